Context: an optimization exercise on an open-source flow, tuned for small area. The choices shown serve that exercise and are no tape-out recipe.
Where RTL was checked, it was by simulation tests only, not by an equivalence proof against the original.
Order is by start time. A run may have started before the one above it ended, and the first run may already hold edits.
Some runs may be left out. An edit can pass the tests and still lose a function that they never use.
Only the layout flow was run in run 1; the RTL was not checked for function there.
Power figures rest on the tool's default switching activity, not on a simulated workload.

--- flow/design.v ---
`default_nettype none
package pc_pkg;
    typedef enum logic [2:0] {
        F3_BEQ  = 3'b000,
        F3_BNE  = 3'b001,
        F3_BLT  = 3'b100,
        F3_BGE  = 3'b101,
        F3_BLTU = 3'b110,
        F3_BGEU = 3'b111
    } funct3_e;
    typedef logic [1:0] cnt_t;
    localparam cnt_t CNT_RESET = 2'b01;    
    localparam cnt_t CNT_MAX   = 2'b11;    
    localparam cnt_t CNT_MIN   = 2'b00;    
    function automatic cnt_t cnt_step(input cnt_t cnt, input logic taken);
        if (taken) begin
            cnt_step = (cnt == CNT_MAX) ? CNT_MAX : cnt + 2'b01;
        end else begin
            cnt_step = (cnt == CNT_MIN) ? CNT_MIN : cnt - 2'b01;
        end
    endfunction
endpackage
`default_nettype wire
`default_nettype none
module bht_btb
#(
    parameter int XLEN  = 32,
    parameter int IDX_W = 6,
    parameter int TAG_W = 8
) (
    input  logic             clk,
    input  logic             rst,
    input  logic [IDX_W-1:0] rd_idx,
    output logic             rd_valid,
    output logic [TAG_W-1:0] rd_tag,
    output pc_pkg::cnt_t     rd_cnt,
    output logic [XLEN-1:0]  rd_tgt,
    input  logic             upd_en,
    input  logic             upd_branch,
    input  logic             upd_jump,
    input  logic             upd_taken,
    input  logic [IDX_W-1:0] upd_idx,
    input  logic [TAG_W-1:0] upd_tag,
    input  logic [XLEN-1:0]  upd_tgt
);
    localparam int ENTRIES = 1 << IDX_W;
    logic             w_valid_arr [ENTRIES];
    logic [TAG_W-1:0] w_tag_arr   [ENTRIES];
    pc_pkg::cnt_t             w_cnt_arr   [ENTRIES];
    logic [XLEN-1:0]  w_tgt_arr   [ENTRIES];
    for (genvar i = 0; i < ENTRIES; i++) begin : g_entry
        logic             r_valid;
        logic [TAG_W-1:0] r_tag;
        pc_pkg::cnt_t             r_cnt;
        logic [XLEN-1:0]  r_tgt;
        logic             w_hit;
        assign w_hit = upd_en & (upd_idx == IDX_W'(i));
        always_ff @(posedge clk or posedge rst) begin
            if (rst) begin
                r_valid <= 1'b0;
                r_tag   <= '0;
                r_cnt   <= pc_pkg::CNT_RESET;
                r_tgt   <= '0;
            end else if (w_hit) begin
                if (upd_jump) begin
                    r_cnt <= pc_pkg::CNT_MAX;
                end else if (upd_branch) begin
                    r_cnt <= pc_pkg::cnt_step(r_cnt, upd_taken);
                end
                if (upd_taken) begin
                    r_valid <= 1'b1;
                    r_tag   <= upd_tag;
                    r_tgt   <= upd_tgt;
                end
            end
        end
        assign w_valid_arr[i] = r_valid;
        assign w_tag_arr[i]   = r_tag;
        assign w_cnt_arr[i]   = r_cnt;
        assign w_tgt_arr[i]   = r_tgt;
    end
    assign rd_valid = w_valid_arr[rd_idx];
    assign rd_tag   = w_tag_arr[rd_idx];
    assign rd_cnt   = w_cnt_arr[rd_idx];
    assign rd_tgt   = w_tgt_arr[rd_idx];
endmodule
`default_nettype wire
`default_nettype none
module next_pc_predictor
#(
    parameter int              XLEN        = 32,
    parameter logic [XLEN-1:0] RESET_PC    = '0,
    parameter int              BHT_ENTRIES = 64,
    parameter int              TAG_W       = 8
) (
    input  logic            clk,
    input  logic            rst,
    input  logic            stall,
    output logic [XLEN-1:0] pc,
    output logic            pred_taken,
    output logic [XLEN-1:0] pred_target,
    input  logic            ex_valid,
    input  logic [XLEN-1:0] ex_pc,
    input  logic            ex_branch,
    input  logic            ex_jump,
    input  logic            ex_jalr,
    input  logic [2:0]      ex_funct3,
    input  logic            zero,
    input  logic            less,
    input  logic            less_unsigned,
    input  logic [XLEN-1:0] ex_branch_target,
    input  logic [XLEN-1:0] ex_jalr_target,
    input  logic            ex_pred_taken,
    input  logic [XLEN-1:0] ex_pred_target,
    input  logic            is_ecall,
    input  logic            is_mret,
    input  logic [XLEN-1:0] mtvec,
    input  logic [XLEN-1:0] mepc,
    output logic            flush,
    output logic [31:0]     mispredict_cnt
);
    localparam int IDX_W = $clog2(BHT_ENTRIES);
    logic [XLEN-1:0]  r_pc;
    logic [31:0]      r_mispredict_cnt;
    logic             w_rd_valid;
    logic [TAG_W-1:0] w_rd_tag;
    pc_pkg::cnt_t             w_rd_cnt;
    logic [XLEN-1:0]  w_rd_tgt;
    logic             w_cond;
    logic             w_act_taken;
    logic [XLEN-1:0]  w_act_tgt;
    logic             w_mispredict;
    logic [XLEN-1:0]  w_pc_next;
    logic             w_upd_en;
    logic             w_unused_jalr_lsb;
    assign w_unused_jalr_lsb = ex_jalr_target[0];
    assign w_upd_en = ex_valid & ~is_ecall & ~is_mret;
    bht_btb #(
        .XLEN  (XLEN),
        .IDX_W (IDX_W),
        .TAG_W (TAG_W)
    ) u_bht_btb (
        .clk        (clk),
        .rst        (rst),
        .rd_idx     (r_pc[IDX_W+1:2]),
        .rd_valid   (w_rd_valid),
        .rd_tag     (w_rd_tag),
        .rd_cnt     (w_rd_cnt),
        .rd_tgt     (w_rd_tgt),
        .upd_en     (w_upd_en),
        .upd_branch (ex_branch),
        .upd_jump   (ex_jump),
        .upd_taken  (w_act_taken),
        .upd_idx    (ex_pc[IDX_W+1:2]),
        .upd_tag    (ex_pc[IDX_W+2 +: TAG_W]),
        .upd_tgt    (w_act_tgt)
    );
    assign pred_taken  = w_rd_valid & (w_rd_tag == r_pc[IDX_W+2 +: TAG_W]) & w_rd_cnt[1];
    assign pred_target = pred_taken ? w_rd_tgt : r_pc + XLEN'(4);
    always_comb begin
        w_cond = 1'b0;
        case (ex_funct3)
            pc_pkg::F3_BEQ:  w_cond = zero;
            pc_pkg::F3_BNE:  w_cond = ~zero;
            pc_pkg::F3_BLT:  w_cond = less;
            pc_pkg::F3_BGE:  w_cond = ~less;
            pc_pkg::F3_BLTU: w_cond = less_unsigned;
            pc_pkg::F3_BGEU: w_cond = ~less_unsigned;
            default: w_cond = 1'b0;
        endcase
    end
    assign w_act_taken = ex_jump | (ex_branch & w_cond);
    assign w_act_tgt   = (ex_jump & ex_jalr) ? {ex_jalr_target[XLEN-1:1], 1'b0}
                                             : ex_branch_target;
    assign w_mispredict = ex_valid & (ex_branch | ex_jump) &
                          ((w_act_taken != ex_pred_taken) |
                           (w_act_taken & (w_act_tgt != ex_pred_target)));
    assign flush = is_ecall | is_mret | w_mispredict;
    always_comb begin
        w_pc_next = pred_target;
        if (is_ecall) begin
            w_pc_next = mtvec;
        end else if (is_mret) begin
            w_pc_next = mepc;
        end else if (w_mispredict) begin
            w_pc_next = w_act_taken ? w_act_tgt : ex_pc + XLEN'(4);
        end else if (stall) begin
            w_pc_next = r_pc;
        end
    end
    always_ff @(posedge clk or posedge rst) begin
        if (rst) begin
            r_pc             <= RESET_PC;
            r_mispredict_cnt <= '0;
        end else begin
            r_pc <= w_pc_next;
            if (w_mispredict) begin
                r_mispredict_cnt <= r_mispredict_cnt + 32'd1;
            end
        end
    end
    assign pc             = r_pc;
    assign mispredict_cnt = r_mispredict_cnt;
endmodule
`default_nettype wire
--- flow/run.sh ---
#!/bin/bash
# synth_recipe.tcl (not shown) runs the flow's synth.tcl, then flattens the netlist and writes it again
# the make line also repeats each setting of config.mk as NAME=value (left out here)
make -C /OpenROAD-flow-scripts/flow DESIGN_CONFIG=/design/flow/config.mk WORK_HOME=/design/flow/orfs CLKGATE_MAP_FILE= SYNTH_SCRIPT=/design/flow/synth_recipe.tcl finish
--- flow/config.mk ---
export PLATFORM = sky130hd
export DESIGN_NAME = next_pc_predictor
export DESIGN_NICKNAME = next_pc_predictor
export VERILOG_FILES = /design/flow/design.v
export SDC_FILE = /design/flow/constraint.sdc
export NUM_CORES = 8
export LEC_CHECK = 0
export CAP_MARGIN = 20
export CORE_MARGIN = 2
export CORE_UTILIZATION = 40
export SETUP_SLACK_MARGIN = 0.5
export SLEW_MARGIN = 20
--- flow/constraint.sdc ---
create_clock -name core_clock -period 10.0 [get_ports {clk}]
set_input_delay 2.0000 -clock core_clock [delete_from_list [all_inputs] [get_ports {clk}]]
set_output_delay 2.0000 -clock core_clock [all_outputs]
set_load 0.01 [all_outputs]
==> results of run 1 <==
## sequential cells by signal, summed over array words and instances (netlist names)
name	flops
u_bht_btb.g_entry.r_cnt	128
u_bht_btb.g_entry.r_tgt	2048
r_pc	32
r_mispredict_cnt	32
u_bht_btb.g_entry.r_valid	64
u_bht_btb.g_entry.r_tag	512
## stage by stage
| stage | hold slack (ns) | instance area, um^2 |
|---|---|---|
| floorplan | 0.414 | 122000 |
| global placement | 0.427 | 131000 |
| detailed placement | 0.433 | 131000 |
| CTS | 0.446 | 141000 |
| global route | 0.470 | 141000 |
| finish | 0.445 | 141000 |
## power by group
part / switching [mW] / internal, mW / total, mW
Sequential: 0.285 / 11.8 / 12.1
Clock: 4.99 / 6.58 / 11.6
Combinational: 1.78 / 0.626 / 2.41
Total: 7.06 / 19.0 / 26.1
## area by class of cell
| type | count | area (um^2) |
|---|---|---|
| Fill cell | 29131 | 164000 |
| Antenna cell | 41 | 103 |
| Inverter | 26 | 101 |
| Tap cell | 4100 | 5130 |
| Clock buffer | 458 | 9070 |
| Sequential cell | 2816 | 70600 |
| Timing Repair Buffer | 733 | 6630 |
| Clock inverter | 80 | 878 |
| Multi-Input combinational cell | 8818 | 48700 |
## layer usage
layer	share of wire (%)	vias to the layer above	wire (um)
met4	9.0	56	55100
met5	0.070	-	431
li1	-	44724	-
met1	36	54385	221000
met3	14	2394	88200
met2	41	8662	250000
## logic make-up (layout without fill, tap and decap cells)
family / count (synthesis) / count (layout)
adder cells (fa/ha/maj): 9 / 9
XOR/XNOR: 129 / 129
other: 0 / 41
AO/OA/AOI/OAI: 3890 / 3890
multiplexers: 326 / 326
AND/OR/NAND/NOR: 4464 / 4464
buffers and inverters: 1171 / 1297
flip-flops: 2816 / 2816
## final timing paths
| check | from | end | cells after the start |
|---|---|---|---|
| worst max register to register | r_pc[2] | r_pc[2] | 15 |
| worst max-delay path | r_pc[2] | pred_target[11] | 15 |
| worst min-delay path | u_bht_btb.g_entry[1].r_valid | u_bht_btb.g_entry[1].r_valid | 2 |
| min in group asynchronous | rst | r_mispredict_cnt[10] | 2 |
| max in group asynchronous | rst | u_bht_btb.g_entry[27].r_tgt[9] | 4 |
| worst min register to register | u_bht_btb.g_entry[1].r_valid | u_bht_btb.g_entry[1].r_valid | 2 |
## tightest hold or removal path, stage by stage (launching register included)
cell     delay [ns]
dfrtp_1        0.32
inv_1          0.04
nand2_1        0.05
## layout by cell type (no fill, tap or decap), types with 54 or more instances in the layout
| cell type | Yosys | routed |
|---|---|---|
| nand3_1 | 132 | 132 |
| o22a_1 | 128 | 128 |
| clkbuf_16 | 0 | 314 |
| a22oi_1 | 1094 | 1094 |
| a22o_1 | 61 | 61 |
| nor4_1 | 97 | 91 |
| o21ai_0 | 1618 | 1617 |
| nand4_1 | 210 | 210 |
| nand2_1 | 2813 | 2762 |
| nand2b_1 | 56 | 54 |
| a221oi_1 | 59 | 59 |
| clkbuf_1 | 969 | 77 |
| nor2_4 | 0 | 62 |
| nor3_1 | 142 | 119 |
| a31oi_1 | 68 | 68 |
| clkdlybuf4s50_1 | 0 | 293 |
| clkbuf_8 | 0 | 67 |
| mux2_2 | 250 | 250 |
| nor2_1 | 874 | 812 |
| buf_4 | 6 | 394 |
| xnor2_1 | 82 | 82 |
| dfstp_2 | 64 | 64 |
| dfrtp_1 | 2752 | 2748 |
| a21oi_1 | 672 | 668 |
## repair_timing
item / CTS / global route
hold buffers: 0 / 0
setup buffers: 0 / 2
endpoints found under the setup margin: 0 / 5
==> summary.txt, run 1 <==
* Power Total at 26.1 mW
* Worst-case clock buffer depth at 4
* Crit-path most repeated cell: buf_4
* Util after Layout at 46.2%
* H-tree depth at 5
* Cells after synthesis at 12805
* Status: no timing/DRC/antenna violations
* Syn_nets at 13022
* Global Route met1 Usage at between 40 and 50%
* IO Port Bufs at 304
* Die H at 557 um
* Detailed Route Iter0 Violations at 19883
* Share of synthesized registers carrying an async set or reset at 100%
* WL final at 614 mm
* DRC violations left at 0
* # Max-Cap Violations at 0
* Initial antenna violation count at 58
* Place WS at 1.12 ns
* WP buf/inv at 5
* GRT Overall Usage at 38.7%
* Clock slew at reported path FFs at 0.06 ns
* Clk_skew at ~0.064 ns
* Fin cells at 17072
* Crit path kind: reg -> out
* Xor/xnor cell area share of the yosys netlist at less than 1%
* Gpl congestion at 1.01
* Simple-gate share of the synthesized area at 15.1%
* Fin Setup TNS at 0 ns
* Commonest cells post-synth: nand2_1, dfrtp_1, o21ai_0
* HPWL Detailed at 365 mm
* Max-slew violation count at 0
* Post-layout min period at between 9 and 10 ns
* Relative slew slack at 12.8%
* Site Rows at about 200
* VDD IR max at about 0.00013 V
* Grt met2 use at 53.8%
* LEAKAGE at 64.8 nW
* Flop2flop setup slack at roughly 3.3 ns
* Max incr delay on CP at 0.80 ns
* Fmax achieved at 0.103 GHz
* Clock latency on the worst-skew pair at roughly 0.93 ns
* DR vias at 110221
* CTS tree: built
* Largest net degree at the start of global routing at 174
* Placed cells at 16488
* Required time worst endpoint at approximately 8.0 ns
* First-pass iteration count of the detailed router at 12
* Die width at between 500 and 600 um
* Wire per inst at 36.0 um
* CTS sink cnt at 2816
* Vias in the first global route at around 100000
* Final WS setup at approximately 0.3 ns
* DRT antenna net count at 0
* Share of cells above drive strength 1 at a little under an eighth
* Met3 usage at 15.2%
* Global route hottest layer: met2
* IO Pins at 306
* Synth Warn # at 6
* Largest family of logic cells by synthesized area: compound AO/OA/AOI/OAI gates
* FF+latch count, synth at approximately 2800
* Post-Syn Area per Cell at 9.56 um^2
* Sequential-to-total area share from yosys stat at 57.6%
* Hold Crit Class: reg -> reg
* Die Footprint at 310000 um^2
* Final hold violations at 0
* Area Overhead vs Synth at 15.3%
* Data arrival time of the worst path at 7.70 ns
* Cell family with most CP delay: simple AND/OR/NAND/NOR gates
* Slew @ Worst Pin at 1.31 ns
* Pwr dens at between 150 and 200 nW/um^2
* Crit end category: output pin
* RSZ-0062 raised after global routing: false
* Mux cell area share after synthesis at 2.92%
* Post-CTS Resized at 0
* Tcrit/Tclk final at 97.0%
* Nets at around 13000
* Top-count cell post-synth: nand2_1
* Area leader, netlist: dfrtp_1
* Adder-Cell Fraction of Synth Area at 0.0920%
* Slowest cell on crit path: nor3_4
* Vias/cell at 6.46
* Wire length of the first global-routing pass at 835 mm
* Mapped Area at between 100000 and 150000 um^2
* Area contributors post-synth: dfrtp_1, nand2_1, a22oi_1
* Initial core utilization at 40.1%
* Post-synth EDFFs at 0
* CORE AREA at ~310000 um^2
* Post-synthesis compound-gate area fraction at 19.6%
* Synth Flop Type: dfrtp_1
* Synth top area share at 56.3%
* Crit-path max FO at 26
* CTS buffer count at 309
* Critical-path cell list: inv_1 > ha_1 > buf_4 > nand3b_1 > nor2_4 > buf_4 > a221oi_1 > and4_1 > a41oi_1 > xor2_1 > nor3_4 > nand3_4 > buf_4 > mux2i_1 > clkdlybuf4s50_1
* Total gr overflow at 0
* CP Launch Type: flip-flop
* Root Driver: clkbuf_16
* Yosys cell types at 96
* Final setup viols at 0
==> inputs of run 2 (changes only) <==
--- a/flow/design.v
+++ b/flow/design.v
@@ -32,7 +32,6 @@
     input  logic             rst,
     input  logic [IDX_W-1:0] rd_idx,
-    output logic             rd_valid,
-    output logic [TAG_W-1:0] rd_tag,
-    output pc_pkg::cnt_t     rd_cnt,
+    input  logic [TAG_W-1:0] rd_tag_cmp,
+    output logic             rd_hit,
     output logic [XLEN-1:0]  rd_tgt,
     input  logic             upd_en,
@@ -45,43 +44,155 @@
 );
     localparam int ENTRIES = 1 << IDX_W;
-    logic             w_valid_arr [ENTRIES];
-    logic [TAG_W-1:0] w_tag_arr   [ENTRIES];
-    pc_pkg::cnt_t             w_cnt_arr   [ENTRIES];
-    logic [XLEN-1:0]  w_tgt_arr   [ENTRIES];
+    localparam int DW      = TAG_W + XLEN;    
+    localparam int RW      = DW + 1;          
+    logic r_pol;
+    always_ff @(posedge clk or posedge rst) begin
+        if (rst) r_pol <= 1'b0;
+        else     r_pol <= ~r_pol;
+    end
+    logic [ENTRIES-1:0] w_upd_oh;
+    logic [ENTRIES-1:0] w_rd_oh;
+    assign w_upd_oh = ENTRIES'(1) << upd_idx;
+    assign w_rd_oh  = ENTRIES'(1) << rd_idx;
+    logic w_cnt_en;
+    logic w_dat_en;
+    assign w_cnt_en = upd_en & (upd_branch | upd_jump);
+    assign w_dat_en = upd_en & upd_taken;
+    logic [1:0] w_cu_raw;
+    logic       w_cu1;
+    logic       w_cu0;
+    logic       w_cn1;
+    logic       w_cn0;
+    assign w_cu1 = w_cu_raw[1] ^ r_pol;
+    assign w_cu0 = ~(w_cu_raw[0] ^ r_pol);
+    always_comb begin
+        if (upd_jump) begin
+            w_cn1 = 1'b1;
+            w_cn0 = 1'b1;
+        end else if (upd_taken) begin
+            w_cn1 = w_cu1 | w_cu0;
+            w_cn0 = w_cu1 | ~w_cu0;
+        end else begin
+            w_cn1 = w_cu1 & w_cu0;
+            w_cn0 = w_cu1 & ~w_cu0;
+        end
+    end
+    logic [1:0]    w_cw;
+    logic [DW-1:0] w_dw;
+    assign w_cw = {w_cn1, ~w_cn0} ^ {2{r_pol}};
+    assign w_dw = {upd_tag, upd_tgt} ^ {DW{r_pol}};
+    logic [1:0]    w_c_arr [ENTRIES];
+    logic [DW-1:0] w_d_arr [ENTRIES];
     for (genvar i = 0; i < ENTRIES; i++) begin : g_entry
-        logic             r_valid;
-        logic [TAG_W-1:0] r_tag;
-        pc_pkg::cnt_t             r_cnt;
-        logic [XLEN-1:0]  r_tgt;
-        logic             w_hit;
-        assign w_hit = upd_en & (upd_idx == IDX_W'(i));
+        logic [1:0]    r_cnt;     
+        logic [DW-1:0] r_data;    
+        logic [1:0]    w_cnt_nx;
+        logic [DW-1:0] w_data_nx;
+        logic          w_cwe;
+        logic          w_ckeep;
+        logic          w_dwe;
+        logic          w_dkeep;
+        assign w_cwe   = w_cnt_en & w_upd_oh[i];
+        assign w_ckeep = ~w_cwe;
+        assign w_dwe   = w_dat_en & w_upd_oh[i];
+        assign w_dkeep = ~w_dwe;
+        for (genvar b = 0; b < 2; b++) begin : g_cbit
+            npc_o22ai u_sel (.a1(r_cnt[b]), .a2(w_cwe), .b1(w_cw[b]), .b2(w_ckeep), .y(w_cnt_nx[b]));
+        end
+        for (genvar b = 0; b < DW; b++) begin : g_dbit
+            npc_o22ai u_sel (.a1(r_data[b]), .a2(w_dwe), .b1(w_dw[b]), .b2(w_dkeep), .y(w_data_nx[b]));
+        end
         always_ff @(posedge clk or posedge rst) begin
-            if (rst) begin
-                r_valid <= 1'b0;
-                r_tag   <= '0;
-                r_cnt   <= pc_pkg::CNT_RESET;
-                r_tgt   <= '0;
-            end else if (w_hit) begin
-                if (upd_jump) begin
-                    r_cnt <= pc_pkg::CNT_MAX;
-                end else if (upd_branch) begin
-                    r_cnt <= pc_pkg::cnt_step(r_cnt, upd_taken);
-                end
-                if (upd_taken) begin
-                    r_valid <= 1'b1;
-                    r_tag   <= upd_tag;
-                    r_tgt   <= upd_tgt;
-                end
+            if (rst) r_cnt <= 2'b00;
+            else     r_cnt <= w_cnt_nx;
+        end
+        always_ff @(posedge clk) begin
+            r_data <= w_data_nx;
+        end
+        assign w_c_arr[i] = r_cnt;
+        assign w_d_arr[i] = r_data;
+    end
+    logic [RW-1:0] w_rd_raw;
+    logic [RW-1:0] w_rd;
+    for (genvar b = 0; b < RW; b++) begin : g_rbit
+        logic [ENTRIES-1:0] w_col;
+        for (genvar i = 0; i < ENTRIES; i++) begin : g_col
+            if (b < DW) begin : g_d
+                assign w_col[i] = w_d_arr[i][b];
+            end else begin : g_c
+                assign w_col[i] = w_c_arr[i][1];
             end
         end
-        assign w_valid_arr[i] = r_valid;
-        assign w_tag_arr[i]   = r_tag;
-        assign w_cnt_arr[i]   = r_cnt;
-        assign w_tgt_arr[i]   = r_tgt;
-    end
-    assign rd_valid = w_valid_arr[rd_idx];
-    assign rd_tag   = w_tag_arr[rd_idx];
-    assign rd_cnt   = w_cnt_arr[rd_idx];
-    assign rd_tgt   = w_tgt_arr[rd_idx];
+        npc_rdmux64 u_mux (.sel(w_rd_oh), .d(w_col), .y(w_rd_raw[b]));
+    end
+    for (genvar b = 0; b < 2; b++) begin : g_ubit
+        logic [ENTRIES-1:0] w_col;
+        for (genvar i = 0; i < ENTRIES; i++) begin : g_col
+            assign w_col[i] = w_c_arr[i][b];
+        end
+        npc_rdmux64 u_mux (.sel(w_upd_oh), .d(w_col), .y(w_cu_raw[b]));
+    end
+    assign w_rd   = w_rd_raw ^ {RW{r_pol}};
+    assign rd_hit = w_rd[DW] & (w_rd[XLEN +: TAG_W] == rd_tag_cmp);
+    assign rd_tgt = w_rd[XLEN-1:0];
+endmodule
+module npc_rdmux64 (
+    input  logic [63:0] sel,
+    input  logic [63:0] d,
+    output logic        y
+);
+    logic [21:0] w_g;     
+    logic [5:0]  w_h;     
+    logic [2:0]  w_k;     
+    for (genvar k = 0; k < 21; k++) begin : g_a
+        npc_a222oi u_g (.a1(sel[3*k]),   .a2(d[3*k]),
+                        .b1(sel[3*k+1]), .b2(d[3*k+1]),
+                        .c1(sel[3*k+2]), .c2(d[3*k+2]), .y(w_g[k]));
+    end
+    npc_nand2 u_g21 (.a(sel[63]), .b(d[63]), .y(w_g[21]));
+    for (genvar k = 0; k < 5; k++) begin : g_b
+        npc_nand4 u_h (.a(w_g[4*k]), .b(w_g[4*k+1]), .c(w_g[4*k+2]), .d(w_g[4*k+3]), .y(w_h[k]));
+    end
+    npc_nand2 u_h5 (.a(w_g[20]), .b(w_g[21]), .y(w_h[5]));
+    for (genvar k = 0; k < 3; k++) begin : g_c
+        npc_nor2 u_k (.a(w_h[2*k]), .b(w_h[2*k+1]), .y(w_k[k]));
+    end
+    npc_nand3 u_y (.a(w_k[0]), .b(w_k[1]), .c(w_k[2]), .y(y));
+endmodule
+module npc_o22ai (
+    input  logic a1, a2, b1, b2,
+    output logic y
+);
+    assign y = ~((a1 | a2) & (b1 | b2));
+endmodule
+module npc_a222oi (
+    input  logic a1, a2, b1, b2, c1, c2,
+    output logic y
+);
+    assign y = ~((a1 & a2) | (b1 & b2) | (c1 & c2));
+endmodule
+module npc_nand2 (
+    input  logic a, b,
+    output logic y
+);
+    assign y = ~(a & b);
+endmodule
+module npc_nand4 (
+    input  logic a, b, c, d,
+    output logic y
+);
+    assign y = ~(a & b & c & d);
+endmodule
+module npc_nand3 (
+    input  logic a, b, c,
+    output logic y
+);
+    assign y = ~(a & b & c);
+endmodule
+module npc_nor2 (
+    input  logic a, b,
+    output logic y
+);
+    assign y = ~(a | b);
 endmodule
 `default_nettype wire
@@ -123,7 +234,5 @@
     logic [XLEN-1:0]  r_pc;
     logic [31:0]      r_mispredict_cnt;
-    logic             w_rd_valid;
-    logic [TAG_W-1:0] w_rd_tag;
-    pc_pkg::cnt_t             w_rd_cnt;
+    logic             w_rd_hit;
     logic [XLEN-1:0]  w_rd_tgt;
     logic             w_cond;
@@ -144,7 +253,6 @@
         .rst        (rst),
         .rd_idx     (r_pc[IDX_W+1:2]),
-        .rd_valid   (w_rd_valid),
-        .rd_tag     (w_rd_tag),
-        .rd_cnt     (w_rd_cnt),
+        .rd_tag_cmp (r_pc[IDX_W+2 +: TAG_W]),
+        .rd_hit     (w_rd_hit),
         .rd_tgt     (w_rd_tgt),
         .upd_en     (w_upd_en),
@@ -156,5 +264,5 @@
         .upd_tgt    (w_act_tgt)
     );
-    assign pred_taken  = w_rd_valid & (w_rd_tag == r_pc[IDX_W+2 +: TAG_W]) & w_rd_cnt[1];
+    assign pred_taken  = w_rd_hit;
     assign pred_target = pred_taken ? w_rd_tgt : r_pc + XLEN'(4);
     always_comb begin
--- a/flow/config.mk
+++ b/flow/config.mk
@@ -6,7 +6,11 @@
 export NUM_CORES = 8
 export LEC_CHECK = 0
-export CAP_MARGIN = 20
+export CAP_MARGIN = 10
 export CORE_MARGIN = 2
-export CORE_UTILIZATION = 40
-export SETUP_SLACK_MARGIN = 0.5
-export SLEW_MARGIN = 20
+export CORE_UTILIZATION = 45
+export CTS_BUF_LIST = sky130_fd_sc_hd__clkbuf_16
+export CTS_CLUSTER_DIAMETER = 100
+export CTS_CLUSTER_SIZE = 25
+export SETUP_SLACK_MARGIN = 0.1
+export SLEW_MARGIN = 10
+export SYNTH_HIERARCHICAL = 1
==> run 2 against run 1 <==
  * Sequential power hardly changed
  * Highest routed layer unchanged
  * Largest cell class unchanged
  * Synthesized area is 25% lower
  * First-iteration DRC count is 10% lower
  * Critical path type unchanged
  * Register-to-register slack worse by 0.26 ns
  * Global-route usage is 0.53 points higher
==> summary.txt, run 2 <==
* CTS sink cnt at 2753
* Yosys cell types at 76
* DRT antenna net count at 0
* Fin Setup TNS at 0 ns
* FF+latch count, synth at ~2800
* GRT Overall Usage at 39.2%
* Crit end category: output pin
* Worst-case clock buffer depth at 3
* Slew @ Worst Pin at 1.43 ns
* Number of fill cells in the layout at 18095
* Data arrival time of the worst path at about 7.7 ns
* Largest net degree at the start of global routing at 69
* Commonest non-fill, non-tap cell in the layout: o22ai_1
* Share of synthesized registers carrying an async set or reset at about 7.0%
* Clock power share at 30.7%
* Clock latency on the worst-skew pair at between 0.8 and 0.9 ns
* Cells after synthesis at 8281
* Post-synthesis compound-gate area fraction at 29.9%
* # Max-Cap Violations at 0
* Biggest register: u_bht_btb.g_entry.r_data
* Synth Warn # at 10
* Area contributors post-synth: dfxtp_1, o22ai_1, a222oi_1
* Post-CTS Hold Fix Bufs at 0
* H-tree depth at 4
* Share of cells above drive strength 1 at 7.36%
* IO Pins at between 300 and 400
* DR vias at 88042
* Sequential power share at 59.9%
* Commonest cells post-synth: o22ai_1, dfxtp_1, a222oi_1
* Sw frac at 26.2%
* Post-Syn Area per Cell at 11.1 um^2
* Status: no timing/DRC/antenna violations
* Multi-input gate area at ~37000 um^2
* RSZ-0062 raised after global routing: false
* VDD IR max at roughly 0.00019 V
* DRC violations left at 0
* Area leader, netlist: dfxtp_1
* Vias in the first global route at 82038
* Required time worst endpoint at 8.00 ns
* Clock slew at reported path FFs at 0.11 ns
* Syn_nets at about 8500
* Relative slew slack at between 4 and 5%
* Area Overhead vs Synth at 14.5%
* Sequential cell area at 56100 um^2
* Commonest non-fill, non-tap cells in the layout: o22ai_1, dfxtp_1, a222oi_1, nand2_1, clkdlybuf4s50_1
* CP Launch Type: flip-flop
* Initial antenna violation count at 27
* Total gr overflow at 0
* Simple-gate share of the synthesized area at 6.28%
* Mapped Area at 92200 um^2
* Die Footprint at 209000 um^2
* Tcrit/Tclk final at between 90% and 100%
* CORE AREA at 204000 um^2
* Clk_skew at ~0.045 ns
* Sequential-to-total area share from yosys stat at 60.8%
* Comb pwr share at 9.4%
* Largest family of logic cells by synthesized area: compound AO/OA/AOI/OAI gates
* First-pass iteration count of the detailed router at 11
* Synth top area share at a little under three fifths
* Post-CTS Resized at 0
* Setup bufs post-CTS at 0
* HPWL Detailed at 265 mm
* Nets at 9069
* Crit path kind: reg -> out
* Pwr dens at between 150 and 200 nW/um^2
* Final setup viols at 0
* Gpl congestion at 0.979
* Root Driver: clkbuf_16
* Vias/cell at 7.59
* Crit-path max FO at between 60 and 70
* Adder-Cell Fraction of Synth Area at less than 1%
* CTS buffer count at 130
* IO Port Bufs at 304
* LEAKAGE at 37.4 nW
* Largest register FFs at 2560
* Place WS at 1.52 ns
* Initial core utilization at 45.2%
* Final WS setup at between 0.3 and 0.4 ns
* Synth Flop Type: dfxtp_1
* Largest regs: u_bht_btb.g_entry.r_data x2560, u_bht_btb.g_entry.r_cnt x128
* Post-layout min period at 9.67 ns
* Die H at 457 um
* Max-slew violation count at 0
* Site Rows at 166
* Cell-internal power at 14.7 mW
* Final hold violations at 0
* Wire length of the first global-routing pass at 604 mm
* Detailed Route Iter0 Violations at 17871
* Post-synth EDFFs at 0
* Top-count cell post-synth: o22ai_1
* Hold Crit Class: reg -> reg
* Net switching power at between 5 and 6 mW
* Die width at 457 um
* Xor/xnor cell area share of the yosys netlist at 1.87%
* WL final at 431 mm
* Fmax achieved at 0.103 GHz
* Wire per inst at 37.1 um
* CTS tree: built
* Mux cell area share after synthesis at 0.163%
-- run 2: changes by cell type in the layout (fill, tap and decap cells not counted), sizes merged, moves of 324 or more --
| cell | delta |
|---|---|
| o22ai | +2687 |
| dfxtp | +2560 |
| dfrtp | -2559 |
| nand2 | -2379 |
| o21ai | -1537 |
| a22oi | -1081 |
| a222oi | +877 |
| a21oi | -646 |
| nor2 | -491 |
| clkbuf | -324 |
-- run 2: cell type report --
class,count,area share [%]
clock buffers,134,3.18
flip-flops and latches,2753,53.1
well taps,2688,3.18
repair buffers,543,4.60
diodes,10,0.0237
clock inverters,41,0.321
multi-input cells,5315,35.2
inverters,115,0.415
-- run 2: cells by family after synthesis --
kind of cell / Yosys count
AND/OR/NAND/NOR: 1268
adder cells (fa/ha/maj): 3
buffers and inverters: 213
multiplexers: 14
AO/OA/AOI/OAI: 3833
XOR/XNOR: 197
flip-flops: 2753
-- run 2: worst max-delay path, cell delays in order, from the launching register on --
cell and delay, ns:
dfrtp_1 0.55, nand2b_1 0.15, buf_4 0.40, or2_2 0.67
nor2_4 0.36, a222oi_1 0.44, nand4_1 0.32, nor2_1 0.71
nand3_1 0.19, xor2_1 0.22, or4_1 0.53, a222oi_1 0.54
buf_12 0.36, nand2_1 0.09, o21ai_1 0.51, clkdlybuf4s50_1 0.69
-- run 2: metal layers --
metal  vias up  wire length [um]  GRT usage [%]
met1     44256            161000           50.4
li1      36324                 -              -
met3      1226             61900           15.3
met5         -               186              0
met4        28             33000           25.9
met2      6208            175000           54.3
-- run 2: final timing paths --
check	cells past startpoint	slack (ns)	endpoint	from
hold reg to reg	1	0.45	u_bht_btb.g_entry[52].r_data[14]	u_bht_btb.g_entry[52].r_data[14]
max in group asynchronous	3	6.51	u_bht_btb.r_pol	rst
setup reg to reg	18	3.02	r_pc[12]	r_pc[2]
setup / recovery	15	0.33	pred_target[17]	r_pc[2]
min in group asynchronous	2	2.00	r_pc[26]	rst
hold / removal	1	0.45	u_bht_btb.g_entry[52].r_data[14]	u_bht_btb.g_entry[52].r_data[14]
-- run 2: Yosys stat by module (local to each module, per instance), a selection --
module	copies in the design	flops+latches	cells inside	cell area, um^2
next_pc_predictor	1	64	854	6420
npc_nand2	86	0	1	3.75
npc_nor2	129	0	1	3.75
npc_nand4	215	0	1	6.26
npc_a222oi	903	0	1	10.0
npc_o22ai	2688	0	1	6.26
npc_nand3	43	0	1	5.00
-- run 2: power groups by stage --
stage | combinational [mW] | clock, mW | sequential, mW
after floorplan | 0.887 | 0 | 12.0
after global placement | 1.75 | 0 | 12.1
after detailed placement | 1.79 | 0 | 12.1
after CTS | 1.80 | 6.14 | 11.9
after global routing | 1.92 | 6.51 | 12.0
final | 1.88 | 6.10 | 11.9
-- run 2: through the flow --
step,instances,hold slack [ns],cell area [um^2],util [%],power (mW)
2_1_floorplan,8281,0.421,92200,-,12.9
5_1_grt,11594,0.456,106000,51.7,20.4
3_3_place_gp,11414,0.428,102000,49.9,13.9
3_5_place_dp,11414,0.436,102000,49.9,13.9
6_report,11599,0.446,106000,51.7,19.9
4_1_cts,11589,0.449,106000,51.7,19.8
==> inputs of run 3 (changes only) <==
--- a/flow/design.v
+++ b/flow/design.v
@@ -198,4 +198,24 @@
 `default_nettype wire
 `default_nettype none
+module npc_a22o (
+    input  logic a1, a2, b1, b2,
+    output logic y
+);
+    assign y = (a1 & a2) | (b1 & b2);
+endmodule
+module npc_xor2 (
+    input  logic a, b,
+    output logic y
+);
+    assign y = a ^ b;
+endmodule
+module npc_xnor2 (
+    input  logic a, b,
+    output logic y
+);
+    assign y = ~(a ^ b);
+endmodule
+`default_nettype wire
+`default_nettype none
 module next_pc_predictor
 #(
@@ -238,8 +258,13 @@
     logic             w_cond;
     logic             w_act_taken;
+    logic             w_jalr_sel;
     logic [XLEN-1:0]  w_act_tgt;
+    logic [XLEN-1:0]  w_tgt_diff;
     logic             w_mispredict;
     logic [XLEN-1:0]  w_pc_next;
     logic             w_upd_en;
+    logic [XLEN-1:0]  w_pc_plus4;
+    logic [XLEN-1:0]  w_ex_pc_plus4;
+    logic [31:0]      w_cnt_next;
     logic             w_unused_jalr_lsb;
     assign w_unused_jalr_lsb = ex_jalr_target[0];
@@ -264,6 +289,23 @@
         .upd_tgt    (w_act_tgt)
     );
-    assign pred_taken  = w_rd_hit;
-    assign pred_target = pred_taken ? w_rd_tgt : r_pc + XLEN'(4);
+    logic [XLEN:2] w_pc_c;
+    logic [XLEN:2] w_ex_c;
+    assign w_pc_c[2] = 1'b1;
+    assign w_ex_c[2] = 1'b1;
+    for (genvar i = 2; i < XLEN; i++) begin : g_inc
+        assign w_pc_plus4[i]    = r_pc[i] ^ w_pc_c[i];
+        assign w_pc_c[i+1]      = r_pc[i] & w_pc_c[i];
+        assign w_ex_pc_plus4[i] = ex_pc[i] ^ w_ex_c[i];
+        assign w_ex_c[i+1]      = ex_pc[i] & w_ex_c[i];
+    end
+    assign w_pc_plus4[1:0]    = r_pc[1:0];
+    assign w_ex_pc_plus4[1:0] = ex_pc[1:0];
+    logic w_pred_taken_n;
+    assign pred_taken     = w_rd_hit;
+    assign w_pred_taken_n = ~w_rd_hit;
+    for (genvar i = 0; i < XLEN; i++) begin : g_ptgt
+        npc_a22o u_m (.a1(pred_taken), .a2(w_rd_tgt[i]), .b1(w_pred_taken_n), .b2(w_pc_plus4[i]),
+                      .y(pred_target[i]));
+    end
     always_comb begin
         w_cond = 1'b0;
@@ -279,21 +321,49 @@
     end
     assign w_act_taken = ex_jump | (ex_branch & w_cond);
-    assign w_act_tgt   = (ex_jump & ex_jalr) ? {ex_jalr_target[XLEN-1:1], 1'b0}
-                                             : ex_branch_target;
+    assign w_jalr_sel  = ex_jump & ex_jalr;
+    logic w_jalr_sel_n;
+    assign w_jalr_sel_n = ~w_jalr_sel;
+    assign w_act_tgt[0] = w_jalr_sel_n & ex_branch_target[0];
+    for (genvar i = 1; i < XLEN; i++) begin : g_act
+        npc_a22o u_m (.a1(w_jalr_sel), .a2(ex_jalr_target[i]), .b1(w_jalr_sel_n), .b2(ex_branch_target[i]),
+                      .y(w_act_tgt[i]));
+    end
+    for (genvar i = 0; i < XLEN; i++) begin : g_diff
+        npc_xor2 u_x (.a(w_act_tgt[i]), .b(ex_pred_target[i]), .y(w_tgt_diff[i]));
+    end
     assign w_mispredict = ex_valid & (ex_branch | ex_jump) &
                           ((w_act_taken != ex_pred_taken) |
-                           (w_act_taken & (w_act_tgt != ex_pred_target)));
+                           (w_act_taken & (|w_tgt_diff)));
     assign flush = is_ecall | is_mret | w_mispredict;
-    always_comb begin
-        w_pc_next = pred_target;
-        if (is_ecall) begin
-            w_pc_next = mtvec;
-        end else if (is_mret) begin
-            w_pc_next = mepc;
-        end else if (w_mispredict) begin
-            w_pc_next = w_act_taken ? w_act_tgt : ex_pc + XLEN'(4);
-        end else if (stall) begin
-            w_pc_next = r_pc;
-        end
+    logic w_sel_mtvec;
+    logic w_sel_mepc;
+    logic w_sel_act;
+    logic w_sel_seq;
+    logic w_sel_hold;
+    logic w_sel_pred;
+    assign w_sel_mtvec = is_ecall;
+    assign w_sel_mepc  = ~is_ecall & is_mret;
+    assign w_sel_act   = ~is_ecall & ~is_mret & w_mispredict & w_act_taken;
+    assign w_sel_seq   = ~is_ecall & ~is_mret & w_mispredict & ~w_act_taken;
+    assign w_sel_hold  = ~flush & stall;
+    assign w_sel_pred  = ~flush & ~stall;
+    for (genvar i = 0; i < XLEN; i++) begin : g_next
+        logic w_g0;
+        logic w_g1;
+        npc_a222oi u_g0 (.a1(w_sel_mtvec), .a2(mtvec[i]),
+                         .b1(w_sel_mepc),  .b2(mepc[i]),
+                         .c1(w_sel_act),   .c2(w_act_tgt[i]), .y(w_g0));
+        npc_a222oi u_g1 (.a1(w_sel_seq),   .a2(w_ex_pc_plus4[i]),
+                         .b1(w_sel_hold),  .b2(r_pc[i]),
+                         .c1(w_sel_pred),  .c2(pred_target[i]), .y(w_g1));
+        npc_nand2 u_y (.a(w_g0), .b(w_g1), .y(w_pc_next[i]));
+    end
+    logic [32:0] w_cnt_ones;
+    assign w_cnt_ones[0] = 1'b1;
+    for (genvar i = 0; i < 32; i++) begin : g_cnt
+        logic w_flip_n;
+        assign w_cnt_ones[i+1] = r_mispredict_cnt[i] & w_cnt_ones[i];
+        npc_nand2 u_f (.a(w_mispredict), .b(w_cnt_ones[i]), .y(w_flip_n));
+        npc_xnor2 u_x (.a(r_mispredict_cnt[i]), .b(w_flip_n), .y(w_cnt_next[i]));
     end
     always_ff @(posedge clk or posedge rst) begin
@@ -302,8 +372,6 @@
             r_mispredict_cnt <= '0;
         end else begin
-            r_pc <= w_pc_next;
-            if (w_mispredict) begin
-                r_mispredict_cnt <= r_mispredict_cnt + 32'd1;
-            end
+            r_pc             <= w_pc_next;
+            r_mispredict_cnt <= w_cnt_next;
         end
     end
==> flow/flow/run.sh (new file) <==
#!/bin/bash
# Own layout flow: the standard layout (standard.sh, all ORFS steps),
# except that the buffers ORFS puts on the ports use the smallest buffer
# cell instead of the one buffer_ports picks by default.
# make's full output goes to standard.log; ORFS keeps each step's log
# under orfs/logs/.
set -euo pipefail
export BUFFER_PORTS_ARGS="-buffer_cell sky130_fd_sc_hd__buf_1"
bash standard.sh > standard.log 2>&1
==> flow/standard.sh (new file) <==
#!/bin/bash
# synth_recipe.tcl (not shown) runs the flow's synth.tcl, then flattens the netlist and writes it again
# the make line also repeats each setting of config.mk as NAME=value (left out here)
make -C /OpenROAD-flow-scripts/flow DESIGN_CONFIG=/design/flow/config.mk WORK_HOME=/design/flow/orfs CLKGATE_MAP_FILE= SYNTH_SCRIPT=/design/flow/synth_recipe.tcl "${@:-finish}"
removed: flow/run.sh
==> run 3 against run 2 <==
  * Sequential share of layout area increased by 2.0 points
  * Total power decreased by 3.4%
  * Synthesized cell count decreased by 4.7%
  * Critical path type unchanged
  * Largest power group unchanged
==> summary.txt, run 3 <==
* Status: no timing/DRC/antenna violations
* # Max-Cap Violations at 0
* Sequential-to-total area share from yosys stat at 61.9%
* LEAKAGE at 36.1 nW
* Relative slew slack at about a tenth
* VDD IR max at 0.000159 V
* Root Driver: clkbuf_16
* Crit end category: output pin
* Finished layout cell area at slightly above 100000 um^2
* Max incr delay on CP at 0.51 ns
* Clock latency on the worst-skew pair at 0.88 ns
* Adder-Cell Fraction of Synth Area at 0.773%
* Post-layout min period at 9.61 ns
* Power Total at approximately 19 mW
* DRT antenna net count at 0
* Cells after synthesis at between 7000 and 8000
* Area leader, netlist: dfxtp_1
* Largest net degree at the start of global routing at 71
* Die H at 453 um
* Vias in the first global route at around 79000
* DRC violations left at 0
* Clk_skew at 0.0691 ns
* Initial antenna violation count at 44
* Synth Flop Type: dfxtp_1
* Final hold violations at 0
* Detailed Route Iter0 Violations at 17710
* Wire length of the first global-routing pass at ~570 mm
* Die Footprint at 205000 um^2
* Mapped Area at 90600 um^2
* Commonest non-fill, non-tap cells in the layout: o22ai_1, dfxtp_1, a222oi_1, nand2_1, buf_1
* Clock slew at reported path FFs at roughly 0.11 ns
* Max-slew violation count at 0
* Flop2flop setup slack at 2.94 ns
* Wire per inst at between 30 and 40 um
* Cells on worst reg2reg path at 32
* Slew @ Worst Pin at 1.35 ns
* IO Pins at 306
* FF+latch count, synth at 2753
* Share of cells above drive strength 1 at 7.70%
* Post-CTS Resized at 0
* Worst-case clock buffer depth at 3
* Largest family of logic cells by synthesized area: compound AO/OA/AOI/OAI gates
* Nets at 8734
* IO Port Bufs at 304
* Fmax achieved at 0.104 GHz
* RSZ-0062 raised after global routing: false
* Share of synthesized registers carrying an async set or reset at 7.01%
* Biggest register: u_bht_btb.g_entry.r_data
* GRT Overall Usage at a little under two fifths
* Synth top area share at 56.6%
* H-tree depth at 3
* CP Launch Type: flip-flop
* DR vias at 85101
* Dpl cell area at roughly 98000 um^2
* Commonest cells post-synth: o22ai_1, dfxtp_1, a222oi_1
* Xor/xnor cell area share of the yosys netlist at under 10%
* Post-synthesis compound-gate area fraction at ~30%
* Pwr dens at approximately 190 nW/um^2
* Fin Setup TNS at 0 ns
* Hold WS at ~0.45 ns
* Largest regs: u_bht_btb.g_entry.r_data x2560, u_bht_btb.g_entry.r_cnt x128
* Crit-path max FO at 11
* Simple-gate share of the synthesized area at 5.31%
* Initial core utilization at 45.3%
* HPWL Detailed at 241 mm
* Required time worst endpoint at roughly 8 ns
* Die width at between 400 and 500 um
* Final setup viols at 0
* Placed cells at 11003
* CTS sink cnt at 2753
* Largest register FFs at 2560
* Yosys cell types at 47
* Mux cell area share after synthesis at less than 1%
* Site Rows at 164
* Crit path kind: reg -> out
* Tcrit/Tclk final at 96.1%
* CTS buffer count at 121
* Gpl congestion at 1.05
* Post-synth EDFFs at 0
* Total gr overflow at 0
* Fin cells at 11193
* Hold Crit Class: reg -> reg
* Setup bufs post-CTS at 0
* Commonest non-fill, non-tap cell in the layout: o22ai_1
* Hold path depth at 1
* CTS tree: built
* First-pass iteration count of the detailed router at 10
* Vias/cell at 7.60
* CORE AREA at 200000 um^2
* Area contributors post-synth: dfxtp_1, o22ai_1, a222oi_1
* Synth Warn # at 10
* Data arrival time of the worst path at 7.61 ns
* Area Overhead vs Synth at 12.4%
* Syn_nets at around 8200
* WL final at approximately 410 mm
* Top-count cell post-synth: o22ai_1
* Crit-path most repeated cell: ha_1
* Post-Syn Area per Cell at 11.5 um^2
* Post-CTS Hold Fix Bufs at 0
* Slowest cell on crit path: dfrtp_2
==> run 3: changes by cell type after synthesis, moves of 38 or more <==
cell,before,now
nor2_1,385,347
o21ai_0,71,2
a222oi_1,910,968
nand3_1,95,53
ha_1,3,56
inv_1,113,23
a22o_1,3,63
inv_2,0,58
nand2_1,436,365
==> run 3: critical path: cells and delay by family (launching register included) <==
family                     cells  cell delay [ns]
adders and majority gates     28             5.75
DFF                            1             0.51
AOI/OAI and AO/OA              1             0.19
xor gates and xnor gates       1             0.16
buffers and inverters          1             0.13
==> run 3: path summary, 6_finish.rpt <==
kind / from / end
setup / recovery: r_pc[2] / pred_target[31]
hold / removal: u_bht_btb.g_entry[29].r_data[17] / u_bht_btb.g_entry[29].r_data[17]
setup reg to reg: r_pc[2] / r_pc[31]
hold reg to reg: u_bht_btb.g_entry[29].r_data[17] / u_bht_btb.g_entry[29].r_data[17]
max in group asynchronous: rst / u_bht_btb.g_entry[49].r_cnt[1]
min in group asynchronous: rst / r_pc[3]
==> run 3: cell families (layout without fill, tap and decap cells) <==
group,Yosys count,after routing
other,1,33
buffers and inverters,131,748
muxes,1,1
DFF,2753,2753
adders and majority gates,56,56
AOI/OAI and AO/OA,3742,3742
xor gates and xnor gates,143,143
and+or+nand+nor,1061,1061
==> run 3: layout make-up <==
cell class              count  area, um^2
fillers                 17814       98000
flip-flops and latches   2753       56100
multi-input cells        5004       36000
well taps                2656        3320
clock buffers             125        3130
repair buffers            509        2680
inverters                  81         310
clock inverters            33         280
diodes                     32        80.1
==> run 3: where the power goes <==
group	switching [mW]	internal [mW]
clock network	3.54	2.29
registers	0.317	11.5
logic	1.11	0.467
total	4.97	14.3
==> run 3: routing by layer <==
| metal | share of wire [%] | global-route usage (%) | up-vias | wire length (um) |
|---|---|---|---|---|
| li1 | - | - | 35226 | - |
| met1 | 38 | 49.1 | 42817 | 154000 |
| met2 | 41 | 52.8 | 6076 | 168000 |
| met3 | 14 | 14.6 | 960 | 57300 |
| met4 | 6.9 | 23.2 | 22 | 28300 |
| met5 | 0.069 | 0.583 | - | 283 |
==> run 3: per-module statistics from Yosys, one instance, submodules excluded, a selection <==
| module | times used | cells inside | flops+latches |
|---|---|---|---|
| npc_xnor2 | 32 | 1 | 0 |
| next_pc_predictor | 1 | 212 | 64 |
| npc_nand2 | 150 | 1 | 0 |
| npc_a222oi | 967 | 1 | 0 |
| npc_xor2 | 32 | 1 | 0 |
| npc_nand4 | 215 | 1 | 0 |
| npc_o22ai | 2688 | 1 | 0 |
| npc_nand3 | 43 | 1 | 0 |
| npc_a22o | 63 | 1 | 0 |
| npc_nor2 | 129 | 1 | 0 |
==> run 3: through the flow <==
step	worst slack, ns	utilization [%]
after global routing	0.134	50.9
after detailed placement	1.07	49.2
after floorplan	0.681	-
after CTS	0.384	50.9
after global placement	1.05	49.2
final	0.388	51.0
==> inputs of run 4 (changes only) <==
--- a/flow/config.mk
+++ b/flow/config.mk
@@ -6,5 +6,5 @@
 export NUM_CORES = 8
 export LEC_CHECK = 0
-export CAP_MARGIN = 10
+export CAP_MARGIN = 20
 export CORE_MARGIN = 2
 export CORE_UTILIZATION = 45
@@ -13,4 +13,4 @@
 export CTS_CLUSTER_SIZE = 25
 export SETUP_SLACK_MARGIN = 0.1
-export SLEW_MARGIN = 10
+export SLEW_MARGIN = 20
 export SYNTH_HIERARCHICAL = 1
==> run 4 against run 3 <==
  * Via count increased by 0.29%
  * Worst setup slack got worse by 0.091 ns
  * Final cell count increased by 0.30%
  * Global-route usage about the same
  * Synthesized cell count unchanged
  * Still clean on timing, DRC and antenna
  * Largest cell class unchanged
  * Combinational power about the same
  * Register-to-register slack got worse by 0.10 ns
  * Core utilization increased by 0.38 points
  * Critical path type unchanged
==> summary.txt, run 4 <==
* Share of synthesized registers carrying an async set or reset at 7.01%
* CTS sink cnt at 2753
* Vias in the first global route at 78882
* Wire per inst at 36.4 um
* Root Driver: clkbuf_16
* WL final at 408 mm
* Die width at 453 um
* Slowest cell on crit path: dfrtp_1
* Max-slew violation count at 0
* Area leader, netlist: dfxtp_1
* Cells after synthesis at ~7900
* Place WS at 1.05 ns
* Tcrit/Tclk final at 97.0%
* Worst-case clock buffer depth at 3
* Site Rows at 164
* Fin Setup TNS at 0 ns
* Area Overhead vs Synth at 13.2%
* FF+latch count, synth at 2753
* Commonest non-fill, non-tap cells in the layout: o22ai_1, dfxtp_1, a222oi_1, nand2_1, buf_1
* LEAKAGE at 36.6 nW
* CTS tree: built
* Largest net degree at the start of global routing at 71
* Synth Warn # at 10
* Fmax achieved at ~0.1 GHz
* Mapped Area at 90600 um^2
* Crit path kind: reg -> out
* Fin cells at 11227
* CORE AREA at 200000 um^2
* Commonest cells post-synth: o22ai_1, dfxtp_1, a222oi_1
* Final hold violations at 0
* Clock slew at reported path FFs at 0.12 ns
* Dpl cell area at 98600 um^2
* Hold Crit Class: reg -> reg
* Largest regs: u_bht_btb.g_entry.r_data x2560, u_bht_btb.g_entry.r_cnt x128
* Vias/cell at 7.60
* DR vias at around 85000
* Commonest non-fill, non-tap cell in the layout: o22ai_1
* Nets at 8762
* Placed cells at approximately 11000
* Max incr delay on CP at between 0.5 and 0.6 ns
* Syn_nets at 8152
* Status: no timing/DRC/antenna violations
* GRT Overall Usage at 37.9%
* Total gr overflow at 0
* Largest register FFs at 2560
* IO Pins at 306
* Final setup viols at 0
* Die Footprint at ~200000 um^2
* Data arrival time of the worst path at 7.70 ns
* Sequential-to-total area share from yosys stat at 61.9%
* RSZ-0062 raised after global routing: false
* Crit-path max FO at 10
* Synth Flop Type: dfxtp_1
* HPWL Detailed at 243 mm
* Clock latency on the worst-skew pair at 0.87 ns
* Required time worst endpoint at 8.00 ns
* Crit-path most repeated cell: ha_1
* CTS buffer count at 130
* Power Total at around 19 mW
* Yosys cell types at 47
* Crit end category: output pin
* Biggest register: u_bht_btb.g_entry.r_data
* IO Port Bufs at approximately 300
* Synth top area share at 56.6%
* Top-count cell post-synth: o22ai_1
* First-pass iteration count of the detailed router at 10
* Relative slew slack at between 10% and 20%
* DRC violations left at 0
* Initial antenna violation count at 37
* Die H at 453 um
* DRT antenna net count at 0
* Post-layout min period at 9.70 ns
* Post-synth EDFFs at 0
* Gpl congestion at 1.05
* H-tree depth at 4
* Pwr dens at 190 nW/um^2
* Share of cells above drive strength 1 at 8.10%
* Area contributors post-synth: dfxtp_1, o22ai_1, a222oi_1
* Post-Syn Area per Cell at between 10 and 15 um^2
* Initial core utilization at 45.3%
* VDD IR max at approximately 0.00019 V
* CP Launch Type: flip-flop
* Wire length of the first global-routing pass at 574 mm
* # Max-Cap Violations at 0
* Final WS setup at about 0.30 ns
* Slew @ Worst Pin at 1.24 ns
* Clk_skew at 0.0577 ns
* Detailed Route Iter0 Violations at 18113
* Finished layout cell area at between 100000 and 150000 um^2
-- run 4: cell families (layout without fill, tap and decap cells) --
| group | after synthesis | after routing | share of synthesized area, % |
|---|---|---|---|
| buffers and inverters | 131 | 783 | 0.576 |
| XOR/XNOR | 143 | 143 | 1.38 |
| multiplexers | 1 | 1 | 0.0110 |
| flip-flops | 2753 | 2753 | 61.9 |
| AND/OR/NAND/NOR | 1061 | 1061 | 5.31 |
| other | 1 | 32 | 0.00414 |
| AO/OA/AOI/OAI | 3742 | 3742 | 30.1 |
| adder cells (fa/ha/maj) | 56 | 56 | 0.773 |
-- run 4: metal layers --
| metal | up-vias | track usage, % | part of all wire, % | wire (um) |
|---|---|---|---|---|
| met3 | 946 | 13.6 | 14 | 56700 |
| met5 | - | 0 | 0.018 | 75 |
| met4 | 12 | 22.9 | 6.8 | 27900 |
| met2 | 5932 | 52.7 | 41 | 168000 |
| li1 | 35297 | - | - | - |
| met1 | 43162 | 49.9 | 38 | 156000 |
-- run 4: layout make-up --
cell class              instances  area (um^2)
flip-flops and latches       2753        56100
well taps                    2656         3320
clock inverters                38          279
repair buffers                528         3120
inverters                      81          310
multi-input cells            5004        36000
fillers                     17759        97300
clock buffers                 136         3400
diodes                         31         77.6
-- run 4: final timing paths --
kind                                                  startpoint                                to  slack [ns]  cells after the start
worst max-delay path                                     r_pc[3]                   pred_target[31]        0.30                     31
worst min-delay path            u_bht_btb.g_entry[22].r_data[15]  u_bht_btb.g_entry[22].r_data[15]        0.45                      1
worst max register to register                           r_pc[3]                          r_pc[31]        2.84                     32
worst min register to register  u_bht_btb.g_entry[22].r_data[15]  u_bht_btb.g_entry[22].r_data[15]        0.45                      1
max in group asynchronous                                    rst     u_bht_btb.g_entry[8].r_cnt[1]        7.10                      3
min in group asynchronous                                    rst                           r_pc[3]        1.35                      2
-- run 4: modules after synthesis (local to each module, per instance), a selection --
| module | cell area (um^2) | flops+latches | times used |
|---|---|---|---|
| next_pc_predictor | 2870 | 64 | 1 |
| npc_a222oi | 10.0 | 0 | 967 |
| npc_a22o | 8.76 | 0 | 63 |
| npc_xnor2 | 8.76 | 0 | 32 |
| npc_xor2 | 8.76 | 0 | 32 |
| npc_nand4 | 6.26 | 0 | 215 |
| npc_o22ai | 6.26 | 0 | 2688 |
| npc_nand3 | 5.00 | 0 | 43 |
| npc_nand2 | 3.75 | 0 | 150 |
| npc_nor2 | 3.75 | 0 | 129 |
-- run 4: stage by stage --
step | util, % | hold WS, ns
6_report | 51.3 | 0.447
3_5_place_dp | 49.3 | 0.436
5_1_grt | 51.3 | 0.457
2_1_floorplan | - | 0.421
4_1_cts | 51.2 | 0.449
3_3_place_gp | 49.2 | 0.428
-- run 4: what timing repair did --
item                                   in CTS  in global routing
resized for setup                           0                  1
endpoints found under the hold margin       0                  0
hold buffers                                0                  0
setup endpoints to repair                   0                  1
setup buffers                               0                  0
-- run 4: where the power goes --
group	total (mW)	leakage [nW]	internal [mW]	switching, mW
clock	6.09	1.89	2.50	3.60
combinational	1.58	8.75	0.471	1.11
sequential	11.8	26.0	11.5	0.317
-- run 4: critical path, delay by kind of cell, from the launching register on --
family                   cells  cell delay (ns)
adder cells (fa/ha/maj)     28             5.81
flip-flops                   1             0.52
AO/OA/AOI/OAI                1             0.20
XOR/XNOR                     1             0.16
buffers and inverters        1             0.13
==> inputs of run 5 (changes only) <==
--- a/flow/design.v
+++ b/flow/design.v
@@ -59,4 +59,16 @@
     assign w_cnt_en = upd_en & (upd_branch | upd_jump);
     assign w_dat_en = upd_en & upd_taken;
+    logic [7:0] w_hi;
+    logic [7:0] w_hi_n;
+    logic [7:0] w_lo_c;
+    logic [7:0] w_lo_c_n;
+    logic [7:0] w_lo_d;
+    logic [7:0] w_lo_d_n;
+    assign w_hi     = 8'(1) << upd_idx[5:3];
+    assign w_hi_n   = ~w_hi;
+    assign w_lo_c   = {8{w_cnt_en}} & (8'(1) << upd_idx[2:0]);
+    assign w_lo_c_n = ~w_lo_c;
+    assign w_lo_d   = {8{w_dat_en}} & (8'(1) << upd_idx[2:0]);
+    assign w_lo_d_n = ~w_lo_d;
     logic [1:0] w_cu_raw;
     logic       w_cu1;
@@ -81,5 +93,9 @@
     logic [DW-1:0] w_dw;
     assign w_cw = {w_cn1, ~w_cn0} ^ {2{r_pol}};
-    assign w_dw = {upd_tag, upd_tgt} ^ {DW{r_pol}};
+    for (genvar b = 0; b < DW; b++) begin : g_dw
+        logic w_dw_n;
+        npc_xnor2 u_x (.a(b < XLEN ? upd_tgt[b % XLEN] : upd_tag[(b - XLEN) % TAG_W]), .b(r_pol), .y(w_dw_n));
+        npc_inv   u_i (.a(w_dw_n), .y(w_dw[b]));
+    end
     logic [1:0]    w_c_arr [ENTRIES];
     logic [DW-1:0] w_d_arr [ENTRIES];
@@ -93,8 +109,8 @@
         logic          w_dwe;
         logic          w_dkeep;
-        assign w_cwe   = w_cnt_en & w_upd_oh[i];
-        assign w_ckeep = ~w_cwe;
-        assign w_dwe   = w_dat_en & w_upd_oh[i];
-        assign w_dkeep = ~w_dwe;
+        npc_nor2  u_cwe   (.a(w_hi_n[i/8]), .b(w_lo_c_n[i%8]), .y(w_cwe));
+        npc_nand2 u_ckeep (.a(w_hi[i/8]),   .b(w_lo_c[i%8]),   .y(w_ckeep));
+        npc_nor2  u_dwe   (.a(w_hi_n[i/8]), .b(w_lo_d_n[i%8]), .y(w_dwe));
+        npc_nand2 u_dkeep (.a(w_hi[i/8]),   .b(w_lo_d[i%8]),   .y(w_dkeep));
         for (genvar b = 0; b < 2; b++) begin : g_cbit
             npc_o22ai u_sel (.a1(r_cnt[b]), .a2(w_cwe), .b1(w_cw[b]), .b2(w_ckeep), .y(w_cnt_nx[b]));
@@ -204,4 +220,10 @@
     assign y = (a1 & a2) | (b1 & b2);
 endmodule
+module npc_inv (
+    input  logic a,
+    output logic y
+);
+    assign y = ~a;
+endmodule
 module npc_xor2 (
     input  logic a, b,
--- a/flow/config.mk
+++ b/flow/config.mk
@@ -6,5 +6,5 @@
 export NUM_CORES = 8
 export LEC_CHECK = 0
-export CAP_MARGIN = 20
+export CAP_MARGIN = 10
 export CORE_MARGIN = 2
 export CORE_UTILIZATION = 45
@@ -13,4 +13,4 @@
 export CTS_CLUSTER_SIZE = 25
 export SETUP_SLACK_MARGIN = 0.1
-export SLEW_MARGIN = 20
+export SLEW_MARGIN = 10
 export SYNTH_HIERARCHICAL = 1
==> run 5 against run 4 <==
  * Still clean
  * Final cell count down 0.41%
  * Sequential cell count unchanged
  * Synthesized area about the same
==> summary.txt, run 5 <==
* Status: no timing/DRC/antenna violations
* First-pass iteration count of the detailed router at 14
* Gpl congestion at 0.990
* Nets at 8742
* Synth Flop Type: dfxtp_1
* Mapped Area at 90600 um^2
* Post-Syn Area per Cell at 11.5 um^2
* GRT Overall Usage at approximately 39%
* Root Driver: clkbuf_16
* Fmax achieved at roughly 0.11 GHz
* Area Overhead vs Synth at 11.6%
* Final WS setup at around 0.50 ns
* Sequential-to-total area share from yosys stat at between 60% and 70%
* Die width at 453 um
* Post-synth EDFFs at 0
* CP Launch Type: flip-flop
* Biggest register: u_bht_btb.g_entry.r_data
* Site Rows at 164
* Wire length of the first global-routing pass at 583 mm
* Share of synthesized registers carrying an async set or reset at about 7.0%
* Yosys cell types at 52
* Sequential power share at 61.7%
* Commonest cells post-synth: o22ai_1, dfxtp_1, a222oi_1
* HPWL Detailed at ~240 mm
* RSZ-0062 raised after global routing: false
* Worst-case clock buffer depth at 3
* LEAKAGE at 35.9 nW
* CTS sink cnt at around 2800
* Data arrival time of the worst path at 7.50 ns
* Number of fill cells in the layout at 17969
* VDD IR max at 0.000165 V
* FF+latch count, synth at 2753
* Vias/cell at 7.68
* DRC violations left at 0
* Clock slew at reported path FFs at 0.11 ns
* Pwr dens at 190 nW/um^2
* Max-slew violation count at 0
* Fin Setup TNS at 0 ns
* Post-CTS Hold Fix Bufs at 0
* Slew @ Worst Pin at ~1.4 ns
* IO Port Bufs at 304
* Hold Crit Class: reg -> reg
* Initial antenna violation count at 27
* Top-count cell post-synth: o22ai_1
* Area leader, netlist: dfxtp_1
* Cell-internal power at 14.2 mW
* CTS tree: built
* Cells after synthesis at around 7900
* Hold WS at 0.447 ns
* Net switching power at 4.99 mW
* Die H at 453 um
* Wire per inst at 37.3 um
* Post-CTS Resized at 0
* Power Total at 19.2 mW
* Commonest non-fill, non-tap cells in the layout: o22ai_1, dfxtp_1, a222oi_1, buf_1, nor2_1
* Post-layout min period at 9.50 ns
* Sw frac at 26.0%
* # Max-Cap Violations at 0
* Area contributors post-synth: dfxtp_1, o22ai_1, a222oi_1
* Final setup viols at 0
* Synth top area share at roughly 57%
* Share of cells above drive strength 1 at 7.33%
* Clock power share at 30.1%
* CORE AREA at 200000 um^2
* Fin cells at 11181
* Initial core utilization at between 40% and 50%
* Largest register FFs at 2560
* Crit path kind: reg -> out
* Relative slew slack at 5.86%
* H-tree depth at 3
* Placed cells at 11011
* Syn_nets at 8125
* Crit-path max FO at 26
* DR vias at 85854
* Place WS at 1.65 ns
* Setup bufs post-CTS at 0
* IO Pins at ~310
* CTS buffer count at 121
* Crit end category: output pin
* DRT antenna net count at 0
* Die Footprint at 205000 um^2
* Detailed Route Iter0 Violations at ~18000
* Total gr overflow at 0
* Required time worst endpoint at 8.00 ns
* Vias in the first global route at 79430
* Largest regs: u_bht_btb.g_entry.r_data x2560, u_bht_btb.g_entry.r_cnt x128
* Commonest non-fill, non-tap cell in the layout: o22ai_1
* Tcrit/Tclk final at 95.0%
* Final hold violations at 0
* Synth Warn # at 10
* Clock latency on the worst-skew pair at ~0.87 ns
* Comb pwr share at 8.2%
* Largest net degree at the start of global routing at 67
* WL final at 417 mm
* Clk_skew at 0.0522 ns
==> run 5: cell types whose count changed after synthesis, moves of 11 or more <==
cell / before / now
and2_1: 15 / 4
clkbuf_1: 33 / 16
inv_1: 23 / 76
inv_2: 58 / 7
nand2_1: 365 / 291
nor2_1: 347 / 376
nor3_1: 8 / 30
xnor2_1: 34 / 79
xor2_1: 109 / 68
==> run 5: power by group through the flow <==
stage	sequential, mW	clock [mW]	combinational [mW]
floorplan	12.0	0	0.797
global placement	12.0	0	1.45
detailed placement	12.1	0	1.48
CTS	11.8	5.80	1.48
global route	11.9	6.18	1.59
finish	11.8	5.78	1.56
==> run 5: Yosys stat by module, one instance, submodules excluded, excerpt <==
module             copies in the design  cells
npc_o22ai                          2688      1
npc_inv                              40      1
npc_a22o                             63      1
npc_nor2                            257      1
npc_nand3                            43      1
npc_a222oi                          967      1
npc_nand4                           215      1
next_pc_predictor                     1    218
npc_xor2                             32      1
npc_nand2                           278      1
npc_xnor2                            72      1
==> run 5: layout make-up <==
cell class                      instances  area (um^2)  area share, %
Tap cell                             2656         3320           3.29
Multi-Input combinational cell       4993        35200           34.8
Clock buffer                          121         3030           2.99
Antenna cell                           15         37.5         0.0371
Sequential cell                      2753        56100           55.5
Clock inverter                         34          310          0.307
Timing Repair Buffer                  526         2810           2.78
Inverter                               83          314          0.311
==> run 5: stage by stage <==
stage,util (%),cell area [um^2]
CTS,50.6,101000
finish,50.6,101000
global placement,48.9,97700
floorplan,-,90600
detailed placement,48.9,97700
global route,50.6,101000
==> run 5: path summary, 6_finish.rpt <==
check / start / depth (start not counted) / to / slack (ns)
max: r_pc[2] / 15 / pred_target[25] / 0.50
min: u_bht_btb.g_entry[11].r_data[4] / 1 / u_bht_btb.g_entry[11].r_data[4] / 0.45
max reg2reg: r_pc[2] / 32 / r_pc[31] / 3.14
min reg2reg: u_bht_btb.g_entry[11].r_data[4] / 1 / u_bht_btb.g_entry[11].r_data[4] / 0.45
max in group asynchronous: rst / 3 / u_bht_btb.g_entry[41].r_cnt[0] / 7.00
min in group asynchronous: rst / 2 / r_pc[5] / 1.31
==> run 5: logic make-up (layout without fill, tap and decap cells) <==
group | after synthesis | after routing | synth area share (%)
other | 1 | 16 | 0.00414
and+or+nand+nor | 1053 | 1053 | 5.41
DFF | 2753 | 2753 | 61.9
xor gates and xnor gates | 147 | 147 | 1.42
adders and majority gates | 56 | 56 | 0.773
buffers and inverters | 115 | 764 | 0.527
muxes | 1 | 1 | 0.0110
AOI/OAI and AO/OA | 3735 | 3735 | 30.0
==> run 5: layer usage <==
layer	global-route usage, %	share of wire, %	vias to the layer above
met5	0.490	0.042	-
met4	23.8	7.0	10
met3	14.1	14	1041
met2	53.6	41	6262
met1	50.6	38	43313
li1	-	-	35228
==> run 5: worst max-delay path: stages, from the launching register on <==
cell      delay [ns]
dfrtp_1         0.54
or2_1           0.69
nand2b_1        0.65
nor2_4          0.34
a222oi_1        0.55
nand4_1         0.41
nor2_1          0.84
nand3_1         0.29
o21ai_0         0.23
or4_1           0.12
o21ai_1         0.07
a21boi_4        0.17
inv_1           0.47
buf_4           0.40
a22o_1          0.50
buf_1           0.27
==> inputs of run 6 (changes only) <==
--- a/flow/config.mk
+++ b/flow/config.mk
@@ -8,5 +8,5 @@
 export CAP_MARGIN = 10
 export CORE_MARGIN = 2
-export CORE_UTILIZATION = 45
+export CORE_UTILIZATION = 55
 export CTS_BUF_LIST = sky130_fd_sc_hd__clkbuf_16
 export CTS_CLUSTER_DIAMETER = 100
==> run 6 against run 5 <==
  * Worst setup slack improved by 0.092 ns
  * Final area down 0.62%
  * Count of clock-buffer cells in the layout unchanged
  * Critical path depth rose by 16
  * Critical path type unchanged
  * Critical endpoint is now pred_target[31]
==> summary.txt, run 6 <==
* Final WS setup at 0.597 ns
* Root Driver: clkbuf_16
* Place WS at 1.52 ns
* Number of fill cells in the layout at 13472
* Share of cells above drive strength 1 at 7.45%
* Required time worst endpoint at 8.00 ns
* Initial antenna violation count at 4
* Die width at a little over 400 um
* CTS buffer count at between 100 and 150
* Setup bufs post-CTS at 0
* Share of synthesized registers carrying an async set or reset at 7.01%
* WL final at 394 mm
* Cells on worst reg2reg path at 32
* Data arrival time of the worst path at 7.40 ns
* Commonest non-fill, non-tap cell in the layout: o22ai_1
* Pwr dens at 188 nW/um^2
* Wire length of the first global-routing pass at approximately 560 mm
* Wire per inst at 36.8 um
* IO Port Bufs at between 300 and 400
* CTS tree: built
* Vias/cell at 8.00
* Fmax achieved at around 0.11 GHz
* Area Overhead vs Synth at 10.9%
* FF+latch count, synth at 2753
* Largest net degree at the start of global routing at 73
* Post-synth EDFFs at 0
* Yosys cell types at 52
* # Max-Cap Violations at 0
* R2r startpoint: r_pc[3]
* CTS sink cnt at 2753
* Commonest cells post-synth: o22ai_1, dfxtp_1, a222oi_1
* Max-slew violation count at 0
* Biggest register: u_bht_btb.g_entry.r_data
* First-pass iteration count of the detailed router at 13
* Final hold violations at 0
* CP Launch Type: flip-flop
* Largest regs: u_bht_btb.g_entry.r_data x2560, u_bht_btb.g_entry.r_cnt x128
* Slew @ Worst Pin at 1.35 ns
* Crit end category: output pin
* Top-count cell post-synth: o22ai_1
* Tcrit/Tclk final at 94.0%
* Clk_skew at 0.0414 ns
* Post-Syn Area per Cell at between 10 and 15 um^2
* IO Pins at ~310
* DRT antenna net count at 0
* Final setup viols at 0
* Clock slew at reported path FFs at 0.10 ns
* Crit-path max FO at 8
* Post-layout min period at 9.40 ns
* DR vias at 85610
* RSZ-0062 raised after global routing: false
* Hold WS at 0.446 ns
* H-tree depth at 3
* Crit path kind: reg -> out
* Largest register FFs at roughly 2600
* CP Launch Point: r_pc[3]
* HPWL Detailed at 224 mm
* Mapped Area at 90600 um^2
* Die H at 410 um
* Gpl congestion at 1.07
* Status: no timing/DRC/antenna violations
* Crit-path most repeated cell: ha_1
* Worst r2r dst: r_pc[31]
* Nets at 8757
* Sequential-to-total area share from yosys stat at between 60% and 70%
* Clock latency on the worst-skew pair at 0.83 ns
* Post-CTS Hold Fix Bufs at 0
* Post-CTS Resized at 0
* Fin Setup TNS at 0 ns
* Max incr delay on CP at roughly 0.6 ns
* GRT Overall Usage at between 40% and 50%
* Die Footprint at between 150000 and 200000 um^2
* VDD IR max at 0.000176 V
* Area contributors post-synth: dfxtp_1, o22ai_1, a222oi_1
* Slowest cell on crit path: dfrtp_1
* Critical Path End: pred_target[31]
* LEAKAGE at approximately 36 nW
* Cells after synthesis at 7861
* DRC violations left at 0
* Site Rows at between 100 and 150
* Worst-case clock buffer depth at 3
* Synth Flop Type: dfxtp_1
* Area leader, netlist: dfxtp_1
* CORE AREA at 163000 um^2
* Synth top area share at 56.5%
* Detailed Route Iter0 Violations at ~17000
* Syn_nets at 8125
* Synth Warn # at 10
* Flop2flop setup slack at 3.05 ns
* Hold Crit Class: reg -> reg
* Commonest non-fill, non-tap cells in the layout: o22ai_1, dfxtp_1, a222oi_1, buf_1, nor2_1
* Initial core utilization at a little under three fifths
* Relative slew slack at 9.79%
* Vias in the first global route at 81055
* Total gr overflow at 0
run 6: cell types whose count changed in the layout (fill, tap and decap cells not counted), sizes merged:
cell / delta
buf: +16
clkinv: -4
inv: -1
diode: -10
run 6: per-layer routing:
layer  share of wire [%]  GRT usage [%]  wire, um
met2                  42           64.7    165000
met4                 6.8           26.4     26600
met3                  15           16.1     57700
met5              0.0091              0        36
met1                  37           56.8    145000
run 6: cell families after synthesis:
logic type / count (synthesis) / synth area share (%)
compound gates: 3735 / 30.0
xor+xnor: 147 / 1.42
fa+ha+maj: 56 / 0.773
buf+inv: 115 / 0.527
flops: 2753 / 61.9
mux: 1 / 0.0110
other cells: 1 / 0.00414
simple gates: 1053 / 5.41
run 6: layout make-up:
| type | instances | area [um^2] | area share (%) |
|---|---|---|---|
| diodes | 5 | 12.5 | 0.0125 |
| clock buffers | 121 | 3030 | 3.01 |
| clock inverters | 29 | 188 | 0.187 |
| inverters | 83 | 315 | 0.314 |
| multi-input cells | 4993 | 35200 | 35.0 |
| flip-flops and latches | 2753 | 56100 | 55.8 |
| well taps | 2175 | 2720 | 2.71 |
| repair buffers | 542 | 2930 | 2.92 |
run 6: through the flow:
stage,std cells,instance area [um^2],power [mW],utilization [%]
after floorplan,7861,90600,12.8,-
after global placement,10546,97200,13.4,59.6
after detailed placement,10546,97200,13.5,59.6
after CTS,10696,100000,18.8,61.6
after global routing,10696,100000,19.4,61.6
final,10701,100000,18.9,61.6
run 6: worst min-delay path by stage:
stage,depth (start not counted),endpoint,slack [ns],from
floorplan,1,u_bht_btb.g_entry[0].r_data[0],0.42,u_bht_btb.g_entry[0].r_data[0]
global placement,1,u_bht_btb.g_entry[54].r_data[36],0.43,u_bht_btb.g_entry[54].r_data[36]
detailed placement,1,u_bht_btb.g_entry[18].r_data[23],0.44,u_bht_btb.g_entry[18].r_data[23]
CTS,1,u_bht_btb.g_entry[0].r_data[9],0.45,u_bht_btb.g_entry[0].r_data[9]
global route,1,u_bht_btb.g_entry[22].r_data[6],0.46,u_bht_btb.g_entry[22].r_data[6]
finish,1,u_bht_btb.g_entry[0].r_data[9],0.45,u_bht_btb.g_entry[0].r_data[9]
run 6: Yosys stat by module, one instance, submodules excluded, excerpt:
| module | cell area [um^2] | cells | copies in the design |
|---|---|---|---|
| npc_a22o | 8.76 | 1 | 63 |
| npc_nand4 | 6.26 | 1 | 215 |
| npc_inv | 3.75 | 1 | 40 |
| npc_nand2 | 3.75 | 1 | 278 |
| npc_nand3 | 5.00 | 1 | 43 |
| npc_xor2 | 8.76 | 1 | 32 |
| npc_nor2 | 3.75 | 1 | 257 |
| npc_a222oi | 10.0 | 1 | 967 |
| npc_xnor2 | 8.76 | 1 | 72 |
run 6: worst max-delay path, delay by kind of cell (launching register included):
kind            cells  cell delay (ns)
xor+xnor            1             0.17
compound gates      1             0.19
fa+ha+maj          28             5.44
flops               1             0.60
buf+inv             1             0.17
run 6: where the power goes:
part / internal (mW) / switching [mW] / total [mW]
registers: 11.5 / 0.314 / 11.8
clock network: 2.19 / 3.44 / 5.63
logic: 0.466 / 1.02 / 1.49
==> inputs of run 7 (changes only) <==
--- a/flow/design.v
+++ b/flow/design.v
@@ -54,5 +54,13 @@
     logic [ENTRIES-1:0] w_rd_oh;
     assign w_upd_oh = ENTRIES'(1) << upd_idx;
-    assign w_rd_oh  = ENTRIES'(1) << rd_idx;
+    logic [7:0] w_rd_hi;
+    logic [7:0] w_rd_lo;
+    assign w_rd_hi = 8'(1) << rd_idx[5:3];
+    assign w_rd_lo = 8'(1) << rd_idx[2:0];
+    for (genvar i = 0; i < ENTRIES; i++) begin : g_rsel
+        logic w_sel_n;
+        npc_nand2 u_n (.a(w_rd_hi[i/8]), .b(w_rd_lo[i%8]), .y(w_sel_n));
+        npc_inv   u_i (.a(w_sel_n), .y(w_rd_oh[i]));
+    end
     logic w_cnt_en;
     logic w_dat_en;
@@ -64,5 +72,4 @@
     logic [7:0] w_lo_c_n;
     logic [7:0] w_lo_d;
-    logic [7:0] w_lo_d_n;
     assign w_hi     = 8'(1) << upd_idx[5:3];
     assign w_hi_n   = ~w_hi;
@@ -70,5 +77,4 @@
     assign w_lo_c_n = ~w_lo_c;
     assign w_lo_d   = {8{w_dat_en}} & (8'(1) << upd_idx[2:0]);
-    assign w_lo_d_n = ~w_lo_d;
     logic [1:0] w_cu_raw;
     logic       w_cu1;
@@ -111,6 +117,6 @@
         npc_nor2  u_cwe   (.a(w_hi_n[i/8]), .b(w_lo_c_n[i%8]), .y(w_cwe));
         npc_nand2 u_ckeep (.a(w_hi[i/8]),   .b(w_lo_c[i%8]),   .y(w_ckeep));
-        npc_nor2  u_dwe   (.a(w_hi_n[i/8]), .b(w_lo_d_n[i%8]), .y(w_dwe));
         npc_nand2 u_dkeep (.a(w_hi[i/8]),   .b(w_lo_d[i%8]),   .y(w_dkeep));
+        npc_inv   u_dwe   (.a(w_dkeep), .y(w_dwe));
         for (genvar b = 0; b < 2; b++) begin : g_cbit
             npc_o22ai u_sel (.a1(r_cnt[b]), .a2(w_cwe), .b1(w_cw[b]), .b2(w_ckeep), .y(w_cnt_nx[b]));
==> run 7 against run 6 <==
  * Worst setup slack got worse by 0.31 ns
  * Core utilization is 0.57 points lower
  * Maximum frequency is 3.2% lower
  * Highest routed layer unchanged
  * Still clean
  * Clock power rose by 1%
  * Clock skew shrank 0.0070 ns
  * Final area fell by 0.15%
  * Die area is 0.16% higher
==> summary.txt, run 7 <==
* Root Driver: clkbuf_16
* Share of cells above drive strength 1 at under 10%
* Tcrit/Tclk final at 97.1%
* Largest register FFs at between 2000 and 3000
* Hold EP: u_bht_btb.g_entry[38].r_data[13]
* Util after Layout at 61.0%
* DRT antenna net count at 0
* Dpl cell area at 97000 um^2
* DRC violations left at 0
* Largest net degree at the start of global routing at 76
* Nets at 8877
* Post-CTS Hold Fix Bufs at 0
* Slew @ Worst Pin at 1.42 ns
* RSZ-0062 raised after global routing: false
* Placed cells at 10680
* Finished layout cell area at 100000 um^2
* HPWL Detailed at 243 mm
* Commonest cells post-synth: o22ai_1, dfxtp_1, a222oi_1
* Detailed Route Iter0 Violations at 18062
* First-pass iteration count of the detailed router at 10
* Die H at a little over 400 um
* Vias/cell at slightly below 8
* Mapped Area at 90800 um^2
* Cells on worst reg2reg path at 32
* Area contributors post-synth: dfxtp_1, o22ai_1, a222oi_1
* Relative slew slack at ~5.5%
* Final hold violations at 0
* Hold path depth at 1
* Synth top area share at 56.5%
* Clk_skew at 0.0344 ns
* GRT Overall Usage at 45.0%
* CTS buffer count at 120
* Biggest register: u_bht_btb.g_entry.r_data
* Flop2flop setup slack at 2.74 ns
* Worst r2r dst: r_pc[31]
* CTS sink cnt at between 2000 and 3000
* Area Overhead vs Synth at 10.5%
* Fin Setup TNS at 0 ns
* Site Rows at 149
* Top-count cell post-synth: o22ai_1
* Commonest non-fill, non-tap cells in the layout: o22ai_1, dfxtp_1, a222oi_1, buf_1, buf_4
* Commonest non-fill, non-tap cell in the layout: o22ai_1
* Data arrival time of the worst path at roughly 7.7 ns
* R2r startpoint: r_pc[2]
* DR vias at 85945
* Area leader, netlist: dfxtp_1
* CTS tree: built
* LEAKAGE at 37.3 nW
* Wire per inst at 36.8 um
* Hold Crit Start: u_bht_btb.g_entry[38].r_data[13]
* Clock latency on the worst-skew pair at slightly above 0.8 ns
* Initial antenna violation count at 18
* Initial core utilization at 55.2%
* WL final at 399 mm
* Post-layout min period at 9.71 ns
* Share of synthesized registers carrying an async set or reset at 7.01%
* Worst-case clock buffer depth at 3
* Vias in the first global route at roughly 80000
* Pwr dens at 190 nW/um^2
* Total gr overflow at 0
* Crit end category: output pin
* Largest regs: u_bht_btb.g_entry.r_data x2560, u_bht_btb.g_entry.r_cnt x128
* Hold Crit Class: reg -> reg
* Synth Flop Type: dfxtp_1
* Wire length of the first global-routing pass at 561 mm
* VDD IR max at 0.000176 V
* # Max-Cap Violations at 0
* Clock slew at reported path FFs at roughly 0.1 ns
* IO Port Bufs at approximately 300
* IO Pins at 306
* H-tree depth at 3
* Fin cells at 10839
* Yosys cell types at 54
* FF+latch count, synth at about 2800
* Post-synth EDFFs at 0
* Max-slew violation count at 0
* CP Launch Type: flip-flop
* Syn_nets at 8172
* Max incr delay on CP at roughly 0.52 ns
* Die width at 410 um
* Final setup viols at 0
* Synth Warn # at 10
* Fmax achieved at 0.103 GHz
* Crit-path max FO at 12
* Die Footprint at 168000 um^2
* Gpl congestion at 1.02
* Post-Syn Area per Cell at 11.5 um^2
* Sequential-to-total area share from yosys stat at 61.8%
* CORE AREA at 164000 um^2
* Cells after synthesis at between 7000 and 8000
* Slowest cell on crit path: dfrtp_2
* Crit path kind: reg -> out
* Hold WS at between 0.4 and 0.5 ns
* Status: no timing/DRC/antenna violations
* Required time worst endpoint at 8.00 ns
* Crit-path most repeated cell: ha_1
run 7: cell count changes after synthesis, moves of 6 or more:
cell and change:
clkbuf_1 -12, inv_1 +123, nor2_1 -89, nand2b_1 -8
nand2_1 +64, or2_1 -6, and2_1 +9, nor3_1 -24
run 7: layout make-up:
type                    count  area, um^2
clock inverters            29         189
repair buffers            602        3380
flip-flops and latches   2753       56100
diodes                      7        17.5
fillers                 13745       64100
inverters                 202         762
clock buffers             123        3080
multi-input cells        4934       34100
well taps                2189        2740
run 7: what timing repair did:
| item | 4_1_cts | 5_1_grt |
|---|---|---|
| setup buffers | 0 | 0 |
| setup endpoints to repair | 0 | 2 |
| gates resized for setup | 0 | 3 |
run 7: power by group:
| group | internal (mW) | switching (mW) | total, mW |
|---|---|---|---|
| Clock | 2.22 | 3.48 | 5.70 |
| Sequential | 11.5 | 0.323 | 11.8 |
| Combinational | 0.464 | 1.03 | 1.50 |
run 7: cell families (layout without fill, tap and decap cells):
family                     Yosys count  after routing  synth area share [%]
adders and majority gates           56             56                 0.772
and+or+nand+nor                    992            992                  5.11
AOI/OAI and AO/OA                 3740           3740                  30.0
muxes                                1              1                0.0110
DFF                               2753           2753                  61.8
other                                1              8               0.00413
buffers and inverters              221            956                 0.957
xor gates and xnor gates           144            144                  1.39
run 7: worst max-delay path by stage:
| stage | from | end | cells after the start |
|---|---|---|---|
| floorplan | r_pc[2] | pred_target[31] | 30 |
| global placement | ex_pc[2] | r_pc[31] | 32 |
| detailed placement | ex_pc[2] | r_pc[31] | 32 |
| CTS | r_pc[2] | pred_target[31] | 31 |
| global route | r_pc[2] | pred_target[31] | 31 |
| finish | r_pc[2] | pred_target[31] | 31 |
run 7: critical path, delay by kind of cell (launching register included):
family	cells	cell delay, ns
AO/OA/AOI/OAI	1	0.21
XOR/XNOR	1	0.16
adder cells (fa/ha/maj)	28	5.85
buffers and inverters	1	0.14
flip-flops	1	0.52
run 7: metal layers:
| metal | vias up | GRT usage, % | share of wire [%] |
|---|---|---|---|
| met4 | 14 | 25.3 | 6.1 |
| met1 | 42927 | 59.1 | 37 |
| li1 | 35430 | - | - |
| met2 | 6583 | 63.3 | 41 |
| met5 | - | 1.01 | 0.079 |
| met3 | 991 | 17.2 | 16 |
run 7: Yosys stat by module, one instance, submodules excluded, a selection:
module / flops+latches / copies in the design / area (um^2)
npc_xor2: 0 / 32 / 8.76
npc_xnor2: 0 / 72 / 8.76
next_pc_predictor: 64 / 1 / 2910
npc_inv: 0 / 168 / 3.75
npc_a222oi: 0 / 967 / 10.0
npc_o22ai: 0 / 2688 / 6.26
npc_nand4: 0 / 215 / 6.26
npc_nand3: 0 / 43 / 5.00
npc_nand2: 0 / 342 / 3.75
npc_nor2: 0 / 193 / 3.75
npc_a22o: 0 / 63 / 8.76
run 7: per-stage QoR:
stage,power [mW],setup slack [ns]
2_1_floorplan,12.8,2.28
3_3_place_gp,13.4,1.06
3_5_place_dp,13.5,1.09
4_1_cts,18.9,0.152
5_1_grt,19.4,0.144
6_report,19.0,0.286
==> inputs of run 8 (changes only) <==
--- a/flow/design.v
+++ b/flow/design.v
@@ -98,5 +98,9 @@
     logic [1:0]    w_cw;
     logic [DW-1:0] w_dw;
-    assign w_cw = {w_cn1, ~w_cn0} ^ {2{r_pol}};
+    logic [1:0] w_cw_n;
+    assign w_cw_n = ~({w_cn1, ~w_cn0} ^ {2{r_pol}});
+    for (genvar b = 0; b < 2; b++) begin : g_cw
+        npc_inv u_i (.a(w_cw_n[b]), .y(w_cw[b]));
+    end
     for (genvar b = 0; b < DW; b++) begin : g_dw
         logic w_dw_n;
@@ -331,5 +335,5 @@
     logic w_pred_taken_n;
     assign pred_taken     = w_rd_hit;
-    assign w_pred_taken_n = ~w_rd_hit;
+    npc_inv u_pt_n (.a(w_rd_hit), .y(w_pred_taken_n));
     for (genvar i = 0; i < XLEN; i++) begin : g_ptgt
         npc_a22o u_m (.a1(pred_taken), .a2(w_rd_tgt[i]), .b1(w_pred_taken_n), .b2(w_pc_plus4[i]),
@@ -351,5 +355,5 @@
     assign w_jalr_sel  = ex_jump & ex_jalr;
     logic w_jalr_sel_n;
-    assign w_jalr_sel_n = ~w_jalr_sel;
+    npc_inv u_js_n (.a(w_jalr_sel), .y(w_jalr_sel_n));
     assign w_act_tgt[0] = w_jalr_sel_n & ex_branch_target[0];
     for (genvar i = 1; i < XLEN; i++) begin : g_act
@@ -370,10 +374,17 @@
     logic w_sel_hold;
     logic w_sel_pred;
-    assign w_sel_mtvec = is_ecall;
-    assign w_sel_mepc  = ~is_ecall & is_mret;
-    assign w_sel_act   = ~is_ecall & ~is_mret & w_mispredict & w_act_taken;
-    assign w_sel_seq   = ~is_ecall & ~is_mret & w_mispredict & ~w_act_taken;
-    assign w_sel_hold  = ~flush & stall;
-    assign w_sel_pred  = ~flush & ~stall;
+    logic [5:0] w_sel_n;
+    assign w_sel_n[0] = ~is_ecall;
+    assign w_sel_n[1] = ~(~is_ecall & is_mret);
+    assign w_sel_n[2] = ~(~is_ecall & ~is_mret & w_mispredict & w_act_taken);
+    assign w_sel_n[3] = ~(~is_ecall & ~is_mret & w_mispredict & ~w_act_taken);
+    assign w_sel_n[4] = ~(~flush & stall);
+    assign w_sel_n[5] = ~(~flush & ~stall);
+    npc_inv u_sel0 (.a(w_sel_n[0]), .y(w_sel_mtvec));
+    npc_inv u_sel1 (.a(w_sel_n[1]), .y(w_sel_mepc));
+    npc_inv u_sel2 (.a(w_sel_n[2]), .y(w_sel_act));
+    npc_inv u_sel3 (.a(w_sel_n[3]), .y(w_sel_seq));
+    npc_inv u_sel4 (.a(w_sel_n[4]), .y(w_sel_hold));
+    npc_inv u_sel5 (.a(w_sel_n[5]), .y(w_sel_pred));
     for (genvar i = 0; i < XLEN; i++) begin : g_next
         logic w_g0;
--- a/flow/config.mk
+++ b/flow/config.mk
@@ -13,4 +13,4 @@
 export CTS_CLUSTER_SIZE = 25
 export SETUP_SLACK_MARGIN = 0.1
-export SLEW_MARGIN = 10
+export SLEW_MARGIN = 15
 export SYNTH_HIERARCHICAL = 1
==> run 8 against run 7 <==
  * Combinational power is 3% lower
  * First-iteration DRC count is 6.1% lower
  * Count of clock-buffer cells in the layout is 1 lower
  * Clock power hardly changed
  * Register-to-register slack hardly changed
  * Final area is 0.27% lower
  * Die area hardly changed
  * Synthesized cell count hardly changed
  * Worst hold slack better by 0.0021 ns
  * Largest cell class unchanged
  * Highest routed layer unchanged
==> summary.txt, run 8 <==
* Status: no timing/DRC/antenna violations
* Cells after synthesis at ~8000
* Met3 usage at 17.0%
* Vias in the first global route at 79126
* GRT Overall Usage at 45.0%
* H-tree depth at 3
* Final hold violations at 0
* Detailed Route Iter0 Violations at 16954
* Comb pwr share at 7.7%
* Synth top area share at 56.5%
* Hold path depth at 1
* Hold Crit Class: reg -> reg
* Die H at ~410 um
* Initial antenna violation count at 15
* CP Launch Type: flip-flop
* LEAKAGE at between 30 and 40 nW
* Area leader, netlist: dfxtp_1
* Clk_skew at between 0.03 and 0.04 ns
* Clock slew at reported path FFs at 0.11 ns
* Crit-path max FO at 11
* Hold Crit Start: u_bht_btb.g_entry[4].r_data[27]
* CTS sink cnt at 2753
* Yosys cell types at 53
* Post-synth EDFFs at 0
* Mapped Area at 90800 um^2
* Setup bufs post-CTS at 0
* Post-Syn Area per Cell at 11.5 um^2
* Sw frac at 25.3%
* VDD IR max at 0.000195 V
* Fin Setup TNS at 0 ns
* Net switching power at between 4 and 5 mW
* Crit-path most repeated cell: ha_1
* First-pass iteration count of the detailed router at 20
* Sequential power share at 62.3%
* Data arrival time of the worst path at 7.72 ns
* Largest regs: u_bht_btb.g_entry.r_data x2560, u_bht_btb.g_entry.r_cnt x128
* Max-slew violation count at 0
* Synth Flop Type: dfxtp_1
* Tcrit/Tclk final at a little over nine tenths
* Total gr overflow at 0
* Max incr delay on CP at ~0.51 ns
* Global route hottest layer: met2
* Fmax achieved at slightly above 0.1 GHz
* Crit path kind: reg -> out
* Worst r2r dst: r_pc[31]
* Flop2flop setup slack at around 2.7 ns
* Slew @ Worst Pin at 1.47 ns
* Die width at 410 um
* CTS buffer count at 120
* Gpl congestion at 1.03
* Relative slew slack at about 2%
* Clock latency on the worst-skew pair at between 0.8 and 0.9 ns
* IO Port Bufs at between 300 and 400
* Post-layout min period at 9.72 ns
* Cell-internal power at between 10 and 15 mW
* CORE AREA at 164000 um^2
* Clock power share at 30.0%
* Share of synthesized registers carrying an async set or reset at 7.01%
* Area contributors post-synth: dfxtp_1, o22ai_1, a222oi_1
* Area Overhead vs Synth at 10.2%
* Synth Warn # at 10
* Commonest non-fill, non-tap cell in the layout: o22ai_1
* Global Route met1 Usage at 56.3%
* Biggest register: u_bht_btb.g_entry.r_data
* Commonest cells post-synth: o22ai_1, dfxtp_1, a222oi_1
* RSZ-0062 raised after global routing: false
* Share of cells above drive strength 1 at 6.73%
* CTS tree: built
* DRC violations left at 0
* Required time worst endpoint at about 8.0 ns
* Site Rows at 149
* Pwr dens at between 150 and 200 nW/um^2
* IO Pins at 306
* Largest register FFs at 2560
* DR vias at 85593
* FF+latch count, synth at approximately 2800
* Wire per inst at ~37 um
* Worst-case clock buffer depth at 3
* Largest net degree at the start of global routing at approximately 80
* Root Driver: clkbuf_16
* Slowest cell on crit path: dfrtp_2
* Place WS at 0.908 ns
* Nets at 8848
* Wire length of the first global-routing pass at between 500 and 600 mm
* DRT antenna net count at 0
* HPWL Detailed at 244 mm
* Vias/cell at about 7.9
* Final setup viols at 0
* Hold EP: u_bht_btb.g_entry[4].r_data[27]
* Initial core utilization at 55.2%
* Commonest non-fill, non-tap cells in the layout: o22ai_1, dfxtp_1, a222oi_1, buf_1, nand2_1
* WL final at 399 mm
* Syn_nets at slightly above 8000
* Die Footprint at 168000 um^2
* # Max-Cap Violations at 0
* Final WS setup at 0.279 ns
* Crit end category: output pin
* Sequential-to-total area share from yosys stat at slightly above 60%
* Cells on worst reg2reg path at 32
* Grt met2 use at between 60% and 70%
* Top-count cell post-synth: o22ai_1
* R2r startpoint: r_pc[3]
-- run 8: worst max path at each step --
stage / start / endpoint / cells past startpoint
after floorplan: r_pc[2] / pred_target[31] / 30
after global placement: r_pc[2] / pred_target[31] / 31
after detailed placement: r_pc[2] / pred_target[31] / 31
after CTS: r_pc[3] / pred_target[31] / 31
after global routing: r_pc[2] / pred_target[31] / 31
final: r_pc[3] / pred_target[31] / 31
-- run 8: timing repair --
item | 4_1_cts | 5_1_grt
hold buffers | 0 | 0
resized for setup | 2 | 4
setup endpoints to repair | 1 | 1
-- run 8: worst max-delay path, delay by kind of cell (launching register included) --
kind / cells / cell delay [ns]
xor+xnor: 1 / 0.21
compound gates: 1 / 0.30
buf+inv: 1 / 0.14
fa+ha+maj: 28 / 5.76
flops: 1 / 0.51
-- run 8: area by class of cell --
class | instances | area [um^2]
Multi-Input combinational cell | 4931 | 34000
Clock buffer | 122 | 3050
Clock inverter | 32 | 194
Antenna cell | 10 | 25.0
Inverter | 210 | 792
Tap cell | 2189 | 2740
Fill cell | 13747 | 64400
Sequential cell | 2753 | 56100
Timing Repair Buffer | 568 | 3140
-- run 8: per-module statistics from Yosys, one instance, submodules excluded, a selection --
| module | flip-flops and latches | cell area, um^2 | copies in the design |
|---|---|---|---|
| next_pc_predictor | 64 | 2880 | 1 |
| npc_a222oi | 0 | 10.0 | 967 |
| npc_a22o | 0 | 8.76 | 63 |
| npc_inv | 0 | 3.75 | 178 |
| npc_nand2 | 0 | 3.75 | 342 |
| npc_nand4 | 0 | 6.26 | 215 |
| npc_o22ai | 0 | 6.26 | 2688 |
| npc_xnor2 | 0 | 8.76 | 72 |
| npc_xor2 | 0 | 8.76 | 32 |
-- run 8: metal layers --
layer	wire, um	up-vias
met5	359	-
met2	166000	6452
met4	31900	12
li1	-	35363
met3	58400	1174
met1	143000	42592
-- run 8: logic make-up (layout without fill, tap and decap cells) --
kind of cell	count (synthesis)	after routing	share of synthesized area, %
AOI/OAI and AO/OA	3737	3737	29.9
buffers and inverters	230	932	1.00
xor gates and xnor gates	143	143	1.38
muxes	1	1	0.0110
and+or+nand+nor	993	993	5.12
other	1	11	0.00413
DFF	2753	2753	61.8
adders and majority gates	56	56	0.772
-- run 8: metrics by stage --
stage	utilization (%)	power [mW]	instances	instance area [um^2]	hold slack (ns)
after global placement	58.8	13.4	10651	96700	0.428
after global routing	60.8	19.4	10807	100000	0.456
final	60.8	18.9	10815	100000	0.448
after detailed placement	58.8	13.4	10651	96700	0.436
after floorplan	-	12.7	7914	90800	0.421
after CTS	60.8	18.8	10805	100000	0.449
-- run 8: power groups by stage --
stage | clock network, mW | registers (mW) | logic (mW)
6_report | 5.68 | 11.8 | 1.46
5_1_grt | 6.04 | 11.9 | 1.50
4_1_cts | 5.67 | 11.8 | 1.39
3_5_place_dp | 0 | 12.0 | 1.38
3_3_place_gp | 0 | 12.0 | 1.35
2_1_floorplan | 0 | 12.0 | 0.787
==> inputs of run 9 (changes only) <==
--- a/flow/config.mk
+++ b/flow/config.mk
@@ -6,5 +6,5 @@
 export NUM_CORES = 8
 export LEC_CHECK = 0
-export CAP_MARGIN = 10
+export CAP_MARGIN = 15
 export CORE_MARGIN = 2
 export CORE_UTILIZATION = 55
@@ -13,4 +13,4 @@
 export CTS_CLUSTER_SIZE = 25
 export SETUP_SLACK_MARGIN = 0.1
-export SLEW_MARGIN = 15
+export SLEW_MARGIN = 20
 export SYNTH_HIERARCHICAL = 1
==> run 9 against run 8 <==
  * Wire length rose by 0.12%
  * Clock power about the same
  * Register-to-register slack worse by 0.03 ns
  * Highest routed layer unchanged
  * Critical path type unchanged
  * Largest cell class unchanged
  * Synthesized cell count unchanged
==> summary.txt, run 9 <==
* H-tree depth at 3
* Finished layout cell area at 100000 um^2
* Data arrival time of the worst path at 7.73 ns
* Util after Layout at approximately three fifths
* M1 wire length at approximately 140 mm
* Final hold violations at 0
* Slowest cell on crit path: dfrtp_2
* Gpl congestion at 1.03
* IO Port Bufs at roughly 300
* Commonest non-fill, non-tap cells in the layout: o22ai_1, dfxtp_1, a222oi_1, buf_1, nand2_1
* Fmax achieved at 0.103 GHz
* Detailed Route Iter0 Violations at 17666
* VDD IR max at 0.000196 V
* Sequential cell area at between 50000 and 60000 um^2
* WL final at 399 mm
* Commonest cells post-synth: o22ai_1, dfxtp_1, a222oi_1
* Routed wl met2 at 166 mm
* Area leader, netlist: dfxtp_1
* Cell family with most CP delay: adder cells
* Die width at 410 um
* Required time worst endpoint at approximately 8.0 ns
* Clock slew at reported path FFs at 0.11 ns
* Initial core utilization at 55.2%
* CP Launch Type: flip-flop
* DR WL met3 at 57.6 mm
* Tcrit/Tclk final at 97.3%
* Post-CTS Hold Fix Bufs at 0
* DR vias at 85411
* LEAKAGE at 37.2 nW
* FF+latch count, synth at 2753
* GRT Overall Usage at 45.0%
* IO Pins at between 300 and 400
* Crit-path most repeated cell: ha_1
* CP Launch Point: r_pc[3]
* Hold Crit Start: u_bht_btb.g_entry[25].r_data[20]
* Post-synth EDFFs at 0
* Nets at 8850
* R2r startpoint: r_pc[3]
* Initial antenna violation count at 16
* Number of fill cells in the layout at 13753
* Biggest register: u_bht_btb.g_entry.r_data
* RSZ-0062 raised after global routing: false
* Site Rows at 149
* First-pass iteration count of the detailed router at 13
* Pwr dens at 189 nW/um^2
* Post-Syn Area per Cell at ~11 um^2
* Top-count cell post-synth: o22ai_1
* Setup bufs post-CTS at 0
* Cells on worst reg2reg path at 32
* Fin Setup TNS at 0 ns
* Worst-case clock buffer depth at 3
* # Max-Cap Violations at 0
* Area contributors post-synth: dfxtp_1, o22ai_1, a222oi_1
* DRC violations left at 0
* Crit path kind: reg -> out
* Commonest non-fill, non-tap cell in the layout: o22ai_1
* Sequential-to-total area share from yosys stat at between 60 and 70%
* Flop2flop setup slack at roughly 2.7 ns
* Total gr overflow at 0
* Relative slew slack at 14.5%
* Power Total at 18.9 mW
* Share of synthesized registers carrying an async set or reset at 7.01%
* Syn_nets at just over 8000
* WP buf/inv at 1
* Max-slew violation count at 0
* Largest net degree at the start of global routing at 79
* Largest regs: u_bht_btb.g_entry.r_data x2560, u_bht_btb.g_entry.r_cnt x128
* Crit end category: output pin
* Critical Path Stages at 31
* Synth Flop Type: dfxtp_1
* Wire length of the first global-routing pass at 560 mm
* Crit-path max FO at 11
* HPWL Detailed at between 200 and 250 mm
* Max incr delay on CP at 0.52 ns
* Clk_skew at between 0.03 and 0.04 ns
* Synth top area share at 56.5%
* Clock latency on the worst-skew pair at 0.84 ns
* Cells after synthesis at 7914
* Largest register FFs at 2560
* CORE AREA at approximately 160000 um^2
* Die H at 410 um
* CTS buffer count at 120
* Synth Warn # at 10
* Post-layout min period at 9.73 ns
* Share of cells above drive strength 1 at under 10%
* Yosys cell types at 53
* Status: no timing/DRC/antenna violations
* Hold path depth at 1
* DRT antenna net count at 0
* Die Footprint at 168000 um^2
* Final setup viols at 0
* CTS sink cnt at around 2800
* Mapped Area at 90800 um^2
* Area Overhead vs Synth at 10.2%
* Highest metal layer with signal wires: met5
* Vias/cell at 7.90
* Hold Crit Class: reg -> reg
* Dpl cell area at 96700 um^2
* Vias in the first global route at approximately 80000
* Multi-input gate area at 34000 um^2
* Wire per inst at 36.9 um
* Root Driver: clkbuf_16
* Slew @ Worst Pin at 1.27 ns
* CTS tree: built
-- run 9: kinds of logic (layout without fill, tap and decap cells) --
family,after synthesis,in the layout,share of synthesized area (%)
AND/OR/NAND/NOR,993,993,5.12
AO/OA/AOI/OAI,3737,3737,29.9
XOR/XNOR,143,143,1.38
flip-flops,2753,2753,61.8
buffers and inverters,230,934,1.00
adder cells (fa/ha/maj),56,56,0.772
multiplexers,1,1,0.0110
other,1,8,0.00413
-- run 9: where the power goes --
part / internal, mW / total [mW] / leakage, nW / switching (mW)
sequential: 11.5 / 11.8 / 26.0 / 0.317
clock: 2.21 / 5.68 / 1.68 / 3.47
combinational: 0.455 / 1.46 / 9.54 / 1.01
total: 14.1 / 18.9 / 37.2 / 4.80
-- run 9: layout make-up --
cell class                      instances  share of cell area [%]
Timing Repair Buffer                  570                    3.15
Inverter                              210                   0.792
Clock inverter                         32                   0.194
Sequential cell                      2753                    56.0
Multi-Input combinational cell       4931                    34.0
Antenna cell                            7                  0.0175
Clock buffer                          122                    3.05
Tap cell                             2189                    2.74
-- run 9: worst register-to-register path, delay by kind of cell, from the launching register on --
family | cells | cell delay, ns
simple gates | 1 | 0.09
xor+xnor | 1 | 0.22
compound gates | 2 | 0.59
flops | 1 | 0.52
fa+ha+maj | 28 | 5.75
-- run 9: path summary, 6_finish.rpt --
check | to
worst max-delay path | pred_target[31]
worst min-delay path | u_bht_btb.g_entry[25].r_data[20]
worst max register to register | r_pc[31]
worst min register to register | u_bht_btb.g_entry[25].r_data[20]
max in group asynchronous | u_bht_btb.g_entry[33].r_cnt[0]
min in group asynchronous | r_pc[5]
-- run 9: per-layer routing --
metal	track usage [%]	vias up
met2	64.2	6282
met4	30.9	12
met5	0.0287	-
li1	-	35365
met3	17.0	1155
met1	56.3	42597
-- run 9: stage by stage --
| step | setup slack, ns | cells | hold WS [ns] |
|---|---|---|---|
| 2_1_floorplan | 2.28 | 7914 | 0.421 |
| 3_3_place_gp | 0.884 | 10651 | 0.428 |
| 3_5_place_dp | 0.908 | 10651 | 0.436 |
| 4_1_cts | 0.228 | 10805 | 0.449 |
| 5_1_grt | 0.166 | 10809 | 0.456 |
| 6_report | 0.268 | 10814 | 0.447 |
-- run 9: modules after synthesis, one instance, submodules excluded, excerpt --
module | cells inside | times used
npc_a222oi | 1 | 967
npc_xor2 | 1 | 32
next_pc_predictor | 211 | 1
npc_nand3 | 1 | 43
npc_nor2 | 1 | 193
npc_o22ai | 1 | 2688
-- run 9: timing repair --
item,CTS,global route
pin swaps,0,0
resized for setup,2,4
endpoints found under the setup margin,1,1
==> inputs of run 10 (changes only) <==
--- a/flow/design.v
+++ b/flow/design.v
@@ -51,7 +51,6 @@
         else     r_pol <= ~r_pol;
     end
-    logic [ENTRIES-1:0] w_upd_oh;
+    logic [ENTRIES-1:0] w_cnt_we;      
     logic [ENTRIES-1:0] w_rd_oh;
-    assign w_upd_oh = ENTRIES'(1) << upd_idx;
     logic [7:0] w_rd_hi;
     logic [7:0] w_rd_lo;
@@ -136,5 +135,6 @@
             r_data <= w_data_nx;
         end
-        assign w_c_arr[i] = r_cnt;
+        assign w_cnt_we[i] = w_cwe;
+        assign w_c_arr[i]  = r_cnt;
         assign w_d_arr[i] = r_data;
     end
@@ -157,5 +157,5 @@
             assign w_col[i] = w_c_arr[i][b];
         end
-        npc_rdmux64 u_mux (.sel(w_upd_oh), .d(w_col), .y(w_cu_raw[b]));
+        npc_rdmux64 u_mux (.sel(w_cnt_we), .d(w_col), .y(w_cu_raw[b]));
     end
     assign w_rd   = w_rd_raw ^ {RW{r_pol}};
--- a/flow/config.mk
+++ b/flow/config.mk
@@ -6,5 +6,5 @@
 export NUM_CORES = 8
 export LEC_CHECK = 0
-export CAP_MARGIN = 15
+export CAP_MARGIN = 10
 export CORE_MARGIN = 2
 export CORE_UTILIZATION = 55
@@ -13,4 +13,4 @@
 export CTS_CLUSTER_SIZE = 25
 export SETUP_SLACK_MARGIN = 0.1
-export SLEW_MARGIN = 20
+export SLEW_MARGIN = 15
 export SYNTH_HIERARCHICAL = 1
==> run 10 against run 9 <==
  * Global-route usage up 0.68 points
  * Clock power hardly changed
  * Worst hold slack got worse by 0.0011 ns
  * First-iteration DRC count fell by 4.9%
  * Wire length rose by 0.99%
  * Still clean
  * Register-to-register slack better by 0.12 ns
==> summary.txt, run 10 <==
* Yosys cell types at 55
* CTS sink cnt at about 2800
* Sequential-to-total area share from yosys stat at 62.0%
* Die width at 410 um
* Wire length of the first global-routing pass at about 570 mm
* FF+latch count, synth at 2753
* HPWL Detailed at 243 mm
* Gpl congestion at 0.991
* Site Rows at 148
* Largest net degree at the start of global routing at 80
* Required time worst endpoint at 8.00 ns
* Die Footprint at 168000 um^2
* Share of synthesized registers carrying an async set or reset at 7.01%
* Fin Setup TNS at 0 ns
* DR WL met3 at 59.7 mm
* Worst-case clock buffer depth at 3
* Final WS setup at 0.323 ns
* Highest metal layer with signal wires: met5
* Post-layout min period at 9.68 ns
* IO Pins at 306
* Place WS at 1.12 ns
* Total gr overflow at 0
* Crit-path max FO at 11
* Clock latency on the worst-skew pair at 0.82 ns
* Cells after synthesis at 7836
* Hold WS at around 0.45 ns
* First-pass iteration count of the detailed router at 13
* R2r startpoint: r_pc[3]
* Clk_skew at 0.0291 ns
* CP Launch Type: flip-flop
* DRT antenna net count at 0
* CP Launch Point: r_pc[3]
* Placed cells at 10578
* Initial antenna violation count at 19
* Largest register FFs at around 2600
* Relative slew slack at 12.7%
* Slew @ Worst Pin at 1.31 ns
* Final hold violations at 0
* Fmax achieved at 0.103 GHz
* Crit-path most repeated cell: ha_1
* Commonest non-fill, non-tap cell in the layout: o22ai_1
* Post-synth EDFFs at 0
* Data arrival time of the worst path at approximately 7.7 ns
* Area contributors post-synth: dfxtp_1, o22ai_1, a222oi_1
* Wire per inst at 37.6 um
* Hold path depth at 1
* Area leader, netlist: dfxtp_1
* Dpl cell area at 96500 um^2
* Post-CTS Hold Fix Bufs at 0
* RSZ-0062 raised after global routing: false
* Synth top area share at 56.7%
* GRT Overall Usage at 45.7%
* Biggest register: u_bht_btb.g_entry.r_data
* Max incr delay on CP at 0.54 ns
* Finished layout cell area at 99800 um^2
* Area Overhead vs Synth at 10.3%
* M1 wire length at 145 mm
* CTS tree: built
* CTS buffer count at 120
* Crit path kind: reg -> out
* VDD IR max at between 0.0002 and 0.00025 V
* Hold Crit Start: u_bht_btb.g_entry[49].r_data[25]
* DR vias at 85439
* DRC violations left at 0
* Status: no timing/DRC/antenna violations
* Mapped Area at around 90000 um^2
* Top-count cell post-synth: o22ai_1
* Die H at roughly 400 um
* CORE AREA at 163000 um^2
* # Max-Cap Violations at 0
* Synth Warn # at 10
* Initial core utilization at 55.5%
* Power Total at 18.9 mW
* Post-Syn Area per Cell at around 12 um^2
* Clock slew at reported path FFs at 0.10 ns
* Routed wl met2 at 167 mm
* WL final at 403 mm
* Crit end category: output pin
* Commonest cells post-synth: o22ai_1, dfxtp_1, a222oi_1
* LEAKAGE at 37.0 nW
* Detailed Route Iter0 Violations at 16806
* Pwr dens at 190 nW/um^2
* Nets at 8790
* Share of cells above drive strength 1 at 6.80%
* Hold Crit Class: reg -> reg
* Vias/cell at 7.96
* Synth Flop Type: dfxtp_1
* Vias in the first global route at 80459
* Fin cells at 10733
* Largest regs: u_bht_btb.g_entry.r_data x2560, u_bht_btb.g_entry.r_cnt x128
* Tcrit/Tclk final at a little over nine tenths
* Root Driver: clkbuf_16
* Cells on worst reg2reg path at 32
* Syn_nets at 8100
* Slowest cell on crit path: dfrtp_1
* Util after Layout at 61.2%
* H-tree depth at 3
* Max-slew violation count at 0
* Commonest non-fill, non-tap cells in the layout: o22ai_1, dfxtp_1, a222oi_1, buf_1, nand2_1
* Final setup viols at 0
* IO Port Bufs at 304
## run 10: cell count changes in the layout (fill, tap and decap cells not counted), moves of 5 or more
cell,previous run,this run
nand3_1,51,56
diode_2,7,2
clkinv_1,7,22
nor2_1,281,211
xnor2_1,73,78
buf_4,262,273
inv_2,97,92
inv_1,128,117
## run 10: path summary, 6_finish.rpt
check,slack (ns),to
worst max-delay path,0.32,pred_target[31]
worst min-delay path,0.45,u_bht_btb.g_entry[49].r_data[25]
worst max register to register,2.82,r_pc[31]
worst min register to register,0.45,u_bht_btb.g_entry[49].r_data[25]
max in group asynchronous,7.21,u_bht_btb.g_entry[45].r_cnt[0]
min in group asynchronous,1.33,r_pc[5]
## run 10: timing repair
item / 4_1_cts / 5_1_grt
endpoints found under the setup margin: 0 / 2
setup buffers: 0 / 0
gates resized for setup: 0 / 1
## run 10: Yosys stat by module, one instance, submodules excluded, a selection
module / area (um^2) / flops+latches
npc_inv: 3.75 / 0
npc_nand4: 6.26 / 0
npc_o22ai: 6.26 / 0
npc_a222oi: 10.0 / 0
npc_nor2: 3.75 / 0
npc_a22o: 8.76 / 0
next_pc_predictor: 2900 / 64
npc_xor2: 8.76 / 0
npc_xnor2: 8.76 / 0
npc_nand2: 3.75 / 0
## run 10: layout make-up
class,instances,area [um^2]
fill,13570,63200
sequential,2753,56100
multi-input combinational,4865,33700
timing repair buffer,577,3190
clock buffer,123,3080
tap,2175,2720
inverter,209,788
clock inverter,29,185
antenna,2,5.00
## run 10: per-layer routing
layer	vias up	global-route usage, %
li1	35148	-
met1	42680	56.7
met2	6404	66.1
met3	1185	17.2
met4	22	30.6
met5	-	0
## run 10: kinds of logic (layout without fill, tap and decap cells)
logic type	after synthesis	count (layout)	synth area share (%)
AOI/OAI and AO/OA	3734	3734	30.0
DFF	2753	2753	62.0
and+or+nand+nor	927	927	4.82
buffers and inverters	218	938	0.923
xor gates and xnor gates	146	146	1.41
adders and majority gates	56	56	0.775
other	1	3	0.00415
muxes	1	1	0.0111
## run 10: worst max-delay path: cells and delay by family (launching register included)
family,cells,cell delay (ns)
buf+inv,1,0.14
compound gates,1,0.20
fa+ha+maj,28,5.79
flops,1,0.54
xor+xnor,1,0.16
## run 10: power by group
part	switching (mW)	internal (mW)	leakage, nW
combinational	0.980	0.452	9.39
sequential	0.311	11.5	26.0
clock	3.46	2.22	1.68
total	4.75	14.2	37.0
==> inputs of run 11 (changes only) <==
--- a/flow/design.v
+++ b/flow/design.v
@@ -116,15 +116,18 @@
         logic          w_cwe;
         logic          w_ckeep;
-        logic          w_dwe;
-        logic          w_dkeep;
+        logic [1:0]    w_dwe;      
+        logic [1:0]    w_dkeep;
         npc_nor2  u_cwe   (.a(w_hi_n[i/8]), .b(w_lo_c_n[i%8]), .y(w_cwe));
         npc_nand2 u_ckeep (.a(w_hi[i/8]),   .b(w_lo_c[i%8]),   .y(w_ckeep));
-        npc_nand2 u_dkeep (.a(w_hi[i/8]),   .b(w_lo_d[i%8]),   .y(w_dkeep));
-        npc_inv   u_dwe   (.a(w_dkeep), .y(w_dwe));
+        for (genvar h = 0; h < 2; h++) begin : g_half
+            npc_nand2 u_dkeep (.a(w_hi[i/8]), .b(w_lo_d[i%8]), .y(w_dkeep[h]));
+            npc_inv   u_dwe   (.a(w_dkeep[h]), .y(w_dwe[h]));
+        end
         for (genvar b = 0; b < 2; b++) begin : g_cbit
             npc_o22ai u_sel (.a1(r_cnt[b]), .a2(w_cwe), .b1(w_cw[b]), .b2(w_ckeep), .y(w_cnt_nx[b]));
         end
         for (genvar b = 0; b < DW; b++) begin : g_dbit
-            npc_o22ai u_sel (.a1(r_data[b]), .a2(w_dwe), .b1(w_dw[b]), .b2(w_dkeep), .y(w_data_nx[b]));
+            npc_o22ai u_sel (.a1(r_data[b]), .a2(w_dwe[b/(DW/2)]), .b1(w_dw[b]), .b2(w_dkeep[b/(DW/2)]),
+                             .y(w_data_nx[b]));
         end
         always_ff @(posedge clk or posedge rst) begin
==> run 11 against run 10 <==
  * Still clean
  * Register-to-register slack worse by 0.04 ns
  * Critical path depth stayed put
  * Global-route usage is 4.6 points lower
  * Core utilization is 0.72 points lower
  * Final area is 0.17% lower
  * Largest power group unchanged
==> summary.txt, run 11 <==
* Status: no timing/DRC/antenna violations
* Grt met2 use at about 59%
* Global Route met1 Usage at 57.4%
* RSZ-0062 raised after global routing: false
* IO Pins at 306
* Synth Warn # at 10
* CORE AREA at 165000 um^2
* WL final at around 370 mm
* Slowest cell on crit path: dfrtp_1
* Mapped Area at ~91000 um^2
* Area contributors post-synth: dfxtp_1, o22ai_1, a222oi_1
* Crit-path max FO at 12
* First-pass iteration count of the detailed router at 12
* R2r startpoint: r_pc[2]
* Global route hottest layer: met2
* Place WS at 1.28 ns
* Number of fill cells in the layout at 13880
* Top-count cell post-synth: o22ai_1
* Fmax achieved at 0.104 GHz
* Commonest non-fill, non-tap cell in the layout: o22ai_1
* Cells after synthesis at approximately 8000
* Largest net degree at the start of global routing at roughly 80
* LEAKAGE at between 30 and 40 nW
* Critical Path End: pred_target[31]
* Pwr dens at roughly 190 nW/um^2
* Vias in the first global route at about 75000
* Crit-path most repeated cell: ha_1
* Worst-case clock buffer depth at 3
* Biggest register: u_bht_btb.g_entry.r_data
* Detailed Route Iter0 Violations at 16876
* Vias/cell at 7.73
* Post-synth EDFFs at 0
* HPWL Detailed at 232 mm
* Crit path kind: reg -> out
* Largest register FFs at 2560
* Final setup viols at 0
* Initial antenna violation count at 19
* Max incr delay on CP at between 0.5 and 0.6 ns
* Max-slew violation count at 0
* Synth Flop Type: dfxtp_1
* DR vias at 83580
* Flop2flop setup slack at 2.78 ns
* CTS sink cnt at 2753
* Worst r2r dst: r_pc[31]
* Synth top area share at 56.4%
* Met3 usage at 11.3%
* Finished layout cell area at 99600 um^2
* Data arrival time of the worst path at 7.64 ns
* Post-CTS Hold Fix Bufs at 0
* Gpl congestion at 0.986
* Required time worst endpoint at 8.00 ns
* VDD IR max at 0.000176 V
* Setup bufs post-CTS at 0
* Syn_nets at 8228
* Cells on worst reg2reg path at 32
* Post-layout min period at around 9.6 ns
* DRC violations left at 0
* Clock slew at reported path FFs at 0.11 ns
* CTS tree: built
* Dpl cell area at between 90000 and 100000 um^2
* FF+latch count, synth at 2753
* Area Overhead vs Synth at 9.57%
* Hold Crit Class: reg -> reg
* CP Launch Type: flip-flop
* Share of cells above drive strength 1 at under 10%
* Final WS setup at 0.357 ns
* Clock latency on the worst-skew pair at 0.81 ns
* Total gr overflow at 0
* Commonest cells post-synth: o22ai_1, dfxtp_1, a222oi_1
* Sequential-to-total area share from yosys stat at 61.7%
* Slew @ Worst Pin at 1.29 ns
* GRT Overall Usage at 41.2%
* Post-CTS Resized at 0
* Yosys cell types at 55
* Nets at 8849
* Die Footprint at 169000 um^2
* Fin Setup TNS at 0 ns
* H-tree depth at 3
* Die width at 411 um
* Area leader, netlist: dfxtp_1
* Largest regs: u_bht_btb.g_entry.r_data x2560, u_bht_btb.g_entry.r_cnt x128
* Final hold violations at 0
* CP Launch Point: r_pc[2]
* Wire per inst at approximately 34 um
* Wire length of the first global-routing pass at 521 mm
* Relative slew slack at between 10% and 20%
* IO Port Bufs at 304
* Root Driver: clkbuf_16
* Tcrit/Tclk final at ~96%
* Post-Syn Area per Cell at 11.4 um^2
* Util after Layout at 60.5%
* Initial core utilization at 55.2%
* Die H at between 400 and 500 um
* Commonest non-fill, non-tap cells in the layout: o22ai_1, dfxtp_1, a222oi_1, nand2_1, buf_1
* Site Rows at around 150
* Clk_skew at just under 0.03 ns
* # Max-Cap Violations at 0
* Crit end category: output pin
* Share of synthesized registers carrying an async set or reset at 7.01%
* DRT antenna net count at 0
* CTS buffer count at 120
* Hold WS at 0.446 ns
==> run 11: how the worst min path moves through the flow <==
| stage | cells after the start | end | start | slack (ns) |
|---|---|---|---|---|
| finish | 1 | u_bht_btb.g_entry[11].r_data[19] | u_bht_btb.g_entry[11].r_data[19] | 0.45 |
| detailed placement | 1 | u_bht_btb.g_entry[18].r_data[12] | u_bht_btb.g_entry[18].r_data[12] | 0.44 |
| floorplan | 1 | u_bht_btb.g_entry[0].r_data[0] | u_bht_btb.g_entry[0].r_data[0] | 0.42 |
| global route | 1 | u_bht_btb.g_entry[11].r_data[37] | u_bht_btb.g_entry[11].r_data[37] | 0.46 |
| CTS | 1 | u_bht_btb.g_entry[59].r_data[15] | u_bht_btb.g_entry[59].r_data[15] | 0.45 |
| global placement | 1 | u_bht_btb.g_entry[36].r_data[23] | u_bht_btb.g_entry[36].r_data[23] | 0.43 |
==> run 11: critical path, delay by kind of cell (launching register included) <==
kind / cells / cell delay [ns]
adder cells (fa/ha/maj): 28 / 5.83
buffers and inverters: 1 / 0.13
flip-flops: 1 / 0.53
XOR/XNOR: 1 / 0.16
AO/OA/AOI/OAI: 1 / 0.21
==> run 11: through the flow <==
stage / cells / power (mW)
global placement: 10651 / 13.3
floorplan: 7964 / 12.7
detailed placement: 10652 / 13.4
CTS: 10806 / 18.8
global route: 10807 / 19.4
finish: 10812 / 18.9
==> run 11: cell type report <==
class / instances / area [um^2] / share of cell area (%)
Antenna cell: 6 / 15.0 / 0.0151
Clock buffer: 121 / 3030 / 3.04
Clock inverter: 33 / 211 / 0.212
Inverter: 273 / 1030 / 1.03
Multi-Input combinational cell: 4929 / 33800 / 34.0
Sequential cell: 2753 / 56100 / 56.3
Tap cell: 2189 / 2740 / 2.75
Timing Repair Buffer: 508 / 2670 / 2.68
==> run 11: layer usage <==
metal | share of wire, % | routed length [um]
met5 | 0.037 | 135
met4 | 5.5 | 20200
met3 | 13 | 47600
met2 | 43 | 157000
met1 | 39 | 143000
==> run 11: kinds of logic after synthesis <==
| kind of cell | count (synthesis) | synth area share (%) |
|---|---|---|
| adder cells (fa/ha/maj) | 56 | 0.771 |
| AND/OR/NAND/NOR | 991 | 5.06 |
| AO/OA/AOI/OAI | 3734 | 29.9 |
| multiplexers | 1 | 0.0110 |
| buffers and inverters | 282 | 1.18 |
| XOR/XNOR | 146 | 1.41 |
| other | 1 | 0.00412 |
| flip-flops | 2753 | 61.7 |
==> run 11: per-module statistics from Yosys (local to each module, per instance), excerpt <==
module             flops+latches  cell area (um^2)  cells  copies in the design
npc_nor2                       0              3.75      1                   193
npc_nand4                      0              6.26      1                   215
next_pc_predictor             64              2900    213                     1
npc_inv                        0              3.75      1                   242
npc_a22o                       0              8.76      1                    63
npc_o22ai                      0              6.26      1                  2688
npc_xnor2                      0              8.76      1                    72
npc_nand2                      0              3.75      1                   406
==> run 11: power breakdown <==
part / total (mW) / switching (mW) / internal, mW
clock network: 5.64 / 3.45 / 2.19
registers: 11.8 / 0.306 / 11.5
logic: 1.43 / 0.980 / 0.454
total: 18.9 / 4.74 / 14.1
==> inputs of run 12 (changes only) <==
--- a/flow/design.v
+++ b/flow/design.v
@@ -116,9 +116,9 @@
         logic          w_cwe;
         logic          w_ckeep;
-        logic [1:0]    w_dwe;      
-        logic [1:0]    w_dkeep;
+        logic [2:0]    w_dwe;      
+        logic [2:0]    w_dkeep;
         npc_nor2  u_cwe   (.a(w_hi_n[i/8]), .b(w_lo_c_n[i%8]), .y(w_cwe));
         npc_nand2 u_ckeep (.a(w_hi[i/8]),   .b(w_lo_c[i%8]),   .y(w_ckeep));
-        for (genvar h = 0; h < 2; h++) begin : g_half
+        for (genvar h = 0; h < 3; h++) begin : g_half
             npc_nand2 u_dkeep (.a(w_hi[i/8]), .b(w_lo_d[i%8]), .y(w_dkeep[h]));
             npc_inv   u_dwe   (.a(w_dkeep[h]), .y(w_dwe[h]));
@@ -128,5 +128,5 @@
         end
         for (genvar b = 0; b < DW; b++) begin : g_dbit
-            npc_o22ai u_sel (.a1(r_data[b]), .a2(w_dwe[b/(DW/2)]), .b1(w_dw[b]), .b2(w_dkeep[b/(DW/2)]),
+            npc_o22ai u_sel (.a1(r_data[b]), .a2(w_dwe[b*3/DW]), .b1(w_dw[b]), .b2(w_dkeep[b*3/DW]),
                              .y(w_data_nx[b]));
         end
==> run 12 against run 11 <==
  * First-iteration DRC count shrank 4.2%
  * Synthesized cell count increased by 1.6%
  * Combinational power hardly changed
  * Core utilization fell by 0.15 points
  * Final area about the same
  * Global-route usage fell by 1.3 points
  * Clock power down 0.7%
  * Largest power group unchanged
==> summary.txt, run 12 <==
* Die width at ~410 um
* First-pass iteration count of the detailed router at 17
* Clk_skew at 0.0407 ns
* CTS buffer count at 120
* Multi-input gate area at 34100 um^2
* Commonest cells post-synth: o22ai_1, dfxtp_1, a222oi_1
* Hold Crit Start: u_bht_btb.g_entry[59].r_data[7]
* Worst r2r dst: r_pc[31]
* Sequential cell area at ~56000 um^2
* Die Footprint at 169000 um^2
* Area leader, netlist: dfxtp_1
* Mapped Area at 91400 um^2
* Cells on worst reg2reg path at 32
* CTS tree: built
* Max incr delay on CP at around 0.50 ns
* Setup bufs post-CTS at 0
* Mux cell area share after synthesis at 0.0110%
* Share of synthesized registers carrying an async set or reset at 7.01%
* Cells after synthesis at 8092
* Worst-case clock buffer depth at 3
* Top-count cell post-synth: o22ai_1
* Sequential-to-total area share from yosys stat at 61.4%
* Net switching power at 4.68 mW
* H-tree depth at 3
* Site Rows at ~150
* Crit-path most repeated cell: ha_1
* Slowest cell on crit path: dfrtp_2
* Sw frac at 24.9%
* Wire length of the first global-routing pass at 511 mm
* Largest regs: u_bht_btb.g_entry.r_data x2560, u_bht_btb.g_entry.r_cnt x128
* Area Overhead vs Synth at 8.97%
* Comb pwr share at 7.4%
* Commonest non-fill, non-tap cells in the layout: o22ai_1, dfxtp_1, a222oi_1, nand2_1, buf_1
* FF+latch count, synth at 2753
* Gpl congestion at 0.965
* Nets at 8917
* Final hold violations at 0
* Post-CTS Hold Fix Bufs at 0
* DR vias at about 83000
* Hold WS at 0.445 ns
* Data arrival time of the worst path at 7.58 ns
* DRC violations left at 0
* Xor/xnor cell area share of the yosys netlist at around 1.4%
* Synth top area share at 56.1%
* Hold Crit Class: reg -> reg
* Cell family with most CP delay: adder cells
* Cell-internal power at 14.1 mW
* Largest family of logic cells by synthesized area: compound AO/OA/AOI/OAI gates
* Adder-Cell Fraction of Synth Area at 0.767%
* Total gr overflow at 0
* CP Launch Type: flip-flop
* Critical Path Stages at 31
* WP buf/inv at 1
* IO Pins at slightly above 300
* VDD IR max at 0.000174 V
* IO Port Bufs at 304
* Simple-gate share of the synthesized area at 5.29%
* Clock power share at between 20% and 30%
* Commonest non-fill, non-tap cell in the layout: o22ai_1
* Largest net degree at the start of global routing at 76
* WL final at approximately 360 mm
* CORE AREA at 165000 um^2
* Post-synthesis compound-gate area fraction at around 30%
* Detailed Route Iter0 Violations at 16173
* Post-Syn Area per Cell at roughly 11 um^2
* Crit-path max FO at 11
* Post-layout min period at 9.58 ns
* GRT Overall Usage at 39.9%
* Slew @ Worst Pin at 1.20 ns
* Sequential power share at a little over three fifths
* Share of cells above drive strength 1 at 4.16%
* Crit end category: output pin
* Util after Layout at 60.4%
* Die H at 412 um
* Required time worst endpoint at 8.00 ns
* Biggest register: u_bht_btb.g_entry.r_data
* Number of fill cells in the layout at approximately 14000
* HPWL Detailed at between 200 and 250 mm
* LEAKAGE at 37.7 nW
* Relative slew slack at 19.3%
* Tcrit/Tclk final at 95.8%
* Syn_nets at 8356
* Yosys cell types at 55
* Crit path kind: reg -> out
* Clock latency on the worst-skew pair at between 0.8 and 0.9 ns
* Status: no timing/DRC/antenna violations
* Synth Flop Type: dfxtp_1
* R2r startpoint: r_pc[3]
* # Max-Cap Violations at 0
* Synth Warn # at 10
* RSZ-0062 raised after global routing: false
* Initial antenna violation count at 9
* DRT antenna net count at 0
* Fmax achieved at 0.104 GHz
* Clock slew at reported path FFs at 0.10 ns
* Pwr dens at ~190 nW/um^2
* Final setup viols at 0
* Largest register FFs at around 2600
* Area contributors post-synth: dfxtp_1, o22ai_1, a222oi_1
* Fin Setup TNS at 0 ns
* Hold EP: u_bht_btb.g_entry[59].r_data[7]
* Wire per inst at 32.9 um
* Vias in the first global route at about 76000
* Hold path depth at 1
* Post-synth EDFFs at 0
* Flop2flop setup slack at 2.89 ns
* Root Driver: clkbuf_16
* Max-slew violation count at 0
* CTS sink cnt at between 2000 and 3000
* Initial core utilization at 55.4%
* Vias/cell at between 7 and 8
run 12: cell types whose count changed after synthesis, sizes merged:
cell	previous run	this run
nand2	426	490
inv	273	337
run 12: per-module statistics from Yosys, one instance, submodules excluded, excerpt:
module,area [um^2],flip-flops and latches
next_pc_predictor,2900,64
npc_o22ai,6.26,0
npc_inv,3.75,0
npc_xor2,8.76,0
npc_a222oi,10.0,0
npc_nand4,6.26,0
npc_xnor2,8.76,0
run 12: repair_timing:
action	CTS	global route
resized for setup	0	3
hold endpoints to repair	0	0
setup endpoints to repair	0	3
run 12: worst max-delay path by stage:
| stage | startpoint | to |
|---|---|---|
| floorplan | r_pc[2] | pred_target[31] |
| global placement | ex_pc[2] | r_pc[31] |
| detailed placement | ex_pc[2] | r_pc[31] |
| CTS | r_pc[3] | pred_target[31] |
| global route | r_pc[3] | pred_target[31] |
| finish | r_pc[3] | pred_target[31] |
run 12: logic make-up (layout without fill, tap and decap cells):
group | after synthesis | in the layout
AO/OA/AOI/OAI | 3734 | 3734
flip-flops | 2753 | 2753
AND/OR/NAND/NOR | 1055 | 1055
buffers and inverters | 346 | 931
XOR/XNOR | 146 | 146
adder cells (fa/ha/maj) | 56 | 56
other | 1 | 4
multiplexers | 1 | 1
run 12: cell type report:
class	count	area share, %
Timing Repair Buffer	448	2.23
Tap cell	2189	2.75
Clock inverter	25	0.131
Inverter	337	1.28
Multi-Input combinational cell	4993	34.3
Clock buffer	121	3.04
Sequential cell	2753	56.3
Antenna cell	3	0.00754
run 12: power by group through the flow:
stage | Clock, mW | Combinational, mW | Sequential, mW
detailed placement | 0 | 1.35 | 12.0
finish | 5.60 | 1.40 | 11.8
CTS | 5.64 | 1.35 | 11.8
global route | 6.02 | 1.45 | 11.8
floorplan | 0 | 0.770 | 12.0
global placement | 0 | 1.31 | 12.0
run 12: per-stage QoR:
stage | power [mW] | instances | instance area, um^2 | setup WS, ns
after detailed placement | 13.4 | 10720 | 96400 | 0.979
final | 18.8 | 10869 | 99600 | 0.419
after global routing | 19.3 | 10866 | 99600 | 0.165
after floorplan | 12.7 | 8092 | 91400 | 2.27
after global placement | 13.3 | 10720 | 96400 | 0.919
after CTS | 18.8 | 10866 | 99600 | 0.154
run 12: metal layers:
metal  up-vias  global-route usage, %  routed length, um
met1     41455                   56.1             142000
met4         6                   19.1              19600
met5         -                      0                 42
li1      35498                      -                  -
met3       769                   10.2              45300
met2      5694                   56.9             151000
==> inputs of run 13 (changes only) <==
--- a/flow/config.mk
+++ b/flow/config.mk
@@ -11,5 +11,5 @@
 export CTS_BUF_LIST = sky130_fd_sc_hd__clkbuf_16
 export CTS_CLUSTER_DIAMETER = 100
-export CTS_CLUSTER_SIZE = 25
+export CTS_CLUSTER_SIZE = 27
 export SETUP_SLACK_MARGIN = 0.1
 export SLEW_MARGIN = 15
==> run 13 against run 12 <==
  * Count of clock-buffer cells in the layout down 7
  * Global-route usage fell by 0.060 points
  * Die area unchanged
  * Sequential cell count stayed put
  * Clock skew fell by 0.00096 ns
  * Sequential share of layout area up 0.11 points
  * Final area is 0.20% lower
  * Synthesized cell count stayed put
  * Core utilization is 0.12 points lower
==> summary.txt, run 13 <==
* Finished layout cell area at ~100000 um^2
* CORE AREA at around 160000 um^2
* Hold WS at 0.445 ns
* Worst-case clock buffer depth at 3
* Initial core utilization at about 55%
* Clock latency on the worst-skew pair at 0.81 ns
* Net switching power at approximately 4.6 mW
* CTS sink cnt at 2753
* Sw frac at around a quarter
* Comb pwr share at 7.5%
* Clock power share at 29.2%
* Syn_nets at about 8400
* IO Port Bufs at approximately 300
* Pwr dens at 187 nW/um^2
* Fin Setup TNS at 0 ns
* Crit path kind: reg -> out
* Slowest cell on crit path: dfrtp_2
* Die width at 412 um
* Xor/xnor cell area share of the yosys netlist at 1.40%
* Initial antenna violation count at 10
* Share of cells above drive strength 1 at between 4 and 5%
* Area Overhead vs Synth at 8.75%
* Synth Flop Type: dfxtp_1
* Die Footprint at roughly 170000 um^2
* Sequential cell area at 56100 um^2
* Detailed Route Iter0 Violations at approximately 16000
* CTS buffer count at around 110
* DRC violations left at 0
* Nets at 8909
* CP Launch Type: flip-flop
* Vias in the first global route at 75687
* First-pass iteration count of the detailed router at 10
* GRT Overall Usage at 39.8%
* Adder-Cell Fraction of Synth Area at 0.767%
* Commonest cells post-synth: o22ai_1, dfxtp_1, a222oi_1
* Biggest register: u_bht_btb.g_entry.r_data
* DRT antenna net count at 0
* Data arrival time of the worst path at 7.73 ns
* Top-count cell post-synth: o22ai_1
* HPWL Detailed at 226 mm
* Post-synth EDFFs at 0
* Hold Crit Class: reg -> reg
* Wire length of the first global-routing pass at 511 mm
* Cells after synthesis at between 8000 and 9000
* Area leader, netlist: dfxtp_1
* Sequential-to-total area share from yosys stat at between 60% and 70%
* Post-Syn Area per Cell at between 10 and 15 um^2
* IO Pins at 306
* Post-CTS Hold Fix Bufs at 0
* LEAKAGE at ~38 nW
* VDD IR max at 0.000155 V
* Synth Warn # at 10
* Sequential power share at 63.3%
* Place WS at 0.979 ns
* Mux cell area share after synthesis at 0.0110%
* Yosys cell types at 55
* Dpl cell area at approximately 96000 um^2
* Area contributors post-synth: dfxtp_1, o22ai_1, a222oi_1
* Status: no timing/DRC/antenna violations
* H-tree depth at 3
* Cell-internal power at 14.0 mW
* Largest net degree at the start of global routing at 76
* Simple-gate share of the synthesized area at 5.29%
* Largest regs: u_bht_btb.g_entry.r_data x2560, u_bht_btb.g_entry.r_cnt x128
* Crit-path max FO at 11
* Synth top area share at 56.1%
* Multi-input gate area at 34100 um^2
* Number of fill cells in the layout at 13965
* WL final at roughly 360 mm
* Largest family of logic cells by synthesized area: compound AO/OA/AOI/OAI gates
* RSZ-0062 raised after global routing: false
* Fmax achieved at 0.103 GHz
* Post-synthesis compound-gate area fraction at 29.7%
* Final WS setup at 0.273 ns
* Site Rows at 149
* Die H at 412 um
* Mapped Area at a little over 90000 um^2
* Tcrit/Tclk final at between 90 and 100%
* Final setup viols at 0
* Clk_skew at approximately 0.040 ns
* Commonest non-fill, non-tap cells in the layout: o22ai_1, dfxtp_1, a222oi_1, nand2_1, buf_1
* Gpl congestion at 0.965
* Share of synthesized registers carrying an async set or reset at 7.01%
* Relative slew slack at between 10% and 20%
* Commonest non-fill, non-tap cell in the layout: o22ai_1
* Total gr overflow at 0
* DR vias at 83712
* Crit-path most repeated cell: ha_1
* Crit end category: output pin
* Post-layout min period at about 10 ns
* Max incr delay on CP at 0.50 ns
* WP buf/inv at 1
* Clock slew at reported path FFs at 0.11 ns
* Max-slew violation count at 0
* CTS tree: built
* # Max-Cap Violations at 0
* Root Driver: clkbuf_16
* Required time worst endpoint at around 8 ns
* Final hold violations at 0
* Wire per inst at 32.9 um
* Slew @ Worst Pin at 1.21 ns
* Largest register FFs at approximately 2600
* Cell family with most CP delay: adder cells
* FF+latch count, synth at between 2000 and 3000
* Vias/cell at 7.71
## run 13: cell counts after synthesis
Identical to the previous run, type by type.
## run 13: final timing paths
| kind | cells after the start | end | start | slack, ns |
|---|---|---|---|---|
| worst max-delay path | 31 | pred_target[31] | r_pc[3] | 0.27 |
| worst min-delay path | 1 | u_bht_btb.g_entry[59].r_data[7] | u_bht_btb.g_entry[59].r_data[7] | 0.45 |
| max in group asynchronous | 3 | u_bht_btb.r_pol | rst | 6.90 |
| worst min register to register | 1 | u_bht_btb.g_entry[59].r_data[7] | u_bht_btb.g_entry[59].r_data[7] | 0.45 |
| min in group asynchronous | 2 | r_mispredict_cnt[0] | rst | 1.41 |
| worst max register to register | 32 | r_pc[31] | r_pc[3] | 2.71 |
## run 13: per-stage QoR
stage                     std cells  power [mW]  utilization (%)
after CTS                     10855        18.6             60.2
after detailed placement      10720        13.4             58.4
after global placement        10720        13.3             58.4
after floorplan                8092        12.7                -
final                         10856        18.6             60.2
after global routing          10855        19.1             60.2
## run 13: logic make-up (layout without fill, tap and decap cells)
kind of cell | Yosys count | after routing
fa+ha+maj | 56 | 56
buf+inv | 346 | 920
other cells | 1 | 2
simple gates | 1055 | 1055
mux | 1 | 1
flops | 2753 | 2753
compound gates | 3734 | 3734
xor+xnor | 146 | 146
## run 13: layout make-up
type	count	share of cell area, %
antenna	1	0.00252
clock buffer	114	2.87
clock inverter	21	0.125
inverter	337	1.28
multi-input combinational	4993	34.3
sequential	2753	56.4
tap	2189	2.76
timing repair buffer	448	2.24
## run 13: worst register-to-register path, delay by kind of cell, from the launching register on
family | cells | cell delay [ns]
AND/OR/NAND/NOR | 1 | 0.08
AO/OA/AOI/OAI | 2 | 0.51
adder cells (fa/ha/maj) | 28 | 5.90
flip-flops | 1 | 0.50
XOR/XNOR | 1 | 0.17
## run 13: per-module statistics from Yosys, one instance, submodules excluded, excerpt
module / cell area, um^2 / flops+latches
npc_nand4: 6.26 / 0
npc_xnor2: 8.76 / 0
npc_nand3: 5.00 / 0
npc_xor2: 8.76 / 0
next_pc_predictor: 2900 / 64
npc_nand2: 3.75 / 0
npc_a22o: 8.76 / 0
npc_a222oi: 10.0 / 0
npc_nor2: 3.75 / 0
npc_inv: 3.75 / 0
npc_o22ai: 6.26 / 0
## run 13: per-layer routing
| layer | share of wire [%] | wire [um] | track usage [%] |
|---|---|---|---|
| met1 | 40 | 142000 | 56.2 |
| met2 | 43 | 152000 | 56.9 |
| met3 | 12 | 44500 | 9.86 |
| met4 | 5.4 | 19400 | 19.3 |
| met5 | 0.0042 | 15 | 0 |
## run 13: power by group through the flow
stage | combinational [mW] | clock, mW | sequential (mW)
after floorplan | 0.770 | 0 | 12.0
after global placement | 1.31 | 0 | 12.0
after detailed placement | 1.35 | 0 | 12.0
after CTS | 1.35 | 5.47 | 11.8
after global routing | 1.45 | 5.84 | 11.8
final | 1.40 | 5.44 | 11.8
## run 13: timing repair
action	CTS	global route
setup buffers	0	0
gates resized for setup	0	2
endpoints found under the setup margin	0	2
==> inputs of run 14 (changes only) <==
--- a/flow/config.mk
+++ b/flow/config.mk
@@ -11,5 +11,5 @@
 export CTS_BUF_LIST = sky130_fd_sc_hd__clkbuf_16
 export CTS_CLUSTER_DIAMETER = 100
-export CTS_CLUSTER_SIZE = 27
+export CTS_CLUSTER_SIZE = 30
 export SETUP_SLACK_MARGIN = 0.1
 export SLEW_MARGIN = 15
==> run 14 against run 13 <==
  * Die area unchanged
  * Register-to-register slack gained 0.04 ns
  * Critical path type unchanged
  * Worst hold slack better by 0.0017 ns
  * Largest cell class unchanged
  * Synthesized cell count is the same
  * Sequential share of layout area increased by 0.098 points
  * Final area down 0.17%
  * Maximum frequency up 0.36%
  * Worst setup slack better by 0.035 ns
  * Still clean
  * Synthesized area is the same
==> summary.txt, run 14 <==
* Hold Crit Class: reg -> reg
* Place WS at 0.979 ns
* Final setup viols at 0
* Clock latency on the worst-skew pair at roughly 0.79 ns
* Tcrit/Tclk final at between 90 and 100%
* Die width at 412 um
* Syn_nets at 8356
* Slowest cell on crit path: dfrtp_2
* Gpl congestion at 0.965
* LEAKAGE at 37.5 nW
* Commonest non-fill, non-tap cells in the layout: o22ai_1, dfxtp_1, a222oi_1, nand2_1, buf_1
* Vias in the first global route at 75471
* Largest register FFs at 2560
* Post-Syn Area per Cell at between 10 and 15 um^2
* Slew @ Worst Pin at 1.23 ns
* Post-layout min period at 9.69 ns
* Area contributors post-synth: dfxtp_1, o22ai_1, a222oi_1
* Site Rows at 149
* Data arrival time of the worst path at 7.69 ns
* Root Driver: clkbuf_16
* IO Port Bufs at 304
* Relative slew slack at 18.2%
* Largest net degree at the start of global routing at 76
* Max incr delay on CP at 0.50 ns
* Required time worst endpoint at 8.00 ns
* Synth top area share at a little under three fifths
* Fin Setup TNS at 0 ns
* Total gr overflow at 0
* Clock slew at reported path FFs at between 0.1 and 0.15 ns
* Post-synth EDFFs at 0
* Yosys cell types at 55
* H-tree depth at 3
* Finished layout cell area at 99200 um^2
* Max-slew violation count at 0
* Area Overhead vs Synth at 8.57%
* DR vias at approximately 83000
* Initial antenna violation count at 11
* Top-count cell post-synth: o22ai_1
* Area leader, netlist: dfxtp_1
* IO Pins at between 300 and 400
* Cells after synthesis at 8092
* Share of synthesized registers carrying an async set or reset at under 10%
* Clk_skew at 0.0268 ns
* HPWL Detailed at 226 mm
* Post-CTS Resized at 0
* Setup bufs post-CTS at 0
* Fmax achieved at 0.103 GHz
* CP Launch Type: flip-flop
* Hold WS at around 0.45 ns
* RSZ-0062 raised after global routing: false
* VDD IR max at 0.000150 V
* Final WS setup at 0.307 ns
* Share of cells above drive strength 1 at 4.03%
* Biggest register: u_bht_btb.g_entry.r_data
* Pwr dens at 186 nW/um^2
* Sequential-to-total area share from yosys stat at 61.4%
* Flop2flop setup slack at 2.75 ns
* Number of fill cells in the layout at 13962
* DRC violations left at 0
* Die H at about 410 um
* Wire per inst at approximately 33 um
* First-pass iteration count of the detailed router at 13
* Mapped Area at 91400 um^2
* Largest regs: u_bht_btb.g_entry.r_data x2560, u_bht_btb.g_entry.r_cnt x128
* CTS buffer count at between 100 and 150
* Nets at about 8900
* Power Total at 18.5 mW
* CORE AREA at 165000 um^2
* Worst-case clock buffer depth at 3
* Synth Warn # at 10
* GRT Overall Usage at 39.8%
* CTS tree: built
* # Max-Cap Violations at 0
* Vias/cell at 7.69
* Crit-path max FO at 11
* Dpl cell area at 96400 um^2
* Synth Flop Type: dfxtp_1
* Initial core utilization at 55.4%
* Detailed Route Iter0 Violations at 16366
* Crit path kind: reg -> out
* Final hold violations at 0
* Wire length of the first global-routing pass at 511 mm
* Fin cells at 10851
* Die Footprint at around 170000 um^2
* DRT antenna net count at 0
* Post-CTS Hold Fix Bufs at 0
* Status: no timing/DRC/antenna violations
* Commonest non-fill, non-tap cell in the layout: o22ai_1
* Crit end category: output pin
* WL final at 358 mm
* Commonest cells post-synth: o22ai_1, dfxtp_1, a222oi_1
* Placed cells at 10720
* FF+latch count, synth at 2753
* Util after Layout at 60.1%
* Crit-path most repeated cell: ha_1
* CTS sink cnt at 2753
==> run 14: cell counts after synthesis <==
No cell type changed its count.
==> run 14: Yosys stat by module, one instance, submodules excluded, excerpt <==
module | flip-flops and latches | area (um^2) | cells
next_pc_predictor | 64 | 2900 | 213
npc_nand4 | 0 | 6.26 | 1
npc_a222oi | 0 | 10.0 | 1
npc_inv | 0 | 3.75 | 1
npc_a22o | 0 | 8.76 | 1
npc_xor2 | 0 | 8.76 | 1
npc_nand2 | 0 | 3.75 | 1
npc_o22ai | 0 | 6.26 | 1
npc_xnor2 | 0 | 8.76 | 1
npc_nand3 | 0 | 5.00 | 1
npc_nor2 | 0 | 3.75 | 1
==> run 14: logic make-up (layout without fill, tap and decap cells) <==
family                   Yosys count  in the layout  synth area share, %
adder cells (fa/ha/maj)           56             56                0.767
flip-flops                      2753           2753                 61.4
buffers and inverters            346            914                 1.44
AO/OA/AOI/OAI                   3734           3734                 29.7
multiplexers                       1              1               0.0110
other                              1              3              0.00410
AND/OR/NAND/NOR                 1055           1055                 5.29
XOR/XNOR                         146            146                 1.40
==> run 14: final timing paths <==
check | endpoint | depth (start not counted) | start
max | pred_target[31] | 31 | r_pc[3]
min | u_bht_btb.g_entry[59].r_data[7] | 1 | u_bht_btb.g_entry[59].r_data[7]
max reg2reg | r_pc[31] | 32 | r_pc[3]
min reg2reg | u_bht_btb.g_entry[59].r_data[7] | 1 | u_bht_btb.g_entry[59].r_data[7]
max in group asynchronous | u_bht_btb.r_pol | 3 | rst
min in group asynchronous | r_mispredict_cnt[0] | 2 | rst
==> run 14: final cells by class <==
type | count | area [um^2] | area share (%)
clock inverters | 22 | 133 | 0.134
repair buffers | 448 | 2220 | 2.24
multi-input cells | 4993 | 34100 | 34.4
clock buffers | 107 | 2680 | 2.70
diodes | 2 | 5.00 | 0.00504
well taps | 2189 | 2740 | 2.76
flip-flops and latches | 2753 | 56100 | 56.5
inverters | 337 | 1270 | 1.28
==> run 14: power breakdown <==
group / internal, mW / total (mW) / switching [mW]
Combinational: 0.452 / 1.40 / 0.944
Clock: 1.95 / 5.31 / 3.36
Sequential: 11.5 / 11.8 / 0.311
==> run 14: worst max-delay path: cells and delay by family, from the launching register on <==
| kind | cells | cell delay, ns |
|---|---|---|
| XOR/XNOR | 1 | 0.18 |
| AO/OA/AOI/OAI | 1 | 0.19 |
| adder cells (fa/ha/maj) | 28 | 5.85 |
| buffers and inverters | 1 | 0.17 |
| flip-flops | 1 | 0.50 |
==> run 14: per-layer routing <==
layer / share of wire (%) / wire length, um / global-route usage (%) / up-vias
met3: 12 / 42900 / 9.34 / 749
met1: 40 / 144000 / 56.6 / 41551
li1: - / - / - / 35493
met4: 5.4 / 19300 / 18.8 / 6
met2: 42 / 151000 / 57.0 / 5634
met5: 0.010 / 36 / 0 / -

==> afterwards: timing with drivers on the ports <==
The flow's constraints put no driver on any port. The routed layouts listed below were extracted and timed again, unchanged, in two steps. Step 1 sets driving cells, clkbuf_16 on the clock port and buf_2 on the other inputs (assumed; they add their load-dependent delay and slew). Step 2 times the ports against the registers' clock, not the clock port: input delays grow and output delays shrink by t, the midpoint of the rising clock arrivals with the driver on. Three values: ideal ports, drivers, drivers and shift; two values: the first two.
run	t, ns	slack for setup (ns)	hold WS [ns]
run 1	1.003	0.296 / 0.188 / 0.982	0.445 / 0.445 / 0.445
run 2	0.946	0.330 / 0.231 / 1.177	0.446 / 0.446 / 0.446
run 3	0.951	0.388 / 0.284 / 0.954	0.448 / 0.448 / 0.448
run 4	0.945	0.297 / 0.194 / 0.951	0.447 / 0.447 / 0.447
run 5	0.955	0.504 / 0.400 / 1.355	0.447 / 0.447 / 0.447
run 6	0.904	0.597 / 0.502 / 1.358	0.446 / 0.446 / 0.446
run 7	0.911	0.286 / 0.191 / 0.894	0.446 / 0.446 / 0.446
run 8	0.911	0.279 / 0.187 / 0.757	0.448 / 0.448 / 0.448
run 9	0.912	0.268 / 0.176 / 0.735	0.447 / 0.447 / 0.447
run 10	0.901	0.323 / 0.232 / 1.090	0.446 / 0.446 / 0.446
run 11	0.889	0.357 / 0.262 / 1.150	0.446 / 0.446 / 0.446
run 12	0.891	0.419 / 0.329 / 0.859	0.445 / 0.445 / 0.445
run 13	0.878	0.273 / 0.182 / 0.817	0.445 / 0.445 / 0.445
run 14	0.863	0.307 / 0.218 / 0.840	0.447 / 0.447 / 0.447
After both steps every run listed still meets setup and hold.
